Source: an optimization exercise on an open RTL-to-GDS flow (aim: small area). Production flows keep margins and buffers that such runs may drop. The RTL was checked by simulation tests, not by an equivalence proof against the original design. The runs stand in the order in which they began. Some may have run side by side, so a run need not build on the results above it, and the first need not be the original design. The series may have gaps, and a smaller design here may also do less where the tests do not look. Power is estimated from default activity; no workload was simulated.

## constraint.sdc

```tcl
create_clock -name core_clock -period 4.0 [get_ports {clk}]
set_input_delay 0.8000 -clock core_clock [delete_from_list [all_inputs] [get_ports {clk}]]
set_output_delay 0.8000 -clock core_clock [all_outputs]
set_load 0.01 [all_outputs]
```

## run.sh

```bash
#!/bin/bash
# synth_recipe.tcl (not shown) runs the flow's synth.tcl, then flattens the netlist and writes it again
# the make line also repeats each setting of config.mk as NAME=value (left out here)
make -C /OpenROAD-flow-scripts/flow DESIGN_CONFIG=/design/flow/config.mk WORK_HOME=/design/flow/orfs CLKGATE_MAP_FILE= SYNTH_SCRIPT=/design/flow/synth_recipe.tcl finish
```

## design.v

```verilog
package decode_pkg;
    typedef logic [31:0] word_t;
    typedef logic [4:0]  reg_addr_t;
    typedef enum logic [5:0] {
        OP_SPECIAL = 6'b000000,
        OP_ADDI    = 6'b001000,
        OP_ADDIU   = 6'b001001,
        OP_SLTI    = 6'b001010,
        OP_SLTIU   = 6'b001011,
        OP_ANDI    = 6'b001100,
        OP_ORI     = 6'b001101,
        OP_XORI    = 6'b001110,
        OP_LUI     = 6'b001111
    } opcode_e;
    typedef enum logic [5:0] {
        FUNC_SLL  = 6'b000000,
        FUNC_SRL  = 6'b000010,
        FUNC_SRA  = 6'b000011,
        FUNC_SLLV = 6'b000100,
        FUNC_SRLV = 6'b000110,
        FUNC_SRAV = 6'b000111,
        FUNC_ADD  = 6'b100000,
        FUNC_ADDU = 6'b100001,
        FUNC_SUB  = 6'b100010,
        FUNC_SUBU = 6'b100011,
        FUNC_AND  = 6'b100100,
        FUNC_OR   = 6'b100101,
        FUNC_XOR  = 6'b100110,
        FUNC_NOR  = 6'b100111,
        FUNC_SLT  = 6'b101010,
        FUNC_SLTU = 6'b101011
    } func_e;
    typedef enum logic [7:0] {
        ALU_NOP   = 8'h00,
        ALU_SRL   = 8'h02,
        ALU_SRA   = 8'h03,
        ALU_ADD   = 8'h20,
        ALU_ADDU  = 8'h21,
        ALU_SUB   = 8'h22,
        ALU_SUBU  = 8'h23,
        ALU_AND   = 8'h24,
        ALU_OR    = 8'h25,
        ALU_XOR   = 8'h26,
        ALU_NOR   = 8'h27,
        ALU_SLT   = 8'h2a,
        ALU_SLTU  = 8'h2b,
        ALU_ADDI  = 8'h55,
        ALU_ADDIU = 8'h56,
        ALU_SLTI  = 8'h57,
        ALU_SLTIU = 8'h58,
        ALU_ANDI  = 8'h59,
        ALU_ORI   = 8'h5a,
        ALU_XORI  = 8'h5b,
        ALU_LUI   = 8'h5c,
        ALU_SLL   = 8'h7c   
    } alu_op_e;
    typedef enum logic [2:0] {
        SEL_NOP   = 3'b000,
        SEL_LOGIC = 3'b001,
        SEL_SHIFT = 3'b010,
        SEL_ARITH = 3'b100
    } alu_sel_e;
    typedef struct packed {
        logic      wreg;
        reg_addr_t wd;
        word_t     wdata;
    } reg_write_t;
    typedef struct packed {
        alu_op_e   aluop;
        alu_sel_e  alusel;
        reg_addr_t wd;
        logic      wreg;
        logic      reg1_read;
        logic      reg2_read;
        word_t     imm;
        logic      inst_valid;
    } decode_ctrl_t;
    typedef struct packed {
        alu_op_e   aluop;
        alu_sel_e  alusel;
        reg_addr_t wd;
        logic      wreg;
        logic      inst_valid;
        word_t     reg1;
        word_t     reg2;
    } decode_out_t;
endpackage
`timescale 1ns/1ns
module reg_file (
    input  logic       clk,
    input  logic       rst,
    input  decode_pkg::reg_addr_t  raddr1_i,
    input  decode_pkg::reg_addr_t  raddr2_i,
    output decode_pkg::word_t      rdata1_o,
    output decode_pkg::word_t      rdata2_o,
    input  decode_pkg::reg_write_t wr_i
);
    decode_pkg::word_t regs [1:31];  
    always_ff @(posedge clk) begin
        if (rst) begin
            for (int i = 1; i < 32; i++) begin
                regs[i] <= '0;
            end
        end else if (wr_i.wreg && wr_i.wd != '0) begin
            regs[wr_i.wd] <= wr_i.wdata;
        end
    end
    assign rdata1_o = (raddr1_i == '0) ? '0 : regs[raddr1_i];
    assign rdata2_o = (raddr2_i == '0) ? '0 : regs[raddr2_i];
endmodule
`timescale 1ns/1ns
module inst_decoder (
    input  decode_pkg::word_t        inst_i,
    output decode_pkg::decode_ctrl_t ctrl_o,
    output decode_pkg::reg_addr_t    rs_o,
    output decode_pkg::reg_addr_t    rt_o
);
    logic [5:0]  opcode;
    decode_pkg::reg_addr_t   rs;
    decode_pkg::reg_addr_t   rt;
    decode_pkg::reg_addr_t   rd;
    logic [4:0]  sa;
    logic [5:0]  func;
    logic [15:0] imm16;
    decode_pkg::word_t       imm_zext;
    decode_pkg::word_t       imm_sext;
    assign {opcode, rs, rt, rd, sa, func} = inst_i;
    assign imm16    = inst_i[15:0];
    assign imm_zext = {16'h0000, imm16};
    assign imm_sext = {{16{imm16[15]}}, imm16};
    assign rs_o = rs;
    assign rt_o = rt;
    function automatic decode_pkg::decode_ctrl_t rr_form(decode_pkg::alu_op_e op, decode_pkg::alu_sel_e sel, decode_pkg::reg_addr_t dst);
        decode_pkg::decode_ctrl_t c;
        c            = '0;
        c.aluop      = op;
        c.alusel     = sel;
        c.wd         = dst;
        c.wreg       = 1'b1;
        c.reg1_read  = 1'b1;
        c.reg2_read  = 1'b1;
        c.inst_valid = 1'b1;
        rr_form = c;
    endfunction
    function automatic decode_pkg::decode_ctrl_t sh_form(decode_pkg::alu_op_e op, decode_pkg::reg_addr_t dst, logic [4:0] shamt);
        decode_pkg::decode_ctrl_t c;
        c            = '0;
        c.aluop      = op;
        c.alusel     = decode_pkg::SEL_SHIFT;
        c.wd         = dst;
        c.wreg       = 1'b1;
        c.reg2_read  = 1'b1;
        c.imm        = {27'd0, shamt};  
        c.inst_valid = 1'b1;
        sh_form = c;
    endfunction
    function automatic decode_pkg::decode_ctrl_t ri_form(decode_pkg::alu_op_e op, decode_pkg::alu_sel_e sel, decode_pkg::reg_addr_t dst,
                                             decode_pkg::word_t imm);
        decode_pkg::decode_ctrl_t c;
        c            = '0;
        c.aluop      = op;
        c.alusel     = sel;
        c.wd         = dst;
        c.wreg       = 1'b1;
        c.reg1_read  = 1'b1;
        c.imm        = imm;
        c.inst_valid = 1'b1;
        ri_form = c;
    endfunction
    always_comb begin
        ctrl_o        = '0;  
        ctrl_o.aluop  = decode_pkg::ALU_NOP;
        ctrl_o.alusel = decode_pkg::SEL_NOP;
        ctrl_o.wd     = rd;
        case (opcode)
            decode_pkg::OP_SPECIAL: begin
                case (func)
                    decode_pkg::FUNC_AND:  if (sa == '0) ctrl_o = rr_form(decode_pkg::ALU_AND, decode_pkg::SEL_LOGIC, rd);
                    decode_pkg::FUNC_OR:   if (sa == '0) ctrl_o = rr_form(decode_pkg::ALU_OR,  decode_pkg::SEL_LOGIC, rd);
                    decode_pkg::FUNC_XOR:  if (sa == '0) ctrl_o = rr_form(decode_pkg::ALU_XOR, decode_pkg::SEL_LOGIC, rd);
                    decode_pkg::FUNC_NOR:  if (sa == '0) ctrl_o = rr_form(decode_pkg::ALU_NOR, decode_pkg::SEL_LOGIC, rd);
                    decode_pkg::FUNC_SLLV: if (sa == '0) ctrl_o = rr_form(decode_pkg::ALU_SLL, decode_pkg::SEL_SHIFT, rd);
                    decode_pkg::FUNC_SRLV: if (sa == '0) ctrl_o = rr_form(decode_pkg::ALU_SRL, decode_pkg::SEL_SHIFT, rd);
                    decode_pkg::FUNC_SRAV: if (sa == '0) ctrl_o = rr_form(decode_pkg::ALU_SRA, decode_pkg::SEL_SHIFT, rd);
                    decode_pkg::FUNC_SLL:  if (rs == '0) ctrl_o = sh_form(decode_pkg::ALU_SLL, rd, sa);
                    decode_pkg::FUNC_SRL:  if (rs == '0) ctrl_o = sh_form(decode_pkg::ALU_SRL, rd, sa);
                    decode_pkg::FUNC_SRA:  if (rs == '0) ctrl_o = sh_form(decode_pkg::ALU_SRA, rd, sa);
                    decode_pkg::FUNC_ADD:  ctrl_o = rr_form(decode_pkg::ALU_ADD,  decode_pkg::SEL_ARITH, rd);
                    decode_pkg::FUNC_ADDU: ctrl_o = rr_form(decode_pkg::ALU_ADDU, decode_pkg::SEL_ARITH, rd);
                    decode_pkg::FUNC_SUB:  ctrl_o = rr_form(decode_pkg::ALU_SUB,  decode_pkg::SEL_ARITH, rd);
                    decode_pkg::FUNC_SUBU: ctrl_o = rr_form(decode_pkg::ALU_SUBU, decode_pkg::SEL_ARITH, rd);
                    decode_pkg::FUNC_SLT:  ctrl_o = rr_form(decode_pkg::ALU_SLT,  decode_pkg::SEL_ARITH, rd);
                    decode_pkg::FUNC_SLTU: ctrl_o = rr_form(decode_pkg::ALU_SLTU, decode_pkg::SEL_ARITH, rd);
                    default: ;
                endcase
            end
            decode_pkg::OP_ANDI:  ctrl_o = ri_form(decode_pkg::ALU_ANDI,  decode_pkg::SEL_LOGIC, rt, imm_zext);
            decode_pkg::OP_ORI:   ctrl_o = ri_form(decode_pkg::ALU_ORI,   decode_pkg::SEL_LOGIC, rt, imm_zext);
            decode_pkg::OP_XORI:  ctrl_o = ri_form(decode_pkg::ALU_XORI,  decode_pkg::SEL_LOGIC, rt, imm_zext);
            decode_pkg::OP_LUI:   ctrl_o = ri_form(decode_pkg::ALU_LUI,   decode_pkg::SEL_LOGIC, rt, {imm16, 16'h0000});  
            decode_pkg::OP_ADDI:  ctrl_o = ri_form(decode_pkg::ALU_ADDI,  decode_pkg::SEL_ARITH, rt, imm_sext);
            decode_pkg::OP_ADDIU: ctrl_o = ri_form(decode_pkg::ALU_ADDIU, decode_pkg::SEL_ARITH, rt, imm_sext);
            decode_pkg::OP_SLTI:  ctrl_o = ri_form(decode_pkg::ALU_SLTI,  decode_pkg::SEL_ARITH, rt, imm_sext);
            decode_pkg::OP_SLTIU: ctrl_o = ri_form(decode_pkg::ALU_SLTIU, decode_pkg::SEL_ARITH, rt, imm_sext);
            default: ;
        endcase
    end
endmodule
`timescale 1ns/1ns
module operand_select (
    input  logic       read_en_i,
    input  decode_pkg::reg_addr_t  addr_i,
    input  decode_pkg::word_t      reg_data_i,
    input  decode_pkg::word_t      imm_i,
    input  decode_pkg::reg_write_t ex_fwd_i,
    input  decode_pkg::reg_write_t mem_fwd_i,
    output decode_pkg::word_t      operand_o
);
    logic ex_hit;
    logic mem_hit;
    assign ex_hit  = ex_fwd_i.wreg  && ex_fwd_i.wd  == addr_i && ex_fwd_i.wd  != '0;
    assign mem_hit = mem_fwd_i.wreg && mem_fwd_i.wd == addr_i && mem_fwd_i.wd != '0;
    always_comb begin
        if (!read_en_i) operand_o = imm_i;
        else if (ex_hit) operand_o = ex_fwd_i.wdata;  
        else if (mem_hit) operand_o = mem_fwd_i.wdata;
        else operand_o = reg_data_i;
    end
endmodule
`timescale 1ns/1ns
module decode_handshake (
    input  logic         clk,
    input  logic         rst,
    input  logic         req_i,
    output logic         ack_o,
    input  decode_pkg::decode_ctrl_t ctrl_i,
    input  decode_pkg::word_t        reg1_i,
    input  decode_pkg::word_t        reg2_i,
    output decode_pkg::decode_out_t  result_o
);
    logic        ack_q;
    decode_pkg::decode_out_t result_q;
    decode_pkg::decode_out_t result_d;
    always_comb begin
        result_d.aluop      = ctrl_i.aluop;
        result_d.alusel     = ctrl_i.alusel;
        result_d.wd         = ctrl_i.wd;
        result_d.wreg       = ctrl_i.wreg;
        result_d.inst_valid = ctrl_i.inst_valid;
        result_d.reg1       = reg1_i;
        result_d.reg2       = reg2_i;
    end
    always_ff @(posedge clk) begin
        if (rst) begin
            ack_q    <= 1'b0;
            result_q <= '0;
        end else if (req_i && !ack_q) begin
            ack_q    <= 1'b1;  
            result_q <= result_d;
        end else if (!req_i && ack_q) begin
            ack_q <= 1'b0;  
        end
    end
    assign ack_o    = ack_q;
    assign result_o = result_q;
endmodule
`timescale 1ns/1ns
module decode_stage (
    input  logic        clk,
    input  logic        rst,
    input  logic        req_i,
    input  decode_pkg::word_t       inst_i,
    input  decode_pkg::reg_write_t  ex_fwd_i,
    input  decode_pkg::reg_write_t  mem_fwd_i,
    input  decode_pkg::reg_write_t  wb_i,
    output logic        ack_o,
    output decode_pkg::decode_out_t result_o
);
    decode_pkg::decode_ctrl_t ctrl;
    decode_pkg::reg_addr_t    rs;
    decode_pkg::reg_addr_t    rt;
    decode_pkg::word_t        rdata1;
    decode_pkg::word_t        rdata2;
    decode_pkg::word_t        reg1;
    decode_pkg::word_t        reg2;
    inst_decoder u_dec (
        .inst_i (inst_i),
        .ctrl_o (ctrl),
        .rs_o   (rs),
        .rt_o   (rt)
    );
    reg_file u_rf (
        .clk      (clk),
        .rst      (rst),
        .raddr1_i (rs),
        .raddr2_i (rt),
        .rdata1_o (rdata1),
        .rdata2_o (rdata2),
        .wr_i     (wb_i)
    );
    operand_select u_op1 (
        .read_en_i  (ctrl.reg1_read),
        .addr_i     (rs),
        .reg_data_i (rdata1),
        .imm_i      (ctrl.imm),
        .ex_fwd_i   (ex_fwd_i),
        .mem_fwd_i  (mem_fwd_i),
        .operand_o  (reg1)
    );
    operand_select u_op2 (
        .read_en_i  (ctrl.reg2_read),
        .addr_i     (rt),
        .reg_data_i (rdata2),
        .imm_i      (ctrl.imm),
        .ex_fwd_i   (ex_fwd_i),
        .mem_fwd_i  (mem_fwd_i),
        .operand_o  (reg2)
    );
    decode_handshake u_hs (
        .clk      (clk),
        .rst      (rst),
        .req_i    (req_i),
        .ack_o    (ack_o),
        .ctrl_i   (ctrl),
        .reg1_i   (reg1),
        .reg2_i   (reg2),
        .result_o (result_o)
    );
endmodule
`timescale 1ns/1ns
module decode_unit (
    input  logic        clk,
    input  logic        rst,
    input  logic        req_i,
    input  logic [31:0] inst_i,
    input  logic        ex_wreg_i,
    input  logic [4:0]  ex_wd_i,
    input  logic [31:0] ex_wdata_i,
    input  logic        mem_wreg_i,
    input  logic [4:0]  mem_wd_i,
    input  logic [31:0] mem_wdata_i,
    input  logic        wb_wreg_i,
    input  logic [4:0]  wb_wd_i,
    input  logic [31:0] wb_wdata_i,
    output logic        ack_o,
    output logic [7:0]  aluop_o,
    output logic [2:0]  alusel_o,
    output logic [4:0]  wd_o,
    output logic        wreg_o,
    output logic        inst_valid_o,
    output logic [31:0] reg1_o,
    output logic [31:0] reg2_o
);
    decode_pkg::reg_write_t  ex_fwd;
    decode_pkg::reg_write_t  mem_fwd;
    decode_pkg::reg_write_t  wb;
    decode_pkg::decode_out_t result;
    assign ex_fwd = {ex_wreg_i, ex_wd_i, ex_wdata_i};
    assign mem_fwd = {mem_wreg_i, mem_wd_i, mem_wdata_i};
    assign wb = {wb_wreg_i, wb_wd_i, wb_wdata_i};
    decode_stage u_stage (
        .clk       (clk),
        .rst       (rst),
        .req_i     (req_i),
        .inst_i    (inst_i),
        .ex_fwd_i  (ex_fwd),
        .mem_fwd_i (mem_fwd),
        .wb_i      (wb),
        .ack_o     (ack_o),
        .result_o  (result)
    );
    assign aluop_o      = result.aluop;
    assign alusel_o     = result.alusel;
    assign wd_o         = result.wd;
    assign wreg_o       = result.wreg;
    assign inst_valid_o = result.inst_valid;
    assign reg1_o       = result.reg1;
    assign reg2_o       = result.reg2;
endmodule
```

## config.mk

```make
export PLATFORM = sky130hd
export DESIGN_NAME = decode_unit
export DESIGN_NICKNAME = decode_unit
export VERILOG_FILES = /design/flow/design.v
export SDC_FILE = /design/flow/constraint.sdc
export NUM_CORES = 4
export LEC_CHECK = 0
export CAP_MARGIN = 20
export CORE_MARGIN = 2
export CORE_UTILIZATION = 40
export SLEW_MARGIN = 20
```

==> run summary, run 1 <==
number of enable-type register cells in the synthesized netlist=1024; Highest Clock Rate=288 MHz; proportion of synthesized flip-flops having asynchronous set or reset=0%; transition time of the tightest slew-check pin=1.15 ns; Critical path buffers and inverters=2; delay contributed by the slowest stage of the critical path=0.63 ns; first-pass iteration count of the detailed router=6; Hold-fix buffers, CTS=0; most instantiated flip-flop cell in the synthesis netlist=sky130_fd_sc_hd__edfxtp_1; most instantiated library cell after synthesis=sky130_fd_sc_hd__edfxtp_1; peak supply drop=0.000363 V; DIE WIDTH=389 um; setup total negative slack=0 ns; number of library cell types mapped by synthesis=73; TritonCTS clock tree=built; status=timing/DRC/antenna clean; category of the most critical setup path=primary input to flip-flop; Post-CTS Setup Inserts=0; switching power of the nets=7140 uW; Final Hold Violating Endpoints=0; overall power consumption=28100 uW; average via count per standard cell=6.13; clock period minus final worst setup slack=3.47 ns; routability cong.=0.938; starting density of the core=40.2%; top fanout value on the critical path=19; total of warnings raised by yosys=4; skew final=0.0324 ns; worst-case clock buffer depth=3; global-route wire length before repair=287000 um; kind of path behind the tightest hold check=flip-flop to flip-flop; worst setup slack after layout=0.533 ns; post-CTS resize count=0; area of the multi-input gates=0.0251 sq mm; clock network fraction of total power=38.6%; grt total ovfl=0; critical path cell sequence=clkdlybuf4s50_1 -> or4_1 -> o2111ai_1 -> nor2_2 -> nor3_4 -> buf_12 -> nor4b_1 -> o21a_1; fraction of the cycle the final worst path needs=86.7%; CORE AREA=0.147 sq mm; count of buffers from port buffering=230; Clk pin slew, worst setup/hold paths=0.06 ns; count of unresolved DRC violations after routing=0; overall routed net length=201000 um; leakage power=0.0236 uW; setup-violating endpoint count in the final report=0; arrival time at the worst endpoint=4.15 ns; Worst setup startpoint=ex_wd_i[1]; cell with the biggest individual delay on the critical path=sky130_fd_sc_hd__nor4b_1; Post-DP HPWL=137000 um; leading cell types by total area after synthesis=sky130_fd_sc_hd__edfxtp_1, sky130_fd_sc_hd__mux4_2, sky130_fd_sc_hd__and2_1; number of antenna violations at the first check in global routing=12; cell family with the largest share of critical-path delay=simple AND/OR/NAND/NOR gates; cell-internal power=21000 uW; routed length per instance=31.3 um; library cell with the largest summed area after synthesis=sky130_fd_sc_hd__edfxtp_1; count of fill cells added during filler insertion=12.7k; fraction of the yosys area taken by sequential cells=54.7%; switching share of total power=25.4%; number of slew-limit violations in the final report=0; share of Yosys cell area claimed by the top area cell type=52.0%; number of max-cap violations=0; depth of the CTS H-tree=3; FF+latch area=0.0324 sq mm; Gate Count Post-Synth=4194; total routing resource utilization after global routing=26.3%; fraction of power consumed by combinational cells=13.3%; startpoint class of the critical path=primary input; largest net degree at the start of global routing=66; layout cell share with drive strength beyond 1=23.2%; Worst EP required=4.69 ns; number of placement rows=141; number of sinks driven by the clock tree=1104; die span in y=389 um; post-synthesis register bit count=1104; ratio of total power to cell area=411 mW/mm^2; total via count after detailed routing=39.4k; Antenna Violating Nets Remaining=0; part of the power in registers=48.1%; num ports=232; number of nets in the finished design=4548; Clock Latency Late Sink=0.76 ns; worst slew margin relative to its limit=22.8%; mean post-synth cell area=14.1 sq um; setup repair after global routing missed its margin=false; violation count after the first detailed-routing iteration=5167; Placement Setup Slack=-0.168 ns; total standard cell area after synthesis=0.0592 sq mm; R2R Path Start=u_stage.u_rf.regs[12][29]$_SDFFCE_PN0P_; type of element capturing the critical path=flip-flop; top cells by count, synth=sky130_fd_sc_hd__edfxtp_1, sky130_fd_sc_hd__and2_1, sky130_fd_sc_hd__mux4_2; TritonCTS buffer count=114; via count of the first global-routing pass=38.0k; startpoint of the worst hold path=u_stage.u_hs.result_q[79]$_SDFFE_PP0P_; area enclosed by the die boundary=0.151 sq mm; clock tree root buffer cell=sky130_fd_sc_hd__clkbuf_16; Area growth, synth to finish=15.6%
[layout make-up]
cell class,count,area share [%]
Clock buffer,140,4.42
Tap cell,1930,3.53
Sequential cell,1104,47.3
Timing Repair Buffer,488,6.93
Multi-Input combinational cell,2681,36.7
Inverter,9,0.0494
Antenna cell,6,0.0220
Clock inverter,68,1.01
[flip-flops by register name (all words and copies together) (netlist names)]
register / count
u_stage.u_hs.ack_q: 1
u_stage.u_hs.result_q: 79
u_stage.u_rf.regs: 1024
[routing by layer]
metal | track usage [%] | part of all wire (%)
met3 | 4.39 | 9.9
met1 | 37.7 | 41
met2 | 41.5 | 47
met5 | 0 | 0.026
met4 | 7.14 | 2.2
[path summary, 6_finish.rpt]
path	end	slack, ns	cells after the start
max	u_stage.u_hs.result_q[2]$_SDFFE_PP0P_	0.53	8
min	u_stage.u_hs.result_q[79]$_SDFFE_PP0P_	0.45	2
min reg2reg	u_stage.u_hs.result_q[79]$_SDFFE_PP0P_	0.45	2
max reg2reg	u_stage.u_hs.result_q[61]$_SDFFE_PP0P_	1.53	7
[cell usage in the layout, fill, tap and decap left out, types with 30 or more instances in the layout]
master,netlist,routed
sky130_fd_sc_hd__a22oi_1,90,90
sky130_fd_sc_hd__buf_4,46,212
sky130_fd_sc_hd__a21oi_1,31,31
sky130_fd_sc_hd__nand2_1,173,173
sky130_fd_sc_hd__clkbuf_16,0,116
sky130_fd_sc_hd__nor2_2,0,30
sky130_fd_sc_hd__buf_12,0,46
sky130_fd_sc_hd__mux2i_1,190,190
sky130_fd_sc_hd__a221oi_1,48,48
sky130_fd_sc_hd__o21ai_0,44,44
sky130_fd_sc_hd__nor2_1,127,92
sky130_fd_sc_hd__a211oi_1,41,41
sky130_fd_sc_hd__nand3_1,53,53
sky130_fd_sc_hd__edfxtp_1,1024,1024
sky130_fd_sc_hd__mux2_2,32,32
sky130_fd_sc_hd__o22ai_1,68,68
sky130_fd_sc_hd__dfxtp_1,80,80
sky130_fd_sc_hd__clkdlybuf4s50_1,0,205
sky130_fd_sc_hd__conb_1,1,33
sky130_fd_sc_hd__or2_2,35,35
sky130_fd_sc_hd__mux4_2,460,460
sky130_fd_sc_hd__and2_1,997,996
[kinds of logic after synthesis]
kind of cell | synth area share (%)
and+or+nand+nor | 14.4
DFF | 54.7
muxes | 21.3
AOI/OAI and AO/OA | 5.88
buffers and inverters | 3.35
xor gates and xnor gates | 0.311
adders and majority gates | 0.0211
other | 0.00634
[per-stage QoR]
stage	instance area, sq um	util (%)	cells	hold WS (ns)
after floorplan	59300	-	4226	0.463
after global placement	64800	44.0	6212	0.433
after detailed placement	64700	44.0	6212	0.439
after CTS	68500	46.5	6420	0.447
after global routing	68400	46.4	6424	0.482
final	68400	46.4	6426	0.452
[tightest hold or removal path, stage by stage (launching register included)]
cell and delay, ns:
sky130_fd_sc_hd__dfxtp_1 0.31, sky130_fd_sc_hd__nand2_1 0.06, sky130_fd_sc_hd__nand2_1 0.04
[power by group through the flow]
stage               Sequential, uW  Clock, uW  Combinational, uW
CTS                          13500      10900               3700
detailed placement           13800          0               3690
finish                       13500      10900               3740
floorplan                    13700          0               2110
global route                 13600      11400               3870
global placement             13700          0               3680
==> run 2, diff against run 1 <==
==> design.v (replaced) <==
package decode_pkg;
    typedef logic [31:0] word_t;
    typedef logic [4:0]  reg_addr_t;
    typedef enum logic [5:0] {
        OP_SPECIAL = 6'b000000,
        OP_ADDI    = 6'b001000,
        OP_ADDIU   = 6'b001001,
        OP_SLTI    = 6'b001010,
        OP_SLTIU   = 6'b001011,
        OP_ANDI    = 6'b001100,
        OP_ORI     = 6'b001101,
        OP_XORI    = 6'b001110,
        OP_LUI     = 6'b001111
    } opcode_e;
    typedef enum logic [5:0] {
        FUNC_SLL  = 6'b000000,
        FUNC_SRL  = 6'b000010,
        FUNC_SRA  = 6'b000011,
        FUNC_SLLV = 6'b000100,
        FUNC_SRLV = 6'b000110,
        FUNC_SRAV = 6'b000111,
        FUNC_ADD  = 6'b100000,
        FUNC_ADDU = 6'b100001,
        FUNC_SUB  = 6'b100010,
        FUNC_SUBU = 6'b100011,
        FUNC_AND  = 6'b100100,
        FUNC_OR   = 6'b100101,
        FUNC_XOR  = 6'b100110,
        FUNC_NOR  = 6'b100111,
        FUNC_SLT  = 6'b101010,
        FUNC_SLTU = 6'b101011
    } func_e;
    typedef enum logic [7:0] {
        ALU_NOP   = 8'h00,
        ALU_SRL   = 8'h02,
        ALU_SRA   = 8'h03,
        ALU_ADD   = 8'h20,
        ALU_ADDU  = 8'h21,
        ALU_SUB   = 8'h22,
        ALU_SUBU  = 8'h23,
        ALU_AND   = 8'h24,
        ALU_OR    = 8'h25,
        ALU_XOR   = 8'h26,
        ALU_NOR   = 8'h27,
        ALU_SLT   = 8'h2a,
        ALU_SLTU  = 8'h2b,
        ALU_ADDI  = 8'h55,
        ALU_ADDIU = 8'h56,
        ALU_SLTI  = 8'h57,
        ALU_SLTIU = 8'h58,
        ALU_ANDI  = 8'h59,
        ALU_ORI   = 8'h5a,
        ALU_XORI  = 8'h5b,
        ALU_LUI   = 8'h5c,
        ALU_SLL   = 8'h7c   
    } alu_op_e;
    typedef enum logic [2:0] {
        SEL_NOP   = 3'b000,
        SEL_LOGIC = 3'b001,
        SEL_SHIFT = 3'b010,
        SEL_ARITH = 3'b100
    } alu_sel_e;
    typedef struct packed {
        logic      wreg;
        reg_addr_t wd;
        word_t     wdata;
    } reg_write_t;
    typedef struct packed {
        alu_op_e   aluop;
        alu_sel_e  alusel;
        reg_addr_t wd;
        logic      wreg;
        logic      reg1_read;
        logic      reg2_read;
        word_t     imm;
        logic      inst_valid;
    } decode_ctrl_t;
    typedef struct packed {
        alu_op_e   aluop;
        alu_sel_e  alusel;
        reg_addr_t wd;
        logic      wreg;
        logic      inst_valid;
        word_t     reg1;
        word_t     reg2;
    } decode_out_t;
endpackage
`timescale 1ns/1ns
module ao22 (
    input  logic a1, a2, b1, b2,
    output logic y
);
    assign y = (a1 & a2) | (b1 & b2);
endmodule
module rf_word (
    input  logic        clk,
    input  logic        keep_i,
    input  logic        we_i,
    input  logic [31:0] wd_i,
    output logic [31:0] q_o
);
    logic [31:0] q;
    logic [31:0] d;
    for (genvar k = 0; k < 32; k++) begin : g_bit
        ao22 u_d (.a1 (keep_i), .a2 (q[k]), .b1 (we_i), .b2 (wd_i[k]), .y (d[k]));
    end
    always_ff @(posedge clk) begin
        q <= d;
    end
    assign q_o = q;
endmodule
`timescale 1ns/1ns
module aoi222 (
    input  logic a1, a2, b1, b2, c1, c2,
    output logic y
);
    assign y = ~((a1 & a2) | (b1 & b2) | (c1 & c2));
endmodule
module aoi22 (
    input  logic a1, a2, b1, b2,
    output logic y
);
    assign y = ~((a1 & a2) | (b1 & b2));
endmodule
module nand2g (
    input  logic a, b,
    output logic y
);
    assign y = ~(a & b);
endmodule
module nand_or #(
    parameter int M = 12
) (
    input  logic [M-1:0] x_i,
    output logic         y_o
);
    assign y_o = ~&x_i;
endmodule
module sel_or #(
    parameter int N = 34
) (
    input  logic [N-1:0] sel_i,
    input  logic [N-1:0] d_i,
    output logic         y_o
);
    localparam int G = N / 3;              
    localparam int R = N - 3 * G;          
    localparam int M = G + (R > 0 ? 1 : 0);
    logic [M-1:0] p;
    for (genvar g = 0; g < G; g++) begin : g_grp
        aoi222 u_g (
            .a1 (sel_i[3*g]),   .a2 (d_i[3*g]),
            .b1 (sel_i[3*g+1]), .b2 (d_i[3*g+1]),
            .c1 (sel_i[3*g+2]), .c2 (d_i[3*g+2]),
            .y  (p[g])
        );
    end
    if (R == 2) begin : g_r2
        aoi22 u_g (
            .a1 (sel_i[3*G]),   .a2 (d_i[3*G]),
            .b1 (sel_i[3*G+1]), .b2 (d_i[3*G+1]),
            .y  (p[G])
        );
    end else if (R == 1) begin : g_r1
        nand2g u_g (.a (sel_i[3*G]), .b (d_i[3*G]), .y (p[G]));
    end
    nand_or #(.M(M)) u_or (.x_i (p), .y_o (y_o));
endmodule
`timescale 1ns/1ns
module decode_unit (
    input  logic        clk,
    input  logic        rst,
    input  logic        req_i,
    input  logic [31:0] inst_i,
    input  logic        ex_wreg_i,
    input  logic [4:0]  ex_wd_i,
    input  logic [31:0] ex_wdata_i,
    input  logic        mem_wreg_i,
    input  logic [4:0]  mem_wd_i,
    input  logic [31:0] mem_wdata_i,
    input  logic        wb_wreg_i,
    input  logic [4:0]  wb_wd_i,
    input  logic [31:0] wb_wdata_i,
    output logic        ack_o,
    output logic [7:0]  aluop_o,
    output logic [2:0]  alusel_o,
    output logic [4:0]  wd_o,
    output logic        wreg_o,
    output logic        inst_valid_o,
    output logic [31:0] reg1_o,
    output logic [31:0] reg2_o
);
    logic [31:0] rf_q [1:31];
    logic [31:0] wdm;
    assign wdm = wb_wdata_i & {32{~rst}};
    for (genvar r = 1; r < 32; r++) begin : g_rf
        logic we;
        logic keep;
        assign we   = wb_wreg_i && (wb_wd_i == r[4:0]);
        assign keep = ~we & ~rst;
        rf_word u_word (
            .clk    (clk),
            .keep_i (keep),
            .we_i   (we),
            .wd_i   (wdm),
            .q_o    (rf_q[r])
        );
    end
    logic ack_q;
    logic acc;    
    logic hold;   
    assign acc  = req_i & ~ack_q & ~rst;
    assign hold = ~acc & ~rst;
    always_ff @(posedge clk) begin
        ack_q <= req_i & ~rst;
    end
    logic [5:0]  op;
    logic [4:0]  rs, rt, rd, sa;
    logic [5:0]  fn;
    logic [15:0] imm16;
    assign {op, rs, rt, rd, sa, fn} = inst_i;
    assign imm16 = inst_i[15:0];
    logic       f_rr;     
    logic       f_sh;     
    logic       f_imm;    
    logic [7:0] aluop;
    logic [2:0] alusel;
    always_comb begin
        f_rr   = 1'b0;
        f_sh   = 1'b0;
        f_imm  = 1'b0;
        aluop  = 8'h00;
        alusel = 3'b000;
        case (op)
            6'h00: begin
                case (fn)
                    6'h24: if (sa == 5'd0) begin f_rr = 1'b1; aluop = 8'h24; alusel = 3'b001; end
                    6'h25: if (sa == 5'd0) begin f_rr = 1'b1; aluop = 8'h25; alusel = 3'b001; end
                    6'h26: if (sa == 5'd0) begin f_rr = 1'b1; aluop = 8'h26; alusel = 3'b001; end
                    6'h27: if (sa == 5'd0) begin f_rr = 1'b1; aluop = 8'h27; alusel = 3'b001; end
                    6'h04: if (sa == 5'd0) begin f_rr = 1'b1; aluop = 8'h7c; alusel = 3'b010; end
                    6'h06: if (sa == 5'd0) begin f_rr = 1'b1; aluop = 8'h02; alusel = 3'b010; end
                    6'h07: if (sa == 5'd0) begin f_rr = 1'b1; aluop = 8'h03; alusel = 3'b010; end
                    6'h00: if (rs == 5'd0) begin f_sh = 1'b1; aluop = 8'h7c; alusel = 3'b010; end
                    6'h02: if (rs == 5'd0) begin f_sh = 1'b1; aluop = 8'h02; alusel = 3'b010; end
                    6'h03: if (rs == 5'd0) begin f_sh = 1'b1; aluop = 8'h03; alusel = 3'b010; end
                    6'h20: begin f_rr = 1'b1; aluop = 8'h20; alusel = 3'b100; end
                    6'h21: begin f_rr = 1'b1; aluop = 8'h21; alusel = 3'b100; end
                    6'h22: begin f_rr = 1'b1; aluop = 8'h22; alusel = 3'b100; end
                    6'h23: begin f_rr = 1'b1; aluop = 8'h23; alusel = 3'b100; end
                    6'h2a: begin f_rr = 1'b1; aluop = 8'h2a; alusel = 3'b100; end
                    6'h2b: begin f_rr = 1'b1; aluop = 8'h2b; alusel = 3'b100; end
                    default: ;
                endcase
            end
            6'h0c: begin f_imm = 1'b1; aluop = 8'h59; alusel = 3'b001; end
            6'h0d: begin f_imm = 1'b1; aluop = 8'h5a; alusel = 3'b001; end
            6'h0e: begin f_imm = 1'b1; aluop = 8'h5b; alusel = 3'b001; end
            6'h0f: begin f_imm = 1'b1; aluop = 8'h5c; alusel = 3'b001; end
            6'h08: begin f_imm = 1'b1; aluop = 8'h55; alusel = 3'b100; end
            6'h09: begin f_imm = 1'b1; aluop = 8'h56; alusel = 3'b100; end
            6'h0a: begin f_imm = 1'b1; aluop = 8'h57; alusel = 3'b100; end
            6'h0b: begin f_imm = 1'b1; aluop = 8'h58; alusel = 3'b100; end
            default: ;
        endcase
    end
    logic        valid;
    logic [4:0]  wd;
    logic [31:0] immv;
    assign valid = f_rr | f_sh | f_imm;
    assign wd    = f_imm ? rt : rd;
    always_comb begin
        if (op[2:0] == 3'b111)     immv = {imm16, 16'h0000};         
        else if (op[2])            immv = {16'h0000, imm16};         
        else                       immv = {{16{imm16[15]}}, imm16};  
    end
    logic ex_hit1, mem_hit1, ex_hit2, mem_hit2;
    assign ex_hit1  = ex_wreg_i  && ex_wd_i  == rs && rs != 5'd0;
    assign mem_hit1 = mem_wreg_i && mem_wd_i == rs && rs != 5'd0;
    assign ex_hit2  = ex_wreg_i  && ex_wd_i  == rt && rt != 5'd0;
    assign mem_hit2 = mem_wreg_i && mem_wd_i == rt && rt != 5'd0;
    logic rd1, rd2;         
    logic e1, m1, f1, i1;   
    logic e2, m2, f2, i2;   
    assign rd1 = acc & (f_rr | f_imm);
    assign rd2 = acc & (f_rr | f_sh);
    assign e1  = rd1 & ex_hit1;
    assign m1  = rd1 & ~ex_hit1 & mem_hit1;
    assign f1  = rd1 & ~ex_hit1 & ~mem_hit1;
    assign i1  = acc & f_sh;
    assign e2  = rd2 & ex_hit2;
    assign m2  = rd2 & ~ex_hit2 & mem_hit2;
    assign f2  = rd2 & ~ex_hit2 & ~mem_hit2;
    assign i2  = acc & f_imm;
    logic [34:0] sel1, sel2;
    always_comb begin
        for (int r = 1; r < 32; r++) begin
            sel1[r-1] = f1 && rs == r[4:0];
            sel2[r-1] = f2 && rt == r[4:0];
        end
        sel1[31] = e1;  sel1[32] = m1;  sel1[33] = hold;  sel1[34] = i1;
        sel2[31] = e2;  sel2[32] = m2;  sel2[33] = hold;  sel2[34] = i2;
    end
    logic [31:0] reg1_q, reg2_q;
    logic [31:0] reg1_d, reg2_d;
    for (genvar k = 0; k < 32; k++) begin : g_bit
        logic [30:0] col;
        for (genvar r = 1; r < 32; r++) begin : g_col
            assign col[r-1] = rf_q[r][k];
        end
        if (k < 5) begin : g_sa
            sel_or #(.N(35)) u_or1 (
                .sel_i (sel1),
                .d_i   ({sa[k], reg1_q[k], mem_wdata_i[k], ex_wdata_i[k], col}),
                .y_o   (reg1_d[k])
            );
        end else begin : g_nosa
            sel_or #(.N(34)) u_or1 (
                .sel_i (sel1[33:0]),
                .d_i   ({reg1_q[k], mem_wdata_i[k], ex_wdata_i[k], col}),
                .y_o   (reg1_d[k])
            );
        end
        sel_or #(.N(35)) u_or2 (
            .sel_i (sel2),
            .d_i   ({immv[k], reg2_q[k], mem_wdata_i[k], ex_wdata_i[k], col}),
            .y_o   (reg2_d[k])
        );
    end
    logic [7:0]  aluop_q;
    logic [2:0]  alusel_q;
    logic [4:0]  wd_q;
    logic        valid_q;
    always_ff @(posedge clk) begin
        reg1_q   <= reg1_d;
        reg2_q   <= reg2_d;
        aluop_q  <= ({8{hold}} & aluop_q)  | ({8{acc}} & aluop);
        alusel_q <= ({3{hold}} & alusel_q) | ({3{acc}} & alusel);
        wd_q     <= ({5{hold}} & wd_q)     | ({5{acc}} & wd);
        valid_q  <= (hold & valid_q)       | (acc & valid);
    end
    assign ack_o        = ack_q;
    assign aluop_o      = aluop_q;
    assign alusel_o     = alusel_q;
    assign wd_o         = wd_q;
    assign wreg_o       = valid_q;
    assign inst_valid_o = valid_q;
    assign reg1_o       = reg1_q;
    assign reg2_o       = reg2_q;
endmodule
--- a/config.mk
+++ b/config.mk
@@ -9,3 +9,4 @@
 export CORE_MARGIN = 2
 export CORE_UTILIZATION = 40
 export SLEW_MARGIN = 20
+export SYNTH_HIERARCHICAL = 1
==> run summary, run 2 <==
Final Hold Violating Endpoints=0 (unchanged); Gate Count Post-Synth=3551 (-15%); Hold-fix buffers, CTS=0 (unchanged); post-synthesis register bit count=1074 (-2.7%); most instantiated flip-flop cell in the synthesis netlist=sky130_fd_sc_hd__dfxtp_1; worst slew margin relative to its limit=20.1% (-2.7 points); most frequent standard cell in the layout excluding fill and tap cells=sky130_fd_sc_hd__dfxtp_1; layout cell share with drive strength beyond 1=21.6% (-1.6 points); violation count after the first detailed-routing iteration=9671 (+87%); ratio of total power to cell area=405 mW/mm^2 (-1.5%); number of slew-limit violations in the final report=0 (unchanged); register ranked first by flip-flop count=g_rf.u_word.q; type of element capturing the critical path=flip-flop; utilization of the core after routing=55.2% (+8.7 points); setup-violating endpoint count in the final report=0 (unchanged); mean post-synth cell area=11.8 sq um (-16%); routed length per instance=35.7 um (+14%); category of the most critical setup path=primary input to flip-flop; number of nets in the finished design=4574 (+0.57%); number of placement rows=118 (-16%); clock period minus final worst setup slack=3.96 ns (+0.493 ns); status=timing/DRC/antenna clean; DIE WIDTH=328 um (-16%); first-pass iteration count of the detailed router=14 (+8); number of sinks driven by the clock tree=1074 (-2.7%); total of warnings raised by yosys=9 (+5); die span in y=328 um (-16%); number of antenna violations at the first check in global routing=10 (-2); leakage power=0.0211 uW (-11%); Clk pin slew, worst setup/hold paths=0.06 ns (about the same); largest registers=g_rf.u_word.q: 992 flops, reg1_q: 32 flops, reg2_q: 32 flops; average via count per standard cell=7.49 (+22%); total routing resource utilization after global routing=37.5% (+11 points); most instantiated library cell after synthesis=sky130_fd_sc_hd__dfxtp_1; peak supply drop=0.000318 V (-12%); hold-critical path endpoint=wd_q[2]$_DFF_P_; overall routed net length=211000 um (+4.8%); depth of the CTS H-tree=3 (unchanged); startpoint of the worst hold path=wd_q[2]$_DFF_P_; starting density of the core=40.4% (+0.26 points); CORE AREA=0.104 sq mm (-29%); Antenna Violating Nets Remaining=0 (unchanged); via count of the first global-routing pass=41.6k (+9.4%); kind of path behind the tightest hold check=flip-flop to flip-flop; Area growth, synth to finish=36.4%; global-route wire length before repair=299000 um (+4.0%); commonest non-fill, non-tap cells in the layout=sky130_fd_sc_hd__dfxtp_1, sky130_fd_sc_hd__a22o_1, sky130_fd_sc_hd__a222oi_1; Post-DP HPWL=139000 um (+1.7%); Clock Latency Late Sink=0.72 ns (-0.04 ns); setup total negative slack=0 ns (unchanged); number of library cell types mapped by synthesis=47 (-36%); worst hold path cell count=2 (unchanged); Worst EP required=4.60 ns (-0.09 ns); largest net degree at the start of global routing=42 (-36%); TritonCTS buffer count=111 (-2.6%); grt total ovfl=0 (unchanged); skew final=0.0334 ns (+0.000989 ns); number of max-cap violations=0 (unchanged); transition time of the tightest slew-check pin=1.20 ns (+0.0413 ns); R2R Path Start=ack_q$_DFF_P_; fraction of the cycle the final worst path needs=99.0% (+12 points); worst reg2reg path endpoint=reg2_q[22]$_DFF_P_; top cells by count, synth=sky130_fd_sc_hd__dfxtp_1, sky130_fd_sc_hd__a22o_1, sky130_fd_sc_hd__a222oi_1; leading cell types by total area after synthesis=sky130_fd_sc_hd__dfxtp_1, sky130_fd_sc_hd__a22o_1, sky130_fd_sc_hd__a222oi_1; worst-case clock buffer depth=3 (unchanged); count of buffers from port buffering=231 (+0.43%); fraction of the yosys area taken by sequential cells=51.2% (-3.5 points); routability cong.=0.959 (+2.2%); count of unresolved DRC violations after routing=0 (unchanged); share of Yosys cell area claimed by the top area cell type=51.2% (-0.80 points); library cell with the largest summed area after synthesis=sky130_fd_sc_hd__dfxtp_1; number of enable-type register cells in the synthesized netlist=0 (-100%); TritonCTS clock tree=built; proportion of synthesized flip-flops having asynchronous set or reset=0% (unchanged); startpoint class of the critical path=primary input; top fanout value on the critical path=13 (-6); register-to-register setup slack=0.67 ns (-0.86 ns); Highest Clock Rate=253 MHz (-12%); clock tree root buffer cell=sky130_fd_sc_hd__clkbuf_16; area enclosed by the die boundary=0.108 sq mm (-29%); Worst Reg2Reg Path Length in Cells=13 (+6); total standard cell area after synthesis=0.0420 sq mm (-29%); setup repair after global routing missed its margin=false; flip-flop count of the largest register, all copies and words added=992 (-3.1%); num ports=232 (unchanged); arrival time at the worst endpoint=4.56 ns (+0.41 ns); total via count after detailed routing=44.3k (+12%)
-- run 2: changes by cell type in the layout (fill, tap and decap cells not counted), moves of 67 or more --
cell | before | now
sky130_fd_sc_hd__a22o_1 | 8 | 995
sky130_fd_sc_hd__mux4_2 | 460 | 0
sky130_fd_sc_hd__mux2i_1 | 190 | 5
sky130_fd_sc_hd__buf_12 | 46 | 144
sky130_fd_sc_hd__o22ai_1 | 68 | 1
sky130_fd_sc_hd__nand4_1 | 10 | 202
sky130_fd_sc_hd__edfxtp_1 | 1024 | 0
sky130_fd_sc_hd__and2_1 | 996 | 15
sky130_fd_sc_hd__nand2_1 | 173 | 50
sky130_fd_sc_hd__dfxtp_1 | 80 | 1074
sky130_fd_sc_hd__a22oi_1 | 90 | 0
sky130_fd_sc_hd__buf_4 | 212 | 431
sky130_fd_sc_hd__a222oi_1 | 26 | 704
-- run 2: layer usage --
| layer | part of all wire, % | routed length, um | track usage, % | vias up |
|---|---|---|---|---|
| met3 | 14 | 29400 | 11.1 | 704 |
| li1 | - | - | - | 18200 |
| met2 | 41 | 86000 | 53.6 | 3752 |
| met1 | 38 | 80200 | 49.1 | 21600 |
| met5 | 0.017 | 35 | 0 | - |
| met4 | 7.3 | 15300 | 24.0 | 6 |
-- run 2: critical path, cell delays in order --
cell and delay, ns:
sky130_fd_sc_hd__clkdlybuf4s50_1 0.50, sky130_fd_sc_hd__buf_6 0.19, sky130_fd_sc_hd__xnor2_1 0.13, sky130_fd_sc_hd__nand4_1 0.11, sky130_fd_sc_hd__or4_4 0.46, sky130_fd_sc_hd__nand2_4 0.16
sky130_fd_sc_hd__buf_12 0.17, sky130_fd_sc_hd__nor3_4 0.09, sky130_fd_sc_hd__buf_12 0.17, sky130_fd_sc_hd__buf_4 0.16, sky130_fd_sc_hd__a222oi_1 0.70, sky130_fd_sc_hd__nand4_1 0.45
sky130_fd_sc_hd__or3_1 0.43
-- run 2: worst max path at each step --
stage	from	to	slack [ns]	depth (start not counted)
floorplan	inst_i[17]	reg2_q[0]$_DFF_P_	0.004	11
global placement	inst_i[1]	reg1_q[14]$_DFF_P_	-0.70	12
detailed placement	inst_i[1]	reg1_q[8]$_DFF_P_	-0.69	12
CTS	inst_i[1]	reg1_q[14]$_DFF_P_	0.02	12
global route	inst_i[22]	reg1_q[30]$_DFF_P_	0.02	13
finish	inst_i[22]	reg1_q[30]$_DFF_P_	0.04	13
-- run 2: metrics by stage --
step | cell area (sq um) | hold WS [ns] | instances | setup slack [ns] | power, uW
2_1_floorplan | 42600 | 0.471 | 3551 | 0.00370 | 11600
3_3_place_gp | 53100 | 0.436 | 5668 | -0.704 | 12400
3_5_place_dp | 53100 | 0.443 | 5670 | -0.689 | 12400
4_1_cts | 57000 | 0.459 | 5874 | 0.0243 | 23200
5_1_grt | 57300 | 0.476 | 5899 | 0.0192 | 23700
6_report | 57300 | 0.455 | 5907 | 0.0399 | 23200
-- run 2: per-module statistics from Yosys, one instance, submodules excluded, a selection --
module	cells inside	cell area [sq um]	copies in the design	flops+latches
ao22	1	8.76	992	0
aoi22	1	12.5	37	0
aoi222	1	10.0	704	0
decode_unit	543	4270	1	82
nand2g	1	3.75	27	0
rf_word	32	641	31	32
-- run 2: power breakdown --
part	total [uW]	internal, uW	switching [uW]
combinational	1390	436	953
clock	11000	6430	4560
sequential	10800	10800	69.3
total	23200	17600	5580
-- run 2: timing repair --
item / in CTS / in global routing
endpoints found under the setup margin: 0 / 3
hold endpoints to repair: 0 / 0
gates resized for setup: 0 / 10
setup buffers: 0 / 14
-- run 2: cells by family after synthesis --
family                 Yosys count  share of synthesized area, %
AO/OA/AOI/OAI                 1790                          39.5
XOR/XNOR                        21                         0.438
AND/OR/NAND/NOR                603                          8.20
buffers and inverters           58                         0.554
flip-flops                    1074                          51.2
multiplexers                     5                         0.119
-- run 2: cell type report --
| cell class | count | area, sq um |
|---|---|---|
| Tap cell | 1380 | 1730 |
| Fill cell | 8878 | 46600 |
| Sequential cell | 1074 | 21500 |
| Clock inverter | 45 | 578 |
| Multi-Input combinational cell | 2419 | 21600 |
| Inverter | 5 | 18.8 |
| Clock buffer | 159 | 3260 |
| Timing Repair Buffer | 814 | 8630 |
| Antenna cell | 11 | 27.5 |
==> run 3, diff against run 2 <==
==> flow/run.sh (new file) <==
#!/bin/bash
# Standard ORFS layout with lighter port buffers: every port still gets
# its own buffer, a buf_1 instead of the delay cell buffer_ports picks.
set -euo pipefail
export BUFFER_PORTS_ARGS="-buffer_cell sky130_fd_sc_hd__buf_1"
bash standard.sh > standard.log 2>&1
==> standard.sh (new file) <==
#!/bin/bash
# synth_recipe.tcl (not shown) runs the flow's synth.tcl, then flattens the netlist and writes it again
# the make line also repeats each setting of config.mk as NAME=value (left out here)
make -C /OpenROAD-flow-scripts/flow DESIGN_CONFIG=/design/flow/config.mk WORK_HOME=/design/flow/orfs CLKGATE_MAP_FILE= SYNTH_SCRIPT=/design/flow/synth_recipe.tcl "${@:-finish}"
--- a/config.mk
+++ b/config.mk
@@ -8,5 +8,6 @@
 export CAP_MARGIN = 20
 export CORE_MARGIN = 2
 export CORE_UTILIZATION = 40
+export CTS_BUF_LIST = sky130_fd_sc_hd__clkbuf_4 sky130_fd_sc_hd__clkbuf_8
 export SLEW_MARGIN = 20
 export SYNTH_HIERARCHICAL = 1
removed: run.sh
==> run summary, run 3 <==
grt total ovfl=0 (unchanged); setup total negative slack=0 ns (unchanged); register ranked first by flip-flop count=g_rf.u_word.q; total routing resource utilization after global routing=38.6% (+1.1 points); commonest non-fill, non-tap cells in the layout=sky130_fd_sc_hd__dfxtp_1, sky130_fd_sc_hd__a22o_1, sky130_fd_sc_hd__a222oi_1; mean post-synth cell area=11.8 sq um (unchanged); total via count after detailed routing=44.9k (+1.4%); total of warnings raised by yosys=9 (unchanged); largest registers=g_rf.u_word.q: 992 flops, reg1_q: 32 flops, reg2_q: 32 flops; transition time of the tightest slew-check pin=1.26 ns (+0.0615 ns); Clk pin slew, worst setup/hold paths=0.06 ns (about the same); routability cong.=0.984 (+2.6%); category of the most critical setup path=primary input to flip-flop; overall power consumption=22700 uW (-2.1%); most instantiated library cell after synthesis=sky130_fd_sc_hd__dfxtp_1; arrival time at the worst endpoint=4.61 ns (+0.05 ns); status=timing/DRC/antenna clean; worst-case clock buffer depth=3 (unchanged); Post-DP HPWL=139000 um (+0.25%); number of library cell types mapped by synthesis=47 (unchanged); proportion of synthesized flip-flops having asynchronous set or reset=0% (unchanged); register-to-register setup slack=0.29 ns (-0.38 ns); library cell with the largest summed area after synthesis=sky130_fd_sc_hd__dfxtp_1; skew final=0.0348 ns (+0.00143 ns); Hold-fix buffers, CTS=0 (unchanged); CORE AREA=0.104 sq mm (unchanged); average via count per standard cell=7.66 (+2.2%); number of slew-limit violations in the final report=0 (unchanged); number of nets in the finished design=4488 (-1.9%); TritonCTS clock tree=built; routed length per instance=37.2 um (+4.1%); number of max-cap violations=0 (unchanged); setup repair after global routing missed its margin=false; clock tree root buffer cell=sky130_fd_sc_hd__clkbuf_8; flip-flop count of the largest register, all copies and words added=992 (unchanged); fraction of the cycle the final worst path needs=96.7% (-2.3 points); count of fill cells added during filler insertion=9288 (+4.6%); total standard cell area after synthesis=0.0420 sq mm (unchanged); Area growth, synth to finish=28.9%; die span in y=328 um (unchanged); num ports=232 (unchanged); clock period minus final worst setup slack=3.87 ns (-0.0939 ns); cell with the biggest individual delay on the critical path=sky130_fd_sc_hd__or4_1; Final Hold Violating Endpoints=0 (unchanged); Highest Clock Rate=259 MHz (+2.4%); ratio of total power to cell area=420 mW/mm^2 (+3.6%); startpoint class of the critical path=primary input; DIE WIDTH=328 um (unchanged); cell type with the highest occurrence count on the critical path=sky130_fd_sc_hd__buf_4; top fanout value on the critical path=16 (+3); peak supply drop=0.000280 V (-12%); most instantiated flip-flop cell in the synthesis netlist=sky130_fd_sc_hd__dfxtp_1; Clock Latency Late Sink=0.89 ns (+0.17 ns); count of buffers from port buffering=231 (unchanged); Worst EP required=4.74 ns (+0.14 ns); number of placement rows=118 (unchanged); kind of path behind the tightest hold check=primary input to flip-flop; setup-violating endpoint count in the final report=0 (unchanged); leading cell types by total area after synthesis=sky130_fd_sc_hd__dfxtp_1, sky130_fd_sc_hd__a22o_1, sky130_fd_sc_hd__a222oi_1; post-CTS resize count=0 (unchanged); number of enable-type register cells in the synthesized netlist=0 (unchanged); first-pass iteration count of the detailed router=13 (-1); overall routed net length=218000 um (+3.3%); most frequent standard cell in the layout excluding fill and tap cells=sky130_fd_sc_hd__dfxtp_1; Post-CTS Setup Inserts=0 (unchanged); type of element capturing the critical path=flip-flop; violation count after the first detailed-routing iteration=10.5k (+8.7%); via count of the first global-routing pass=42.3k (+1.5%); fraction of the yosys area taken by sequential cells=51.2% (unchanged); layout cell share with drive strength beyond 1=21.4% (-0.24 points); share of Yosys cell area claimed by the top area cell type=51.2% (unchanged); largest net degree at the start of global routing=45 (+7.1%); post-synthesis register bit count=1074 (unchanged); count of unresolved DRC violations after routing=0 (unchanged); number of antenna violations at the first check in global routing=13 (+3); critical path cell sequence=buf_1 -> or2_2 -> nor3_1 -> or4_1 -> buf_4 -> o211ai_4 -> buf_12 -> buf_4 -> nor4_4 -> clkbuf_8 -> buf_12 -> buf_4 -> a222oi_1 -> nand4_1 -> or3_1; delay contributed by the slowest stage of the critical path=0.60 ns (-0.10 ns); leakage power=0.0198 uW (-6.5%); global-route wire length before repair=305000 um (+2.0%); area enclosed by the die boundary=0.108 sq mm (unchanged); number of sinks driven by the clock tree=1074 (unchanged); top cells by count, synth=sky130_fd_sc_hd__dfxtp_1, sky130_fd_sc_hd__a22o_1, sky130_fd_sc_hd__a222oi_1; depth of the CTS H-tree=4 (+1); TritonCTS buffer count=175 (+58%); Gate Count Post-Synth=3551 (unchanged); Antenna Violating Nets Remaining=0 (unchanged); starting density of the core=40.4% (unchanged); worst slew margin relative to its limit=15.6% (-4.5 points)
[run 3: cell types whose count changed in the layout (fill, tap and decap cells not counted), moves of 6 or more]
cell                              change
sky130_fd_sc_hd__clkdlybuf4s50_1    -227
sky130_fd_sc_hd__buf_12              -45
sky130_fd_sc_hd__buf_4              -112
sky130_fd_sc_hd__clkbuf_8           +194
sky130_fd_sc_hd__clkbuf_1            -20
sky130_fd_sc_hd__clkbuf_16          -114
sky130_fd_sc_hd__buf_1              +229
sky130_fd_sc_hd__clkbuf_4            +62
sky130_fd_sc_hd__buf_8                +6
[run 3: power by group]
part           switching, uW  internal [uW]  leakage (uW)
Combinational            983            318       0.00905
Sequential              70.7          10800       0.00866
Clock                   4670           5920       0.00204
Total                   5720          17000        0.0198
[run 3: layout make-up]
| class | count | area (sq um) | area share, % |
|---|---|---|---|
| Multi-Input combinational cell | 2419 | 21600 | 39.8 |
| Antenna cell | 6 | 15.0 | 0.0277 |
| Clock inverter | 36 | 377 | 0.695 |
| Inverter | 5 | 18.8 | 0.0347 |
| Tap cell | 1380 | 1730 | 3.19 |
| Timing Repair Buffer | 664 | 5490 | 10.1 |
| Clock buffer | 279 | 3460 | 6.39 |
| Sequential cell | 1074 | 21500 | 39.7 |
[run 3: logic make-up (layout without fill, tap and decap cells)]
group | Yosys count | count (layout) | synth area share [%]
compound gates | 1790 | 1790 | 39.5
flops | 1074 | 1074 | 51.2
simple gates | 603 | 603 | 8.20
buf+inv | 58 | 984 | 0.554
xor+xnor | 21 | 21 | 0.438
mux | 5 | 5 | 0.119
other cells | 0 | 6 | 0
[run 3: per-module statistics from Yosys, one instance, submodules excluded, a selection]
module	flops+latches	area (sq um)	cells
decode_unit	82	4270	543
nand2g	0	3.75	1
aoi222	0	10.0	1
ao22	0	8.76	1
aoi22	0	12.5	1
rf_word	32	641	32
[run 3: path summary, 6_finish.rpt]
path                                         start            endpoint  cells after the start
worst max-delay path                    inst_i[16]   reg2_q[9]$_DFF_P_                     15
worst min-delay path                           rst       ack_q$_DFF_P_                      2
worst min register to register  aluop_q[6]$_DFF_P_  aluop_q[6]$_DFF_P_                      1
worst max register to register       ack_q$_DFF_P_   reg2_q[9]$_DFF_P_                     12
[run 3: per-layer routing]
metal  up-vias  wire, um  GRT usage, %
met1     21800     80600          50.0
met3       788     33800          13.6
met5         -       160         0.488
met4        14     15500          24.5
li1      18000         -             -
met2      4254     88100          54.3
[run 3: metrics by stage]
step / cell area [sq um] / hold WS [ns] / util (%) / instances / setup WS [ns]
2_1_floorplan: 42600 / 0.471 / - / 3551 / 0.00370
6_report: 54200 / 0.176 / 52.1 / 5863 / 0.134
4_1_cts: 54000 / 0.148 / 52.0 / 5848 / 0.285
5_1_grt: 54100 / 0.180 / 52.1 / 5860 / 0.182
3_3_place_gp: 50000 / 0.438 / 48.1 / 5521 / -0.553
3_5_place_dp: 50200 / 0.440 / 48.3 / 5533 / -0.590
[run 3: worst max-delay path: cells and delay by family]
| kind | cells | cell delay (ns) |
|---|---|---|
| AO/OA/AOI/OAI | 2 | 0.36 |
| buffers and inverters | 7 | 1.40 |
| AND/OR/NAND/NOR | 6 | 2.02 |
==> run 4, diff against run 3 <==
--- a/design.v
+++ b/design.v
@@ -122,49 +122,61 @@
 );
     assign y = ~((a1 & a2) | (b1 & b2));
 endmodule
-module nand2g (
-    input  logic a, b,
+module oai31 (
+    input  logic a1, a2, a3, b1,
     output logic y
 );
-    assign y = ~(a & b);
+    assign y = ~((a1 | a2 | a3) & b1);
 endmodule
-module nand_or #(
-    parameter int M = 12
+module nandn #(
+    parameter int M = 2
 ) (
     input  logic [M-1:0] x_i,
     output logic         y_o
 );
     assign y_o = ~&x_i;
 endmodule
-module sel_or #(
-    parameter int N = 34
+module rd_bit #(
+    parameter int NX = 3
 ) (
-    input  logic [N-1:0] sel_i,
-    input  logic [N-1:0] d_i,
-    output logic         y_o
+    input  logic [30:0]   dec_i,
+    input  logic [30:0]   col_i,
+    input  logic          f_i,
+    input  logic [NX-1:0] xsel_i,
+    input  logic [NX-1:0] xd_i,
+    output logic          y_o
 );
-    localparam int G = N / 3;              
-    localparam int R = N - 3 * G;          
-    localparam int M = G + (R > 0 ? 1 : 0);
-    logic [M-1:0] p;
-    for (genvar g = 0; g < G; g++) begin : g_grp
+    logic [10:0] p;      
+    logic [2:0]  r;      
+    logic        t;      
+    for (genvar g = 0; g < 10; g++) begin : g_grp
         aoi222 u_g (
-            .a1 (sel_i[3*g]),   .a2 (d_i[3*g]),
-            .b1 (sel_i[3*g+1]), .b2 (d_i[3*g+1]),
-            .c1 (sel_i[3*g+2]), .c2 (d_i[3*g+2]),
+            .a1 (dec_i[3*g]),   .a2 (col_i[3*g]),
+            .b1 (dec_i[3*g+1]), .b2 (col_i[3*g+1]),
+            .c1 (dec_i[3*g+2]), .c2 (col_i[3*g+2]),
             .y  (p[g])
         );
     end
-    if (R == 2) begin : g_r2
-        aoi22 u_g (
-            .a1 (sel_i[3*G]),   .a2 (d_i[3*G]),
-            .b1 (sel_i[3*G+1]), .b2 (d_i[3*G+1]),
-            .y  (p[G])
+    nandn #(.M(2)) u_p10 (.x_i ({dec_i[30], col_i[30]}), .y_o (p[10]));
+    nandn #(.M(4)) u_r0 (.x_i (p[3:0]),  .y_o (r[0]));
+    nandn #(.M(4)) u_r1 (.x_i (p[7:4]),  .y_o (r[1]));
+    nandn #(.M(3)) u_r2 (.x_i (p[10:8]), .y_o (r[2]));
+    oai31 u_t (.a1 (r[0]), .a2 (r[1]), .a3 (r[2]), .b1 (f_i), .y (t));
+    if (NX == 3) begin : g_x3
+        logic o;
+        aoi222 u_x (
+            .a1 (xsel_i[0]), .a2 (xd_i[0]),
+            .b1 (xsel_i[1]), .b2 (xd_i[1]),
+            .c1 (xsel_i[2]), .c2 (xd_i[2]),
+            .y  (o)
         );
-    end else if (R == 1) begin : g_r1
-        nand2g u_g (.a (sel_i[3*G]), .b (d_i[3*G]), .y (p[G]));
+        nandn #(.M(2)) u_y (.x_i ({t, o}), .y_o (y_o));
+    end else begin : g_x4
+        logic [1:0] o;
+        aoi22 u_x0 (.a1 (xsel_i[0]), .a2 (xd_i[0]), .b1 (xsel_i[1]), .b2 (xd_i[1]), .y (o[0]));
+        aoi22 u_x1 (.a1 (xsel_i[2]), .a2 (xd_i[2]), .b1 (xsel_i[3]), .b2 (xd_i[3]), .y (o[1]));
+        nandn #(.M(3)) u_y (.x_i ({t, o}), .y_o (y_o));
     end
-    nand_or #(.M(M)) u_or (.x_i (p), .y_o (y_o));
 endmodule
 `timescale 1ns/1ns
 module decode_unit (
@@ -292,14 +304,12 @@
     assign m2  = rd2 & ~ex_hit2 & mem_hit2;
     assign f2  = rd2 & ~ex_hit2 & ~mem_hit2;
     assign i2  = acc & f_imm;
-    logic [34:0] sel1, sel2;
+    logic [30:0] dec1, dec2;
     always_comb begin
         for (int r = 1; r < 32; r++) begin
-            sel1[r-1] = f1 && rs == r[4:0];
-            sel2[r-1] = f2 && rt == r[4:0];
+            dec1[r-1] = rs == r[4:0];
+            dec2[r-1] = rt == r[4:0];
         end
-        sel1[31] = e1;  sel1[32] = m1;  sel1[33] = hold;  sel1[34] = i1;
-        sel2[31] = e2;  sel2[32] = m2;  sel2[33] = hold;  sel2[34] = i2;
     end
     logic [31:0] reg1_q, reg2_q;
     logic [31:0] reg1_d, reg2_d;
@@ -309,22 +319,31 @@
             assign col[r-1] = rf_q[r][k];
         end
         if (k < 5) begin : g_sa
-            sel_or #(.N(35)) u_or1 (
-                .sel_i (sel1),
-                .d_i   ({sa[k], reg1_q[k], mem_wdata_i[k], ex_wdata_i[k], col}),
-                .y_o   (reg1_d[k])
+            rd_bit #(.NX(4)) u_rd1 (
+                .dec_i  (dec1),
+                .col_i  (col),
+                .f_i    (f1),
+                .xsel_i ({i1, hold, m1, e1}),
+                .xd_i   ({sa[k], reg1_q[k], mem_wdata_i[k], ex_wdata_i[k]}),
+                .y_o    (reg1_d[k])
             );
         end else begin : g_nosa
-            sel_or #(.N(34)) u_or1 (
-                .sel_i (sel1[33:0]),
-                .d_i   ({reg1_q[k], mem_wdata_i[k], ex_wdata_i[k], col}),
-                .y_o   (reg1_d[k])
+            rd_bit #(.NX(3)) u_rd1 (
+                .dec_i  (dec1),
+                .col_i  (col),
+                .f_i    (f1),
+                .xsel_i ({hold, m1, e1}),
+                .xd_i   ({reg1_q[k], mem_wdata_i[k], ex_wdata_i[k]}),
+                .y_o    (reg1_d[k])
             );
         end
-        sel_or #(.N(35)) u_or2 (
-            .sel_i (sel2),
-            .d_i   ({immv[k], reg2_q[k], mem_wdata_i[k], ex_wdata_i[k], col}),
-            .y_o   (reg2_d[k])
+        rd_bit #(.NX(4)) u_rd2 (
+            .dec_i  (dec2),
+            .col_i  (col),
+            .f_i    (f2),
+            .xsel_i ({i2, hold, m2, e2}),
+            .xd_i   ({immv[k], reg2_q[k], mem_wdata_i[k], ex_wdata_i[k]}),
+            .y_o    (reg2_d[k])
         );
     end
     logic [7:0]  aluop_q;
==> flow/run.sh (replaced) <==
#!/bin/bash
# Standard ORFS layout with lighter port buffers (every port still gets its
# own buffer, a buf_1 instead of the delay cell buffer_ports picks) and a
# clock tree of larger sink clusters without dummy loads.
set -euo pipefail
export BUFFER_PORTS_ARGS="-buffer_cell sky130_fd_sc_hd__buf_1"
export CTS_ARGS="-sink_clustering_enable -repair_clock_nets -sink_clustering_size 20 -sink_clustering_max_diameter 80 -buf_list sky130_fd_sc_hd__clkbuf_16 -dont_use_dummy_load"
bash standard.sh > standard.log 2>&1
--- a/config.mk
+++ b/config.mk
@@ -8,6 +8,5 @@
 export CAP_MARGIN = 20
 export CORE_MARGIN = 2
 export CORE_UTILIZATION = 40
-export CTS_BUF_LIST = sky130_fd_sc_hd__clkbuf_4 sky130_fd_sc_hd__clkbuf_8
 export SLEW_MARGIN = 20
 export SYNTH_HIERARCHICAL = 1
==> run summary, run 4 <==
ratio of total power to cell area=376 mW/mm^2 (-10%); mux share of post-synthesis cell area=0.118% (-0.0012 points); number of slew-limit violations in the final report=0 (unchanged); DIE WIDTH=330 um (+0.49%); R2R Path Start=ack_q$_DFF_P_; xor and xnor fraction of the mapped netlist area=0.433% (-0.0043 points); setup repair after global routing missed its margin=false; fraction of power consumed by combinational cells=7.9% (+2.2 points); number of max-cap violations=0 (unchanged); worst slew margin relative to its limit=14.0% (-1.5 points); post-route insts no fill=5473 (-6.7%); skew final=0.0511 ns (+0.0163 ns); number of library cell types mapped by synthesis=58 (+23%); post-layout instance area=0.0497 sq mm (-8.1%); clock tree root buffer cell=sky130_fd_sc_hd__clkbuf_16; total of warnings raised by yosys=9 (unchanged); fraction of the yosys area taken by sequential cells=50.7% (-0.51 points); routed length per instance=38.5 um (+3.4%); most instantiated flip-flop cell in the synthesis netlist=sky130_fd_sc_hd__dfxtp_1; cell-internal power=13800 uW (-19%); grt total ovfl=0 (unchanged); largest registers=g_rf.u_word.q: 992 flops, reg1_q: 32 flops, reg2_q: 32 flops; startpoint class of the critical path=primary input; clock period minus final worst setup slack=3.19 ns (-0.673 ns); kind of path behind the tightest hold check=primary input to flip-flop; total via count after detailed routing=42.7k (-4.8%); number of antenna violations at the first check in global routing=7 (-6); starting density of the core=40.3% (-0.11 points); top cells by count, synth=sky130_fd_sc_hd__dfxtp_1, sky130_fd_sc_hd__a22o_1, sky130_fd_sc_hd__a222oi_1; mean post-synth cell area=11.8 sq um (-0.18%); proportion of synthesized flip-flops having asynchronous set or reset=0% (unchanged); placed instance area=0.0481 sq mm (-4.1%); share of Yosys cell area claimed by the top area cell type=50.7% (-0.51 points); layout cell share with drive strength beyond 1=15.0% (-6.4 points); most instantiated library cell after synthesis=sky130_fd_sc_hd__dfxtp_1; total standard cell area after synthesis=0.0424 sq mm (+1.0%); setup-violating endpoint count in the final report=0 (unchanged); post-synthesis register bit count=1074 (unchanged); peak supply drop=0.000376 V (+34%); depth of the CTS H-tree=2 (-2); number of cells after detailed placement=5405 (-2.3%); Worst EP required=4.59 ns (-0.15 ns); Post-CTS Setup Inserts=0 (unchanged); Post-DP HPWL=130000 um (-6.8%); Highest Clock Rate=313 MHz (+21%); number of nets in the finished design=4231 (-5.7%); part of the power in registers=57.9% (+10 points); setup total negative slack=0 ns (unchanged); Gate Count Post-Synth=3593 (+1.2%); Clock Latency Late Sink=0.72 ns (-0.17 ns); TritonCTS buffer count=61 (-65%); overall routed net length=211000 um (-3.5%); switching power of the nets=4920 uW (-14%); switching share of total power=26.3% (+1.1 points); number of sinks driven by the clock tree=1074 (unchanged); Placement Setup Slack=0.258 ns (+0.847 ns); global-route wire length before repair=294000 um (-3.5%); category of the most critical setup path=primary input to flip-flop; average via count per standard cell=7.81 (+2.0%); fraction of the cycle the final worst path needs=79.8% (-17 points); CORE AREA=0.105 sq mm (+1.3%); FF+latch area=0.0215 sq mm (unchanged); num ports=232 (unchanged); post-CTS resize count=0 (unchanged); flip-flop count of the largest register, all copies and words added=992 (unchanged); most frequent standard cell in the layout excluding fill and tap cells=sky130_fd_sc_hd__dfxtp_1; clock network fraction of total power=34.2% (-12 points); share of the synthesized area in compound gates (AO/OA/AOI/OAI)=41.1% (+1.6 points); transition time of the tightest slew-check pin=1.29 ns (+0.0292 ns); library cell with the largest summed area after synthesis=sky130_fd_sc_hd__dfxtp_1; arrival time at the worst endpoint=3.78 ns (-0.83 ns); Hold Slack=0.366 ns (+0.190 ns); leakage power=0.0171 uW (-13%); worst-case clock buffer depth=3 (unchanged); TritonCTS clock tree=built; Final Hold Violating Endpoints=0 (unchanged); number of enable-type register cells in the synthesized netlist=0 (unchanged); total routing resource utilization after global routing=36.9% (-1.7 points); routability cong.=1.02 (+4.0%); count of buffers from port buffering=231 (unchanged); die span in y=330 um (+0.49%); area enclosed by the die boundary=0.109 sq mm (+0.98%); Antenna Violating Nets Remaining=0 (unchanged); startpoint of the worst hold path=mem_wdata_i[28]; largest net degree at the start of global routing=42 (-6.7%); Area growth, synth to finish=17.2%; register ranked first by flip-flop count=g_rf.u_word.q; leading cell types by total area after synthesis=sky130_fd_sc_hd__dfxtp_1, sky130_fd_sc_hd__a22o_1, sky130_fd_sc_hd__a222oi_1; first-pass iteration count of the detailed router=15 (+2); Clk pin slew, worst setup/hold paths=0.09 ns (+0.03 ns); via count of the first global-routing pass=39.4k (-6.8%); commonest non-fill, non-tap cells in the layout=sky130_fd_sc_hd__dfxtp_1, sky130_fd_sc_hd__a22o_1, sky130_fd_sc_hd__a222oi_1; worst setup slack after layout=0.807 ns (+0.673 ns); top fanout value on the critical path=29 (+13); dominant combinational cell family by area after synthesis=compound AO/OA/AOI/OAI gates; violation count after the first detailed-routing iteration=10.1k (-4.0%); Hold-fix buffers, CTS=0 (unchanged); count of unresolved DRC violations after routing=0 (unchanged); type of element capturing the critical path=flip-flop; count of fill cells added during filler insertion=9672 (+4.1%); share of synthesized cell area in and, or, nand and nor gates=7.32% (-0.88 points); Worst setup startpoint=inst_i[18]; status=timing/DRC/antenna clean; area of the multi-input gates=0.0219 sq mm (+1.5%); number of placement rows=119 (+0.85%); post-synthesis share of cell area spent on full adders, half adders and majority gates=0% (unchanged)
## run 4: cell count changes in the layout (fill, tap and decap cells not counted), sizes merged, moves of 14 or more
cell | previous run | this run
a222oi | 704 | 667
clkbuf | 283 | 62
nand2 | 51 | 116
nor4 | 42 | 3
nor2 | 94 | 138
o31ai | 1 | 65
nand4 | 202 | 133
buf | 660 | 458
a22oi | 37 | 77
clkinv | 22 | 0
or3 | 65 | 5
nand3 | 16 | 108
and3 | 17 | 3
## run 4: power groups by stage
stage | combinational [uW] | clock, uW | sequential (uW)
after detailed placement | 1380 | 0 | 11100
after global routing | 1470 | 6740 | 10800
after global placement | 1360 | 0 | 11100
final | 1470 | 6400 | 10800
after CTS | 1390 | 6370 | 10800
after floorplan | 534 | 0 | 11100
## run 4: layout make-up
cell class / instances / share of cell area (%)
diodes: 2 / 0.0101
clock buffers: 61 / 3.07
inverters: 5 / 0.0377
multi-input cells: 2481 / 44.0
flip-flops and latches: 1074 / 43.2
well taps: 1391 / 3.50
repair buffers: 459 / 6.18
## run 4: path summary, 6_finish.rpt
check / endpoint / slack [ns] / cells after the start
worst max-delay path: reg2_q[22]$_DFF_P_ / 0.81 / 8
worst min-delay path: reg2_q[28]$_DFF_P_ / 0.37 / 3
worst max register to register: reg1_q[13]$_DFF_P_ / 1.44 / 8
worst min register to register: aluop_q[5]$_DFF_P_ / 0.45 / 2
## run 4: Yosys stat by module (local to each module, per instance), excerpt
module	area, sq um	copies in the design	cells	flops+latches
ao22	8.76	992	1	0
rf_word	641	31	32	32
aoi22	12.5	74	1	0
oai31	12.5	64	1	0
decode_unit	3850	1	484	82
aoi222	10.0	667	1	0
## run 4: cell families (layout without fill, tap and decap cells)
kind of cell           after synthesis  after routing
XOR/XNOR                            21             21
AO/OA/AOI/OAI                     1846           1846
other                                0              2
buffers and inverters               38            525
multiplexers                         5              5
flip-flops                        1074           1074
AND/OR/NAND/NOR                    609            609
## run 4: critical path, stage by stage
cell and delay [ns]:
sky130_fd_sc_hd__buf_1 0.31, sky130_fd_sc_hd__or2_1 0.46, sky130_fd_sc_hd__nor2_4 0.30, sky130_fd_sc_hd__buf_4 0.26, sky130_fd_sc_hd__a222oi_1 0.46, sky130_fd_sc_hd__nand4_1 0.33
sky130_fd_sc_hd__o31ai_2 0.67, sky130_fd_sc_hd__nand3_1 0.15
## run 4: routing by layer
layer  part of all wire [%]  routed length (um)  vias up  global-route usage [%]
li1                       -                   -    17300                       -
met1                     37               78900    20800                    49.1
met2                     39               83100     3914                    50.8
met3                     15               31400      742                    11.6
met4                    8.1               17100        8                    24.5
met5                  0.072                 151        -                   0.870
## run 4: stage by stage
stage                     util [%]  power [uW]
final                         47.3       18700
after global routing          47.3       19000
after floorplan                  -       11600
after CTS                     47.1       18600
after global placement        45.5       12400
after detailed placement      45.7       12500
==> run 5, diff against run 4 <==
==> flow/run.sh (replaced) <==
#!/bin/bash
# Standard ORFS layout with lighter port buffers (every port still gets its
# own buffer, a buf_1 instead of the delay cell buffer_ports picks) and a
# clock tree of larger sink clusters without dummy loads.
set -euo pipefail
export BUFFER_PORTS_ARGS="-buffer_cell sky130_fd_sc_hd__buf_1"
export CTS_ARGS="-sink_clustering_enable -repair_clock_nets -sink_clustering_size 12 -sink_clustering_max_diameter 50 -buf_list sky130_fd_sc_hd__clkbuf_8 -dont_use_dummy_load"
bash standard.sh > standard.log 2>&1
==> run summary, run 5 <==
leading cell types by total area after synthesis=sky130_fd_sc_hd__dfxtp_1, sky130_fd_sc_hd__a22o_1, sky130_fd_sc_hd__a222oi_1; library cell with the largest summed area after synthesis=sky130_fd_sc_hd__dfxtp_1; Final Hold Violating Endpoints=0 (unchanged); Worst EP required=4.67 ns (+0.08 ns); leakage power=0.0172 uW (+0.68%); fraction of the yosys area taken by sequential cells=50.7% (unchanged); Clock Latency Late Sink=0.82 ns (+0.10 ns); num ports=232 (unchanged); total standard cell area after synthesis=0.0424 sq mm (unchanged); average via count per standard cell=7.78 (-0.35%); fraction of the cycle the final worst path needs=77.4% (-2.4 points); post-CTS resize count=0 (unchanged); skew final=0.0863 ns (+0.0352 ns); setup-violating endpoint count in the final report=0 (unchanged); first-pass iteration count of the detailed router=12 (-3); ratio of total power to cell area=376 mW/mm^2 (about the same); layout cell share with drive strength beyond 1=16.2% (+1.2 points); TritonCTS buffer count=119 (+95%); setup total negative slack=0 ns (unchanged); mean post-synth cell area=11.8 sq um (unchanged); setup repair after global routing missed its margin=false; transition time of the tightest slew-check pin=1.27 ns (-0.0115 ns); clock tree root buffer cell=sky130_fd_sc_hd__clkbuf_8; share of Yosys cell area claimed by the top area cell type=50.7% (unchanged); routability cong.=1.02 (unchanged); routed length per instance=38.1 um (-0.90%); worst setup slack after layout=0.902 ns (+0.0959 ns); total of warnings raised by yosys=9 (unchanged); number of library cell types mapped by synthesis=58 (unchanged); startpoint class of the critical path=primary input; most instantiated library cell after synthesis=sky130_fd_sc_hd__dfxtp_1; R2R Path Start=ack_q$_DFF_P_; TritonCTS clock tree=built; depth of the CTS H-tree=3 (+1); flip-flop count of the largest register, all copies and words added=992 (unchanged); post-synthesis share of cell area spent on full adders, half adders and majority gates=0% (unchanged); number of sinks driven by the clock tree=1074 (unchanged); number of nets in the finished design=4290 (+1.4%); Worst setup startpoint=inst_i[19]; Clk pin slew, worst setup/hold paths=0.08 ns (about the same); Post-DP HPWL=130000 um (unchanged); area enclosed by the die boundary=0.109 sq mm (unchanged); commonest non-fill, non-tap cells in the layout=sky130_fd_sc_hd__dfxtp_1, sky130_fd_sc_hd__a22o_1, sky130_fd_sc_hd__a222oi_1; via count of the first global-routing pass=39.9k (+1.1%); share of the synthesized area in compound gates (AO/OA/AOI/OAI)=41.1% (unchanged); Gate Count Post-Synth=3593 (unchanged); number of slew-limit violations in the final report=0 (unchanged); most instantiated flip-flop cell in the synthesis netlist=sky130_fd_sc_hd__dfxtp_1; dominant combinational cell family by area after synthesis=compound AO/OA/AOI/OAI gates; grt total ovfl=0 (unchanged); Antenna Violating Nets Remaining=0 (unchanged); violation count after the first detailed-routing iteration=9740 (-3.5%); largest registers=g_rf.u_word.q: 992 flops, reg1_q: 32 flops, reg2_q: 32 flops; Highest Clock Rate=323 MHz (+3.1%); mux share of post-synthesis cell area=0.118% (unchanged); worst-case clock buffer depth=3 (unchanged); register ranked first by flip-flop count=g_rf.u_word.q; Placement Setup Slack=0.258 ns (unchanged); worst slew margin relative to its limit=14.8% (+0.77 points); overall routed net length=211000 um (+0.18%); number of antenna violations at the first check in global routing=5 (-2); starting density of the core=40.3% (unchanged); category of the most critical setup path=primary input to flip-flop; Hold-fix buffers, CTS=0 (unchanged); total via count after detailed routing=43.1k (+0.75%); Area growth, synth to finish=17.5%; share of synthesized cell area in and, or, nand and nor gates=7.32% (unchanged); CORE AREA=0.105 sq mm (unchanged); count of fill cells added during filler insertion=9694 (+0.23%); startpoint of the worst hold path=mem_wdata_i[28]; top fanout value on the critical path=25 (-14%); die span in y=330 um (unchanged); most frequent standard cell in the layout excluding fill and tap cells=sky130_fd_sc_hd__dfxtp_1; count of unresolved DRC violations after routing=0 (unchanged); status=timing/DRC/antenna clean; number of enable-type register cells in the synthesized netlist=0 (unchanged); number of placement rows=119 (unchanged); proportion of synthesized flip-flops having asynchronous set or reset=0% (unchanged); total routing resource utilization after global routing=37.0% (+0.15 points); Post-CTS Setup Inserts=0 (unchanged); type of element capturing the critical path=flip-flop; top cells by count, synth=sky130_fd_sc_hd__dfxtp_1, sky130_fd_sc_hd__a22o_1, sky130_fd_sc_hd__a222oi_1; kind of path behind the tightest hold check=primary input to flip-flop; global-route wire length before repair=295000 um (+0.37%); post-synthesis register bit count=1074 (unchanged); arrival time at the worst endpoint=3.77 ns (about the same); clock period minus final worst setup slack=3.10 ns (-0.0959 ns); xor and xnor fraction of the mapped netlist area=0.433% (unchanged); peak supply drop=0.000259 V (-31%); largest net degree at the start of global routing=42 (unchanged); count of buffers from port buffering=231 (unchanged); DIE WIDTH=330 um (unchanged); number of max-cap violations=0 (unchanged)
## run 5: cell count changes in the layout (fill, tap and decap cells not counted), sizes merged
cell / change
clkbuf: +58
diode: +1
buf: +1
## run 5: power breakdown
group / leakage [uW] / switching [uW] / internal, uW
clock: 0.000856 / 3830 / 2620
combinational: 0.00771 / 1150 / 328
sequential: 0.00866 / 66.6 / 10800
total: 0.0172 / 5040 / 13700
## run 5: Yosys stat by module (local to each module, per instance), excerpt
module	cell area, sq um	cells	copies in the design
rf_word	641	32	31
decode_unit	3850	484	1
aoi222	10.0	1	667
oai31	12.5	1	64
aoi22	12.5	1	74
ao22	8.76	1	992
## run 5: metal layers
| layer | track usage (%) | vias up | share of wire (%) |
|---|---|---|---|
| met1 | 49.2 | 20900 | 37 |
| met5 | 0.609 | - | 0.27 |
| met3 | 11.5 | 754 | 15 |
| met4 | 26.3 | 10 | 8.1 |
| met2 | 50.4 | 4009 | 39 |
| li1 | - | 17400 | - |
## run 5: critical path: stages
cell and delay, ns:
sky130_fd_sc_hd__buf_1 0.20, sky130_fd_sc_hd__nand2b_1 0.47, sky130_fd_sc_hd__nor2_4 0.33, sky130_fd_sc_hd__buf_4 0.29
sky130_fd_sc_hd__a222oi_1 0.48, sky130_fd_sc_hd__nand4_1 0.24, sky130_fd_sc_hd__o31ai_2 0.79, sky130_fd_sc_hd__nand3_1 0.14
## run 5: worst paths after layout
check	to	slack, ns	depth (start not counted)
worst min register to register	aluop_q[5]$_DFF_P_	0.45	2
worst max register to register	reg1_q[13]$_DFF_P_	1.42	8
worst max-delay path	reg2_q[2]$_DFF_P_	0.90	8
worst min-delay path	reg2_q[28]$_DFF_P_	0.25	3
## run 5: cells by family after synthesis
family          count (synthesis)
compound gates               1846
xor+xnor                       21
flops                        1074
buf+inv                        38
mux                             5
simple gates                  609
## run 5: through the flow
stage / area, sq um / hold slack [ns] / power, uW / utilization (%) / cells
5_1_grt: 49900 / 0.274 / 19100 / 47.4 / 5531
4_1_cts: 49700 / 0.212 / 18600 / 47.2 / 5524
6_report: 49900 / 0.249 / 18800 / 47.4 / 5533
2_1_floorplan: 42500 / 0.471 / 11600 / - / 3593
3_5_place_dp: 48100 / 0.441 / 12500 / 45.7 / 5405
3_3_place_gp: 47900 / 0.433 / 12400 / 45.5 / 5397
## run 5: layout make-up
type,instances,area (sq um),area share [%]
clock buffers,119,1640,3.28
multi-input cells,2481,21900,43.9
well taps,1391,1740,3.49
repair buffers,460,3100,6.22
inverters,5,18.8,0.0376
diodes,3,7.51,0.0150
flip-flops and latches,1074,21500,43.1
==> run 6, diff against run 5 <==
--- a/config.mk
+++ b/config.mk
@@ -7,6 +7,7 @@
 export LEC_CHECK = 0
 export CAP_MARGIN = 20
 export CORE_MARGIN = 2
-export CORE_UTILIZATION = 40
+export CORE_UTILIZATION = 55
+export PLACE_DENSITY = 0.7
 export SLEW_MARGIN = 20
 export SYNTH_HIERARCHICAL = 1
==> run summary, run 6 <==
placed instance area=0.0474 sq mm (-1.4%); die span in y=282 um (-15%); worst slew margin relative to its limit=18.6% (+3.8 points); average via count per standard cell=8.43 (+8.4%); skew final=0.0624 ns (-0.0239 ns); number of nets in the finished design=4250 (-0.93%); commonest non-fill, non-tap cells in the layout=sky130_fd_sc_hd__dfxtp_1, sky130_fd_sc_hd__a22o_1, sky130_fd_sc_hd__a222oi_1; number of enable-type register cells in the synthesized netlist=0 (unchanged); switching power of the nets=4840 uW (-3.9%); setup-violating endpoint count in the final report=0 (unchanged); clock network fraction of total power=33.2% (-1.2 points); setup repair after global routing missed its margin=false; number of placement rows=101 (-15%); TritonCTS clock tree=built; hold-critical path endpoint=reg2_q[6]$_DFF_P_; most instantiated library cell after synthesis=sky130_fd_sc_hd__dfxtp_1; largest registers=g_rf.u_word.q: 992 flops, reg1_q: 32 flops, reg2_q: 32 flops; largest net degree at the start of global routing=82 (+95%); cell-internal power=13500 uW (-1.7%); R2R Path Start=ack_q$_DFF_P_; peak supply drop=0.000275 V (+6.2%); first-pass iteration count of the detailed router=17 (+5); depth of the CTS H-tree=3 (unchanged); DIE WIDTH=282 um (-15%); startpoint of the worst hold path=mem_wdata_i[6]; worst-case clock buffer depth=3 (unchanged); arrival time at the worst endpoint=3.84 ns (+0.07 ns); total of warnings raised by yosys=9 (unchanged); via count of the first global-routing pass=39.2k (-1.6%); count of unresolved DRC violations after routing=0 (unchanged); fraction of the yosys area taken by sequential cells=50.7% (unchanged); number of cells after detailed placement=5014 (-7.2%); number of sinks driven by the clock tree=1074 (unchanged); overall routed net length=198000 um (-6.0%); mean post-synth cell area=11.8 sq um (unchanged); starting density of the core=55.7% (+15 points); Hold-fix buffers, CTS=0 (unchanged); layout cell share with drive strength beyond 1=15.3% (-0.82 points); startpoint class of the critical path=primary input; total via count after detailed routing=43.3k (+0.58%); number of max-cap violations=0 (unchanged); status=timing/DRC/antenna clean; category of the most critical setup path=primary input to flip-flop; flip-flop count of the largest register, all copies and words added=992 (unchanged); Clk pin slew, worst setup/hold paths=0.08 ns (about the same); most frequent standard cell in the layout excluding fill and tap cells=sky130_fd_sc_hd__dfxtp_1; number of antenna violations at the first check in global routing=10 (+5); worst reg2reg path endpoint=reg1_q[16]$_DFF_P_; grt total ovfl=0 (unchanged); fraction of the cycle the final worst path needs=80.9% (+3.5 points); routed length per instance=38.6 um (+1.3%); Post-DP HPWL=121000 um (-7.0%); top cells by count, synth=sky130_fd_sc_hd__dfxtp_1, sky130_fd_sc_hd__a22o_1, sky130_fd_sc_hd__a222oi_1; proportion of synthesized flip-flops having asynchronous set or reset=0% (unchanged); Gate Count Post-Synth=3593 (unchanged); register-to-register setup slack=1.55 ns (+0.13 ns); fraction of power consumed by combinational cells=7.7% (-0.2 points); post-layout instance area=0.0491 sq mm (-1.6%); Worst EP required=4.61 ns (-0.06 ns); library cell with the largest summed area after synthesis=sky130_fd_sc_hd__dfxtp_1; Area growth, synth to finish=15.6%; Worst Reg2Reg Path Length in Cells=9 (+1); switching share of total power=26.4% (-0.44 points); type of element capturing the critical path=flip-flop; TritonCTS buffer count=109 (-8.4%); count of fill cells added during filler insertion=6109 (-37%); global-route wire length before repair=278000 um (-5.6%); Worst setup startpoint=inst_i[23]; Final Hold Violating Endpoints=0 (unchanged); clock tree root buffer cell=sky130_fd_sc_hd__clkbuf_8; ratio of total power to cell area=373 mW/mm^2 (-0.66%); transition time of the tightest slew-check pin=1.22 ns (-0.0567 ns); total routing resource utilization after global routing=47.8% (+11 points); most instantiated flip-flop cell in the synthesis netlist=sky130_fd_sc_hd__dfxtp_1; post-synthesis register bit count=1074 (unchanged); leakage power=0.0170 uW (-1.3%); num ports=232 (unchanged); Antenna Violating Nets Remaining=0 (unchanged); number of slew-limit violations in the final report=0 (unchanged); setup total negative slack=0 ns (unchanged); CORE AREA=0.0762 sq mm (-28%); kind of path behind the tightest hold check=primary input to flip-flop; Post-CTS Setup Inserts=0 (unchanged); violation count after the first detailed-routing iteration=10.7k (+10%); share of Yosys cell area claimed by the top area cell type=50.7% (unchanged); area enclosed by the die boundary=0.0794 sq mm (-27%); register ranked first by flip-flop count=g_rf.u_word.q; total standard cell area after synthesis=0.0424 sq mm (unchanged); post-route insts no fill=5136 (-7.2%); clock period minus final worst setup slack=3.24 ns (+0.140 ns); part of the power in registers=59.1% (+1.3 points); routability cong.=1.04 (+1.9%); post-CTS resize count=0 (unchanged); number of library cell types mapped by synthesis=58 (unchanged); Highest Clock Rate=309 MHz (-4.3%); count of buffers from port buffering=231 (unchanged); top fanout value on the critical path=32 (+28%); leading cell types by total area after synthesis=sky130_fd_sc_hd__dfxtp_1, sky130_fd_sc_hd__a22o_1, sky130_fd_sc_hd__a222oi_1; worst hold path cell count=3 (unchanged); Clock Latency Late Sink=0.78 ns (-0.04 ns)
[run 6: routing by layer]
layer / GRT usage, % / vias up / routed length [um]
li1: - / 17300 / -
met1: 62.4 / 20900 / 70400
met2: 63.5 / 4246 / 74900
met3: 21.2 / 872 / 36600
met4: 30.5 / 12 / 16200
met5: 1.04 / - / 177
[run 6: cell type report]
class | instances | area, sq um | area share [%]
antenna | 7 | 17.5 | 0.0357
clock buffer | 109 | 1500 | 3.06
inverter | 5 | 18.8 | 0.0382
multi-input combinational | 2481 | 21900 | 44.5
sequential | 1074 | 21500 | 43.8
tap | 1030 | 1290 | 2.63
timing repair buffer | 430 | 2890 | 5.90
[run 6: modules after synthesis (local to each module, per instance), excerpt]
module / flops+latches / copies in the design
ao22: 0 / 992
aoi22: 0 / 74
aoi222: 0 / 667
decode_unit: 82 / 1
oai31: 0 / 64
rf_word: 32 / 31
[run 6: how the worst max path moves through the flow]
stage                         endpoint  slack (ns)  cells past startpoint
floorplan            reg1_q[0]$_DFF_P_        0.09                      6
global placement    reg1_q[16]$_DFF_P_        0.22                      8
detailed placement  reg1_q[16]$_DFF_P_        0.14                      8
CTS                 reg1_q[16]$_DFF_P_        0.90                      8
global route        reg1_q[16]$_DFF_P_        0.65                      8
finish              reg1_q[16]$_DFF_P_        0.76                      8
[run 6: cell families (layout without fill, tap and decap cells)]
family	count (synthesis)	in the layout	share of synthesized area, %
simple gates	609	609	7.32
xor+xnor	21	21	0.433
other cells	0	7	0
mux	5	5	0.118
flops	1074	1074	50.7
buf+inv	38	544	0.377
compound gates	1846	1846	41.1
[run 6: power by group through the flow]
stage          clock (uW)  sequential [uW]  combinational, uW
5_1_grt              6420            10800               1400
3_5_place_dp            0            11100               1300
6_report             6080            10800               1410
3_3_place_gp            0            11100               1280
2_1_floorplan           0            11100                534
4_1_cts              6050            10800               1300
[run 6: stage by stage]
stage	setup slack (ns)	hold slack [ns]	utilization, %	power [uW]
3_5_place_dp	0.136	0.441	62.2	12400
2_1_floorplan	0.0897	0.471	-	11600
6_report	0.763	0.286	64.4	18300
5_1_grt	0.647	0.313	64.4	18700
4_1_cts	0.904	0.265	64.2	18200
3_3_place_gp	0.222	0.439	62.1	12400
[run 6: critical path: stages]
cell                       delay, ns
sky130_fd_sc_hd__buf_1          0.36
sky130_fd_sc_hd__or3_1          0.56
sky130_fd_sc_hd__nor2_1         0.14
sky130_fd_sc_hd__or4_1          0.64
sky130_fd_sc_hd__and3b_2        0.28
sky130_fd_sc_hd__buf_12         0.18
sky130_fd_sc_hd__a222oi_1       0.73
sky130_fd_sc_hd__nand2_1        0.14
==> run 7, diff against run 6 <==
--- a/design.v
+++ b/design.v
@@ -116,18 +116,6 @@
 );
     assign y = ~((a1 & a2) | (b1 & b2) | (c1 & c2));
 endmodule
-module aoi22 (
-    input  logic a1, a2, b1, b2,
-    output logic y
-);
-    assign y = ~((a1 & a2) | (b1 & b2));
-endmodule
-module oai31 (
-    input  logic a1, a2, a3, b1,
-    output logic y
-);
-    assign y = ~((a1 | a2 | a3) & b1);
-endmodule
 module nandn #(
     parameter int M = 2
 ) (
@@ -149,6 +137,7 @@
     logic [10:0] p;      
     logic [2:0]  r;      
     logic        t;      
+    logic        o;      
     for (genvar g = 0; g < 10; g++) begin : g_grp
         aoi222 u_g (
             .a1 (dec_i[3*g]),   .a2 (col_i[3*g]),
@@ -161,21 +150,24 @@
     nandn #(.M(4)) u_r0 (.x_i (p[3:0]),  .y_o (r[0]));
     nandn #(.M(4)) u_r1 (.x_i (p[7:4]),  .y_o (r[1]));
     nandn #(.M(3)) u_r2 (.x_i (p[10:8]), .y_o (r[2]));
-    oai31 u_t (.a1 (r[0]), .a2 (r[1]), .a3 (r[2]), .b1 (f_i), .y (t));
+    aoi222 u_t (
+        .a1 (f_i), .a2 (r[0]),
+        .b1 (f_i), .b2 (r[1]),
+        .c1 (f_i), .c2 (r[2]),
+        .y  (t)
+    );
+    aoi222 u_x (
+        .a1 (xsel_i[0]), .a2 (xd_i[0]),
+        .b1 (xsel_i[1]), .b2 (xd_i[1]),
+        .c1 (xsel_i[2]), .c2 (xd_i[2]),
+        .y  (o)
+    );
     if (NX == 3) begin : g_x3
-        logic o;
-        aoi222 u_x (
-            .a1 (xsel_i[0]), .a2 (xd_i[0]),
-            .b1 (xsel_i[1]), .b2 (xd_i[1]),
-            .c1 (xsel_i[2]), .c2 (xd_i[2]),
-            .y  (o)
-        );
         nandn #(.M(2)) u_y (.x_i ({t, o}), .y_o (y_o));
     end else begin : g_x4
-        logic [1:0] o;
-        aoi22 u_x0 (.a1 (xsel_i[0]), .a2 (xd_i[0]), .b1 (xsel_i[1]), .b2 (xd_i[1]), .y (o[0]));
-        aoi22 u_x1 (.a1 (xsel_i[2]), .a2 (xd_i[2]), .b1 (xsel_i[3]), .b2 (xd_i[3]), .y (o[1]));
-        nandn #(.M(3)) u_y (.x_i ({t, o}), .y_o (y_o));
+        logic n;
+        nandn #(.M(2)) u_n (.x_i ({xsel_i[3], xd_i[3]}), .y_o (n));
+        nandn #(.M(3)) u_y (.x_i ({t, o, n}), .y_o (y_o));
     end
 endmodule
 `timescale 1ns/1ns
@@ -346,20 +338,20 @@
             .y_o    (reg2_d[k])
         );
     end
-    logic [7:0]  aluop_q;
+    logic [6:0]  aluop_q;
     logic [2:0]  alusel_q;
     logic [4:0]  wd_q;
     logic        valid_q;
     always_ff @(posedge clk) begin
         reg1_q   <= reg1_d;
         reg2_q   <= reg2_d;
-        aluop_q  <= ({8{hold}} & aluop_q)  | ({8{acc}} & aluop);
+        aluop_q  <= ({7{hold}} & aluop_q)  | ({7{acc}} & aluop[6:0]);
         alusel_q <= ({3{hold}} & alusel_q) | ({3{acc}} & alusel);
         wd_q     <= ({5{hold}} & wd_q)     | ({5{acc}} & wd);
         valid_q  <= (hold & valid_q)       | (acc & valid);
     end
     assign ack_o        = ack_q;
-    assign aluop_o      = aluop_q;
+    assign aluop_o      = {1'b0, aluop_q};  
     assign alusel_o     = alusel_q;
     assign wd_o         = wd_q;
     assign wreg_o       = valid_q;
--- a/config.mk
+++ b/config.mk
@@ -7,7 +7,6 @@
 export LEC_CHECK = 0
 export CAP_MARGIN = 20
 export CORE_MARGIN = 2
-export CORE_UTILIZATION = 55
-export PLACE_DENSITY = 0.7
+export CORE_UTILIZATION = 40
 export SLEW_MARGIN = 20
 export SYNTH_HIERARCHICAL = 1
==> run summary, run 7 <==
number of library cell types mapped by synthesis=53 (-8.6%); proportion of synthesized flip-flops having asynchronous set or reset=0% (unchanged); largest registers=g_rf.u_word.q: 992 flops, reg1_q: 32 flops, reg2_q: 32 flops; startpoint class of the critical path=primary input; routed length per instance=38.7 um (+0.36%); category of the most critical setup path=primary input to flip-flop; CORE AREA=0.104 sq mm (+36%); die span in y=327 um (+16%); area enclosed by the die boundary=0.107 sq mm (+35%); num ports=232 (unchanged); starting density of the core=40.4% (-15 points); skew final=0.0943 ns (+0.0319 ns); post-synthesis register bit count=1073 (-0.093%); DIE WIDTH=327 um (+16%); leakage power=0.0172 uW (+1.3%); TritonCTS clock tree=built; share of Yosys cell area claimed by the top area cell type=51.4% (+0.70 points); Clock Latency Late Sink=0.83 ns (+0.05 ns); number of antenna violations at the first check in global routing=10 (unchanged); largest net degree at the start of global routing=97 (+18%); average via count per standard cell=7.82 (-7.3%); status=timing/DRC/antenna clean; library cell with the largest summed area after synthesis=sky130_fd_sc_hd__dfxtp_1; count of fill cells added during filler insertion=9648 (+58%); top fanout value on the critical path=15 (-53%); Highest Clock Rate=279 MHz (-9.8%); routability cong.=0.992 (-4.9%); kind of path behind the tightest hold check=primary input to flip-flop; Clk pin slew, worst setup/hold paths=0.07 ns (about the same); depth of the CTS H-tree=3 (unchanged); Hold-fix buffers, CTS=0 (unchanged); register-to-register setup slack=1.43 ns (-0.12 ns); most frequent standard cell in the layout excluding fill and tap cells=sky130_fd_sc_hd__dfxtp_1; type of element capturing the critical path=flip-flop; TritonCTS buffer count=116 (+6.4%); total of warnings raised by yosys=9 (unchanged); number of slew-limit violations in the final report=0 (unchanged); commonest non-fill, non-tap cells in the layout=sky130_fd_sc_hd__dfxtp_1, sky130_fd_sc_hd__a22o_1, sky130_fd_sc_hd__a222oi_1; count of unresolved DRC violations after routing=0 (unchanged); peak supply drop=0.000297 V (+7.9%); register ranked first by flip-flop count=g_rf.u_word.q; critical path cell sequence=buf_1 -> or3_1 -> nor2_1 -> nor3_1 -> a211o_1 -> nor4_4 -> buf_4 -> a222oi_1 -> nand3_1; number of max-cap violations=0 (unchanged); placed instance area=0.0473 sq mm (-0.20%); layout cell share with drive strength beyond 1=12.7% (-2.6 points); leading cell types by total area after synthesis=sky130_fd_sc_hd__dfxtp_1, sky130_fd_sc_hd__a22o_1, sky130_fd_sc_hd__a222oi_1; top cells by count, synth=sky130_fd_sc_hd__dfxtp_1, sky130_fd_sc_hd__a22o_1, sky130_fd_sc_hd__a222oi_1; Worst EP required=4.60 ns (about the same); Final Hold Violating Endpoints=0 (unchanged); total routing resource utilization after global routing=37.8% (-10 points); number of enable-type register cells in the synthesized netlist=0 (unchanged); fraction of the yosys area taken by sequential cells=51.4% (+0.70 points); fraction of the cycle the final worst path needs=89.7% (+8.8 points); most instantiated flip-flop cell in the synthesis netlist=sky130_fd_sc_hd__dfxtp_1; arrival time at the worst endpoint=4.19 ns (+0.35 ns); total via count after detailed routing=43.2k (-0.26%); Area growth, synth to finish=17.2%; count of buffers from port buffering=230 (-0.43%); post-CTS resize count=0 (unchanged); mean post-synth cell area=11.6 sq um (-1.6%); Gate Count Post-Synth=3598 (+0.14%); worst slew margin relative to its limit=14.5% (-4.0 points); Antenna Violating Nets Remaining=0 (unchanged); Post-DP HPWL=131000 um (+8.6%); delay contributed by the slowest stage of the critical path=0.82 ns (+0.09 ns); worst-case clock buffer depth=3 (unchanged); setup-violating endpoint count in the final report=0 (unchanged); clock tree root buffer cell=sky130_fd_sc_hd__clkbuf_8; post-layout instance area=0.0490 sq mm (about the same); number of placement rows=118 (+17%); total standard cell area after synthesis=0.0418 sq mm (-1.5%); setup total negative slack=0 ns (unchanged); clock period minus final worst setup slack=3.59 ns (+0.350 ns); first-pass iteration count of the detailed router=15 (-2); cell with the biggest individual delay on the critical path=sky130_fd_sc_hd__buf_1; transition time of the tightest slew-check pin=1.28 ns (+0.0606 ns); grt total ovfl=0 (unchanged); Post-CTS Setup Inserts=0 (unchanged); setup repair after global routing missed its margin=false; violation count after the first detailed-routing iteration=11.1k (+3.1%); flip-flop count of the largest register, all copies and words added=992 (unchanged); via count of the first global-routing pass=39.5k (+0.59%); global-route wire length before repair=296000 um (+6.3%); worst setup slack after layout=0.413 ns (-0.350 ns); most instantiated library cell after synthesis=sky130_fd_sc_hd__dfxtp_1; ratio of total power to cell area=379 mW/mm^2 (+1.4%); Placement Setup Slack=-0.0695 ns (-0.206 ns); number of sinks driven by the clock tree=1073 (-0.093%); Critical path buffers and inverters=2 (unchanged); overall routed net length=214000 um (+8.0%); cell family with the largest share of critical-path delay=simple AND/OR/NAND/NOR gates; number of nets in the finished design=4292 (+0.99%)
-- run 7: layer usage --
layer | up-vias | global-route usage, % | part of all wire [%]
met2 | 3978 | 52.7 | 40
met3 | 793 | 13.8 | 16
met1 | 20900 | 48.8 | 36
met4 | 8 | 25.0 | 8.0
li1 | 17500 | - | -
met5 | - | 0 | 0.027
-- run 7: worst paths after layout --
| check | startpoint | to | cells past startpoint |
|---|---|---|---|
| max | inst_i[20] | reg2_q[11]$_DFF_P_ | 9 |
| min reg2reg | aluop_q[5]$_DFF_P_ | aluop_q[5]$_DFF_P_ | 2 |
| min | mem_wdata_i[26] | reg1_q[26]$_DFF_P_ | 3 |
| max reg2reg | ack_q$_DFF_P_ | reg1_q[8]$_DFF_P_ | 9 |
-- run 7: final cells by class --
cell class	instances	area, sq um	share of cell area (%)
sequential	1073	21500	43.8
multi-input combinational	2485	21300	43.4
timing repair buffer	462	2930	5.98
tap	1380	1730	3.52
clock buffer	116	1600	3.26
inverter	5	18.8	0.0383
antenna	5	12.5	0.0255
-- run 7: per-module statistics from Yosys (local to each module, per instance), a selection --
module       flip-flops and latches  cells  times used  area [sq um]
aoi222                            0      1         768          10.0
rf_word                          32     32          31           641
decode_unit                      81    489           1          3810
ao22                              0      1         992          8.76
-- run 7: worst register-to-register path: cells and delay by family, from the launching register on --
family	cells	cell delay, ns
DFF	1	0.32
buffers and inverters	3	0.67
and+or+nand+nor	4	0.78
AOI/OAI and AO/OA	2	0.77
-- run 7: logic make-up after synthesis --
kind of cell	count (synthesis)	share of synthesized area [%]
buffers and inverters	40	0.398
AOI/OAI and AO/OA	1813	40.0
muxes	5	0.120
xor gates and xnor gates	21	0.440
other	1	0.00897
and+or+nand+nor	645	7.67
DFF	1073	51.4
-- run 7: through the flow --
| stage | std cells | hold slack [ns] | util [%] | total power, uW |
|---|---|---|---|---|
| finish | 5526 | 0.238 | 47.3 | 18600 |
| CTS | 5516 | 0.203 | 47.2 | 18500 |
| global route | 5524 | 0.213 | 47.3 | 19000 |
| floorplan | 3598 | 0.463 | - | 11600 |
| detailed placement | 5400 | 0.435 | 45.6 | 12400 |
| global placement | 5397 | 0.428 | 45.6 | 12400 |
-- run 7: power breakdown --
part / total (uW) / switching [uW] / internal (uW) / leakage (uW)
Combinational: 1420 / 1120 / 301 / 0.00774
Sequential: 10800 / 69.2 / 10800 / 0.00865
Clock: 6330 / 3770 / 2550 / 0.000834
Total: 18600 / 4960 / 13600 / 0.0172
==> run 8, diff against run 7 <==
==> flow/run.sh (replaced) <==
#!/bin/bash
# Standard ORFS layout with lighter port buffers (every port still gets its
# own buffer, a buf_1 instead of the delay cell buffer_ports picks) and a
# clock tree of larger sink clusters without dummy loads.
set -euo pipefail
export BUFFER_PORTS_ARGS="-buffer_cell sky130_fd_sc_hd__buf_1"
export CTS_ARGS="-sink_clustering_enable -repair_clock_nets -sink_clustering_size 20 -sink_clustering_max_diameter 80 -buf_list sky130_fd_sc_hd__clkbuf_16 -dont_use_dummy_load"
bash standard.sh > standard.log 2>&1
--- a/config.mk
+++ b/config.mk
@@ -5,8 +5,8 @@
 export SDC_FILE = /design/flow/constraint.sdc
 export NUM_CORES = 4
 export LEC_CHECK = 0
-export CAP_MARGIN = 20
+export CAP_MARGIN = 5
 export CORE_MARGIN = 2
 export CORE_UTILIZATION = 40
-export SLEW_MARGIN = 20
+export SLEW_MARGIN = 5
 export SYNTH_HIERARCHICAL = 1
==> run summary, run 8 <==
number of antenna violations at the first check in global routing=6 (-4); Clock Latency Late Sink=0.70 ns (-0.13 ns); DIE WIDTH=327 um (unchanged); most instantiated library cell after synthesis=sky130_fd_sc_hd__dfxtp_1; post-CTS resize count=0 (unchanged); proportion of synthesized flip-flops having asynchronous set or reset=0% (unchanged); commonest non-fill, non-tap cells in the layout=sky130_fd_sc_hd__dfxtp_1, sky130_fd_sc_hd__a22o_1, sky130_fd_sc_hd__a222oi_1; total via count after detailed routing=43.1k (-0.33%); Area growth, synth to finish=16.9%; TritonCTS buffer count=66 (-43%); grt total ovfl=0 (unchanged); ratio of total power to cell area=387 mW/mm^2 (+2.1%); peak supply drop=0.000364 V (+23%); CORE AREA=0.104 sq mm (unchanged); setup-violating endpoint count in the final report=0 (unchanged); cell with the biggest individual delay on the critical path=sky130_fd_sc_hd__nor2_4; TritonCTS clock tree=built; category of the most critical setup path=primary input to flip-flop; share of Yosys cell area claimed by the top area cell type=51.4% (unchanged); overall routed net length=214000 um (-0.15%); worst hold path cell count=3 (unchanged); number of library cell types mapped by synthesis=53 (unchanged); Highest Clock Rate=276 MHz (-1.1%); kind of path behind the tightest hold check=primary input to flip-flop; status=timing/DRC/antenna clean; number of max-cap violations=0 (unchanged); first-pass iteration count of the detailed router=14 (-1); Critical path buffers and inverters=1 (-1); overall power consumption=18900 uW (+1.8%); number of nets in the finished design=4234 (-1.4%); worst-case clock buffer depth=3 (unchanged); most instantiated flip-flop cell in the synthesis netlist=sky130_fd_sc_hd__dfxtp_1; skew final=0.0783 ns (-0.0160 ns); leakage power=0.0171 uW (-0.60%); Clk pin slew, worst setup/hold paths=0.09 ns (+0.02 ns); top cells by count, synth=sky130_fd_sc_hd__dfxtp_1, sky130_fd_sc_hd__a22o_1, sky130_fd_sc_hd__a222oi_1; type of element capturing the critical path=flip-flop; average via count per standard cell=7.88 (+0.73%); depth of the CTS H-tree=3 (unchanged); Post-DP HPWL=130000 um (-0.40%); largest registers=g_rf.u_word.q: 992 flops, reg1_q: 32 flops, reg2_q: 32 flops; violation count after the first detailed-routing iteration=11.1k (-0.054%); layout cell share with drive strength beyond 1=11.5% (-1.2 points); cell family with the largest share of critical-path delay=simple AND/OR/NAND/NOR gates; area enclosed by the die boundary=0.107 sq mm (unchanged); library cell with the largest summed area after synthesis=sky130_fd_sc_hd__dfxtp_1; count of buffers from port buffering=230 (unchanged); count of unresolved DRC violations after routing=0 (unchanged); number of placement rows=118 (unchanged); utilization of the core after routing=47.2% (-0.13 points); post-layout instance area=0.0489 sq mm (-0.27%); most frequent standard cell in the layout excluding fill and tap cells=sky130_fd_sc_hd__dfxtp_1; setup repair after global routing missed its margin=false; total routing resource utilization after global routing=37.8% (-0.060 points); Worst Reg2Reg Path Length in Cells=9 (unchanged); routed length per instance=39.1 um (+0.91%); Post-CTS Setup Inserts=0 (unchanged); worst setup slack after layout=0.374 ns (-0.0387 ns); number of stages on the worst setup path=7 (-2); top fanout value on the critical path=32 (+17); Hold-fix buffers, CTS=0 (unchanged); largest net degree at the start of global routing=97 (unchanged); startpoint class of the critical path=primary input; num ports=232 (unchanged); worst slew margin relative to its limit=8.94% (-5.6 points); Final Hold Violating Endpoints=0 (unchanged); flip-flop count of the largest register, all copies and words added=992 (unchanged); routability cong.=0.992 (unchanged); leading cell types by total area after synthesis=sky130_fd_sc_hd__dfxtp_1, sky130_fd_sc_hd__a22o_1, sky130_fd_sc_hd__a222oi_1; number of slew-limit violations in the final report=0 (unchanged); fraction of the cycle the final worst path needs=90.7% (+0.97 points); Placement Setup Slack=-0.0594 ns (+0.0101 ns); total standard cell area after synthesis=0.0418 sq mm (unchanged); number of enable-type register cells in the synthesized netlist=0 (unchanged); die span in y=327 um (unchanged); via count of the first global-routing pass=39.1k (-0.85%); post-synthesis register bit count=1073 (unchanged); Worst EP required=4.61 ns (about the same); Gate Count Post-Synth=3598 (unchanged); number of sinks driven by the clock tree=1073 (unchanged); critical path cell sequence=buf_1 -> nand3_1 -> nor2_4 -> a222oi_1 -> nand4_1 -> a222oi_1 -> nand3_1; global-route wire length before repair=295000 um (-0.13%); starting density of the core=40.4% (unchanged); clock tree root buffer cell=sky130_fd_sc_hd__clkbuf_16; total of warnings raised by yosys=9 (unchanged); clock period minus final worst setup slack=3.63 ns (+0.0387 ns); register ranked first by flip-flop count=g_rf.u_word.q; delay contributed by the slowest stage of the critical path=1.07 ns (+0.25 ns); arrival time at the worst endpoint=4.23 ns (+0.04 ns); mean post-synth cell area=11.6 sq um (unchanged); Antenna Violating Nets Remaining=0 (unchanged); fraction of the yosys area taken by sequential cells=51.4% (unchanged); transition time of the tightest slew-check pin=1.36 ns (+0.0839 ns); placed instance area=0.0472 sq mm (-0.13%)
run 8: final cells by class:
cell class | instances | area, sq um
Sequential cell | 1073 | 21500
Multi-Input combinational cell | 2485 | 21300
Timing Repair Buffer | 454 | 2750
Inverter | 5 | 18.8
Antenna cell | 5 | 12.5
Fill cell | 9600 | 54700
Tap cell | 1380 | 1730
Clock buffer | 66 | 1650
run 8: routing by layer:
| layer | vias up | track usage (%) | wire length, um |
|---|---|---|---|
| li1 | 17400 | - | - |
| met1 | 21000 | 48.3 | 78300 |
| met4 | 6 | 22.7 | 15600 |
| met3 | 740 | 13.7 | 32700 |
| met2 | 3889 | 54.0 | 87000 |
| met5 | - | 0.665 | 130 |
run 8: Yosys stat by module, one instance, submodules excluded, excerpt:
module / area (sq um) / cells
decode_unit: 3810 / 489
rf_word: 641 / 32
ao22: 8.76 / 1
aoi222: 10.0 / 1
run 8: stage by stage:
stage / instances / setup TNS (ns) / hold WS, ns
6_report: 5468 / 0 / 0.376
5_1_grt: 5465 / 0 / 0.361
4_1_cts: 5463 / 0 / 0.362
3_5_place_dp: 5397 / -0.0594 / 0.441
3_3_place_gp: 5397 / -0.0426 / 0.428
2_1_floorplan: 3598 / -52.48 / 0.463
run 8: worst min-delay path: stages:
cell and delay (ns):
sky130_fd_sc_hd__buf_1 0.10, sky130_fd_sc_hd__a222oi_1 0.07, sky130_fd_sc_hd__nand2_1 0.06
run 8: logic make-up (layout without fill, tap and decap cells):
kind of cell           count (synthesis)  in the layout  synth area share, %
AO/OA/AOI/OAI                       1813           1813                 40.0
flip-flops                          1073           1073                 51.4
AND/OR/NAND/NOR                      645            645                 7.67
buffers and inverters                 40            525                0.398
XOR/XNOR                              21             21                0.440
multiplexers                           5              5                0.120
other                                  1              6              0.00897
run 8: power by group:
| group | switching [uW] | total [uW] | internal [uW] | leakage (uW) |
|---|---|---|---|---|
| sequential | 69.5 | 10800 | 10800 | 0.00865 |
| clock | 3740 | 6680 | 2940 | 0.000813 |
| combinational | 1110 | 1400 | 286 | 0.00765 |
run 8: final timing paths:
check,endpoint,slack (ns),startpoint
hold reg to reg,aluop_q[4]$_DFF_P_,0.45,aluop_q[4]$_DFF_P_
setup reg to reg,reg1_q[8]$_DFF_P_,1.41,ack_q$_DFF_P_
setup / recovery,reg2_q[2]$_DFF_P_,0.37,inst_i[20]
hold / removal,reg1_q[26]$_DFF_P_,0.38,mem_wdata_i[26]
==> run 9, diff against run 8 <==
--- a/config.mk
+++ b/config.mk
@@ -5,8 +5,9 @@
 export SDC_FILE = /design/flow/constraint.sdc
 export NUM_CORES = 4
 export LEC_CHECK = 0
-export CAP_MARGIN = 5
+export CAP_MARGIN = 20
 export CORE_MARGIN = 2
-export CORE_UTILIZATION = 40
-export SLEW_MARGIN = 5
+export CORE_UTILIZATION = 55
+export PLACE_DENSITY = 0.7
+export SLEW_MARGIN = 20
 export SYNTH_HIERARCHICAL = 1
==> run summary, run 9 <==
status=timing/DRC/antenna clean; starting density of the core=55.4% (+15 points); global-route wire length before repair=294000 um (-0.43%); number of slew-limit violations in the final report=0 (unchanged); mux share of post-synthesis cell area=0.120% (unchanged); depth of the CTS H-tree=2 (-1); share of Yosys cell area claimed by the top area cell type=51.4% (unchanged); FF+latch area=0.0215 sq mm (unchanged); most frequent standard cell in the layout excluding fill and tap cells=sky130_fd_sc_hd__dfxtp_1; number of sinks driven by the clock tree=1073 (unchanged); Worst EP required=4.55 ns (-0.06 ns); share of the synthesized area in compound gates (AO/OA/AOI/OAI)=40.0% (unchanged); number of max-cap violations=0 (unchanged); critical path cell sequence=buf_1 -> nand2b_1 -> buf_4 -> nor2_2 -> buf_4 -> a222oi_1 -> nand4_1 -> a222oi_1 -> nand3_1; average via count per standard cell=8.84 (+12%); number of cells after detailed placement=4988 (-7.6%); startpoint class of the critical path=primary input; Post-DP HPWL=128000 um (-1.6%); skew final=0.0338 ns (-0.0445 ns); Worst Reg2Reg Path Length in Cells=8 (-1); TritonCTS buffer count=60 (-9.1%); TritonCTS clock tree=built; total routing resource utilization after global routing=51.1% (+13 points); clock tree root buffer cell=sky130_fd_sc_hd__clkbuf_16; proportion of synthesized flip-flops having asynchronous set or reset=0% (unchanged); routed length per instance=41.7 um (+6.6%); count of buffers from port buffering=230 (unchanged); Clk pin slew, worst setup/hold paths=0.09 ns (about the same); worst-case clock buffer depth=3 (unchanged); peak supply drop=0.000428 V (+18%); worst slew margin relative to its limit=14.3% (+5.4 points); commonest non-fill, non-tap cells in the layout=sky130_fd_sc_hd__dfxtp_1, sky130_fd_sc_hd__a22o_1, sky130_fd_sc_hd__a222oi_1; violation count after the first detailed-routing iteration=11.9k (+7.9%); Highest Clock Rate=280 MHz (+1.6%); worst setup slack after layout=0.431 ns (+0.0575 ns); Placement Setup Slack=0.185 ns (+0.245 ns); cell with the biggest individual delay on the critical path=sky130_fd_sc_hd__a222oi_1; dominant combinational cell family by area after synthesis=compound AO/OA/AOI/OAI gates; total of warnings raised by yosys=9 (unchanged); fraction of the yosys area taken by sequential cells=51.4% (unchanged); share of synthesized cell area in and, or, nand and nor gates=7.67% (unchanged); type of element capturing the critical path=flip-flop; count of unresolved DRC violations after routing=0 (unchanged); layout cell share with drive strength beyond 1=11.2% (-0.26 points); CORE AREA=0.0756 sq mm (-27%); largest registers=g_rf.u_word.q: 992 flops, reg1_q: 32 flops, reg2_q: 32 flops; Clock Latency Late Sink=0.67 ns (-0.03 ns); setup repair after global routing missed its margin=false; area of the multi-input gates=0.0210 sq mm (-1.3%); ratio of total power to cell area=383 mW/mm^2 (-0.85%); total via count after detailed routing=44.7k (+3.8%); delay contributed by the slowest stage of the critical path=0.76 ns (-0.31 ns); number of placement rows=101 (-14%); Post-CTS Setup Inserts=0 (unchanged); transition time of the tightest slew-check pin=1.28 ns (-0.0808 ns); DIE WIDTH=280 um (-15%); leakage power=0.0170 uW (-0.69%); area enclosed by the die boundary=0.0783 sq mm (-27%); post-route insts no fill=5056 (-7.5%); overall routed net length=211000 um (-1.4%); number of antenna violations at the first check in global routing=14 (+8); crit path to=reg2_q[1]$_DFF_P_; post-synthesis register bit count=1073 (unchanged); library cell with the largest summed area after synthesis=sky130_fd_sc_hd__dfxtp_1; number of nets in the finished design=4223 (-0.26%); xor and xnor fraction of the mapped netlist area=0.440% (unchanged); routability cong.=1.07 (+7.7%); total standard cell area after synthesis=0.0418 sq mm (unchanged); largest net degree at the start of global routing=97 (unchanged); num ports=232 (unchanged); top cells by count, synth=sky130_fd_sc_hd__dfxtp_1, sky130_fd_sc_hd__a22o_1, sky130_fd_sc_hd__a222oi_1; Worst setup startpoint=inst_i[19]; setup-violating endpoint count in the final report=0 (unchanged); clock period minus final worst setup slack=3.57 ns (-0.0575 ns); arrival time at the worst endpoint=4.12 ns (-0.11 ns); Area growth, synth to finish=15.0%; category of the most critical setup path=primary input to flip-flop; fraction of the cycle the final worst path needs=89.2% (-1.4 points); top fanout value on the critical path=32 (unchanged); flip-flop count of the largest register, all copies and words added=992 (unchanged); via count of the first global-routing pass=41.9k (+7.1%); grt total ovfl=0 (unchanged); die span in y=280 um (-15%); post-CTS resize count=0 (unchanged); register-to-register setup slack=0.98 ns (-0.43 ns); number of library cell types mapped by synthesis=53 (unchanged); worst reg2reg path endpoint=reg1_q[29]$_DFF_P_; leading cell types by total area after synthesis=sky130_fd_sc_hd__dfxtp_1, sky130_fd_sc_hd__a22o_1, sky130_fd_sc_hd__a222oi_1; Final Hold Violating Endpoints=0 (unchanged); most instantiated library cell after synthesis=sky130_fd_sc_hd__dfxtp_1; count of fill cells added during filler insertion=6036 (-37%); first-pass iteration count of the detailed router=14 (unchanged); Gate Count Post-Synth=3598 (unchanged); mean post-synth cell area=11.6 sq um (unchanged); kind of path behind the tightest hold check=primary input to flip-flop; R2R Path Start=ack_q$_DFF_P_; post-synthesis share of cell area spent on full adders, half adders and majority gates=0% (unchanged); Antenna Violating Nets Remaining=0 (unchanged); Hold-fix buffers, CTS=0 (unchanged); most instantiated flip-flop cell in the synthesis netlist=sky130_fd_sc_hd__dfxtp_1; number of enable-type register cells in the synthesized netlist=0 (unchanged); register ranked first by flip-flop count=g_rf.u_word.q
run 9: cell types whose count changed in the layout (fill, tap and decap cells not counted), sizes merged:
cell | previous run | this run
buf | 453 | 448
diode | 5 | 6
clkbuf | 67 | 61
run 9: modules after synthesis, one instance, submodules excluded, excerpt:
module,copies in the design,cells,flip-flops and latches,area [sq um]
ao22,992,1,0,8.76
aoi222,768,1,0,10.0
decode_unit,1,489,81,3810
rf_word,31,32,32,641
run 9: routing by layer:
layer	vias to the layer above	track usage (%)	share of wire (%)	wire length, um
met5	-	0.876	0.069	145
met4	14	38.4	9.7	20500
met3	1232	22.6	18	38400
met2	4799	71.8	40	83400
met1	21300	61.0	32	68400
li1	17400	-	-	-
run 9: how the worst min path moves through the flow:
stage,from,end,slack (ns),cells after the start
after floorplan,aluop_q[5]$_DFF_P_,aluop_q[5]$_DFF_P_,0.46,2
after global placement,aluop_q[5]$_DFF_P_,aluop_q[5]$_DFF_P_,0.43,2
after detailed placement,aluop_q[5]$_DFF_P_,aluop_q[5]$_DFF_P_,0.44,2
after CTS,mem_wdata_i[10],reg1_q[10]$_DFF_P_,0.36,3
after global routing,rst,ack_q$_DFF_P_,0.37,2
final,mem_wdata_i[10],reg1_q[10]$_DFF_P_,0.36,3
run 9: critical path, delay by kind of cell:
kind,cells,cell delay (ns)
buffers and inverters,3,1.02
AND/OR/NAND/NOR,4,1.01
AO/OA/AOI/OAI,2,1.26
run 9: report_power, final:
| part | total, uW | internal (uW) | switching, uW |
|---|---|---|---|
| Clock | 6230 | 2650 | 3590 |
| Combinational | 1390 | 293 | 1100 |
| Sequential | 10800 | 10800 | 66.6 |
run 9: logic make-up (layout without fill, tap and decap cells):
family | after synthesis | count (layout)
compound gates | 1813 | 1813
flops | 1073 | 1073
simple gates | 645 | 645
buf+inv | 40 | 514
xor+xnor | 21 | 21
mux | 5 | 5
other cells | 1 | 7
run 9: layout make-up:
class | instances | share of cell area (%)
Timing Repair Buffer | 449 | 5.99
Tap cell | 978 | 2.54
Multi-Input combinational cell | 2485 | 43.6
Clock buffer | 60 | 3.12
Inverter | 5 | 0.0390
Sequential cell | 1073 | 44.6
Antenna cell | 6 | 0.0312
run 9: metrics by stage:
step,power (uW),utilization [%],area (sq um),TNS (ns),hold slack (ns)
6_report,18400,63.7,48100,0,0.359
5_1_grt,18700,63.7,48100,0,0.371
4_1_cts,18200,63.6,48000,0,0.363
3_5_place_dp,12300,61.6,46500,0,0.442
3_3_place_gp,12300,61.5,46500,0,0.433
2_1_floorplan,11600,-,41900,-52.48,0.463
==> run 10, diff against run 9 <==
--- a/config.mk
+++ b/config.mk
@@ -7,7 +7,8 @@
 export LEC_CHECK = 0
 export CAP_MARGIN = 20
 export CORE_MARGIN = 2
-export CORE_UTILIZATION = 55
-export PLACE_DENSITY = 0.7
+export CORE_UTILIZATION = 45
+export GPL_ROUTABILITY_DRIVEN = 0
+export PLACE_DENSITY = 0.75
 export SLEW_MARGIN = 20
 export SYNTH_HIERARCHICAL = 1
==> run summary, run 10 <==
fraction of the cycle the final worst path needs=99.7% (+10 points); clock network fraction of total power=33.7% (about the same); area enclosed by the die boundary=0.0954 sq mm (+22%); number of slew-limit violations in the final report=0 (unchanged); number of max-cap violations=0 (unchanged); worst-case clock buffer depth=3 (unchanged); cell-internal power=13700 uW (about the same); leakage power=0.0171 uW (+0.68%); largest net degree at the start of global routing=71 (-27%); arrival time at the worst endpoint=4.49 ns (+0.37 ns); register-to-register setup slack=1.06 ns (+0.08 ns); skew final=0.0794 ns (+0.0455 ns); number of nets in the finished design=4250 (+0.64%); number of cells after detailed placement=5274 (+5.7%); post-synthesis register bit count=1073 (unchanged); total of warnings raised by yosys=9 (unchanged); most instantiated library cell after synthesis=sky130_fd_sc_hd__dfxtp_1; Post-DP HPWL=121000 um (-5.8%); Worst EP required=4.50 ns (-0.05 ns); utilization of the core after routing=53.0% (-11 points); Hold-fix buffers, CTS=0 (unchanged); average via count per standard cell=8.16 (-7.7%); total standard cell area after synthesis=0.0418 sq mm (unchanged); share of Yosys cell area claimed by the top area cell type=51.4% (unchanged); setup repair after global routing missed its margin=false; peak supply drop=0.000405 V (-5.5%); TritonCTS clock tree=built; num ports=232 (unchanged); proportion of synthesized flip-flops having asynchronous set or reset=0% (unchanged); critical path cell sequence=buf_1 -> nand2b_1 -> buf_4 -> nor2_2 -> buf_4 -> a222oi_1 -> nand4_1 -> a222oi_1 -> nand3_1; delay contributed by the slowest stage of the critical path=1.09 ns (+0.33 ns); category of the most critical setup path=primary input to flip-flop; number of sinks driven by the clock tree=1073 (unchanged); overall routed net length=200000 um (-5.2%); number of antenna violations at the first check in global routing=11 (-3); transition time of the tightest slew-check pin=1.22 ns (-0.0590 ns); DIE WIDTH=309 um (+10%); Highest Clock Rate=251 MHz (-11%); count of fill cells added during filler insertion=8102 (+34%); fraction of the yosys area taken by sequential cells=51.4% (unchanged); area of the multi-input gates=0.0211 sq mm (+0.43%); commonest non-fill, non-tap cells in the layout=sky130_fd_sc_hd__dfxtp_1, sky130_fd_sc_hd__a22o_1, sky130_fd_sc_hd__a222oi_1; Area growth, synth to finish=16.4%; cell with the biggest individual delay on the critical path=sky130_fd_sc_hd__a222oi_1; count of buffers from port buffering=230 (unchanged); Post-CTS Setup Inserts=0 (unchanged); depth of the CTS H-tree=2 (unchanged); global-route wire length before repair=282000 um (-4.3%); kind of path behind the tightest hold check=primary input to flip-flop; top cells by count, synth=sky130_fd_sc_hd__dfxtp_1, sky130_fd_sc_hd__a22o_1, sky130_fd_sc_hd__a222oi_1; number of library cell types mapped by synthesis=53 (unchanged); library cell with the largest summed area after synthesis=sky130_fd_sc_hd__dfxtp_1; worst hold path cell count=3 (unchanged); R2R Path Start=ack_q$_DFF_P_; Antenna Violating Nets Remaining=0 (unchanged); TritonCTS buffer count=60 (unchanged); Critical path buffers and inverters=3 (unchanged); total routing resource utilization after global routing=39.7% (-11 points); largest registers=g_rf.u_word.q: 992 flops, reg1_q: 32 flops, reg2_q: 32 flops; total via count after detailed routing=43.7k (-2.3%); clock tree root buffer cell=sky130_fd_sc_hd__clkbuf_16; number of enable-type register cells in the synthesized netlist=0 (unchanged); leading cell types by total area after synthesis=sky130_fd_sc_hd__dfxtp_1, sky130_fd_sc_hd__a22o_1, sky130_fd_sc_hd__a222oi_1; status=timing/DRC/antenna clean; mean post-synth cell area=11.6 sq um (unchanged); FF+latch area=0.0215 sq mm (unchanged); Gate Count Post-Synth=3598 (unchanged); Clock Latency Late Sink=0.70 ns (+0.03 ns); starting density of the core=45.5% (-9.9 points); type of element capturing the critical path=flip-flop; register ranked first by flip-flop count=g_rf.u_word.q; Final Hold Violating Endpoints=0 (unchanged); violation count after the first detailed-routing iteration=12.1k (+1.5%); worst reg2reg path endpoint=reg1_q[27]$_DFF_P_; startpoint of the worst hold path=mem_wdata_i[28]; post-route insts no fill=5351 (+5.8%); worst slew margin relative to its limit=18.3% (+3.9 points); number of placement rows=111 (+9.9%); hold-critical path endpoint=reg2_q[28]$_DFF_P_; most instantiated flip-flop cell in the synthesis netlist=sky130_fd_sc_hd__dfxtp_1; Clk pin slew, worst setup/hold paths=0.09 ns (about the same); flip-flop count of the largest register, all copies and words added=992 (unchanged); die span in y=309 um (+10%); fraction of power consumed by combinational cells=7.5% (about the same); layout cell share with drive strength beyond 1=11.8% (+0.58 points); routed length per instance=37.4 um (-10%); switching share of total power=25.5% (-0.22 points); Worst Reg2Reg Path Length in Cells=7 (-1); first-pass iteration count of the detailed router=15 (+1); post-CTS resize count=0 (unchanged); overall power consumption=18400 uW (-0.25%); startpoint class of the critical path=primary input; CORE AREA=0.0919 sq mm (+22%); ratio of total power to cell area=378 mW/mm^2 (-1.5%); worst setup slack after layout=0.0121 ns (-0.419 ns); switching power of the nets=4700 uW (-1.1%); cell family with the largest share of critical-path delay=compound AO/OA/AOI/OAI gates; clock period minus final worst setup slack=3.99 ns (+0.419 ns); setup-violating endpoint count in the final report=0 (unchanged); via count of the first global-routing pass=40.2k (-4.0%); grt total ovfl=0 (unchanged); Placement Setup Slack=0.00945 ns (-0.176 ns); most frequent standard cell in the layout excluding fill and tap cells=sky130_fd_sc_hd__dfxtp_1; top fanout value on the critical path=32 (unchanged); Hold Slack=0.373 ns (+0.0147 ns); part of the power in registers=58.8% (about the same); count of unresolved DRC violations after routing=0 (unchanged)
run 10: layer usage:
layer | global-route usage [%] | vias up | part of all wire [%]
met1 | 48.4 | 20900 | 34
met5 | 0.657 | - | 0.049
li1 | - | 17400 | -
met4 | 26.9 | 8 | 8.7
met2 | 54.9 | 4358 | 39
met3 | 19.1 | 940 | 19
run 10: worst max-delay path by stage:
stage | startpoint | end | slack [ns] | depth (start not counted)
floorplan | wb_wd_i[1] | g_rf[18].u_word.q[0]$_DFF_P_ | -0.41 | 5
global placement | inst_i[8] | reg1_q[25]$_DFF_P_ | -0.13 | 10
detailed placement | inst_i[19] | reg2_q[25]$_DFF_P_ | 0.009 | 9
CTS | inst_i[19] | reg2_q[25]$_DFF_P_ | 0.68 | 9
global route | inst_i[19] | reg2_q[25]$_DFF_P_ | 0.19 | 9
finish | inst_i[19] | reg2_q[25]$_DFF_P_ | 0.01 | 9
run 10: modules after synthesis (local to each module, per instance), excerpt:
module	cells	cell area [sq um]	flip-flops and latches	copies in the design
ao22	1	8.76	0	992
rf_word	32	641	32	31
decode_unit	489	3810	81	1
aoi222	1	10.0	0	768
run 10: through the flow:
stage	TNS (ns)	instance area (sq um)
floorplan	-52.48	41900
global placement	-0.546	47000
detailed placement	0	47000
CTS	0	48500
global route	0	48700
finish	0	48700
run 10: logic make-up (layout without fill, tap and decap cells):
kind of cell / count (synthesis) / after routing / share of synthesized area, %
muxes: 5 / 5 / 0.120
DFF: 1073 / 1073 / 51.4
xor gates and xnor gates: 21 / 21 / 0.440
AOI/OAI and AO/OA: 1813 / 1813 / 40.0
and+or+nand+nor: 645 / 645 / 7.67
other: 1 / 10 / 0.00897
buffers and inverters: 40 / 541 / 0.398
run 10: worst reg2reg max path: cells and delay by family, from the launching register on:
kind | cells | cell delay [ns]
and+or+nand+nor | 4 | 1.15
buffers and inverters | 1 | 0.09
DFF | 1 | 0.35
AOI/OAI and AO/OA | 2 | 1.21
run 10: layout make-up:
cell class,instances,area share (%)
diodes,9,0.0462
clock buffers,60,3.08
inverters,5,0.0385
multi-input cells,2485,43.3
flip-flops and latches,1073,44.1
well taps,1243,3.19
repair buffers,476,6.24
run 10: power groups by stage:
stage	clock network, uW	registers [uW]	logic [uW]
2_1_floorplan	0	11100	523
3_3_place_gp	0	11100	1250
3_5_place_dp	0	11100	1260
4_1_cts	6140	10800	1270
5_1_grt	6510	10800	1360
6_report	6210	10800	1370
==> run 11, diff against run 10 <==
==> flow/run.sh (replaced) <==
#!/bin/bash
# Standard ORFS layout with lighter port buffers (every port still gets its
# own buffer, a buf_1 instead of the delay cell buffer_ports picks) and a
# clock tree of larger sink clusters without dummy loads.
set -euo pipefail
export BUFFER_PORTS_ARGS="-buffer_cell sky130_fd_sc_hd__buf_1"
export CTS_ARGS="-sink_clustering_enable -repair_clock_nets -sink_clustering_size 26 -sink_clustering_max_diameter 80 -buf_list sky130_fd_sc_hd__clkbuf_16 -dont_use_dummy_load"
bash standard.sh > standard.log 2>&1
--- a/config.mk
+++ b/config.mk
@@ -7,8 +7,7 @@
 export LEC_CHECK = 0
 export CAP_MARGIN = 20
 export CORE_MARGIN = 2
-export CORE_UTILIZATION = 45
-export GPL_ROUTABILITY_DRIVEN = 0
-export PLACE_DENSITY = 0.75
+export CORE_UTILIZATION = 55
+export PLACE_DENSITY = 0.7
 export SLEW_MARGIN = 20
 export SYNTH_HIERARCHICAL = 1
==> run summary, run 11 <==
status=timing/DRC/antenna clean; number of slew-limit violations in the final report=0 (unchanged); fraction of the cycle the final worst path needs=87.8% (-12 points); violation count after the first detailed-routing iteration=11.8k (-2.2%); total of warnings raised by yosys=9 (unchanged); mean post-synth cell area=11.6 sq um (unchanged); Worst EP required=4.53 ns (+0.03 ns); via count of the first global-routing pass=41.6k (+3.6%); clock period minus final worst setup slack=3.51 ns (-0.476 ns); Worst setup startpoint=inst_i[19]; library cell with the largest summed area after synthesis=sky130_fd_sc_hd__dfxtp_1; Worst Reg2Reg Path Length in Cells=8 (+1); fraction of the yosys area taken by sequential cells=51.4% (unchanged); worst slew margin relative to its limit=12.3% (-6.0 points); global-route wire length before repair=293000 um (+4.2%); share of Yosys cell area claimed by the top area cell type=51.4% (unchanged); post-synthesis register bit count=1073 (unchanged); Antenna Violating Nets Remaining=0 (unchanged); startpoint of the worst hold path=rst; routed wl met2=83000 um (+6.6%); total routing resource utilization after global routing=50.9% (+11 points); flip-flop count of the largest register, all copies and words added=992 (unchanged); Hold-fix buffers, CTS=0 (unchanged); share of the synthesized area in compound gates (AO/OA/AOI/OAI)=40.0% (unchanged); share of synthesized cell area in and, or, nand and nor gates=7.67% (unchanged); DIE WIDTH=280 um (-9.4%); number of antenna violations at the first check in global routing=14 (+3); area of the multi-input gates=0.0210 sq mm (-0.43%); register-to-register setup slack=1.09 ns (+0.03 ns); leakage power=0.0169 uW (-1.3%); TritonCTS clock tree=built; skew final=0.0387 ns (-0.0407 ns); overall routed net length=210000 um (+5.1%); most frequent standard cell in the layout excluding fill and tap cells=sky130_fd_sc_hd__dfxtp_1; count of fill cells added during filler insertion=6063 (-25%); routed metal-1 wirelength=68600 um (+2.4%); die span in y=280 um (-9.4%); average via count per standard cell=8.80 (+7.8%); category of the most critical setup path=primary input to flip-flop; worst reg2reg path endpoint=reg1_q[29]$_DFF_P_; ratio of total power to cell area=376 mW/mm^2 (-0.47%); clock tree root buffer cell=sky130_fd_sc_hd__clkbuf_16; number of max-cap violations=0 (unchanged); commonest non-fill, non-tap cells in the layout=sky130_fd_sc_hd__dfxtp_1, sky130_fd_sc_hd__a22o_1, sky130_fd_sc_hd__a222oi_1; Hold Slack=0.370 ns (-0.00295 ns); startpoint class of the critical path=primary input; arrival time at the worst endpoint=4.04 ns (-0.45 ns); number of enable-type register cells in the synthesized netlist=0 (unchanged); routability cong.=1.07; most instantiated library cell after synthesis=sky130_fd_sc_hd__dfxtp_1; depth of the CTS H-tree=2 (unchanged); top cells by count, synth=sky130_fd_sc_hd__dfxtp_1, sky130_fd_sc_hd__a22o_1, sky130_fd_sc_hd__a222oi_1; most instantiated flip-flop cell in the synthesis netlist=sky130_fd_sc_hd__dfxtp_1; Gate Count Post-Synth=3598 (unchanged); setup-violating endpoint count in the final report=0 (unchanged); mux share of post-synthesis cell area=0.120% (unchanged); dominant combinational cell family by area after synthesis=compound AO/OA/AOI/OAI gates; setup repair after global routing missed its margin=false; number of nets in the finished design=4214 (-0.85%); num ports=232 (unchanged); largest registers=g_rf.u_word.q: 992 flops, reg1_q: 32 flops, reg2_q: 32 flops; count of unresolved DRC violations after routing=0 (unchanged); number of sinks driven by the clock tree=1073 (unchanged); kind of path behind the tightest hold check=primary input to flip-flop; routed length per instance=41.7 um (+11%); leading cell types by total area after synthesis=sky130_fd_sc_hd__dfxtp_1, sky130_fd_sc_hd__a22o_1, sky130_fd_sc_hd__a222oi_1; largest net degree at the start of global routing=97 (+37%); Clock Latency Late Sink=0.67 ns (-0.03 ns); proportion of synthesized flip-flops having asynchronous set or reset=0% (unchanged); first-pass iteration count of the detailed router=15 (unchanged); number of library cell types mapped by synthesis=53 (unchanged); top fanout value on the critical path=32 (unchanged); FF+latch area=0.0215 sq mm (unchanged); met3 routed wirelength=38800 um (+3.6%); Clk pin slew, worst setup/hold paths=0.09 ns (about the same); Final Hold Violating Endpoints=0 (unchanged); area enclosed by the die boundary=0.0783 sq mm (-18%); starting density of the core=55.4% (+9.9 points); total standard cell area after synthesis=0.0418 sq mm (unchanged); total via count after detailed routing=44.4k (+1.7%); Post-CTS Setup Inserts=0 (unchanged); setup total negative slack=0 ns (unchanged); highest layer used for signal routing=met5; post-CTS resize count=0 (unchanged); Post-DP HPWL=128000 um (+6.1%); R2R Path Start=ack_q$_DFF_P_; xor and xnor fraction of the mapped netlist area=0.440% (unchanged); number of placement rows=101 (-9.0%); post-synthesis share of cell area spent on full adders, half adders and majority gates=0% (unchanged); register ranked first by flip-flop count=g_rf.u_word.q; transition time of the tightest slew-check pin=1.31 ns (+0.0902 ns); CORE AREA=0.0756 sq mm (-18%); worst-case clock buffer depth=3 (unchanged); grt total ovfl=0 (unchanged); crit path to=reg2_q[25]$_DFF_P_; Area growth, synth to finish=14.5%; Highest Clock Rate=285 MHz (+14%); type of element capturing the critical path=flip-flop; count of buffers from port buffering=230 (unchanged); peak supply drop=0.000452 V (+12%); layout cell share with drive strength beyond 1=11.0% (-0.78 points); TritonCTS buffer count=52 (-13%)
run 11: cell counts after synthesis:
Identical to the previous run, type by type.
run 11: report_power, final:
part           switching [uW]  internal (uW)
Combinational            1090            292
Sequential               66.7          10800
Clock                    3470           2320
run 11: metrics by stage:
stage	utilization (%)	cells	instance area, sq um	power [uW]	setup slack [ns]
after floorplan	-	3598	41900	11600	-0.412
after global placement	61.5	4987	46500	12300	0.208
after detailed placement	61.6	4988	46500	12300	0.185
after CTS	63.3	5040	47800	17800	0.877
after global routing	63.4	5043	47900	18300	0.596
final	63.4	5046	47900	18000	0.488
run 11: metal layers:
metal  vias up  global-route usage, %
li1      17400                      -
met1     21200                   60.5
met2      4696                   71.7
met3      1156                   23.5
met4        20                   37.5
met5         -                  0.625
run 11: how the worst min path moves through the flow:
stage	endpoint	slack (ns)	cells past startpoint
final	ack_q$_DFF_P_	0.37	2
after global routing	ack_q$_DFF_P_	0.37	2
after CTS	ack_q$_DFF_P_	0.37	2
after detailed placement	aluop_q[5]$_DFF_P_	0.44	2
after global placement	aluop_q[5]$_DFF_P_	0.43	2
after floorplan	aluop_q[5]$_DFF_P_	0.46	2
run 11: modules after synthesis, one instance, submodules excluded, a selection:
module	copies in the design	area (sq um)
rf_word	31	641
ao22	992	8.76
aoi222	768	10.0
decode_unit	1	3810
run 11: logic make-up after synthesis:
logic type	count (synthesis)
xor+xnor	21
flops	1073
mux	5
compound gates	1813
buf+inv	40
simple gates	645
other cells	1
run 11: cell type report:
class | count | area share, %
tap | 978 | 2.56
sequential | 1073 | 44.9
inverter | 5 | 0.0392
antenna | 5 | 0.0261
timing repair buffer | 448 | 5.97
multi-input combinational | 2485 | 43.8
clock buffer | 52 | 2.72
run 11: worst max-delay path: stages:
cell	delay (ns)
sky130_fd_sc_hd__buf_1	0.47
sky130_fd_sc_hd__nand2b_1	0.33
sky130_fd_sc_hd__buf_4	0.27
sky130_fd_sc_hd__nor2_2	0.05
sky130_fd_sc_hd__buf_4	0.29
sky130_fd_sc_hd__a222oi_1	0.49
sky130_fd_sc_hd__nand4_1	0.45
sky130_fd_sc_hd__a222oi_1	0.71
sky130_fd_sc_hd__nand3_1	0.15
==> run 12, diff against run 11 <==
--- a/design.v
+++ b/design.v
@@ -339,19 +339,28 @@
         );
     end
     logic [6:0]  aluop_q;
-    logic [2:0]  alusel_q;
     logic [4:0]  wd_q;
-    logic        valid_q;
     always_ff @(posedge clk) begin
         reg1_q   <= reg1_d;
         reg2_q   <= reg2_d;
         aluop_q  <= ({7{hold}} & aluop_q)  | ({7{acc}} & aluop[6:0]);
-        alusel_q <= ({3{hold}} & alusel_q) | ({3{acc}} & alusel);
         wd_q     <= ({5{hold}} & wd_q)     | ({5{acc}} & wd);
-        valid_q  <= (hold & valid_q)       | (acc & valid);
     end
     assign ack_o        = ack_q;
     assign aluop_o      = {1'b0, aluop_q};  
+    logic [2:0] alusel_q;
+    logic       valid_q;
+    always_comb begin
+        case (aluop_q)
+            7'h24, 7'h25, 7'h26, 7'h27,
+            7'h59, 7'h5a, 7'h5b, 7'h5c:          alusel_q = 3'b001;
+            7'h7c, 7'h02, 7'h03:                 alusel_q = 3'b010;
+            7'h20, 7'h21, 7'h22, 7'h23, 7'h2a, 7'h2b,
+            7'h55, 7'h56, 7'h57, 7'h58:          alusel_q = 3'b100;
+            default:                             alusel_q = 3'b000;
+        endcase
+    end
+    assign valid_q  = |aluop_q;
     assign alusel_o     = alusel_q;
     assign wd_o         = wd_q;
     assign wreg_o       = valid_q;
==> run summary, run 12 <==
switching share of total power=26.0% (+0.23 points); mean post-synth cell area=11.6 sq um (+0.13%); routability cong.=1.02 (-4.7%); global-route wire length before repair=293000 um (-0.21%); grt total ovfl=0 (unchanged); fraction of the cycle the final worst path needs=85.2% (-2.6 points); average via count per standard cell=8.90 (+1.0%); Post-CTS Setup Inserts=0 (unchanged); startpoint of the worst hold path=mem_wdata_i[27]; number of placement rows=101 (unchanged); TritonCTS buffer count=50 (-3.8%); DIE WIDTH=280 um (about the same); count of buffers from port buffering=230 (unchanged); R2R Path Start=ack_q$_DFF_P_; via count of the first global-routing pass=42.2k (+1.2%); Critical path buffers and inverters=3 (unchanged); leakage power=0.0168 uW (-0.24%); area of the multi-input gates=0.0211 sq mm (+0.70%); count of unresolved DRC violations after routing=0 (unchanged); Worst setup startpoint=inst_i[19]; fraction of the yosys area taken by sequential cells=51.2% (-0.16 points); number of library cell types mapped by synthesis=49 (-7.5%); clock network fraction of total power=31.8% (-0.4 points); routed length per instance=41.7 um (about the same); worst slew margin relative to its limit=16.2% (+4.0 points); flip-flop count of the largest register, all copies and words added=992 (unchanged); overall routed net length=210000 um (-0.25%); fraction of power consumed by combinational cells=7.9% (+0.2 points); part of the power in registers=60.3% (+0.2 points); number of cells after detailed placement=4968 (-0.40%); Clock Latency Late Sink=0.68 ns (about the same); share of Yosys cell area claimed by the top area cell type=51.2% (-0.16 points); top cells by count, synth=sky130_fd_sc_hd__dfxtp_1, sky130_fd_sc_hd__a22o_1, sky130_fd_sc_hd__a222oi_1; type of element capturing the critical path=flip-flop; area enclosed by the die boundary=0.0782 sq mm (about the same); number of antenna violations at the first check in global routing=29 (+15); met1 Track Usage GR=61.8% (+1.3 points); Antenna Violating Nets Remaining=0 (unchanged); total of warnings raised by yosys=9 (unchanged); die span in y=280 um (about the same); cell-internal power=13300 uW (-0.85%); first-pass iteration count of the detailed router=14 (-1); Area growth, synth to finish=14.7%; category of the most critical setup path=primary input to flip-flop; post-route insts no fill=5032 (-0.28%); violation count after the first detailed-routing iteration=12.3k (+4.1%); largest net degree at the start of global routing=97 (unchanged); proportion of synthesized flip-flops having asynchronous set or reset=0% (unchanged); CORE AREA=0.0756 sq mm (unchanged); post-synthesis register bit count=1069 (-0.37%); Highest Clock Rate=294 MHz (+3.1%); register ranked first by flip-flop count=g_rf.u_word.q; Clk pin slew, worst setup/hold paths=0.09 ns (about the same); Most Used Layer, Global Route=met2; delay contributed by the slowest stage of the critical path=1.04 ns (+0.33 ns); peak supply drop=0.000382 V (-15%); most instantiated flip-flop cell in the synthesis netlist=sky130_fd_sc_hd__dfxtp_1; setup repair after global routing missed its margin=false; top fanout value on the critical path=17 (-47%); most instantiated library cell after synthesis=sky130_fd_sc_hd__dfxtp_1; starting density of the core=55.3% (about the same); cell family with the largest share of critical-path delay=simple AND/OR/NAND/NOR gates; count of fill cells added during filler insertion=6062 (-0.016%); cell with the biggest individual delay on the critical path=sky130_fd_sc_hd__nor2_2; worst-case clock buffer depth=3 (unchanged); total via count after detailed routing=44.8k (+0.76%); Hold Slack=0.416 ns (+0.0458 ns); FF+latch area=0.0214 sq mm (-0.37%); library cell with the largest summed area after synthesis=sky130_fd_sc_hd__dfxtp_1; Worst EP required=4.61 ns (+0.08 ns); number of slew-limit violations in the final report=0 (unchanged); register-to-register setup slack=1.24 ns (+0.15 ns); leading cell types by total area after synthesis=sky130_fd_sc_hd__dfxtp_1, sky130_fd_sc_hd__a22o_1, sky130_fd_sc_hd__a222oi_1; arrival time at the worst endpoint=4.01 ns (-0.03 ns); number of max-cap violations=0 (unchanged); startpoint class of the critical path=primary input; post-CTS resize count=0 (unchanged); number of enable-type register cells in the synthesized netlist=0 (unchanged); total routing resource utilization after global routing=50.6% (-0.30 points); ratio of total power to cell area=373 mW/mm^2 (-0.68%); Gate Count Post-Synth=3591 (-0.19%); clock period minus final worst setup slack=3.41 ns (-0.105 ns); skew final=0.0457 ns (+0.00701 ns); Post-DP HPWL=126000 um (-1.9%); number of nets in the finished design=4198 (-0.38%); clock tree root buffer cell=sky130_fd_sc_hd__clkbuf_16; kind of path behind the tightest hold check=primary input to flip-flop; layout cell share with drive strength beyond 1=10.9% (-0.13 points); setup-violating endpoint count in the final report=0 (unchanged); number of sinks driven by the clock tree=1069 (-0.37%); post-layout instance area=0.0479 sq mm (+0.12%); transition time of the tightest slew-check pin=1.26 ns (-0.0576 ns); switching power of the nets=4650 uW (+0.32%); num ports=232 (unchanged); commonest non-fill, non-tap cells in the layout=sky130_fd_sc_hd__dfxtp_1, sky130_fd_sc_hd__a22o_1, sky130_fd_sc_hd__a222oi_1; overall power consumption=17900 uW (-0.55%); setup total negative slack=0 ns (unchanged); critical path cell sequence=buf_1 -> buf_4 -> nand2b_1 -> nor2_2 -> buf_4 -> a222oi_1 -> nand3_1 -> a222oi_1 -> nand3_1; Hold-fix buffers, CTS=0 (unchanged); Final Hold Violating Endpoints=0 (unchanged); most frequent standard cell in the layout excluding fill and tap cells=sky130_fd_sc_hd__dfxtp_1; met2 capacity usage during global routing=69.8% (-1.9 points); TritonCTS clock tree=built; total standard cell area after synthesis=0.0418 sq mm (about the same); met3 Use GR=23.1% (-0.42 points); status=timing/DRC/antenna clean; largest registers=g_rf.u_word.q: 992 flops, reg1_q: 32 flops, reg2_q: 32 flops; depth of the CTS H-tree=2 (unchanged); placed instance area=0.0465 sq mm (-0.12%)
==> run 12: cell count changes in the layout (fill, tap and decap cells not counted), sizes merged, moves of 4 or more <==
cell   previous run  this run
buf             447       442
or4               1         5
nand2           159       147
nor4b             0         4
dfxtp          1073      1069
==> run 12: routing by layer <==
metal,vias up,part of all wire (%),wire length (um)
met4,38,9.0,18800
met1,21300,33,69300
li1,17300,-,-
met3,1194,18,38700
met5,-,0.14,294
met2,4850,39,82500
==> run 12: logic make-up after synthesis <==
family                    Yosys count  synth area share, %
and+or+nand+nor                   641                 7.74
buffers and inverters              42                0.395
DFF                              1069                 51.2
xor gates and xnor gates           21                0.440
muxes                               5                0.120
other                               1              0.00897
AOI/OAI and AO/OA                1812                 40.1
==> run 12: power by group through the flow <==
| stage | registers, uW | clock network, uW | logic (uW) |
|---|---|---|---|
| floorplan | 11000 | 0 | 527 |
| global placement | 11000 | 0 | 1250 |
| detailed placement | 11000 | 0 | 1280 |
| CTS | 10800 | 5610 | 1280 |
| global route | 10800 | 6000 | 1380 |
| finish | 10800 | 5700 | 1410 |
==> run 12: worst min-delay path: cells and delay by family <==
family / cells / cell delay (ns)
AND/OR/NAND/NOR: 1 / 0.07
buffers and inverters: 1 / 0.10
AO/OA/AOI/OAI: 1 / 0.07
==> run 12: layout make-up <==
class	count	area share, %
tap	978	2.55
antenna	7	0.0365
timing repair buffer	443	6.03
sequential	1069	44.6
clock buffer	50	2.61
multi-input combinational	2480	44.1
inverter	5	0.0391
==> run 12: through the flow <==
step | worst slack [ns] | util (%)
2_1_floorplan | -1.10 | -
3_3_place_gp | 0.263 | 61.4
3_5_place_dp | 0.205 | 61.5
4_1_cts | 0.864 | 63.2
5_1_grt | 0.643 | 63.4
6_report | 0.593 | 63.4
==> run 12: final timing paths <==
kind / depth (start not counted) / endpoint
setup / recovery: 9 / reg2_q[10]$_DFF_P_
hold / removal: 3 / reg2_q[27]$_DFF_P_
setup reg to reg: 8 / reg2_q[16]$_DFF_P_
hold reg to reg: 2 / wd_q[1]$_DFF_P_
==> run 12: Yosys stat by module (local to each module, per instance), excerpt <==
module | cells | times used
decode_unit | 482 | 1
rf_word | 32 | 31
aoi222 | 1 | 768
ao22 | 1 | 992
==> run 13, diff against run 12 <==
--- a/config.mk
+++ b/config.mk
@@ -5,9 +5,9 @@
 export SDC_FILE = /design/flow/constraint.sdc
 export NUM_CORES = 4
 export LEC_CHECK = 0
-export CAP_MARGIN = 20
+export CAP_MARGIN = 0
 export CORE_MARGIN = 2
 export CORE_UTILIZATION = 55
-export PLACE_DENSITY = 0.7
-export SLEW_MARGIN = 20
+export PLACE_DENSITY = 0.75
+export SLEW_MARGIN = 0
 export SYNTH_HIERARCHICAL = 1
==> run summary, run 13 <==
area enclosed by the die boundary=0.0782 sq mm (unchanged); Antenna Violating Nets Remaining=0 (unchanged); largest net degree at the start of global routing=97 (unchanged); transition time of the tightest slew-check pin=1.44 ns (+0.183 ns); mean post-synth cell area=11.6 sq um (unchanged); worst slew margin relative to its limit=3.88% (-12 points); leakage power=0.0167 uW (-1.1%); peak supply drop=0.000349 V (-8.8%); skew final=0.0698 ns (+0.0241 ns); via count of the first global-routing pass=40.0k (-5.1%); number of nets in the finished design=4176 (-0.52%); total of warnings raised by yosys=9 (unchanged); most instantiated flip-flop cell in the synthesis netlist=sky130_fd_sc_hd__dfxtp_1; FF+latch area=0.0214 sq mm (unchanged); top cells by count, synth=sky130_fd_sc_hd__dfxtp_1, sky130_fd_sc_hd__a22o_1, sky130_fd_sc_hd__a222oi_1; arrival time at the worst endpoint=4.13 ns (+0.12 ns); fraction of the yosys area taken by sequential cells=51.2% (unchanged); Clock Latency Late Sink=0.67 ns (about the same); post-synthesis register bit count=1069 (unchanged); count of unresolved DRC violations after routing=0 (unchanged); register ranked first by flip-flop count=g_rf.u_word.q; number of library cell types mapped by synthesis=49 (unchanged); critical path cell sequence=buf_1 -> nand2b_1 -> buf_4 -> nor2_2 -> buf_4 -> a222oi_1 -> nand3_1 -> a222oi_1 -> nand2_1; die span in y=280 um (unchanged); starting density of the core=55.3% (unchanged); fraction of the cycle the final worst path needs=90.5% (+5.4 points); category of the most critical setup path=primary input to flip-flop; share of Yosys cell area claimed by the top area cell type=51.2% (unchanged); Highest Clock Rate=276 MHz (-5.9%); most instantiated library cell after synthesis=sky130_fd_sc_hd__dfxtp_1; Worst EP required=4.51 ns (-0.10 ns); number of antenna violations at the first check in global routing=10 (-66%); status=timing/DRC/antenna clean; worst-case clock buffer depth=3 (unchanged); worst setup slack after layout=0.378 ns (-0.215 ns); Post-CTS Setup Inserts=0 (unchanged); Area growth, synth to finish=13.9%; Post-DP HPWL=120000 um (-4.9%); largest registers=g_rf.u_word.q: 992 flops, reg1_q: 32 flops, reg2_q: 32 flops; number of enable-type register cells in the synthesized netlist=0 (unchanged); first-pass iteration count of the detailed router=16 (+2); total routing resource utilization after global routing=48.4% (-2.2 points); proportion of synthesized flip-flops having asynchronous set or reset=0% (unchanged); most frequent standard cell in the layout excluding fill and tap cells=sky130_fd_sc_hd__dfxtp_1; post-CTS resize count=0 (unchanged); violation count after the first detailed-routing iteration=12.8k (+3.6%); grt total ovfl=0 (unchanged); count of fill cells added during filler insertion=6170 (+1.8%); clock tree root buffer cell=sky130_fd_sc_hd__clkbuf_16; CORE AREA=0.0756 sq mm (unchanged); routability cong.=1.01 (-0.54%); global-route wire length before repair=280000 um (-4.2%); placed instance area=0.0464 sq mm (-0.21%); delay contributed by the slowest stage of the critical path=0.87 ns (-0.17 ns); count of buffers from port buffering=230 (unchanged); library cell with the largest summed area after synthesis=sky130_fd_sc_hd__dfxtp_1; total via count after detailed routing=43.9k (-1.9%); number of max-cap violations=0 (unchanged); setup repair after global routing missed its margin=false; Hold-fix buffers, CTS=0 (unchanged); number of placement rows=101 (unchanged); total standard cell area after synthesis=0.0418 sq mm (unchanged); routed length per instance=39.9 um (-4.1%); overall routed net length=200000 um (-4.6%); startpoint class of the critical path=primary input; area of the multi-input gates=0.0212 sq mm (+0.30%); TritonCTS buffer count=49 (-2.0%); kind of path behind the tightest hold check=primary input to flip-flop; Final Hold Violating Endpoints=0 (unchanged); post-layout instance area=0.0476 sq mm (-0.68%); type of element capturing the critical path=flip-flop; number of slew-limit violations in the final report=0 (unchanged); num ports=232 (unchanged); number of sinks driven by the clock tree=1069 (unchanged); top fanout value on the critical path=17 (unchanged); DIE WIDTH=280 um (unchanged); Placement Setup Slack=0.123 ns (-0.0820 ns); depth of the CTS H-tree=2 (unchanged); Gate Count Post-Synth=3591 (unchanged); layout cell share with drive strength beyond 1=10.4% (-0.51 points); TritonCTS clock tree=built; average via count per standard cell=8.77 (-1.4%); clock period minus final worst setup slack=3.62 ns (+0.215 ns); cell with the biggest individual delay on the critical path=sky130_fd_sc_hd__a222oi_1; Clk pin slew, worst setup/hold paths=0.10 ns (about the same); setup-violating endpoint count in the final report=0 (unchanged); leading cell types by total area after synthesis=sky130_fd_sc_hd__dfxtp_1, sky130_fd_sc_hd__a22o_1, sky130_fd_sc_hd__a222oi_1; ratio of total power to cell area=373 mW/mm^2 (-0.11%); commonest non-fill, non-tap cells in the layout=sky130_fd_sc_hd__dfxtp_1, sky130_fd_sc_hd__a22o_1, sky130_fd_sc_hd__a222oi_1; flip-flop count of the largest register, all copies and words added=992 (unchanged)
[run 13: cell counts after synthesis]
Identical to the previous run, type by type.
[run 13: metal layers]
metal | vias to the layer above | GRT usage, % | routed length, um
met5 | - | 0.188 | 37
met2 | 4607 | 66.3 | 77700
li1 | 17300 | - | -
met3 | 1088 | 22.4 | 37500
met1 | 20900 | 59.9 | 66800
met4 | 6 | 33.5 | 18100
[run 13: area by class of cell]
cell class | count | area share (%)
Tap cell | 978 | 2.57
Sequential cell | 1069 | 44.9
Multi-Input combinational cell | 2480 | 44.5
Clock buffer | 49 | 2.57
Inverter | 5 | 0.0394
Antenna cell | 5 | 0.0263
Timing Repair Buffer | 422 | 5.32
[run 13: kinds of logic (layout without fill, tap and decap cells)]
group                     Yosys count  after routing  synth area share [%]
AOI/OAI and AO/OA                1812           1812                  40.1
DFF                              1069           1069                  51.2
and+or+nand+nor                   641            641                  7.74
buffers and inverters              42            476                 0.395
xor gates and xnor gates           21             21                 0.440
muxes                               5              5                 0.120
other                               1              6               0.00897
[run 13: path summary, 6_finish.rpt]
kind         depth (start not counted)            endpoint  slack (ns)             from
min                                  3  reg2_q[28]$_DFF_P_        0.40  mem_wdata_i[28]
min reg2reg                          2     wd_q[3]$_DFF_P_        0.47  wd_q[3]$_DFF_P_
max                                  9  reg1_q[11]$_DFF_P_        0.38       inst_i[22]
max reg2reg                          8  reg2_q[28]$_DFF_P_        1.11    ack_q$_DFF_P_
[run 13: metrics by stage]
| stage | hold slack [ns] | total power [uW] | cells | utilization [%] | TNS (ns) |
|---|---|---|---|---|---|
| after global routing | 0.421 | 18000 | 5004 | 63.0 | 0 |
| after floorplan | 0.471 | 11500 | 3591 | - | -31.40 |
| after global placement | 0.439 | 12300 | 4954 | 61.4 | 0 |
| after CTS | 0.393 | 17600 | 5003 | 63.0 | 0 |
| after detailed placement | 0.446 | 12300 | 4954 | 61.4 | 0 |
| final | 0.400 | 17800 | 5008 | 63.0 | 0 |
[run 13: critical path, delay by kind of cell]
| family | cells | cell delay, ns |
|---|---|---|
| buffers and inverters | 3 | 0.84 |
| AO/OA/AOI/OAI | 2 | 1.31 |
| AND/OR/NAND/NOR | 4 | 1.15 |
[run 13: modules after synthesis (local to each module, per instance), excerpt]
module       cell area [sq um]  times used  flops+latches
aoi222                    10.0         768              0
ao22                      8.76         992              0
decode_unit               3780           1             77
rf_word                    641          31             32
[run 13: power breakdown]
group | internal [uW] | switching (uW)
Clock | 2200 | 3410
Combinational | 277 | 1090
Sequential | 10700 | 69.2
==> run 14, diff against run 13 <==
--- a/config.mk
+++ b/config.mk
@@ -8,6 +8,6 @@
 export CAP_MARGIN = 0
 export CORE_MARGIN = 2
 export CORE_UTILIZATION = 55
-export PLACE_DENSITY = 0.75
+export PLACE_DENSITY = 0.8
 export SLEW_MARGIN = 0
 export SYNTH_HIERARCHICAL = 1
==> run summary, run 14 <==
cell family with the largest share of critical-path delay=compound AO/OA/AOI/OAI gates; number of max-cap violations=0 (unchanged); register ranked first by flip-flop count=g_rf.u_word.q; register-to-register setup slack=1.13 ns (+0.02 ns); library cell with the largest summed area after synthesis=sky130_fd_sc_hd__dfxtp_1; TritonCTS clock tree=built; commonest non-fill, non-tap cells in the layout=sky130_fd_sc_hd__dfxtp_1, sky130_fd_sc_hd__a22o_1, sky130_fd_sc_hd__a222oi_1; peak supply drop=0.000368 V (+5.6%); starting density of the core=55.3% (unchanged); Worst setup startpoint=inst_i[21]; most instantiated flip-flop cell in the synthesis netlist=sky130_fd_sc_hd__dfxtp_1; via count of the first global-routing pass=40.0k (+0.065%); delay contributed by the slowest stage of the critical path=0.87 ns (about the same); routability cong.=1.05 (+3.3%); proportion of synthesized flip-flops having asynchronous set or reset=0% (unchanged); first-pass iteration count of the detailed router=17 (+1); type of element capturing the critical path=flip-flop; number of nets in the finished design=4199 (+0.55%); flip-flop count of the largest register, all copies and words added=992 (unchanged); area enclosed by the die boundary=0.0782 sq mm (unchanged); number of antenna violations at the first check in global routing=17 (+7); kind of path behind the tightest hold check=primary input to flip-flop; post-route insts no fill=5037 (+0.58%); area of the multi-input gates=0.0211 sq mm (-0.39%); ratio of total power to cell area=373 mW/mm^2 (-0.10%); category of the most critical setup path=primary input to flip-flop; top cells by count, synth=sky130_fd_sc_hd__dfxtp_1, sky130_fd_sc_hd__a22o_1, sky130_fd_sc_hd__a222oi_1; violation count after the first detailed-routing iteration=13.3k (+4.1%); overall power consumption=17800 uW (+0.18%); Final Hold Violating Endpoints=0 (unchanged); grt total ovfl=0 (unchanged); transition time of the tightest slew-check pin=1.36 ns (-0.0814 ns); overall routed net length=193000 um (-3.4%); Post-CTS Setup Inserts=0 (unchanged); Gate Count Post-Synth=3591 (unchanged); crit path to=reg1_q[27]$_DFF_P_; number of sinks driven by the clock tree=1069 (unchanged); Antenna Violating Nets Remaining=0 (unchanged); layout cell share with drive strength beyond 1=10.9% (+0.48 points); post-synthesis register bit count=1069 (unchanged); skew final=0.102 ns (+0.0322 ns); number of cells after detailed placement=4976 (+0.44%); Clock Latency Late Sink=0.70 ns (+0.03 ns); leakage power=0.0168 uW (+0.71%); Critical path buffers and inverters=2 (-1); Hold-fix buffers, CTS=0 (unchanged); total standard cell area after synthesis=0.0418 sq mm (unchanged); number of slew-limit violations in the final report=0 (unchanged); critical path cell sequence=buf_1 -> nor2_1 -> nand2_1 -> nor2_2 -> buf_12 -> a222oi_1 -> nand4_1 -> a222oi_1 -> nand2_1; R2R Path Start=ack_q$_DFF_P_; fraction of the cycle the final worst path needs=94.3% (+3.7 points); total routing resource utilization after global routing=46.9% (-1.5 points); Area growth, synth to finish=14.2%; utilization of the core after routing=63.2% (+0.18 points); global-route wire length before repair=274000 um (-2.3%); total via count after detailed routing=43.8k (-0.28%); cell with the biggest individual delay on the critical path=sky130_fd_sc_hd__a222oi_1; Post-DP HPWL=118000 um (-1.8%); setup-violating endpoint count in the final report=0 (unchanged); Worst Reg2Reg Path Length in Cells=10 (+2); number of enable-type register cells in the synthesized netlist=0 (unchanged); leading cell types by total area after synthesis=sky130_fd_sc_hd__dfxtp_1, sky130_fd_sc_hd__a22o_1, sky130_fd_sc_hd__a222oi_1; num ports=232 (unchanged); post-CTS resize count=0 (unchanged); most frequent standard cell in the layout excluding fill and tap cells=sky130_fd_sc_hd__dfxtp_1; total of warnings raised by yosys=9 (unchanged); status=timing/DRC/antenna clean; die span in y=280 um (unchanged); setup repair after global routing missed its margin=false; worst slew margin relative to its limit=9.32% (+5.4 points); count of buffers from port buffering=230 (unchanged); top fanout value on the critical path=32 (+15); Highest Clock Rate=265 MHz (-3.9%); arrival time at the worst endpoint=4.30 ns (+0.17 ns); largest net degree at the start of global routing=77 (-21%); routed length per instance=38.4 um (-4.0%); share of Yosys cell area claimed by the top area cell type=51.2% (unchanged); fraction of the yosys area taken by sequential cells=51.2% (unchanged); startpoint class of the critical path=primary input; FF+latch area=0.0214 sq mm (unchanged); largest registers=g_rf.u_word.q: 992 flops, reg1_q: 32 flops, reg2_q: 32 flops; Worst EP required=4.52 ns (about the same); number of stages on the worst setup path=9 (unchanged); most instantiated library cell after synthesis=sky130_fd_sc_hd__dfxtp_1; number of placement rows=101 (unchanged); setup total negative slack=0 ns (unchanged); count of fill cells added during filler insertion=6042 (-2.1%); Clk pin slew, worst setup/hold paths=0.11 ns (about the same); number of library cell types mapped by synthesis=49 (unchanged); count of unresolved DRC violations after routing=0 (unchanged); worst reg2reg path endpoint=reg2_q[22]$_DFF_P_; TritonCTS buffer count=50 (+2.0%); CORE AREA=0.0756 sq mm (unchanged); mean post-synth cell area=11.6 sq um (unchanged); depth of the CTS H-tree=2 (unchanged); clock tree root buffer cell=sky130_fd_sc_hd__clkbuf_16; average via count per standard cell=8.70 (-0.86%); clock period minus final worst setup slack=3.77 ns (+0.149 ns); worst-case clock buffer depth=3 (unchanged); DIE WIDTH=280 um (unchanged)
-- run 14: worst register-to-register path, cell delays in order, from the launching register on --
cell	delay, ns
sky130_fd_sc_hd__dfxtp_1	0.34
sky130_fd_sc_hd__or3b_1	0.43
sky130_fd_sc_hd__or4_1	0.56
sky130_fd_sc_hd__a21oi_1	0.15
sky130_fd_sc_hd__buf_4	0.16
sky130_fd_sc_hd__nand3b_1	0.22
sky130_fd_sc_hd__nor2_4	0.19
sky130_fd_sc_hd__buf_12	0.20
sky130_fd_sc_hd__buf_4	0.25
sky130_fd_sc_hd__a222oi_1	0.17
sky130_fd_sc_hd__nand3_1	0.15
-- run 14: area by class of cell --
type | count | area share, %
well taps | 978 | 2.56
inverters | 5 | 0.0393
repair buffers | 444 | 5.68
flip-flops and latches | 1069 | 44.8
diodes | 11 | 0.0576
clock buffers | 50 | 2.62
multi-input cells | 2480 | 44.2
-- run 14: worst min path at each step --
stage,slack [ns],from,endpoint,cells after the start
after detailed placement,0.44,wd_q[2]$_DFF_P_,wd_q[2]$_DFF_P_,2
after global placement,0.44,wd_q[2]$_DFF_P_,wd_q[2]$_DFF_P_,2
after floorplan,0.47,g_rf[10].u_word.q[0]$_DFF_P_,g_rf[10].u_word.q[0]$_DFF_P_,1
final,0.36,mem_wdata_i[15],reg1_q[15]$_DFF_P_,3
after global routing,0.39,ex_wdata_i[5],reg1_q[5]$_DFF_P_,3
after CTS,0.36,mem_wdata_i[15],reg1_q[15]$_DFF_P_,3
-- run 14: cells by family (layout without fill, tap and decap cells) --
family                 count (synthesis)  count (layout)  synth area share, %
buffers and inverters                 42             499                0.395
flip-flops                          1069            1069                 51.2
multiplexers                           5               5                0.120
AO/OA/AOI/OAI                       1812            1812                 40.1
other                                  1              12              0.00897
AND/OR/NAND/NOR                      641             641                 7.74
XOR/XNOR                              21              21                0.440
-- run 14: power breakdown --
group / switching, uW / total, uW / internal (uW)
Clock: 3430 / 5670 / 2240
Combinational: 1060 / 1340 / 280
Sequential: 67.3 / 10800 / 10700
Total: 4560 / 17800 / 13200
-- run 14: routing by layer --
metal / up-vias / track usage [%] / wire length, um / share of wire (%)
met5: - / 4.25 / 537 / 0.28
met4: 18 / 33.6 / 17800 / 9.2
met3: 1067 / 21.0 / 35600 / 18
met2: 4589 / 63.4 / 74600 / 39
met1: 20800 / 58.4 / 64700 / 33
li1: 17300 / - / - / -
-- run 14: metrics by stage --
stage	setup WS (ns)	area, sq um	hold slack [ns]
detailed placement	0.154	46500	0.443
floorplan	-1.10	41900	0.471
global route	0.356	47700	0.389
finish	0.229	47800	0.359
global placement	0.229	46500	0.438
CTS	0.798	47700	0.364
-- run 14: per-module statistics from Yosys, one instance, submodules excluded, excerpt --
| module | cell area (sq um) | flip-flops and latches |
|---|---|---|
| rf_word | 641 | 32 |
| aoi222 | 10.0 | 0 |
| decode_unit | 3780 | 77 |
| ao22 | 8.76 | 0 |

## static timing again, ports no longer ideal
In the flow no input, the clock included, has a driving cell. The finished layouts below were timed again as built, in two steps.
Step 1 assumes that a clkbuf_16 drives the clock port and a buf_2 every other input.
Step 2 also shifts input and output timing later by t, the mid clock arrival at the registers, as if the neighbouring blocks saw the same clock.
Three values: no drivers, after step 1, after step 2; two values: the first two.
| run | shift t [ns] | slack for setup (ns) | worst setup path after step 2 |
|---|---|---|---|
| run 1 | 0.822 | 0.533 / 0.581 / -0.241 | input to register |
| run 2 | 0.779 | 0.040 / 0.078 / -0.701 | input to register |
| run 3 | 0.934 | 0.134 / 0.175 / -0.759 | input to register |
| run 4 | 0.774 | 0.807 / 0.853 / 0.080 | input to register |
| run 5 | 0.854 | 0.902 / 0.935 / 0.081 | input to register |
| run 6 | 0.822 | 0.763 / 0.717 / -0.105 | input to register |
| run 7 | 0.856 | 0.413 / 0.448 / -0.408 | input to register |
| run 8 | 0.725 | 0.374 / 0.412 / -0.313 | input to register |
| run 9 | 0.742 | 0.431 / 0.454 / -0.288 | input to register |
| run 10 | 0.731 | 0.012 / 0.058 / -0.673 | input to register |
| run 11 | 0.727 | 0.488 / 0.509 / -0.218 | input to register |
| run 12 | 0.722 | 0.593 / 0.562 / -0.160 | input to register |
| run 13 | 0.711 | 0.378 / 0.420 / -0.291 | input to register |
| run 14 | 0.722 | 0.229 / 0.237 / -0.485 | input to register |
Met with ideal ports but missed after step 2: setup timing in 12 of these runs. For run 3, which loses most, drivers alone change the setup slack by +0.041 ns; drivers and shift together by -0.893 ns.
